What follows belongs to an exercise in optimizing a design on an open flow for small area, a short achievable clock period and few clock cycles per item; a production flow would make more cautious choices. At most, simulation tests tie the RTL to the original design; equivalence was not proved. Runs are listed by start time; runs that overlapped did not see each other's results, and the first one shown may already differ from the original design. The series may have gaps, and a smaller design here may also do less where the tests do not look. For runs 1 to 5, 8 to 15, 17 and 20, only the layout was checked, not whether the RTL still works. No activity file was given, so power comes from the tool's default toggle rates.

==> design.v <==
`default_nettype none
package rdc_pkg;
   localparam int FIELD_BITS = 32;
   localparam int NCELL = 14;
   localparam int DIGIT_BITS = 4;
   localparam logic [1:0] TY_ONE  = 2'd0;   
   localparam logic [1:0] TY_BIN  = 2'd1;   
   localparam logic [1:0] TY_QUAT = 2'd2;   
   localparam logic [1:0] TY_TERN = 2'd3;   
endpackage
`default_nettype wire
`default_nettype none
import rdc_pkg::*;
module radix_digit_converter_unit (
   input  wire logic        clock,
   input  wire logic        reset,
   input  wire logic        req_tvalid,
   output logic             req_tready,
   input  wire logic [31:0] req_tdata,    
   output logic             rsp_tvalid,
   input  wire logic        rsp_tready,
   output logic [7:0]       rsp_tdata,    
   output logic             rsp_tlast,    
   input  wire logic        csr_wr_en,
   input  wire logic [4:0]  csr_wr_data   
);
   function automatic logic [3:0] add3(input logic [3:0] d);
      add3[3] = d[3] | (d[2] & d[0]) | (d[2] & d[1]);
      add3[2] = (d[3] & d[0]) | (d[2] & ~d[1] & ~d[0]);
      add3[1] = (d[3] & ~d[0]) | (d[1] & d[0]) | (~d[2] & d[1]);
      add3[0] = (d[3] & ~d[0]) | (d[2] & d[1] & ~d[0]) | (~d[3] & ~d[2] & d[0]);
   endfunction
   function automatic logic [2:0] top_nib(input logic [31:0] v);
      logic [2:0] t;
      t = 3'd0;
      for (int i = 1; i < 8; i++) begin
         if (v[4*i +: 4] != 4'd0) t = 3'(i);
      end
      top_nib = t;
   endfunction
   function automatic logic [3:0] top_cell(input logic [NCELL-1:0][3:0] c);
      logic [3:0] t;
      t = 4'd0;
      for (int i = 1; i < NCELL; i++) begin
         if (c[i] != 4'd0) t = 4'(i);
      end
      top_cell = t;
   endfunction
   logic [4:0]  radix_ff;
   logic        rdy_ff;
   logic        v_full;
   logic [31:0] v_data;
   logic        v_ld;       
   logic        v_oct;      
   logic        v_bcd;      
   logic        v_gen;      
   logic [3:0]  v_rc;       
   logic [1:0]  v_ty;       
   logic [2:0]  v_idx;      
   logic [1:0]  v_bit;      
   logic [3:0]  v_nib;      
   logic        a_busy, a_done;
   logic [1:0]  a_ty;
   logic [NCELL-1:0][3:0] a_cell;
   logic        e_busy, e_first;
   logic [1:0]  e_ty;
   logic [3:0]  e_j;
   logic [1:0]  e_s;
   logic [NCELL-1:0][3:0] e_cell;
   logic        o_v, o_l, s_v, s_l;
   logic [3:0]  o_d, s_d;
   assign req_tready = rdy_ff;
   assign rsp_tvalid = o_v;
   assign rsp_tdata  = {4'd0, o_d};
   assign rsp_tlast  = o_l;
   logic [4:0] r_eff;
   logic       d_ld, d_oct, d_bcd, d_gen;
   logic [3:0] d_rc;
   logic [1:0] d_ty;
   always_comb begin
      r_eff = radix_ff;
      if (r_eff < 5'd2)  r_eff = 5'd2;
      if (r_eff > 5'd16) r_eff = 5'd16;
      d_ld = (r_eff == 5'd2) || (r_eff == 5'd4) || (r_eff == 5'd16);
      d_oct = (r_eff == 5'd8);
      d_bcd = (r_eff == 5'd10);
      d_gen = !d_ld && !d_oct && !d_bcd;
      d_rc  = (r_eff == 5'd3) ? 4'd9 : r_eff[3:0];
      case (r_eff)
         5'd2:    d_ty = TY_BIN;
         5'd4:    d_ty = TY_QUAT;
         5'd3:    d_ty = TY_TERN;
         default: d_ty = TY_ONE;
      endcase
   end
   logic       emit, e_last, handoff, start, start_last, step_last, v_free;
   logic [2:0] top;
   logic [3:0] nib1;
   logic       bit_in;
   logic [3:0] e_rd;
   logic [1:0] s_eff, s_max;
   logic [3:0] e_dig;
   always_comb begin
      e_rd = e_cell[e_j];
      case (e_ty)
         TY_BIN:  s_max = 2'd3;
         TY_QUAT: s_max = 2'd1;
         TY_TERN: s_max = 2'd1;
         default: s_max = 2'd0;
      endcase
      if (e_first) begin
         case (e_ty)
            TY_BIN:  s_eff = e_rd[3] ? 2'd3 : e_rd[2] ? 2'd2 : e_rd[1] ? 2'd1 : 2'd0;
            TY_QUAT: s_eff = (e_rd[3:2] != 2'd0) ? 2'd1 : 2'd0;
            TY_TERN: s_eff = (e_rd >= 4'd3) ? 2'd1 : 2'd0;
            default: s_eff = 2'd0;
         endcase
      end else begin
         s_eff = e_s;
      end
      case (e_ty)
         TY_BIN:  e_dig = {3'd0, e_rd[s_eff]};
         TY_QUAT: e_dig = s_eff[0] ? {2'd0, e_rd[3:2]} : {2'd0, e_rd[1:0]};
         TY_TERN: begin
            if (s_eff[0]) e_dig = (e_rd >= 4'd6) ? 4'd2 : (e_rd >= 4'd3) ? 4'd1 : 4'd0;
            else          e_dig = (e_rd >= 4'd6) ? e_rd - 4'd6 : (e_rd >= 4'd3) ? e_rd - 4'd3 : e_rd;
         end
         default: e_dig = e_rd;
      endcase
   end
   always_comb begin
      emit       = e_busy && !s_v;
      e_last     = emit && (e_j == 4'd0) && (s_eff == 2'd0);
      handoff    = a_done && (!e_busy || e_last);
      start      = v_full && !a_busy && (!a_done || handoff);
      top        = top_nib(v_data);
      start_last = v_ld || v_oct || (top == 3'd0);
      step_last  = (v_idx == 3'd0) && (!v_gen || (v_bit == 2'd0));
      v_free     = (a_busy && step_last) || (start && start_last);
      nib1       = v_data[{top, 2'b00} +: 4];
      bit_in     = v_nib[v_bit];
   end
   logic [NCELL-1:0][3:0] first_cells, bcd_cells, gen_cells;
   logic [4:0]            rc2;
   logic [5:0]            rc3;
   logic [1:0]            fq;
   logic [3:0]            fm;
   always_comb begin
      first_cells = '0;
      rc2 = {v_rc, 1'b0};
      rc3 = {2'b0, v_rc} + {1'b0, v_rc, 1'b0};
      if ({2'b0, nib1} >= rc3) begin
         fq = 2'd3;
         fm = nib1 - rc3[3:0];
      end else if ({1'b0, nib1} >= rc2) begin
         fq = 2'd2;
         fm = nib1 - rc2[3:0];
      end else if (nib1 >= v_rc) begin
         fq = 2'd1;
         fm = nib1 - v_rc;
      end else begin
         fq = 2'd0;
         fm = nib1;
      end
      if (v_ld) begin
         for (int i = 0; i < 8; i++) first_cells[i] = v_data[4*i +: 4];
      end else if (v_oct) begin
         for (int i = 0; i < 10; i++) first_cells[i] = {1'b0, v_data[3*i +: 3]};
         first_cells[10] = {2'd0, v_data[31:30]};
      end else begin
         first_cells[0] = fm;
         first_cells[1] = {2'd0, fq};
      end
   end
   localparam int NBCD = 10;
   logic [NBCD-1:0][3:0] bx, bc;
   always_comb begin
      bx = a_cell[NBCD-1:0];
      for (int s = 3; s >= 0; s--) begin
         for (int i = 0; i < NBCD; i++) bc[i] = add3(bx[i]);
         for (int i = 0; i < NBCD; i++) begin
            bx[i] = {bc[i][2:0], (i == 0) ? v_nib[s] : bc[i-1][3]};
         end
      end
      bcd_cells = '0;
      bcd_cells[NBCD-1:0] = bx;
   end
   logic [NCELL-1:0][4:0] g_t0, g_t1;
   logic [NCELL-1:0]      gg, pp, gn, pn;    
   logic [NCELL:0]        g_cy;
   always_comb begin
      for (int i = 0; i < NCELL; i++) begin
         g_t0[i] = {a_cell[i], 1'b0} - {1'b0, v_rc};
         g_t1[i] = {a_cell[i], 1'b1} - {1'b0, v_rc};
         gg[i]   = !g_t0[i][4];
         pp[i]   = !g_t1[i][4];
      end
      for (int l = 0; l < 4; l++) begin
         gn = gg;
         pn = pp;
         for (int i = 0; i < NCELL; i++) begin
            if ((i >> l) & 1) begin
               gn[i] = gg[i] | (pp[i] & gg[((i >> l) << l) - 1]);
               pn[i] = pp[i] & pp[((i >> l) << l) - 1];
            end
         end
         gg = gn;
         pp = pn;
      end
      g_cy[0] = bit_in;
      for (int i = 0; i < NCELL; i++) g_cy[i+1] = gg[i] | (pp[i] & bit_in);
      for (int i = 0; i < NCELL; i++) begin
         if (g_cy[i]) gen_cells[i] = !g_t1[i][4] ? g_t1[i][3:0] : {a_cell[i][2:0], 1'b1};
         else         gen_cells[i] = !g_t0[i][4] ? g_t0[i][3:0] : {a_cell[i][2:0], 1'b0};
      end
   end
   logic       v_full_n, a_busy_n, step_last_n;
   logic [2:0] v_idx_n;
   logic [1:0] v_bit_n;
   always_comb begin
      v_idx_n = v_idx;
      v_bit_n = v_bit;
      if (start) begin
         v_idx_n = top - 3'd1;
         v_bit_n = 2'd3;
      end else if (a_busy) begin
         if (!v_gen || v_bit == 2'd0) begin
            v_idx_n = v_idx - 3'd1;
            v_bit_n = 2'd3;
         end else begin
            v_bit_n = v_bit - 2'd1;
         end
      end
      v_full_n    = rdy_ff ? req_tvalid : (v_full && !v_free);
      a_busy_n    = (start && !start_last) || (a_busy && !step_last);
      step_last_n = (v_idx_n == 3'd0) && (!v_gen || (v_bit_n == 2'd0));
   end
   always_ff @(posedge clock) begin
      if (reset) begin
         radix_ff <= 5'd2;
         rdy_ff   <= 1'b1;
         v_full   <= 1'b0;
         a_busy   <= 1'b0;
         a_done   <= 1'b0;
         e_busy   <= 1'b0;
         o_v      <= 1'b0;
         s_v      <= 1'b0;
      end else begin
         if (csr_wr_en) radix_ff <= csr_wr_data;
         v_full <= v_full_n;
         rdy_ff <= !v_full_n || (a_busy_n && step_last_n);
         a_busy <= a_busy_n;
         if ((start && start_last) || (a_busy && step_last)) a_done <= 1'b1;
         else if (handoff) a_done <= 1'b0;
         if (handoff) e_busy <= 1'b1;
         else if (e_last) e_busy <= 1'b0;
         if (s_v) begin
            if (!o_v || rsp_tready) begin
               o_v <= 1'b1;
               s_v <= 1'b0;
            end
         end else if (emit) begin
            if (!o_v || rsp_tready) o_v <= 1'b1;
            else s_v <= 1'b1;
         end else if (rsp_tready) begin
            o_v <= 1'b0;
         end
      end
      if (rdy_ff) begin
         v_data <= req_tdata;
         v_ld   <= d_ld;
         v_oct  <= d_oct;
         v_bcd  <= d_bcd;
         v_gen  <= d_gen;
         v_rc   <= d_rc;
         v_ty   <= d_ty;
      end
      v_idx <= v_idx_n;
      v_bit <= v_bit_n;
      v_nib <= v_data[{v_idx_n, 2'b00} +: 4];
      if (start) begin
         a_cell <= first_cells;
         a_ty   <= v_ty;
      end else if (a_busy) begin
         a_cell <= v_gen ? gen_cells : bcd_cells;
      end
      if (handoff) begin
         e_cell  <= a_cell;
         e_j     <= top_cell(a_cell);
         e_ty    <= a_ty;
         e_first <= 1'b1;
      end else if (emit) begin
         e_first <= 1'b0;
         if (s_eff == 2'd0) begin
            e_j <= e_j - 4'd1;
            e_s <= s_max;
         end else begin
            e_s <= s_eff - 2'd1;
         end
      end
      if (s_v) begin
         if (!o_v || rsp_tready) begin
            o_d <= s_d;
            o_l <= s_l;
         end
      end else if (emit) begin
         if (!o_v || rsp_tready) begin
            o_d <= e_dig;
            o_l <= e_last;
         end else begin
            s_d <= e_dig;
            s_l <= e_last;
         end
      end
   end
endmodule
`default_nettype wire
==> run.sh <==
#!/bin/bash
# synth_recipe.tcl (not shown) runs the flow's synth.tcl, then flattens the netlist and writes it again
# the make line also repeats each setting of config.mk as NAME=value (left out here)
make -C /OpenROAD-flow-scripts/flow DESIGN_CONFIG=/design/flow/config.mk WORK_HOME=/design/flow/orfs CLKGATE_MAP_FILE= SYNTH_SCRIPT=/design/flow/synth_recipe.tcl finish
==> config.mk <==
export PLATFORM = sky130hd
export DESIGN_NAME = radix_digit_converter_unit
export DESIGN_NICKNAME = radix_digit_converter_unit
export VERILOG_FILES = /design/flow/design.v
export SDC_FILE = /design/flow/constraint.sdc
export NUM_CORES = 4
export LEC_CHECK = 0
export CAP_MARGIN = 20
export CORE_MARGIN = 2
export CORE_UTILIZATION = 40
export SLEW_MARGIN = 20
==> constraint.sdc <==
create_clock -name core_clock -period 12.0 [get_ports {clock}]
set_input_delay 2.4000 -clock core_clock [delete_from_list [all_inputs] [get_ports {clock}]]
set_output_delay 2.4000 -clock core_clock [all_outputs]
set_load 0.01 [all_outputs]
==> qor.txt, run 1 <==
outcome - timing/DRC/antenna clean
clk buf depth - 2
Max FO, Critical Path - 47
max cap viols - 0
DRT Pass-1 Iters - 6
Async S/R FF share, synth - 0%
power density cells - 195 nW/um^2
Worst R2R Setup Slack - 5760 ps
initial antenna violation count - 0
yosys warns - 1
area grow syn2layout - 8.11%
Slew Limit Fails - 0
Post-CTS Repair Setup Buffers - 0
number of global-route vias before repair - 16.5k
Critical Path Start - e_j[0]
crit path DAT - 6130 ps
largest net degree at the start of global routing - 58
Root Driver - clkbuf_16
Setup CP Type - reg -> reg
Routed WL per cell - 21.7 microns
die width - 219 microns
I/O Pins - 53
final design utilization - 43.8%
grt ovf - 0
worst hold-check path type - reg -> reg
logic gate share of total power - 57.6%
Synth Flop Type - edfxtp_1
most common cell after layout, fill and taps aside - nor2_1
Worst R2R End - a_cell[27]
worst r2r src - e_j[0]
DR vias/cell - 6.41
dpl hpwl - 43,900 microns
Critical Path RT - 11,890 ps
number of gates resized after cts - 0
post-synthesis register bit count - 195
Finish-stage setup viols - 0
number of DRC markers in iteration 0 - 1,874
VDD IR max - 0.000102 V
Initial Util - 40.6%
clock-pin slew on the worst setup and hold paths - 80 ps
row count - 78
Routed WL - 59,500 microns
Fin. Hold Viols - 0
die area - 47,800 sq um
Mapped Area - 18,400 sq um
RSZ-0062 raised after global routing - no
area of the core - 45,500 sq um
Psw - 0.00187 W
via count - 17.6k
commonest non-fill, non-tap cells in the layout - nor2_1 (184), nand2_1 (181), edfxtp_1 (161)
final worst slack - 5760 ps
nature of the critical path endpoint - register
switch share - 48.1%
Clock Skew - 14.5 ps
post-route setup TNS - 0 ps
Post-CTS Hold Fix Bufs - 0
worst slack, placed - 6210 ps
Internal Power - 0.00202 W
routability cong. - 0.924
ANT nets after route - 0
register area share after synthesis - 29.9%
Final min period - 6240 ps
Mapped Avg Cell Area - 8.54 sq um
clock power share - 15.0%
CTS tree - done
Seq pwr share - 27.4%
die height - 219 microns
Setup crit end - a_cell[27]
R2R cell count - 12
H-tree levels - 4
# diodes - 0
port bufs - 48
LEAKAGE - 7.30 nW
number of buffers created by CTS - 17
Final Cycle Share - 52.0%
max frequency - 160 MHz
Worst-Skew Late Latency - 450 ps
slew margin rel. - 32.5%
Worst setup SP type - register
# clock sinks - 195
DRC - 0
cells after synthesis - 2,160
first-pass GRT wire length - 93,600 microns
worst slew pin tran - 1010 ps
Total GRT Usage - 24.8%
count of different cell masters after synthesis - 102
EDFF count, synth - 161
Layout Nets - 2,283
share of layout cells above drive strength 1 - 6.87%
==> routing by layer <==
metal / routed length, microns / up-vias / track usage, %
li1: - / 8186 / -
met4: 1170 / 0 / 6.06
met1: 26600 / 8552 / 34.6
met5: 0 / - / 0
met2: 27900 / 738 / 40.3
met3: 3920 / 92 / 3.44
==> kinds of logic after synthesis <==
family | after synthesis | synth area share, %
xor+xnor | 66 | 3.13
other cells | 1 | 0.0203
buf+inv | 233 | 5.03
fa+ha+maj | 117 | 9.18
compound gates | 794 | 29.6
mux | 69 | 5.14
flops | 195 | 29.9
simple gates | 685 | 18.0
==> flip-flops by register name, indices dropped and copies added (netlist names), 2 cells and up <==
signal and count:
a_ty 2, e_j 4, s_d 4, v_nib 4, radix_ff 5, v_idx 3, a_cell 56, v_ty 2
v_rc 4, e_cell 56, v_data 32, o_d 4, v_bit 2, e_s 2, e_ty 2
==> layout make-up <==
type                            instances  area, sq um
Inverter                              109          415
Sequential cell                       195         5520
Multi-Input combinational cell       1735        12000
Timing Repair Buffer                   70          646
Fill cell                            4523        25500
Clock buffer                           18          429
Tap cell                              600          751
Clock inverter                         14          168
==> power by group through the flow <==
stage	combinational (W)	clock (W)	sequential, W
6_report	0.00224	0.000584	0.00107
5_1_grt	0.00248	0.000615	0.00108
4_1_cts	0.00221	0.000588	0.00106
3_5_place_dp	0.00219	0	0.00107
3_3_place_gp	0.00216	0	0.00107
2_1_floorplan	0.00176	0	0.000933
==> metrics by stage <==
step | std cells | area [sq um] | power, W | hold WS [ps]
6_report | 2741 | 19900 | 0.00389 | 434
5_1_grt | 2741 | 19900 | 0.00418 | 452
3_3_place_gp | 2709 | 19300 | 0.00324 | 408
2_1_floorplan | 2163 | 18500 | 0.00270 | 400
3_5_place_dp | 2709 | 19300 | 0.00327 | 417
4_1_cts | 2741 | 19900 | 0.00385 | 435
==> synth_stat cells, drive strengths merged, types with 23 or more instances <==
| cell type | instances | share of area [%] |
|---|---|---|
| nand2b | 52 | 1.8 |
| a21o | 34 | 1.4 |
| a31oi | 28 | 1.0 |
| nor3 | 53 | 1.4 |
| clkbuf | 99 | 2.0 |
| xnor2 | 47 | 2.2 |
| edfxtp | 161 | 26 |
| nor2b | 43 | 1.5 |
| fa | 32 | 3.5 |
| inv | 101 | 2.1 |
| ha | 81 | 5.5 |
| dfxtp | 34 | 3.7 |
| o22ai | 37 | 1.3 |
| buf | 25 | 0.77 |
| nand2 | 182 | 3.7 |
| a221oi | 32 | 1.6 |
| a21oi | 162 | 4.5 |
| nand3 | 48 | 1.3 |
| mux2 | 30 | 1.9 |
| nor2 | 184 | 3.7 |
| a211oi | 41 | 1.7 |
| mux2i | 23 | 1.3 |
| o21ai | 167 | 4.5 |
| a22oi | 29 | 1.2 |
==> worst max-delay path, cell delays in order (launching register included) <==
cell and delay (ps):
edfxtp_1 930, mux4_2 370, nand2_1 60, a31oi_1 740, ha_1 390, mux2i_1 100
o21ai_0 270, nor2_1 90, a211oi_2 330, o311ai_4 260, a31o_4 310, nor2_1 750
clkinv_2 1050
==> worst min-delay path by stage <==
stage | start | end | slack (ps) | cells past startpoint
finish | v_ty[0] | a_ty[0] | 430 | 0
global route | v_ty[0] | a_ty[0] | 450 | 0
CTS | v_ty[0] | a_ty[0] | 430 | 0
detailed placement | v_ty[0] | a_ty[0] | 420 | 0
global placement | v_ty[0] | a_ty[0] | 410 | 0
floorplan | v_ty[0] | a_ty[0] | 400 | 0
==> inputs of run 2 (changes only) <==
--- a/design.v
+++ b/design.v
@@ -62,7 +62,8 @@
    logic        a_busy, a_done;
    logic [1:0]  a_ty;
    logic [NCELL-1:0][3:0] a_cell;
-   logic        e_busy, e_first;
+   logic        e_busy;
+   logic        e_lp;       
    logic [1:0]  e_ty;
    logic [3:0]  e_j;
    logic [1:0]  e_s;
@@ -100,7 +101,19 @@
    logic [3:0] e_rd;
    logic [1:0] s_eff, s_max;
    logic [3:0] e_dig;
-   always_comb begin
+   logic [3:0] h_top, h_rd;    
+   logic [1:0] h_s;            
+   logic [3:0] e_j_n;
+   logic [1:0] e_s_n;
+   always_comb begin
+      h_top = top_cell(a_cell);
+      h_rd  = a_cell[h_top];
+      case (a_ty)
+         TY_BIN:  h_s = h_rd[3] ? 2'd3 : h_rd[2] ? 2'd2 : h_rd[1] ? 2'd1 : 2'd0;
+         TY_QUAT: h_s = (h_rd[3:2] != 2'd0) ? 2'd1 : 2'd0;
+         TY_TERN: h_s = (h_rd >= 4'd3) ? 2'd1 : 2'd0;
+         default: h_s = 2'd0;
+      endcase
       e_rd = e_cell[e_j];
       case (e_ty)
          TY_BIN:  s_max = 2'd3;
@@ -108,15 +121,13 @@
          TY_TERN: s_max = 2'd1;
          default: s_max = 2'd0;
       endcase
-      if (e_first) begin
-         case (e_ty)
-            TY_BIN:  s_eff = e_rd[3] ? 2'd3 : e_rd[2] ? 2'd2 : e_rd[1] ? 2'd1 : 2'd0;
-            TY_QUAT: s_eff = (e_rd[3:2] != 2'd0) ? 2'd1 : 2'd0;
-            TY_TERN: s_eff = (e_rd >= 4'd3) ? 2'd1 : 2'd0;
-            default: s_eff = 2'd0;
-         endcase
+      s_eff = e_s;
+      if (e_s == 2'd0) begin
+         e_j_n = e_j - 4'd1;
+         e_s_n = s_max;
       end else begin
-         s_eff = e_s;
+         e_j_n = e_j;
+         e_s_n = e_s - 2'd1;
       end
       case (e_ty)
          TY_BIN:  e_dig = {3'd0, e_rd[s_eff]};
@@ -130,7 +141,7 @@
    end
    always_comb begin
       emit       = e_busy && !s_v;
-      e_last     = emit && (e_j == 4'd0) && (s_eff == 2'd0);
+      e_last     = emit && e_lp;
       handoff    = a_done && (!e_busy || e_last);
       start      = v_full && !a_busy && (!a_done || handoff);
       top        = top_nib(v_data);
@@ -285,18 +296,15 @@
          a_cell <= v_gen ? gen_cells : bcd_cells;
       end
       if (handoff) begin
-         e_cell  <= a_cell;
-         e_j     <= top_cell(a_cell);
-         e_ty    <= a_ty;
-         e_first <= 1'b1;
+         e_cell <= a_cell;
+         e_j    <= h_top;
+         e_s    <= h_s;
+         e_lp   <= (h_top == 4'd0) && (h_s == 2'd0);
+         e_ty   <= a_ty;
       end else if (emit) begin
-         e_first <= 1'b0;
-         if (s_eff == 2'd0) begin
-            e_j <= e_j - 4'd1;
-            e_s <= s_max;
-         end else begin
-            e_s <= s_eff - 2'd1;
-         end
+         e_j    <= e_j_n;
+         e_s    <= e_s_n;
+         e_lp   <= (e_j_n == 4'd0) && (e_s_n == 2'd0);
       end
       if (s_v) begin
          if (!o_v || rsp_tready) begin
--- a/config.mk
+++ b/config.mk
@@ -5,7 +5,8 @@
 export SDC_FILE = /design/flow/constraint.sdc
 export NUM_CORES = 4
 export LEC_CHECK = 0
-export CAP_MARGIN = 20
+export ABC_CLOCK_PERIOD_IN_PS = 3000
+export CAP_MARGIN = 70
 export CORE_MARGIN = 2
 export CORE_UTILIZATION = 40
-export SLEW_MARGIN = 20
+export SLEW_MARGIN = 70
==> qor.txt, run 2 <==
die height - 219 microns
worst hold-check path type - reg -> reg
dpl hpwl - 45,500 microns
CTS tree - done
most common library cells after synthesis - nand2_1 (220), nor2_1 (201), a21oi_1 (193)
area grow syn2layout - 14.9%
Critical Path RT - 12,200 ps
Clock Skew - 11.5 ps
top-area cell type share of the netlist area - 26.4%
ANT nets after route - 0
Root Driver - clkbuf_16
Crit path max-delay family - compound AO/OA/AOI/OAI gates
port bufs - 48
largest net degree at the start of global routing - 47
post-synthesis register bit count - 195
Async S/R FF share, synth - 0%
Slowest-stage cell, CP - or4_1
Layout Nets - 2,405
CP max stage delay - 570 ps
Total GRT Usage - 25.5%
max cap viols - 0
cells after synthesis - 2,184
post-route setup TNS - 0 ps
crit path DAT - 5280 ps
Synth Flop Type - edfxtp_1
worst slack, placed - 6900 ps
largest area contributor in the netlist - edfxtp_1
Finish-stage setup viols - 0
Worst-Skew Late Latency - 460 ps
VDD IR max - 0.000104 V
number of buffers created by CTS - 17
LEAKAGE - 7.86 nW
Routed WL - 61,300 microns
outcome - timing/DRC/antenna clean
final worst slack - 6920 ps
critical-path cell list - or4_1 -> o21bai_1 -> a21boi_2 -> o21ai_4 -> mux2_2 -> a221oi_2 -> ha_1 -> inv_1 -> fa_1 -> a21o_1 -> a21o_1 -> a21oi_1 -> a2111oi_2 -> buf_1 -> inv_1 -> o21ai_0 -> a211o_1 -> a32oi_1 -> o21ai_0
DRC - 0
Fin. Hold Viols - 0
share of layout cells above drive strength 1 - 13.7%
number of gates resized after cts - 0
yosys warns - 1
most common cell after layout, fill and taps aside - nand2_1
grt ovf - 0
Max FO, Critical Path - 7
nature of the critical path endpoint - register
Mapped Area - 18,400 sq um
Largest regs - a_cell x56, e_cell x56, v_data x32
Post-CTS Hold Fix Bufs - 0
first-pass GRT wire length - 95,100 microns
routability cong. - 0.912
number of global-route vias before repair - 16.8k
max frequency - 197 MHz
RSZ-0062 raised after global routing - no
die width - 219 microns
I/O Pins - 53
Final Cycle Share - 42.3%
Final min period - 5080 ps
Slew Limit Fails - 0
DRT Pass-1 Iters - 6
synth top area cells - edfxtp_1 (26%), ha_1 (5.4%), a21oi_1 (5.2%)
EDFF count, synth - 162
Mapped Avg Cell Area - 8.43 sq um
DR vias/cell - 6.29
number of DRC markers in iteration 0 - 1,513
Routed WL per cell - 21.4 microns
# diodes - 0
power density cells - 210 nW/um^2
Worst setup SP type - register
total power - 0.00445 W
die area - 47,800 sq um
# clock sinks - 195
initial antenna violation count - 2
CP bufs+invs - 3
H-tree levels - 4
register area share after synthesis - 30.0%
count leader, synth - nand2_1
Setup CP Type - reg -> reg
commonest non-fill, non-tap cells in the layout - nand2_1 (219), nor2_1 (190), a21oi_1 (182)
clock-pin slew on the worst setup and hold paths - 70 ps
Post-CTS Repair Setup Buffers - 0
clk buf depth - 2
area of the core - 45,400 sq um
row count - 78
count of different cell masters after synthesis - 93
via count - 18.0k
Initial Util - 40.6%
run 2: through the flow:
stage / util [%] / hold slack [ps] / cells / area [sq um]
floorplan: - / 400 / 2187 / 18400
global placement: 42.9 / 515 / 2748 / 19400
detailed placement: 44.8 / 532 / 2823 / 20300
CTS: 46.0 / 541 / 2855 / 20900
global route: 46.6 / 564 / 2864 / 21200
finish: 46.6 / 547 / 2864 / 21200
run 2: worst register-to-register path: cells and delay by family (launching register included):
family | cells | cell delay (ps)
AOI/OAI and AO/OA | 12 | 2380
adders and majority gates | 2 | 680
muxes | 1 | 400
and+or+nand+nor | 1 | 570
DFF | 1 | 460
buffers and inverters | 3 | 360
run 2: cell type report:
cell class                      count  area (sq um)
Multi-Input combinational cell   1756         12600
Timing Repair Buffer              172          1330
Clock buffer                       20           447
Sequential cell                   195          5540
Tap cell                          600           751
Fill cell                        4371         24200
Clock inverter                     12           109
Inverter                          109           419
run 2: power by group:
part	total (W)	leakage [nW]	switching [W]	internal, W
Combinational	0.00291	5.77	0.00179	0.00112
Clock	0.000562	0.266	0.000270	0.000293
Sequential	0.000982	1.82	0.000114	0.000867
Total	0.00445	7.86	0.00217	0.00228
run 2: cell families after synthesis:
logic type	synth area share (%)
simple gates	18.2
other cells	0.0204
xor+xnor	3.57
mux	5.86
flops	30.0
buf+inv	5.06
fa+ha+maj	9.13
compound gates	28.2
run 2: final timing paths:
check	start	end	slack [ps]	cells past startpoint
worst min register to register	a_cell[44]	e_cell[44]	550	0
worst min-delay path	a_cell[44]	e_cell[44]	550	0
worst max register to register	v_data[8]	a_cell[3]	6920	19
worst max-delay path	v_data[8]	a_cell[3]	6920	19
run 2: layer usage:
layer | track usage, % | up-vias | wire length, microns
li1 | - | 8381 | -
met1 | 34.8 | 8659 | 26400
met2 | 41.6 | 826 | 28400
met3 | 3.26 | 133 | 4500
met4 | 8.82 | 2 | 1990
met5 | 0 | - | 10
==> inputs of run 3 (changes only) <==
--- a/config.mk
+++ b/config.mk
@@ -5,7 +5,6 @@
 export SDC_FILE = /design/flow/constraint.sdc
 export NUM_CORES = 4
 export LEC_CHECK = 0
-export ABC_CLOCK_PERIOD_IN_PS = 3000
 export CAP_MARGIN = 70
 export CORE_MARGIN = 2
 export CORE_UTILIZATION = 40
==> qor.txt, run 3 <==
outcome - timing/DRC/antenna clean
max cap viols - 0
Clock Skew - 11.5 ps
DR vias/cell - 6.29
Routed WL - 61,300 microns
Max FO, Critical Path - 7
I/O Pins - 53
Internal Power - 0.00228 W
R2R cell count - 19
count of different cell masters after synthesis - 93
Async S/R FF share, synth - 0%
Mapped Area - 18,400 sq um
Seq pwr share - 22.1%
area grow syn2layout - 14.9%
commonest non-fill, non-tap cells in the layout - nand2_1 (219), nor2_1 (190), a21oi_1 (182)
area of the core - 45,400 sq um
number of gates resized after cts - 0
top-area cell type share of the netlist area - 26.4%
row count - 78
die area - 47,800 sq um
Non-Filler Instances - 2,864
dpl hpwl - 45,500 microns
most common cell after layout, fill and taps aside - nand2_1
via count - 18.0k
power density cells - 210 nW/um^2
Slew Limit Fails - 0
H-tree levels - 4
first-pass GRT wire length - 95,100 microns
Post-CTS Hold Fix Bufs - 0
nature of the critical path endpoint - register
Cells after DPL - 2,823
routability cong. - 0.912
most common library cells after synthesis - nand2_1 (220), nor2_1 (201), a21oi_1 (193)
worst hold-check path type - reg -> reg
CTS tree - done
ANT nets after route - 0
Mapped Avg Cell Area - 8.43 sq um
LEAKAGE - 7.86 nW
Layout Nets - 2,405
largest area contributor in the netlist - edfxtp_1
Fin. Hold Viols - 0
grt ovf - 0
synth top area cells - edfxtp_1 (26%), ha_1 (5.4%), a21oi_1 (5.2%)
RSZ-0062 raised after global routing - no
Critical Path RT - 12,200 ps
initial antenna violation count - 2
die width - 219 microns
Worst setup SP type - register
post-synthesis register bit count - 195
VDD IR max - 0.000104 V
Setup CP Type - reg -> reg
Largest regs - a_cell x56, e_cell x56, v_data x32
worst hold path depth - 0
DRT Pass-1 Iters - 6
crit path DAT - 5280 ps
switch share - 48.8%
Final min period - 5080 ps
# clock sinks - 195
yosys warns - 1
clk buf depth - 2
number of global-route vias before repair - 16.8k
share of layout cells above drive strength 1 - 13.7%
Routed WL per cell - 21.4 microns
die height - 219 microns
Synth Flop Type - edfxtp_1
Finish-stage setup viols - 0
number of DRC markers in iteration 0 - 1,513
cells after synthesis - 2,184
clock-pin slew on the worst setup and hold paths - 70 ps
Worst-Skew Late Latency - 460 ps
count leader, synth - nand2_1
# diodes - 0
Post-CTS Repair Setup Buffers - 0
register area share after synthesis - 30.0%
Initial Util - 40.6%
Root Driver - clkbuf_16
logic gate share of total power - 65.3%
port bufs - 48
Final Cycle Share - 42.3%
Total GRT Usage - 25.5%
clock power share - 12.6%
largest net degree at the start of global routing - 47
post-route setup TNS - 0 ps
number of buffers created by CTS - 17
max frequency - 197 MHz
Psw - 0.00217 W
EDFF count, synth - 162
DRC - 0
==> run 3: cell counts in the layout (fill, tap and decap cells not counted) <==
No cell type changed its count.
==> run 3: worst paths after layout <==
kind,startpoint,to,slack (ps)
min,a_cell[44],e_cell[44],550
max,v_data[8],a_cell[3],6920
min reg2reg,a_cell[44],e_cell[44],550
max reg2reg,v_data[8],a_cell[3],6920
==> run 3: cells by family (layout without fill, tap and decap cells) <==
logic type / Yosys count / count (layout) / synth area share (%)
muxes: 81 / 81 / 5.86
buffers and inverters: 236 / 313 / 5.06
DFF: 195 / 195 / 30.0
adders and majority gates: 116 / 116 / 9.13
and+or+nand+nor: 715 / 715 / 18.2
AOI/OAI and AO/OA: 765 / 765 / 28.2
xor gates and xnor gates: 75 / 75 / 3.57
other: 1 / 4 / 0.0204
==> run 3: power by group through the flow <==
stage	registers, W	clock network, W	logic [W]
floorplan	0.000954	0	0.00203
global placement	0.00107	0	0.00250
detailed placement	0.000997	0	0.00277
CTS	0.000982	0.000570	0.00279
global route	0.000991	0.000591	0.00318
finish	0.000982	0.000562	0.00291
==> run 3: layout make-up <==
class,count,area (sq um)
Inverter,109,419
Timing Repair Buffer,172,1330
Fill cell,4371,24200
Tap cell,600,751
Clock inverter,12,109
Multi-Input combinational cell,1756,12600
Sequential cell,195,5540
Clock buffer,20,447
==> run 3: metal layers <==
layer  vias to the layer above  share of wire, %  track usage [%]  wire length, microns
li1                       8381                 -                -                     -
met3                       133               7.3             3.26                  4500
met4                         2               3.2             8.82                  1990
met5                         -             0.016                0                    10
met1                      8659                43             34.8                 26400
met2                       826                46             41.6                 28400
==> run 3: per-stage QoR <==
| stage | util (%) | cell area [sq um] | setup WS (ps) | power, W | hold slack, ps |
|---|---|---|---|---|---|
| 2_1_floorplan | - | 18400 | 7430 | 0.00298 | 400 |
| 3_3_place_gp | 42.9 | 19400 | 6680 | 0.00357 | 515 |
| 3_5_place_dp | 44.8 | 20300 | 6900 | 0.00377 | 532 |
| 4_1_cts | 46.0 | 20900 | 6870 | 0.00434 | 541 |
| 5_1_grt | 46.6 | 21200 | 6620 | 0.00476 | 564 |
| 6_report | 46.6 | 21200 | 6920 | 0.00445 | 547 |
==> run 3: critical path, stage by stage, from the launching register on <==
cell and delay [ps]:
edfxtp_1 460, or4_1 570, o21bai_1 220, a21boi_2 130, o21ai_4 320, mux2_2 400
a221oi_2 360, ha_1 250, inv_1 90, fa_1 420, a21o_1 170, a21o_1 170
a21oi_1 180, a2111oi_2 80, buf_1 140, inv_1 130, o21ai_0 160, a211o_1 270
a32oi_1 210, o21ai_0 100
==> inputs of run 4 (changes only) <==
--- a/design.v
+++ b/design.v
@@ -55,6 +55,11 @@
    logic        v_bcd;      
    logic        v_gen;      
    logic [3:0]  v_rc;       
+   logic [4:0]  v_rc2;      
+   logic [5:0]  v_rc3;      
+   logic [2:0]  v_hl;       
+   logic [3:0]  v_hr;       
+   logic [2:0]  v_top;      
    logic [1:0]  v_ty;       
    logic [2:0]  v_idx;      
    logic [1:0]  v_bit;      
@@ -102,12 +107,19 @@
    logic [1:0] s_eff, s_max;
    logic [3:0] e_dig;
    logic [3:0] h_top, h_rd;    
+   logic [NCELL-1:0] h_nz, h_oh;
    logic [1:0] h_s;            
    logic [3:0] e_j_n;
    logic [1:0] e_s_n;
    always_comb begin
       h_top = top_cell(a_cell);
-      h_rd  = a_cell[h_top];
+      for (int i = 0; i < NCELL; i++) h_nz[i] = (a_cell[i] != 4'd0);
+      h_rd = 4'd0;
+      for (int i = 0; i < NCELL; i++) begin
+         h_oh[i] = h_nz[i];
+         for (int j = i + 1; j < NCELL; j++) h_oh[i] = h_oh[i] & !h_nz[j];
+         h_rd = h_rd | ({4{h_oh[i]}} & a_cell[i]);
+      end
       case (a_ty)
          TY_BIN:  h_s = h_rd[3] ? 2'd3 : h_rd[2] ? 2'd2 : h_rd[1] ? 2'd1 : 2'd0;
          TY_QUAT: h_s = (h_rd[3:2] != 2'd0) ? 2'd1 : 2'd0;
@@ -144,7 +156,7 @@
       e_last     = emit && e_lp;
       handoff    = a_done && (!e_busy || e_last);
       start      = v_full && !a_busy && (!a_done || handoff);
-      top        = top_nib(v_data);
+      top        = v_top;
       start_last = v_ld || v_oct || (top == 3'd0);
       step_last  = (v_idx == 3'd0) && (!v_gen || (v_bit == 2'd0));
       v_free     = (a_busy && step_last) || (start && start_last);
@@ -158,8 +170,8 @@
    logic [3:0]            fm;
    always_comb begin
       first_cells = '0;
-      rc2 = {v_rc, 1'b0};
-      rc3 = {2'b0, v_rc} + {1'b0, v_rc, 1'b0};
+      rc2 = v_rc2;
+      rc3 = v_rc3;
       if ({2'b0, nib1} >= rc3) begin
          fq = 2'd3;
          fm = nib1 - rc3[3:0];
@@ -203,8 +215,8 @@
       for (int i = 0; i < NCELL; i++) begin
          g_t0[i] = {a_cell[i], 1'b0} - {1'b0, v_rc};
          g_t1[i] = {a_cell[i], 1'b1} - {1'b0, v_rc};
-         gg[i]   = !g_t0[i][4];
-         pp[i]   = !g_t1[i][4];
+         gg[i]   = (a_cell[i] >= v_hr);
+         pp[i]   = (a_cell[i] >= {1'b0, v_hl});
       end
       for (int l = 0; l < 4; l++) begin
          gn = gg;
@@ -221,8 +233,8 @@
       g_cy[0] = bit_in;
       for (int i = 0; i < NCELL; i++) g_cy[i+1] = gg[i] | (pp[i] & bit_in);
       for (int i = 0; i < NCELL; i++) begin
-         if (g_cy[i]) gen_cells[i] = !g_t1[i][4] ? g_t1[i][3:0] : {a_cell[i][2:0], 1'b1};
-         else         gen_cells[i] = !g_t0[i][4] ? g_t0[i][3:0] : {a_cell[i][2:0], 1'b0};
+         if (g_cy[i]) gen_cells[i] = g_cy[i+1] ? g_t1[i][3:0] : {a_cell[i][2:0], 1'b1};
+         else         gen_cells[i] = g_cy[i+1] ? g_t0[i][3:0] : {a_cell[i][2:0], 1'b0};
       end
    end
    logic       v_full_n, a_busy_n, step_last_n;
@@ -284,6 +296,11 @@
          v_bcd  <= d_bcd;
          v_gen  <= d_gen;
          v_rc   <= d_rc;
+         v_rc2  <= {d_rc, 1'b0};
+         v_rc3  <= {2'b0, d_rc} + {1'b0, d_rc, 1'b0};
+         v_hl   <= d_rc[3:1];
+         v_hr   <= {1'b0, d_rc[3:1]} + {3'd0, d_rc[0]};
+         v_top  <= top_nib(req_tdata);
          v_ty   <= d_ty;
       end
       v_idx <= v_idx_n;
@@ -299,7 +316,7 @@
          e_cell <= a_cell;
          e_j    <= h_top;
          e_s    <= h_s;
-         e_lp   <= (h_top == 4'd0) && (h_s == 2'd0);
+         e_lp   <= !(|h_nz[NCELL-1:1]) && (h_s == 2'd0);
          e_ty   <= a_ty;
       end else if (emit) begin
          e_j    <= e_j_n;
==> flow/run.sh (new file) <==
#!/bin/bash
# Standard layout, with timing repair aiming well below the clock period:
# repair_timing treats any path with less than SETUP_SLACK_MARGIN ns of slack as failing.
set -euo pipefail
bash standard.sh synth > synth.log 2>&1
bash standard.sh SETUP_SLACK_MARGIN=8.5 finish > layout.log 2>&1
==> standard.sh (new file) <==
#!/bin/bash
# synth_recipe.tcl (not shown) runs the flow's synth.tcl, then flattens the netlist and writes it again
# the make line also repeats each setting of config.mk as NAME=value (left out here)
make -C /OpenROAD-flow-scripts/flow DESIGN_CONFIG=/design/flow/config.mk WORK_HOME=/design/flow/orfs CLKGATE_MAP_FILE= SYNTH_SCRIPT=/design/flow/synth_recipe.tcl "${@:-finish}"
removed: run.sh
==> qor.txt, run 4 <==
switch share - 42.9%
Fin. Hold Viols - 0
wire length on met3 - 5960 microns
H-tree levels - 1
Critical Path Start - v_hr[0]
die area - 50,500 sq um
largest net degree at the start of global routing - 38
routability cong. - 0.901
number of global-route vias before repair - 18.2k
post-route setup TNS - 0 ps
Routed WL - 67,500 microns
DP Area - 21,500 sq um
worst r2r src - v_hr[0]
critical-path cell list - buf_6 -> ha_1 -> nand2b_1 -> a211o_1 -> a221o_4 -> a2111oi_4 -> buf_4 -> buf_6 -> o211ai_4 -> buf_6 -> buf_8 -> a311oi_4 -> buf_6 -> mux2_4 -> mux2i_1 -> nor2_1
fill count - 4,361
top-area cell type share of the netlist area - 26.7%
# diodes - 0
Worst-Skew Late Latency - 550 ps
area of the core - 47,800 sq um
DR vias/cell - 6.39
max cap viols - 0
logic gate share of total power - 57.4%
clk buf depth - 3
Seq pwr share - 23.2%
number of buffers created by CTS - 25
Largest regs - a_cell x56, e_cell x56, v_data x32
max frequency - 248 MHz
Final Cycle Share - 33.6%
post-synthesis register bit count - 206
initial antenna violation count - 2
wl on met1 - 27,700 microns
nature of the critical path endpoint - register
I/O Pins - 53
VDD IR max - 0.000101 V
RSZ-0062 raised after global routing - yes
LEAKAGE - 9.20 nW
grt ovf - 0
most used cell, CP - buf_6
Root Driver - clkbuf_16
Max FO, Critical Path - 16
crit path DAT - 4320 ps
Setup crit end - a_cell[42]
Mapped Avg Cell Area - 8.92 sq um
cells after synthesis - 2,183
Total GRT Usage - 26.1%
die width - 225 microns
clock-pin slew on the worst setup and hold paths - 70 ps
Top Layer Used - met5
most common library cells after synthesis - nand2_1 (178), edfxtp_1 (173), nor2_1 (158)
met2 WL post-DR - 30,600 microns
port bufs - 48
Slowest-stage cell, CP - a221o_4
outcome - timing/DRC/antenna clean
Worst R2R Setup Slack - 7970 ps
worst hold-check path type - reg -> reg
Initial Util - 40.7%
Worst setup SP type - register
commonest non-fill, non-tap cells in the layout - nand2_1 (173), edfxtp_1 (173), nor2_1 (142)
synth top area cells - edfxtp_1 (27%), ha_1 (8.9%), a21oi_1 (4.0%)
Internal Power - 0.00242 W
design area - 23,900 sq um
# clock sinks - 206
EDFF count, synth - 173
Layout Nets - 2,558
yosys warns - 1
CTS tree - done
DRC - 0
count leader, synth - nand2_1
CP max stage delay - 470 ps
ANT nets after route - 0
R2R cell count - 16
die height - 225 microns
Synth Flop Type - edfxtp_1
Async S/R FF share, synth - 0%
Multi-input gate area - 13,700 sq um
share of layout cells above drive strength 1 - 21.9%
area grow syn2layout - 23.0%
Clock Skew - 22.0 ps
row count - 80
Mapped Area - 19,500 sq um
register area share after synthesis - 30.1%
Storage cell area - 5860 sq um
first-pass GRT wire length - 103,000 microns
Finish-stage setup viols - 0
power density cells - 177 nW/um^2
number of DRC markers in iteration 0 - 1,817
via count - 19.0k
DRT Pass-1 Iters - 7
Setup CP Type - reg -> reg
count of different cell masters after synthesis - 92
Final min period - 4030 ps
Worst R2R End - a_cell[42]
largest area contributor in the netlist - edfxtp_1
Routed WL per cell - 22.7 microns
Slew Limit Fails - 0
Critical Path RT - 12,290 ps
dpl hpwl - 47,300 microns
Psw - 0.00181 W
CP Depth - 16
clock power share - 19.4%
Crit path max-delay family - compound AO/OA/AOI/OAI gates
CP bufs+invs - 6
-- run 4: cell count changes after synthesis, moves of 12 or more --
cell      change
nor3_1       -12
mux2i_1      +22
and2_1       -13
xnor2_1      -24
clkbuf_1     +22
ha_1         +58
a21oi_1      -36
o21a_1       +16
nand2_1      -42
nor2_1       -43
nor2b_1      -14
a31oi_1      +15
-- run 4: metal layers --
metal	vias to the layer above	GRT usage, %
li1	8695	-
met1	9240	34.1
met2	917	42.1
met3	186	4.77
met4	2	11.6
met5	-	0
-- run 4: worst min path at each step --
| stage | to | slack, ps | cells past startpoint | startpoint |
|---|---|---|---|---|
| floorplan | a_ty[0] | 400 | 0 | v_ty[0] |
| global placement | a_ty[0] | 410 | 0 | v_ty[0] |
| detailed placement | a_ty[1] | 410 | 0 | v_ty[1] |
| CTS | a_ty[1] | 430 | 0 | v_ty[1] |
| global route | a_ty[1] | 440 | 0 | v_ty[1] |
| finish | a_ty[1] | 420 | 0 | v_ty[1] |
-- run 4: power groups by stage --
stage | registers, W | logic [W] | clock network [W]
after global placement | 0.00107 | 0.00179 | 0
final | 0.000982 | 0.00243 | 0.000819
after floorplan | 0.000963 | 0.00146 | 0
after global routing | 0.000988 | 0.00263 | 0.000858
after CTS | 0.000978 | 0.00223 | 0.000832
after detailed placement | 0.000998 | 0.00206 | 0
-- run 4: logic make-up after synthesis --
| logic type | share of synthesized area [%] |
|---|---|
| AOI/OAI and AO/OA | 27.1 |
| xor gates and xnor gates | 2.70 |
| adders and majority gates | 12.2 |
| buffers and inverters | 4.74 |
| DFF | 30.1 |
| muxes | 7.89 |
| other | 0.0193 |
| and+or+nand+nor | 15.3 |
-- run 4: final cells by class --
class	count	area share (%)
clock inverter	17	0.962
tap	615	3.21
timing repair buffer	275	9.81
inverter	95	1.63
multi-input combinational	1743	57.2
sequential	206	24.5
clock buffer	28	2.66
-- run 4: repair_timing --
action | CTS | global route
resized for setup | 124 | 77
pin swaps | 37 | 43
gates cloned | 3 | 0
endpoints found under the hold margin | 0 | 0
setup endpoints to repair | 67 | 58
setup buffers | 59 | 27
hold buffers | 0 | 0
-- run 4: per-stage QoR --
step / power (W) / instances / utilization [%] / setup WS [ps] / hold slack, ps
floorplan: 0.00243 / 2186 / - / 7570 / 400
global placement: 0.00286 / 2741 / 42.7 / 6820 / 414
detailed placement: 0.00306 / 2837 / 45.0 / 6990 / 410
CTS: 0.00404 / 2944 / 48.5 / 7950 / 426
global route: 0.00447 / 2979 / 50.0 / 7900 / 444
finish: 0.00423 / 2979 / 50.0 / 7970 / 425
==> inputs of run 5 (changes only) <==
==> run.sh (new file) <==
#!/bin/bash
# synth_recipe.tcl (not shown) runs the flow's synth.tcl, then flattens the netlist and writes it again
# the make line also repeats each setting of config.mk as NAME=value (left out here)
make -C /OpenROAD-flow-scripts/flow DESIGN_CONFIG=/design/flow/config.mk WORK_HOME=/design/flow/orfs CLKGATE_MAP_FILE= SYNTH_SCRIPT=/design/flow/synth_recipe.tcl finish
removed: flow/run.sh
removed: standard.sh
==> qor.txt, run 5 <==
R2R cell count - 20
grt ovf - 0
dpl hpwl - 46,900 microns
die area - 50,500 sq um
area grow syn2layout - 16.1%
number of buffers created by CTS - 24
power density cells - 172 nW/um^2
Fin. Hold Viols - 0
Critical Path Start - a_cell[0]
EDFF count, synth - 173
commonest non-fill, non-tap cells in the layout - nand2_1 (173), edfxtp_1 (173), a21oi_1 (149)
Hold Crit Start - v_ty[0]
number of global-route vias before repair - 17.0k
final worst slack - 6740 ps
number of gates resized after cts - 0
DR vias/cell - 6.30
Initial Util - 40.7%
port bufs - 48
Routed WL per cell - 22.1 microns
yosys warns - 1
worst slack, placed - 6820 ps
Mapped Avg Cell Area - 8.92 sq um
Worst-Skew Late Latency - 540 ps
RSZ-0062 raised after global routing - no
Total GRT Usage - 24.7%
Top Layer Used - met4
post-route setup TNS - 0 ps
Max FO, Critical Path - 13
Slew Limit Fails - 0
Final Cycle Share - 43.8%
Routed WL - 64,000 microns
top-area cell type share of the netlist area - 26.7%
DRT Pass-1 Iters - 7
Min-Delay Endpoint - a_ty[0]
met2 WL post-DR - 28,700 microns
WHS - 449 ps
nature of the critical path endpoint - register
die width - 225 microns
synth top area cells - edfxtp_1 (27%), ha_1 (8.9%), a21oi_1 (4.0%)
cells after synthesis - 2,183
die height - 225 microns
Post-CTS Hold Fix Bufs - 0
area of the core - 47,800 sq um
share of layout cells above drive strength 1 - 16.1%
most common library cells after synthesis - nand2_1 (178), edfxtp_1 (173), nor2_1 (158)
worst hold-check path type - reg -> reg
Layout Nets - 2,475
Synth Flop Type - edfxtp_1
outcome - timing/DRC/antenna clean
VDD IR max - 0.000120 V
max cap viols - 0
via count - 18.3k
count leader, synth - nand2_1
wl on met1 - 27,800 microns
ANT nets after route - 0
# diodes - 0
largest net degree at the start of global routing - 56
count of different cell masters after synthesis - 92
crit path DAT - 5540 ps
worst r2r src - a_cell[0]
number of DRC markers in iteration 0 - 1,861
I/O Pins - 53
clock-pin slew on the worst setup and hold paths - 60 ps
Largest regs - a_cell x56, e_cell x56, v_data x32
CTS tree - done
Async S/R FF share, synth - 0%
Worst R2R Setup Slack - 6740 ps
initial antenna violation count - 0
Post-CTS Repair Setup Buffers - 0
DRC - 0
max frequency - 190 MHz
worst hold path depth - 0
Root Driver - clkbuf_16
row count - 80
H-tree levels - 1
Finish-stage setup viols - 0
post-synthesis register bit count - 206
Final min period - 5260 ps
Mapped Area - 19,500 sq um
clk buf depth - 3
largest area contributor in the netlist - edfxtp_1
Worst setup SP type - register
Worst R2R End - a_cell[42]
LEAKAGE - 8.54 nW
Critical Path RT - 12,280 ps
wire length on met3 - 5290 microns
register area share after synthesis - 30.1%
Setup CP Type - reg -> reg
final design utilization - 47.3%
first-pass GRT wire length - 98,400 microns
# clock sinks - 206
routability cong. - 0.899
Clock Skew - 14.9 ps
## run 5: cell counts after synthesis
Identical to the previous run, type by type.
## run 5: report_power, final
part | internal, W | switching, W
Clock | 0.000428 | 0.000324
Combinational | 0.000857 | 0.00129
Sequential | 0.000888 | 0.0000978
## run 5: final cells by class
cell class / instances / area (sq um)
multi-input combinational: 1743 / 13400
sequential: 206 / 5860
tap: 615 / 769
timing repair buffer: 193 / 1450
clock inverter: 16 / 159
clock buffer: 28 / 637
fill: 4477 / 25200
inverter: 95 / 362
## run 5: worst max-delay path by stage
stage                 endpoint  slack [ps]  cells past startpoint
CTS                 a_cell[42]        6790                     19
floorplan           a_cell[43]        7510                     12
detailed placement  a_cell[42]        6820                     19
finish              a_cell[42]        6740                     20
global route        a_cell[42]        6560                     20
global placement    a_cell[48]        6730                     11
## run 5: worst max-delay path: stages (launching register included)
cell             delay [ps]
edfxtp_1                380
buf_2                   190
inv_1                   190
ha_1                    210
fa_1                    190
a21bo_2                 230
a211o_1                 280
a221o_2                 530
a2111oi_4               380
clkdlybuf4s18_2         310
buf_2                   170
buf_1                   180
o211ai_4                170
buf_4                   230
buf_4                   180
a311oi_4                220
buf_2                   230
buf_2                   190
mux2_2                  350
mux2i_1                 130
nor2_1                   50
## run 5: kinds of logic after synthesis
family	synth area share (%)
AO/OA/AOI/OAI	27.1
AND/OR/NAND/NOR	15.3
buffers and inverters	4.74
flip-flops	30.1
adder cells (fa/ha/maj)	12.2
multiplexers	7.89
XOR/XNOR	2.70
other	0.0193
## run 5: per-stage QoR
stage | area [sq um] | total power [W] | instances
floorplan | 19500 | 0.00243 | 2186
global placement | 20400 | 0.00286 | 2740
detailed placement | 21600 | 0.00306 | 2843
CTS | 22400 | 0.00382 | 2887
global route | 22600 | 0.00413 | 2896
finish | 22600 | 0.00388 | 2896
## run 5: layer usage
metal,global-route usage (%),vias to the layer above
met4,7.75,0
met1,34.7,8776
met3,3.70,122
met5,0,-
li1,-,8536
met2,39.1,818
==> inputs of run 6 (changes only) <==
--- a/design.v
+++ b/design.v
@@ -55,10 +55,9 @@
    logic        v_bcd;      
    logic        v_gen;      
    logic [3:0]  v_rc;       
-   logic [4:0]  v_rc2;      
    logic [5:0]  v_rc3;      
-   logic [2:0]  v_hl;       
-   logic [3:0]  v_hr;       
+   logic [7:2]  v_hl;       
+   logic [7:3]  v_hr;       
    logic [2:0]  v_top;      
    logic [1:0]  v_ty;       
    logic [2:0]  v_idx;      
@@ -170,7 +169,7 @@
    logic [3:0]            fm;
    always_comb begin
       first_cells = '0;
-      rc2 = v_rc2;
+      rc2 = {v_rc, 1'b0};
       rc3 = v_rc3;
       if ({2'b0, nib1} >= rc3) begin
          fq = 2'd3;
@@ -215,8 +214,10 @@
       for (int i = 0; i < NCELL; i++) begin
          g_t0[i] = {a_cell[i], 1'b0} - {1'b0, v_rc};
          g_t1[i] = {a_cell[i], 1'b1} - {1'b0, v_rc};
-         gg[i]   = (a_cell[i] >= v_hr);
-         pp[i]   = (a_cell[i] >= {1'b0, v_hl});
+         gg[i]   = a_cell[i][3];
+         pp[i]   = a_cell[i][3];
+         for (int h = 3; h < 8; h++) gg[i] = gg[i] | (v_hr[h] & (a_cell[i][2:0] >= 3'(h)));
+         for (int h = 2; h < 8; h++) pp[i] = pp[i] | (v_hl[h] & (a_cell[i][2:0] >= 3'(h)));
       end
       for (int l = 0; l < 4; l++) begin
          gn = gg;
@@ -296,10 +297,9 @@
          v_bcd  <= d_bcd;
          v_gen  <= d_gen;
          v_rc   <= d_rc;
-         v_rc2  <= {d_rc, 1'b0};
          v_rc3  <= {2'b0, d_rc} + {1'b0, d_rc, 1'b0};
-         v_hl   <= d_rc[3:1];
-         v_hr   <= {1'b0, d_rc[3:1]} + {3'd0, d_rc[0]};
+         for (int h = 2; h < 8; h++) v_hl[h] <= (d_rc[3:1] == 3'(h));
+         for (int h = 3; h < 8; h++) v_hr[h] <= ({1'b0, d_rc[3:1]} + {3'd0, d_rc[0]} == 4'(h));
          v_top  <= top_nib(req_tdata);
          v_ty   <= d_ty;
       end
==> flow/run.sh (new file) <==
#!/bin/bash
# Standard layout, with timing repair aiming well below the clock period:
# repair_timing treats any path with less than SETUP_SLACK_MARGIN ns of slack as failing.
set -euo pipefail
bash standard.sh synth > synth.log 2>&1
bash standard.sh SETUP_SLACK_MARGIN=9.0 finish > layout.log 2>&1
==> standard.sh (new file) <==
#!/bin/bash
# synth_recipe.tcl (not shown) runs the flow's synth.tcl, then flattens the netlist and writes it again
# the make line also repeats each setting of config.mk as NAME=value (left out here)
make -C /OpenROAD-flow-scripts/flow DESIGN_CONFIG=/design/flow/config.mk WORK_HOME=/design/flow/orfs CLKGATE_MAP_FILE= SYNTH_SCRIPT=/design/flow/synth_recipe.tcl "${@:-finish}"
--- a/config.mk
+++ b/config.mk
@@ -5,7 +5,7 @@
 export SDC_FILE = /design/flow/constraint.sdc
 export NUM_CORES = 4
 export LEC_CHECK = 0
-export CAP_MARGIN = 70
+export CAP_MARGIN = 20
 export CORE_MARGIN = 2
 export CORE_UTILIZATION = 40
-export SLEW_MARGIN = 70
+export SLEW_MARGIN = 20
removed: run.sh
==> qor.txt, run 6 <==
Mapped Area - 20,300 sq um
H-tree levels - 1
Final Cycle Share - 29.0%
Worst R2R End - o_d[1]
DRC - 0
EDFF count, synth - 181
area of the core - 50,200 sq um
nature of the critical path endpoint - primary output
Cells after DPL - 2,951
port bufs - 48
Post-CTS Hold Fix Bufs - 0
grt ovf - 0
Worst R2R Setup Slack - 8550 ps
row count - 82
Synth Flop Type - edfxtp_1
WHS - 420 ps
Routed WL - 83,400 microns
top-area cell type share of the netlist area - 26.7%
power density cells - 178 nW/um^2
Slew Limit Fails - 0
synth top area cells - edfxtp_1 (27%), a21oi_1 (5.4%), ha_1 (4.4%)
RSZ-0062 raised after global routing - yes
cells after synthesis - 2,396
Non-Filler Instances - 3,374
Initial Util - 40.6%
largest area contributor in the netlist - edfxtp_1
# diodes - 0
worst hold-check path type - reg -> reg
crit path DAT - 1080 ps
Critical Path RT - 9600 ps
number of buffers created by CTS - 28
yosys warns - 1
Worst-Skew Late Latency - 580 ps
number of DRC markers in iteration 0 - 2,711
CP bufs+invs - 1
via count - 22.2k
worst slack, placed - 7610 ps
register area share after synthesis - 30.0%
VDD IR max - 0.000116 V
Routed WL per cell - 24.7 microns
Crit path max-delay family - flip-flops
Clock Skew - 20.8 ps
count leader, synth - a21oi_1
design area - 27,400 sq um
die width - 230 microns
die height - 230 microns
Fin. Hold Viols - 0
LEAKAGE - 10.3 nW
CP max stage delay - 360 ps
post-route setup TNS - 0 ps
ANT nets after route - 0
Mapped Avg Cell Area - 8.49 sq um
share of layout cells above drive strength 1 - 33.3%
Largest regs - a_cell x56, e_cell x56, v_data x32
Root Driver - clkbuf_16
DP Area - 21,300 sq um
outcome - timing/DRC/antenna clean
Final min period - 3480 ps
R2R cell count - 13
most common cell after layout, fill and taps aside - buf_4
Setup CP Type - reg -> out
most common library cells after synthesis - a21oi_1 (221), nor2_1 (204), nand2_1 (203)
area grow syn2layout - 34.7%
slew margin rel. - 36.7%
worst hold path depth - 0
DRT Pass-1 Iters - 8
routability cong. - 0.926
Min-Delay Endpoint - a_ty[0]
Worst setup SP type - register
commonest non-fill, non-tap cells in the layout - buf_4 (322), a21oi_1 (193), nand2_1 (187)
clk buf depth - 3
critical-path cell list - buf_2
Finish-stage setup viols - 0
max cap viols - 0
Hold Crit Start - v_ty[0]
worst r2r src - e_j[0]
first-pass GRT wire length - 124,000 microns
initial antenna violation count - 1
count of different cell masters after synthesis - 101
Max FO, Critical Path - 1
Total GRT Usage - 29.9%
I/O Pins - 53
number of global-route vias before repair - 21.1k
clock-pin slew on the worst setup and hold paths - 60 ps
Async S/R FF share, synth - 0%
largest net degree at the start of global routing - 63
max frequency - 288 MHz
final worst slack - 8520 ps
worst slew pin tran - 949 ps
dpl hpwl - 50,600 microns
DR vias/cell - 6.58
# clock sinks - 214
Slowest-stage cell, CP - edfxtp_1
CTS tree - done
Layout Nets - 2,825
die area - 52,700 sq um
post-synthesis register bit count - 214
==> run 6: cell types whose count changed in the layout (fill, tap and decap cells not counted), sizes merged, moves of 22 or more <==
cell / change
buf: +279
ha: -67
a21oi: +63
nor2: +46
clkdlybuf4s50: -35
nand2b: -29
nand2: +25
clkinvlp: +23
nand3: +22
==> run 6: area by class of cell <==
type                    count  area [sq um]
multi-input cells        1875         15100
fillers                  4377         22800
clock buffers              31           733
flip-flops and latches    214          6110
clock inverters            21           178
repair inverters            1          7.51
well taps                 672           841
repair buffers            452          3950
inverters                 108           505
==> run 6: worst max path at each step <==
stage	from	to	slack, ps	cells after the start
3_5_place_dp	v_hl[3]	a_cell[34]	7610	10
3_3_place_gp	v_hr[3]	a_cell[34]	7720	10
4_1_cts	o_d[2]	rsp_tdata[2]	8510	1
2_1_floorplan	req_tdata[13]	v_top[0]	8420	4
6_report	o_d[2]	rsp_tdata[2]	8520	1
5_1_grt	e_j[0]	o_d[1]	8430	11
==> run 6: power by group <==
part	internal (W)	leakage (nW)	switching, W
clock	0.000484	0.435	0.000354
sequential	0.000929	2.02	0.0000973
combinational	0.00128	7.85	0.00173
==> run 6: metal layers <==
layer / vias up / track usage [%] / share of wire (%)
li1: 9716 / - / -
met1: 10700 / 38.4 / 38
met2: 1432 / 47.8 / 45
met3: 340 / 6.23 / 10
met4: 2 / 14.9 / 6.0
met5: - / 0 / 0.014
==> run 6: kinds of logic after synthesis <==
| logic type | synth area share (%) |
|---|---|
| AO/OA/AOI/OAI | 29.3 |
| XOR/XNOR | 2.63 |
| adder cells (fa/ha/maj) | 7.61 |
| buffers and inverters | 6.25 |
| flip-flops | 30.0 |
| multiplexers | 7.37 |
| other | 0.0184 |
| AND/OR/NAND/NOR | 16.8 |
==> run 6: timing repair <==
item	4_1_cts	5_1_grt
setup buffers	260	106
setup endpoints to repair	89	82
gates cloned	4	1
resized for setup	370	266
hold endpoints to repair	0	0
pin swaps	93	132
==> run 6: through the flow <==
stage          total power (W)  utilization, %
2_1_floorplan          0.00260               -
3_3_place_gp           0.00307            42.4
3_5_place_dp           0.00311            42.4
4_1_cts                0.00443            50.7
5_1_grt                0.00510            54.6
6_report               0.00487            54.6
Testbench counts for the RTL of run 6, summed over its fixed seeds: cycles 26,119, digits 21,042.
==> inputs of run 7 (changes only) <==
==> flow/run.sh (replaced) <==
#!/bin/bash
# Standard layout, with timing repair aiming well below the clock period:
# repair_timing treats any path with less than SETUP_SLACK_MARGIN ns of slack as failing.
set -euo pipefail
bash standard.sh synth > synth.log 2>&1
bash standard.sh SETUP_SLACK_MARGIN=8.5 finish > layout.log 2>&1
==> qor.txt, run 7 <==
outcome - timing/DRC/antenna clean
final design utilization - 47.7%
Critical Path RT - 12,310 ps
post-synthesis register bit count - 214
power density cells - 179 nW/um^2
Async S/R FF share, synth - 0%
Final Cycle Share - 29.5%
Synth Flop Type - edfxtp_1
compound-cell area share of the yosys netlist - 29.3%
worst slack, placed - 7640 ps
Routed WL per cell - 23.9 microns
die area - 52,700 sq um
largest area contributor in the netlist - edfxtp_1
Largest regs - a_cell x56, e_cell x56, v_data x32
CP bufs+invs - 2
clock-pin slew on the worst setup and hold paths - 60 ps
Mapped Avg Cell Area - 8.49 sq um
largest family of logic cells by synthesized area - compound AO/OA/AOI/OAI gates
# clock sinks - 214
area grow syn2layout - 17.6%
max frequency - 282 MHz
DRC - 0
die width - 230 microns
most used cell, CP - mux4_2
register area share after synthesis - 30.0%
crit path DAT - 3850 ps
post-synthesis mux area share - 7.37%
RSZ-0062 raised after global routing - yes
top-area cell type share of the netlist area - 26.7%
CP max stage delay - 550 ps
most common library cells after synthesis - a21oi_1 (221), nor2_1 (204), nand2_1 (203)
# diodes - 0
largest net degree at the start of global routing - 65
Initial Util - 40.6%
dpl hpwl - 50,100 microns
routability cong. - 0.923
number of buffers created by CTS - 26
Slew Limit Fails - 0
design area - 23,900 sq um
slew margin rel. - 25.1%
via count - 20.8k
Crit path max-delay family - multiplexers
Total GRT Usage - 27.4%
share of layout cells above drive strength 1 - 17.7%
I/O Pins - 53
DRT Pass-1 Iters - 6
grt ovf - 0
DP Area - 21,200 sq um
final worst slack - 8460 ps
Max FO, Critical Path - 8
EDFF count, synth - 181
ANT nets after route - 0
LEAKAGE - 8.99 nW
Clock Skew - 15.8 ps
Worst setup SP type - register
Fin. Hold Viols - 0
Slowest-stage cell, CP - mux4_2
Routed WL - 76,000 microns
Simple-Gate Fraction of Synth Area - 16.8%
initial antenna violation count - 1
critical-path cell list - buf_12 -> mux4_2 -> mux4_2 -> inv_2 -> ha_4 -> o21a_1 -> nor2_4 -> or3_1 -> a31o_2 -> a22o_1 -> mux2_2
most common cell after layout, fill and taps aside - a21oi_1
DR vias/cell - 6.54
count of different cell masters after synthesis - 101
Non-Filler Instances - 3,176
Setup CP Type - reg -> reg
die height - 230 microns
Finish-stage setup viols - 0
Worst-Skew Late Latency - 560 ps
count leader, synth - a21oi_1
CTS tree - done
synth top area cells - edfxtp_1 (27%), a21oi_1 (5.4%), ha_1 (4.4%)
Mapped Area - 20,300 sq um
Layout Nets - 2,630
nature of the critical path endpoint - register
row count - 82
fraction of the mapped netlist area in adder cells - 7.61%
max cap viols - 0
yosys warns - 1
Cells after DPL - 2,955
Final min period - 3540 ps
XOR/XNOR share of the synthesized area - 2.63%
number of global-route vias before repair - 19.0k
clk buf depth - 3
port bufs - 48
worst slew pin tran - 1120 ps
VDD IR max - 0.000101 V
worst hold-check path type - reg -> reg
first-pass GRT wire length - 113,000 microns
post-route setup TNS - 0 ps
area of the core - 50,200 sq um
commonest non-fill, non-tap cells in the layout - a21oi_1 (214), nand2_1 (203), nor2_1 (194), buf_4 (194), edfxtp_1 (181)
cells after synthesis - 2,396
H-tree levels - 1
Post-CTS Hold Fix Bufs - 0
number of DRC markers in iteration 0 - 2,318
Root Driver - clkbuf_16
==> run 7: cell count changes in the layout (fill, tap and decap cells not counted), moves of 17 or more <==
| cell | change |
|---|---|
| buf_6 | -56 |
| clkdlybuf4s50_1 | +28 |
| inv_1 | +17 |
| buf_4 | -128 |
| o21ai_2 | -17 |
| nor2_1 | +20 |
| o21ai_0 | +29 |
| clkinvlp_4 | -18 |
| a21oi_1 | +21 |
==> run 7: through the flow <==
stage | total power, W | hold WS (ps)
finish | 0.00429 | 452
global route | 0.00451 | 470
CTS | 0.00409 | 460
detailed placement | 0.00309 | 440
global placement | 0.00305 | 459
floorplan | 0.00259 | 400
==> run 7: repair_timing <==
item	CTS	global route
endpoints found under the setup margin	77	63
setup buffers	85	87
pin swaps	6	17
gates resized for setup	79	74
cloned	1	1
==> run 7: cell families after synthesis <==
kind of cell | Yosys count
flops | 214
xor+xnor | 61
mux | 110
compound gates | 876
buf+inv | 311
other cells | 1
fa+ha+maj | 105
simple gates | 718
==> run 7: worst paths after layout <==
check	slack (ps)	to	depth (start not counted)	startpoint
hold reg to reg	450	a_ty[0]	0	v_ty[0]
setup reg to reg	8460	o_d[1]	11	e_j[0]
hold / removal	450	a_ty[0]	0	v_ty[0]
setup / recovery	8460	o_d[1]	11	e_j[0]
==> run 7: final cells by class <==
| cell class | count | area, sq um |
|---|---|---|
| Clock buffer | 33 | 718 |
| Sequential cell | 214 | 6100 |
| Clock inverter | 14 | 180 |
| Tap cell | 672 | 841 |
| Fill cell | 4701 | 26200 |
| Timing Repair Buffer | 260 | 2150 |
| Inverter | 108 | 434 |
| Multi-Input combinational cell | 1874 | 13500 |
| Timing Repair inverter | 1 | 7.51 |
==> run 7: power by group <==
part	switching, W	total (W)	leakage, nW	internal, W
logic	0.00146	0.00240	6.54	0.000940
registers	0.000109	0.00104	2.02	0.000929
clock network	0.000340	0.000848	0.434	0.000508
total	0.00191	0.00429	8.99	0.00238
==> run 7: routing by layer <==
| metal | vias up | global-route usage, % | share of wire, % |
|---|---|---|---|
| li1 | 9305 | - | - |
| met5 | - | 0 | 0.017 |
| met3 | 266 | 5.50 | 10 |
| met1 | 9992 | 36.1 | 40 |
| met2 | 1217 | 43.6 | 45 |
| met4 | 2 | 11.7 | 4.9 |
==> inputs of run 8 (changes only) <==
--- a/design.v
+++ b/design.v
@@ -30,6 +30,14 @@
       add3[1] = (d[3] & ~d[0]) | (d[1] & d[0]) | (~d[2] & d[1]);
       add3[0] = (d[3] & ~d[0]) | (d[2] & d[1] & ~d[0]) | (~d[3] & ~d[2] & d[0]);
    endfunction
+   function automatic logic [1:0] lead(input logic [3:0] c, input logic [1:0] ty);
+      case (ty)
+         TY_BIN:  lead = c[3] ? 2'd3 : c[2] ? 2'd2 : c[1] ? 2'd1 : 2'd0;
+         TY_QUAT: lead = (c[3:2] != 2'd0) ? 2'd1 : 2'd0;
+         TY_TERN: lead = (c >= 4'd3) ? 2'd1 : 2'd0;
+         default: lead = 2'd0;
+      endcase
+   endfunction
    function automatic logic [2:0] top_nib(input logic [31:0] v);
       logic [2:0] t;
       t = 3'd0;
@@ -55,7 +63,6 @@
    logic        v_bcd;      
    logic        v_gen;      
    logic [3:0]  v_rc;       
-   logic [5:0]  v_rc3;      
    logic [7:2]  v_hl;       
    logic [7:3]  v_hr;       
    logic [2:0]  v_top;      
@@ -66,7 +73,7 @@
    logic        a_busy, a_done;
    logic [1:0]  a_ty;
    logic [NCELL-1:0][3:0] a_cell;
-   logic        e_busy;
+   logic        e_busy, e_first;
    logic        e_lp;       
    logic [1:0]  e_ty;
    logic [3:0]  e_j;
@@ -105,26 +112,15 @@
    logic [3:0] e_rd;
    logic [1:0] s_eff, s_max;
    logic [3:0] e_dig;
-   logic [3:0] h_top, h_rd;    
-   logic [NCELL-1:0] h_nz, h_oh;
-   logic [1:0] h_s;            
+   logic [3:0] h_top;          
+   logic [NCELL-1:0] h_nz;
+   logic [1:0] h_s0;           
    logic [3:0] e_j_n;
    logic [1:0] e_s_n;
    always_comb begin
       h_top = top_cell(a_cell);
       for (int i = 0; i < NCELL; i++) h_nz[i] = (a_cell[i] != 4'd0);
-      h_rd = 4'd0;
-      for (int i = 0; i < NCELL; i++) begin
-         h_oh[i] = h_nz[i];
-         for (int j = i + 1; j < NCELL; j++) h_oh[i] = h_oh[i] & !h_nz[j];
-         h_rd = h_rd | ({4{h_oh[i]}} & a_cell[i]);
-      end
-      case (a_ty)
-         TY_BIN:  h_s = h_rd[3] ? 2'd3 : h_rd[2] ? 2'd2 : h_rd[1] ? 2'd1 : 2'd0;
-         TY_QUAT: h_s = (h_rd[3:2] != 2'd0) ? 2'd1 : 2'd0;
-         TY_TERN: h_s = (h_rd >= 4'd3) ? 2'd1 : 2'd0;
-         default: h_s = 2'd0;
-      endcase
+      h_s0 = lead(a_cell[0], a_ty);
       e_rd = e_cell[e_j];
       case (e_ty)
          TY_BIN:  s_max = 2'd3;
@@ -132,13 +128,13 @@
          TY_TERN: s_max = 2'd1;
          default: s_max = 2'd0;
       endcase
-      s_eff = e_s;
-      if (e_s == 2'd0) begin
+      s_eff = e_first ? lead(e_rd, e_ty) : e_s;
+      if (s_eff == 2'd0) begin
          e_j_n = e_j - 4'd1;
          e_s_n = s_max;
       end else begin
          e_j_n = e_j;
-         e_s_n = e_s - 2'd1;
+         e_s_n = s_eff - 2'd1;
       end
       case (e_ty)
          TY_BIN:  e_dig = {3'd0, e_rd[s_eff]};
@@ -156,42 +152,29 @@
       handoff    = a_done && (!e_busy || e_last);
       start      = v_full && !a_busy && (!a_done || handoff);
       top        = v_top;
-      start_last = v_ld || v_oct || (top == 3'd0);
+      start_last = v_ld || v_oct || (v_bcd && (top == 3'd0));
       step_last  = (v_idx == 3'd0) && (!v_gen || (v_bit == 2'd0));
       v_free     = (a_busy && step_last) || (start && start_last);
       nib1       = v_data[{top, 2'b00} +: 4];
       bit_in     = v_nib[v_bit];
    end
    logic [NCELL-1:0][3:0] first_cells, bcd_cells, gen_cells;
-   logic [4:0]            rc2;
-   logic [5:0]            rc3;
-   logic [1:0]            fq;
-   logic [3:0]            fm;
    always_comb begin
       first_cells = '0;
-      rc2 = {v_rc, 1'b0};
-      rc3 = v_rc3;
-      if ({2'b0, nib1} >= rc3) begin
-         fq = 2'd3;
-         fm = nib1 - rc3[3:0];
-      end else if ({1'b0, nib1} >= rc2) begin
-         fq = 2'd2;
-         fm = nib1 - rc2[3:0];
-      end else if (nib1 >= v_rc) begin
-         fq = 2'd1;
-         fm = nib1 - v_rc;
-      end else begin
-         fq = 2'd0;
-         fm = nib1;
-      end
       if (v_ld) begin
          for (int i = 0; i < 8; i++) first_cells[i] = v_data[4*i +: 4];
       end else if (v_oct) begin
          for (int i = 0; i < 10; i++) first_cells[i] = {1'b0, v_data[3*i +: 3]};
          first_cells[10] = {2'd0, v_data[31:30]};
+      end else if (v_bcd) begin
+         if (nib1 >= 4'd10) begin
+            first_cells[0] = nib1 - 4'd10;
+            first_cells[1] = 4'd1;
+         end else begin
+            first_cells[0] = nib1;
+         end
       end else begin
-         first_cells[0] = fm;
-         first_cells[1] = {2'd0, fq};
+         first_cells[0] = {2'd0, nib1[3:2]};
       end
    end
    localparam int NBCD = 10;
@@ -245,8 +228,8 @@
       v_idx_n = v_idx;
       v_bit_n = v_bit;
       if (start) begin
-         v_idx_n = top - 3'd1;
-         v_bit_n = 2'd3;
+         v_idx_n = v_gen ? top : top - 3'd1;
+         v_bit_n = v_gen ? 2'd1 : 2'd3;
       end else if (a_busy) begin
          if (!v_gen || v_bit == 2'd0) begin
             v_idx_n = v_idx - 3'd1;
@@ -297,7 +280,6 @@
          v_bcd  <= d_bcd;
          v_gen  <= d_gen;
          v_rc   <= d_rc;
-         v_rc3  <= {2'b0, d_rc} + {1'b0, d_rc, 1'b0};
          for (int h = 2; h < 8; h++) v_hl[h] <= (d_rc[3:1] == 3'(h));
          for (int h = 3; h < 8; h++) v_hr[h] <= ({1'b0, d_rc[3:1]} + {3'd0, d_rc[0]} == 4'(h));
          v_top  <= top_nib(req_tdata);
@@ -315,10 +297,11 @@
       if (handoff) begin
          e_cell <= a_cell;
          e_j    <= h_top;
-         e_s    <= h_s;
-         e_lp   <= !(|h_nz[NCELL-1:1]) && (h_s == 2'd0);
+         e_first <= 1'b1;
+         e_lp   <= !(|h_nz[NCELL-1:1]) && (h_s0 == 2'd0);
          e_ty   <= a_ty;
       end else if (emit) begin
+         e_first <= 1'b0;
          e_j    <= e_j_n;
          e_s    <= e_s_n;
          e_lp   <= (e_j_n == 4'd0) && (e_s_n == 2'd0);
--- a/config.mk
+++ b/config.mk
@@ -5,6 +5,7 @@
 export SDC_FILE = /design/flow/constraint.sdc
 export NUM_CORES = 4
 export LEC_CHECK = 0
+export ABC_AREA = 1
 export CAP_MARGIN = 20
 export CORE_MARGIN = 2
 export CORE_UTILIZATION = 40
==> qor.txt, run 8 <==
outcome - timing/DRC/antenna clean
VDD IR max - 0.000128 V
Finish-stage setup viols - 0
RSZ-0062 raised after global routing - yes
register area share after synthesis - 34.2%
CTS tree - done
EDFF count, synth - 177
Setup CP Type - reg -> out
die height - 213 microns
Storage cell area - 6000 sq um
Max FO, Critical Path - 1
area of the core - 43,200 sq um
grt ovf - 0
max frequency - 287 MHz
number of DRC markers in iteration 0 - 1,524
fill count - 4,448
LEAKAGE - 8.64 nW
Initial Util - 40.6%
count leader, synth - nand2_1
Final Cycle Share - 29.0%
share of layout cells above drive strength 1 - 8.49%
commonest non-fill, non-tap cells in the layout - nand2_1 (668), inv_1 (285), nor2_1 (213)
Mapped Area - 17,500 sq um
crit path DAT - 1080 ps
largest area contributor in the netlist - edfxtp_1
Clock Skew - 35.0 ps
largest net degree at the start of global routing - 63
design area - 19,400 sq um
synth top area cells - edfxtp_1 (30%), nand2_1 (14%), inv_1 (6.2%)
top-area cell type share of the netlist area - 30.3%
ANT nets after route - 0
most common cell after layout, fill and taps aside - nand2_1
H-tree levels - 1
Root Driver - clkbuf_16
most common library cells after synthesis - nand2_1 (669), inv_1 (287), nor2_1 (214)
count of different cell masters after synthesis - 65
Worst setup SP type - register
DRC - 0
number of global-route vias before repair - 16.1k
port bufs - 48
total power - 0.00423 W
Async S/R FF share, synth - 0%
post-synthesis register bit count - 211
yosys warns - 1
DRT Pass-1 Iters - 5
Slew Limit Fails - 0
via count - 17.0k
Worst-Skew Late Latency - 570 ps
post-route setup TNS - 0 ps
WHS - 432 ps
Total GRT Usage - 25.8%
area grow syn2layout - 10.8%
clock-pin slew on the worst setup and hold paths - 60 ps
# diodes - 0
I/O Pins - 53
Critical Path RT - 9600 ps
Routed WL - 58,400 microns
slew margin rel. - 44.5%
power density cells - 218 nW/um^2
Mapped Avg Cell Area - 7.12 sq um
Routed WL per cell - 18.9 microns
die width - 213 microns
Post-CTS Hold Fix Bufs - 0
row count - 76
critical-path cell list - buf_2
Slowest-stage cell, CP - edfxtp_1
initial antenna violation count - 0
Layout Nets - 2,613
# clock sinks - 211
CP max stage delay - 370 ps
dpl hpwl - 43,500 microns
DR vias/cell - 5.51
first-pass GRT wire length - 90,500 microns
routability cong. - 0.913
nature of the critical path endpoint - primary output
CP bufs+invs - 1
Largest regs - a_cell x56, e_cell x56, v_data x32
worst hold-check path type - reg -> reg
Multi-input gate area - 9830 sq um
max cap viols - 0
cells after synthesis - 2,459
clk buf depth - 3
worst slew pin tran - 833 ps
Fin. Hold Viols - 0
Crit path max-delay family - flip-flops
Final min period - 3480 ps
Synth Flop Type - edfxtp_1
die area - 45,500 sq um
DP Area - 18,400 sq um
number of buffers created by CTS - 26
==> run 8: cell count changes after synthesis, sizes merged, moves of 30 or more <==
cell and delta:
nand2 +487, inv +234, clkbuf -135, nand3 +104, a21oi -95, mux2i -61
a21o -58, o21ai +41, a211oi -36, nor3 -33, nor2 +32, mux4 -30
==> run 8: per-layer routing <==
metal | vias up | global-route usage [%] | share of wire (%)
met1 | 8016 | 32.8 | 41
met5 | - | 0 | 0
met4 | 0 | 10.9 | 4.5
met2 | 625 | 44.3 | 48
li1 | 8251 | - | -
met3 | 156 | 3.25 | 6.5
==> run 8: where the power goes <==
| group | switching [W] | internal (W) | leakage [nW] |
|---|---|---|---|
| sequential | 0.000177 | 0.000957 | 1.99 |
| clock | 0.000340 | 0.000463 | 0.408 |
| combinational | 0.00152 | 0.000779 | 6.24 |
| total | 0.00203 | 0.00220 | 8.64 |
==> run 8: worst paths after layout <==
check	from	end	slack, ps	cells past startpoint
setup / recovery	o_l	rsp_tlast	8520	1
hold reg to reg	v_ty[0]	a_ty[0]	430	0
setup reg to reg	v_hl[3]	a_cell[19]	8640	19
hold / removal	v_ty[0]	a_ty[0]	430	0
==> run 8: cell type report <==
cell class	count	area share [%]
Timing Repair Buffer	78	3.65
Tap cell	585	3.77
Multi-Input combinational cell	1834	50.7
Clock buffer	27	3.37
Inverter	337	6.55
Clock inverter	21	1.06
Sequential cell	211	30.9
==> run 8: repair_timing <==
action | in CTS | in global routing
endpoints found under the setup margin | 13 | 33
setup buffers | 1 | 11
gates resized for setup | 31 | 11
==> run 8: logic make-up (layout without fill, tap and decap cells) <==
family / Yosys count / in the layout / share of synthesized area [%]
xor+xnor: 54 / 54 / 2.70
fa+ha+maj: 83 / 83 / 7.13
compound gates: 508 / 508 / 16.9
buf+inv: 417 / 463 / 9.85
simple gates: 1184 / 1184 / 29.2
flops: 211 / 211 / 34.2
other cells: 1 / 4 / 0.0214
mux: 1 / 1 / 0.0571
==> run 8: per-stage QoR <==
step	cells	setup WS (ps)	utilization, %
2_1_floorplan	2462	8620	-
3_3_place_gp	3033	7950	42.7
3_5_place_dp	3033	8010	42.7
4_1_cts	3082	8420	44.7
5_1_grt	3093	8470	44.9
6_report	3093	8520	44.9
==> inputs of run 9 (changes only) <==
--- a/design.v
+++ b/design.v
@@ -63,6 +63,7 @@
    logic        v_bcd;      
    logic        v_gen;      
    logic [3:0]  v_rc;       
+   logic [3:0]  v_k;        
    logic [7:2]  v_hl;       
    logic [7:3]  v_hr;       
    logic [2:0]  v_top;      
@@ -190,13 +191,13 @@
       bcd_cells = '0;
       bcd_cells[NBCD-1:0] = bx;
    end
-   logic [NCELL-1:0][4:0] g_t0, g_t1;
+   logic [NCELL-1:0][3:0] g_t0, g_t1;
    logic [NCELL-1:0]      gg, pp, gn, pn;    
    logic [NCELL:0]        g_cy;
    always_comb begin
       for (int i = 0; i < NCELL; i++) begin
-         g_t0[i] = {a_cell[i], 1'b0} - {1'b0, v_rc};
-         g_t1[i] = {a_cell[i], 1'b1} - {1'b0, v_rc};
+         g_t0[i] = {a_cell[i][2:0], 1'b0} + v_k;
+         g_t1[i] = g_t0[i] + 4'd1;
          gg[i]   = a_cell[i][3];
          pp[i]   = a_cell[i][3];
          for (int h = 3; h < 8; h++) gg[i] = gg[i] | (v_hr[h] & (a_cell[i][2:0] >= 3'(h)));
@@ -280,6 +281,7 @@
          v_bcd  <= d_bcd;
          v_gen  <= d_gen;
          v_rc   <= d_rc;
+         v_k    <= 4'd0 - d_rc;
          for (int h = 2; h < 8; h++) v_hl[h] <= (d_rc[3:1] == 3'(h));
          for (int h = 3; h < 8; h++) v_hr[h] <= ({1'b0, d_rc[3:1]} + {3'd0, d_rc[0]} == 4'(h));
          v_top  <= top_nib(req_tdata);
--- a/config.mk
+++ b/config.mk
@@ -5,7 +5,6 @@
 export SDC_FILE = /design/flow/constraint.sdc
 export NUM_CORES = 4
 export LEC_CHECK = 0
-export ABC_AREA = 1
 export CAP_MARGIN = 20
 export CORE_MARGIN = 2
 export CORE_UTILIZATION = 40
==> qor.txt, run 9 <==
outcome - timing/DRC/antenna clean
clk buf depth - 3
Layout Nets - 2,214
DRT Pass-1 Iters - 7
Routed WL - 60,800 microns
share of layout cells above drive strength 1 - 16.1%
grt ovf - 0
row count - 77
Total GRT Usage - 25.4%
synth top area cells - edfxtp_1 (30%), a21oi_1 (5.1%), nand2_1 (4.6%)
CTS tree - done
EDFF count, synth - 177
Max FO, Critical Path - 8
CP bufs+invs - 2
via count - 17.2k
CP max stage delay - 550 ps
VDD IR max - 0.000109 V
critical-path cell list - buf_12 -> mux4_2 -> mux4_2 -> buf_6 -> ha_4 -> nor2_2 -> a21oi_2 -> a31oi_4 -> o211ai_1 -> a21oi_1 -> a21oi_1 -> mux2_4 -> mux2_2
Clock Skew - 36.5 ps
clock-pin slew on the worst setup and hold paths - 60 ps
Cells after DPL - 2,570
post-synthesis register bit count - 211
Final Cycle Share - 29.8%
Slowest-stage cell, CP - mux4_2
H-tree levels - 1
Slew Limit Fails - 0
die height - 215 microns
die width - 215 microns
Mapped Area - 17,800 sq um
fill count - 4,211
area of the core - 44,000 sq um
number of DRC markers in iteration 0 - 1,714
largest area contributor in the netlist - edfxtp_1
register area share after synthesis - 33.7%
total power - 0.00363 W
DRC - 0
Non-Filler Instances - 2,730
Worst setup SP type - register
worst hold-check path type - reg -> reg
yosys warns - 1
power density cells - 175 nW/um^2
design area - 20,700 sq um
nature of the critical path endpoint - register
Post-CTS Hold Fix Bufs - 0
RSZ-0062 raised after global routing - yes
largest net degree at the start of global routing - 59
routability cong. - 0.907
Routed WL per cell - 22.3 microns
Root Driver - clkbuf_16
final worst slack - 8420 ps
number of global-route vias before repair - 16.1k
Critical Path RT - 12,290 ps
most common cell after layout, fill and taps aside - nand2_1
commonest non-fill, non-tap cells in the layout - nand2_1 (215), edfxtp_1 (177), a21oi_1 (173)
Worst R2R Setup Slack - 8420 ps
Setup CP Type - reg -> reg
LEAKAGE - 7.54 nW
Mapped Avg Cell Area - 8.58 sq um
number of buffers created by CTS - 26
DP Area - 18,600 sq um
DR vias/cell - 6.32
worst slew pin tran - 1100 ps
top-area cell type share of the netlist area - 29.9%
Initial Util - 40.4%
I/O Pins - 53
area grow syn2layout - 16.6%
worst slack, placed - 7170 ps
port bufs - 48
post-route setup TNS - 0 ps
max cap viols - 0
count leader, synth - nand2_1
Synth Flop Type - edfxtp_1
Finish-stage setup viols - 0
Crit path max-delay family - multiplexers
crit path DAT - 3870 ps
die area - 46,200 sq um
first-pass GRT wire length - 93,200 microns
# clock sinks - 211
Worst-Skew Late Latency - 570 ps
Async S/R FF share, synth - 0%
Largest regs - a_cell x56, e_cell x56, v_data x32
Fin. Hold Viols - 0
ANT nets after route - 0
count of different cell masters after synthesis - 91
dpl hpwl - 40,100 microns
most common library cells after synthesis - nand2_1 (218), a21oi_1 (181), edfxtp_1 (177)
Final min period - 3580 ps
initial antenna violation count - 1
slew margin rel. - 26.1%
cells after synthesis - 2,073
max frequency - 279 MHz
==> run 9: cell families after synthesis <==
kind of cell	synth area share, %
compound gates	27.2
xor+xnor	3.89
fa+ha+maj	4.57
buf+inv	5.37
flops	33.7
mux	7.04
other cells	0.0211
simple gates	18.2
==> run 9: per-layer routing <==
metal	vias up	wire length (microns)	global-route usage, %
met5	-	0	0
met4	0	2000	8.38
met3	134	5350	3.37
li1	7965	-	-
met1	8296	24600	34.1
met2	847	28800	42.3
==> run 9: final cells by class <==
class | instances | area (sq um) | area share (%)
sequential | 211 | 6000 | 29.0
multi-input combinational | 1627 | 11200 | 54.3
clock inverter | 12 | 140 | 0.676
timing repair buffer | 185 | 1550 | 7.49
inverter | 66 | 251 | 1.21
clock buffer | 36 | 792 | 3.82
tap | 592 | 741 | 3.57
antenna | 1 | 2.50 | 0.0121
==> run 9: final timing paths <==
path	from	to	cells after the start
hold / removal	v_ty[0]	a_ty[0]	0
setup / recovery	e_j[0]	o_d[0]	13
hold reg to reg	v_ty[0]	a_ty[0]	0
setup reg to reg	e_j[0]	o_d[0]	13
==> run 9: repair_timing <==
item,CTS,global route
resized for setup,65,54
gates cloned,0,1
setup buffers,73,37
setup endpoints to repair,76,81
pin swaps,16,17
==> run 9: worst register-to-register path: stages, from the launching register on <==
cell      delay [ps]
edfxtp_1         400
buf_12           140
mux4_2           480
mux4_2           550
buf_6            160
ha_4             150
nor2_2           110
a21oi_2           80
a31oi_4          370
o211ai_1         150
a21oi_1          160
a21oi_1           60
mux2_4           280
mux2_2           250
==> run 9: stage by stage <==
| step | hold WS, ps | utilization [%] |
|---|---|---|
| 2_1_floorplan | 400 | - |
| 3_3_place_gp | 405 | 42.1 |
| 3_5_place_dp | 415 | 42.1 |
| 4_1_cts | 429 | 45.9 |
| 5_1_grt | 444 | 47.1 |
| 6_report | 426 | 47.1 |
==> run 9: report_power, final <==
| group | leakage (nW) | internal [W] | switching (W) | total [W] |
|---|---|---|---|---|
| Clock | 0.448 | 0.000507 | 0.000330 | 0.000837 |
| Sequential | 1.98 | 0.000907 | 0.000142 | 0.00105 |
| Combinational | 5.11 | 0.000723 | 0.00102 | 0.00174 |
| Total | 7.54 | 0.00214 | 0.00149 | 0.00363 |
==> inputs of run 10 (changes only) <==
--- a/config.mk
+++ b/config.mk
@@ -5,6 +5,7 @@
 export SDC_FILE = /design/flow/constraint.sdc
 export NUM_CORES = 4
 export LEC_CHECK = 0
+export ABC_AREA = 1
 export CAP_MARGIN = 20
 export CORE_MARGIN = 2
 export CORE_UTILIZATION = 40
==> qor.txt, run 10 <==
Worst setup SP type - register
clk buf depth - 3
nature of the critical path endpoint - register
die height - 209 microns
Total GRT Usage - 25.1%
Slew Limit Fails - 0
Hold Crit Start - v_ty[1]
slew margin rel. - 22.6%
register area share after synthesis - 35.7%
H-tree levels - 1
max frequency - 285 MHz
Finish-stage setup viols - 0
share of layout cells above drive strength 1 - 7.77%
worst hold-check path type - reg -> reg
RSZ-0062 raised after global routing - yes
most common cell after layout, fill and taps aside - nand2_1
die area - 43,700 sq um
worst slew pin tran - 1160 ps
clock power share - 21.5%
Setup CP Type - reg -> reg
Slowest-stage cell, CP - edfxtp_1
Initial Util - 40.3%
Seq pwr share - 27.9%
EDFF count, synth - 177
Layout Nets - 2,534
Largest regs - a_cell x56, e_cell x56, v_data x32
CP max stage delay - 850 ps
Mapped Avg Cell Area - 6.98 sq um
most common library cells after synthesis - nand2_1 (651), inv_1 (308), nor2_1 (222)
grt ovf - 0
via count - 16.6k
Worst R2R Setup Slack - 8500 ps
Internal Power - 0.00218 W
Mapped Area - 16,800 sq um
Routed WL per cell - 18.6 microns
DRC - 0
die width - 209 microns
Max FO, Critical Path - 15
synth top area cells - edfxtp_1 (32%), nand2_1 (15%), inv_1 (6.9%)
largest net degree at the start of global routing - 62
DRT Pass-1 Iters - 7
most used cell, CP - nand2_2
number of buffers created by CTS - 26
crit path DAT - 3800 ps
area of the core - 41,800 sq um
outcome - timing/DRC/antenna clean
largest area contributor in the netlist - edfxtp_1
top-area cell type share of the netlist area - 31.6%
post-route setup TNS - 0 ps
DR vias/cell - 5.55
worst slack, placed - 7880 ps
number of global-route vias before repair - 15.6k
cells after synthesis - 2,409
clock-pin slew on the worst setup and hold paths - 60 ps
worst r2r src - v_hr[5]
Clock Skew - 16.7 ps
Async S/R FF share, synth - 0%
number of DRC markers in iteration 0 - 1,549
max cap viols - 0
initial antenna violation count - 0
switch share - 46.2%
Final Cycle Share - 29.2%
power density cells - 217 nW/um^2
LEAKAGE - 8.34 nW
row count - 75
# clock sinks - 211
CTS tree - done
area grow syn2layout - 11.3%
Worst-Skew Late Latency - 560 ps
Post-CTS Hold Fix Bufs - 0
Routed WL - 55,600 microns
Fin. Hold Viols - 0
port bufs - 48
commonest non-fill, non-tap cells in the layout - nand2_1 (650), inv_1 (307), nor2_1 (219)
final worst slack - 8500 ps
worst hold path depth - 0
routability cong. - 0.922
Psw - 0.00187 W
Critical Path RT - 12,300 ps
post-synthesis register bit count - 211
final design utilization - 44.8%
VDD IR max - 0.000108 V
critical-path cell list - clkinvlp_4 -> o21ai_0 -> nor3_2 -> nand2_1 -> nand2_2 -> nand2_2 -> nand2_2 -> nand3_4 -> nand2_1 -> nand2_2 -> nand2_1 -> and2_0 -> o21ai_1 -> o21ai_1
Final min period - 3500 ps
count leader, synth - nand2_1
ANT nets after route - 0
logic gate share of total power - 50.6%
Root Driver - clkbuf_16
I/O Pins - 53
dpl hpwl - 41,400 microns
# diodes - 0
Worst R2R End - a_cell[36]
R2R cell count - 14
Min-Delay Endpoint - a_ty[1]
count of different cell masters after synthesis - 59
Synth Flop Type - edfxtp_1
first-pass GRT wire length - 86,600 microns
yosys warns - 1
[run 10: changes by cell type in the layout (fill, tap and decap cells not counted), moves of 43 or more]
| cell | before | now |
|---|---|---|
| buf_4 | 122 | 21 |
| inv_1 | 55 | 307 |
| nand3_1 | 47 | 167 |
| a21oi_1 | 173 | 125 |
| nor2_1 | 162 | 219 |
| nand2_1 | 215 | 650 |
| o21ai_0 | 144 | 187 |
[run 10: worst max path at each step]
| stage | start | end | slack (ps) | cells past startpoint |
|---|---|---|---|---|
| final | v_hr[5] | a_cell[36] | 8500 | 14 |
| after CTS | o_v | rsp_tvalid | 8420 | 1 |
| after global placement | req_tdata[8] | v_top[0] | 7830 | 8 |
| after floorplan | rdy_ff | req_tready | 8620 | 0 |
| after global routing | e_j[0] | e_lp | 8440 | 22 |
| after detailed placement | req_tdata[9] | v_top[0] | 7880 | 8 |
[run 10: stage by stage]
step,hold slack (ps),power [W],std cells,area [sq um]
global route,450,0.00438,2996,18700
detailed placement,412,0.00314,2938,17700
finish,428,0.00406,2996,18700
global placement,404,0.00309,2938,17700
floorplan,400,0.00264,2412,16800
CTS,427,0.00402,2986,18600
[run 10: layout make-up]
| cell class | instances | area, sq um |
|---|---|---|
| timing repair buffer | 71 | 651 |
| clock buffer | 36 | 749 |
| tap | 539 | 674 |
| inverter | 346 | 1310 |
| fill | 4211 | 23000 |
| sequential | 211 | 6000 |
| clock inverter | 12 | 201 |
| multi-input combinational | 1781 | 9140 |
[run 10: kinds of logic after synthesis]
logic type      synth area share, %
simple gates                   30.3
compound gates                 16.5
buf+inv                        10.3
flops                          35.7
fa+ha+maj                      4.72
xor+xnor                       2.45
other cells                  0.0223
[run 10: worst max-delay path: cells and delay by family (launching register included)]
family                 cells  cell delay [ps]
buffers and inverters      1              510
flip-flops                 1              850
AO/OA/AOI/OAI              3              570
AND/OR/NAND/NOR           10             1300
[run 10: power by group through the flow]
stage / Combinational [W] / Clock (W) / Sequential (W)
final: 0.00205 / 0.000873 / 0.00113
after global routing: 0.00234 / 0.000904 / 0.00114
after CTS: 0.00201 / 0.000882 / 0.00113
after detailed placement: 0.00200 / 0 / 0.00114
after global placement: 0.00195 / 0 / 0.00114
after floorplan: 0.00160 / 0 / 0.00104
[run 10: repair_timing]
item,4_1_cts,5_1_grt
setup endpoints to repair,8,29
gates cloned,0,2
gates resized for setup,26,14
setup buffers,0,8
[run 10: metal layers]
layer / vias up / track usage, % / part of all wire, %
li1: 8069 / - / -
met1: 7772 / 34.1 / 43
met2: 658 / 42.0 / 46
met3: 120 / 2.78 / 7.4
met4: 0 / 7.93 / 3.3
met5: - / 0 / 0
==> inputs of run 11 (changes only) <==
==> flow/run.sh (replaced) <==
#!/bin/bash
# Standard layout, with timing repair aiming well below the clock period:
# repair_timing treats any path with less than SETUP_SLACK_MARGIN ns of slack as failing.
set -euo pipefail
bash standard.sh synth > synth.log 2>&1
bash standard.sh SETUP_SLACK_MARGIN=8.3 finish > layout.log 2>&1
==> qor.txt, run 11 <==
outcome - timing/DRC/antenna clean
port bufs - 48
Routed WL per cell - 18.5 microns
EDFF count, synth - 177
Worst-Skew Late Latency - 560 ps
RSZ-0062 raised after global routing - yes
Worst setup SP type - register
Largest regs - a_cell x56, e_cell x56, v_data x32
commonest non-fill, non-tap cells in the layout - nand2_1 (650), inv_1 (308), nor2_1 (221)
clock power share - 21.6%
count leader, synth - nand2_1
slew margin rel. - 26.2%
max frequency - 277 MHz
CP max stage delay - 370 ps
Post-CTS Hold Fix Bufs - 0
die height - 209 microns
synth top area cells - edfxtp_1 (32%), nand2_1 (15%), inv_1 (6.9%)
ANT nets after route - 0
Mapped Avg Cell Area - 6.98 sq um
total power - 0.00405 W
Final min period - 3610 ps
clk buf depth - 3
top-area cell type share of the netlist area - 31.6%
largest area contributor in the netlist - edfxtp_1
post-synthesis register bit count - 211
worst slew pin tran - 1110 ps
count of different cell masters after synthesis - 59
crit path DAT - 1210 ps
clock-pin slew on the worst setup and hold paths - 60 ps
Max FO, Critical Path - 1
CP bufs+invs - 1
H-tree levels - 1
number of DRC markers in iteration 0 - 1,483
cells after synthesis - 2,409
Psw - 0.00187 W
worst hold-check path type - reg -> reg
# diodes - 0
DRC - 0
Total GRT Usage - 25.1%
Final Cycle Share - 30.1%
power density cells - 217 nW/um^2
Initial Util - 40.3%
register area share after synthesis - 35.7%
share of layout cells above drive strength 1 - 6.99%
Mapped Area - 16,800 sq um
I/O Pins - 53
Crit path max-delay family - flip-flops
via count - 16.5k
area of the core - 41,800 sq um
Layout Nets - 2,525
die area - 43,700 sq um
largest net degree at the start of global routing - 62
DRT Pass-1 Iters - 6
switch share - 46.2%
nature of the critical path endpoint - primary output
yosys warns - 1
Seq pwr share - 28.0%
first-pass GRT wire length - 86,600 microns
Root Driver - clkbuf_16
max cap viols - 0
Post-CTS Repair Setup Buffers - 0
die width - 209 microns
final worst slack - 8390 ps
Critical Path RT - 9600 ps
area grow syn2layout - 10.7%
grt ovf - 0
initial antenna violation count - 0
logic gate share of total power - 50.4%
LEAKAGE - 8.29 nW
most common library cells after synthesis - nand2_1 (651), inv_1 (308), nor2_1 (222)
worst slack, placed - 7880 ps
# clock sinks - 211
DR vias/cell - 5.53
routability cong. - 0.922
most common cell after layout, fill and taps aside - nand2_1
number of global-route vias before repair - 15.6k
VDD IR max - 0.000107 V
critical-path cell list - dlygate4sd2_1
number of buffers created by CTS - 26
Internal Power - 0.00218 W
post-route setup TNS - 0 ps
Async S/R FF share, synth - 0%
dpl hpwl - 41,400 microns
Finish-stage setup viols - 0
Synth Flop Type - edfxtp_1
row count - 75
Slew Limit Fails - 0
WHS - 426 ps
Setup CP Type - reg -> out
Routed WL - 55,300 microns
Fin. Hold Viols - 0
Clock Skew - 17.2 ps
CTS tree - done
Slowest-stage cell, CP - edfxtp_1
## run 11: cell counts after synthesis
No cell type changed its count.
## run 11: metal layers
layer / up-vias / GRT usage (%) / part of all wire (%)
met3: 119 / 2.78 / 7.2
li1: 8043 / - / -
met4: 0 / 7.93 / 3.3
met2: 642 / 42.0 / 46
met1: 7719 / 34.1 / 43
met5: - / 0 / 0
## run 11: through the flow
stage,instance area [sq um],cells,utilization [%]
2_1_floorplan,16800,2412,-
3_3_place_gp,17700,2938,42.3
3_5_place_dp,17700,2938,42.3
4_1_cts,18600,2986,44.5
5_1_grt,18600,2987,44.6
6_report,18600,2987,44.6
## run 11: logic make-up (layout without fill, tap and decap cells)
family          Yosys count  after routing  synth area share, %
fa+ha+maj                55             55                 4.72
compound gates          487            487                 16.5
xor+xnor                 47             47                 2.45
buf+inv                 421            456                 10.3
simple gates           1187           1188                 30.3
flops                   211            211                 35.7
other cells               1              4               0.0223
## run 11: worst register-to-register path, stage by stage (launching register included)
cell and delay [ps]:
edfxtp_1 920, inv_1 370, o21ai_0 240, nand2_1 70, nand3_1 90, nand2_1 130, nor2_4 200, nand2_2 80
nand3_4 240, nand2_1 120, nand2_2 160, nand2_1 150, and2_0 190, o21ai_1 180, o21ai_1 80
## run 11: final timing paths
kind	startpoint	to	slack, ps	depth (start not counted)
hold / removal	v_ty[1]	a_ty[1]	430	0
setup / recovery	o_d[2]	rsp_tdata[2]	8390	1
hold reg to reg	v_ty[1]	a_ty[1]	430	0
setup reg to reg	v_hl[7]	a_cell[36]	8520	14
## run 11: timing repair
| action | 4_1_cts | 5_1_grt |
|---|---|---|
| setup endpoints to repair | 7 | 13 |
| cloned | 0 | 1 |
| gates resized for setup | 7 | 1 |
## run 11: power groups by stage
stage,combinational (W),sequential (W),clock (W)
global route,0.00232,0.00114,0.000904
finish,0.00204,0.00113,0.000873
detailed placement,0.00200,0.00114,0
floorplan,0.00160,0.00104,0
CTS,0.00201,0.00113,0.000882
global placement,0.00195,0.00114,0
## run 11: layout make-up
type / count / area (sq um)
multi-input combinational: 1781 / 9110
fill: 4225 / 23100
tap: 539 / 674
clock inverter: 12 / 201
timing repair buffer: 62 / 581
sequential: 211 / 6000
clock buffer: 36 / 749
inverter: 346 / 1300
==> inputs of run 12 (changes only) <==
==> flow/run.sh (replaced) <==
#!/bin/bash
# Standard layout, with timing repair aiming well below the clock period:
# repair_timing treats any path with less than SETUP_SLACK_MARGIN ns of slack as failing.
set -euo pipefail
bash standard.sh synth > synth.log 2>&1
bash standard.sh SETUP_SLACK_MARGIN=8.5 finish > layout.log 2>&1
--- a/config.mk
+++ b/config.mk
@@ -8,5 +8,5 @@
 export ABC_AREA = 1
 export CAP_MARGIN = 20
 export CORE_MARGIN = 2
-export CORE_UTILIZATION = 40
+export CORE_UTILIZATION = 60
 export SLEW_MARGIN = 20
==> qor.txt, run 12 <==
outcome - timing/DRC/antenna clean
post-synthesis register bit count - 211
share of layout cells above drive strength 1 - 7.30%
ANT nets after route - 0
count leader, synth - nand2_1
CP max stage delay - 810 ps
Root Driver - clkbuf_16
Max FO, Critical Path - 15
Setup CP Type - reg -> reg
Worst-Skew Late Latency - 530 ps
Final min period - 3440 ps
area grow syn2layout - 8.75%
Fin. Hold Viols - 0
grt ovf - 0
Slew Limit Fails - 0
Slowest-stage cell, CP - edfxtp_1
WHS - 418 ps
max frequency - 290 MHz
Initial Util - 60.7%
crit path DAT - 3700 ps
R2R cell count - 14
Layout Nets - 2,530
commonest non-fill, non-tap cells in the layout - nand2_1 (650), inv_1 (308), nor2_1 (219)
max cap viols - 0
worst slew pin tran - 1040 ps
number of buffers created by CTS - 25
cells after synthesis - 2,409
Crit path max-delay family - simple AND/OR/NAND/NOR gates
# clock sinks - 211
design area - 18,300 sq um
Worst R2R Setup Slack - 8560 ps
most common cell after layout, fill and taps aside - nand2_1
dpl hpwl - 39,000 microns
critical-path cell list - inv_1 -> o21ai_0 -> nor3_2 -> nand2_1 -> nand2_2 -> nand2_2 -> nand2_2 -> nand3_4 -> nand2_1 -> nand2_2 -> nand2_1 -> and2_0 -> o21ai_1 -> o21ai_1
RSZ-0062 raised after global routing - yes
DP Area - 17,400 sq um
synth top area cells - edfxtp_1 (32%), nand2_1 (15%), inv_1 (6.9%)
Routed WL per cell - 18.8 microns
die area - 29,400 sq um
CP bufs+invs - 1
CTS tree - done
top-area cell type share of the netlist area - 31.6%
port bufs - 48
Clock Skew - 17.0 ps
count of different cell masters after synthesis - 59
largest area contributor in the netlist - edfxtp_1
Mapped Avg Cell Area - 6.98 sq um
EDFF count, synth - 177
slew margin rel. - 30.5%
H-tree levels - 1
initial antenna violation count - 0
Critical Path RT - 12,260 ps
Worst setup SP type - register
Mapped Area - 16,800 sq um
Total GRT Usage - 35.8%
Async S/R FF share, synth - 0%
largest net degree at the start of global routing - 62
post-route setup TNS - 0 ps
Largest regs - a_cell x56, e_cell x56, v_data x32
number of DRC markers in iteration 0 - 2,037
die height - 171 microns
# diodes - 0
Post-CTS Hold Fix Bufs - 0
DRT Pass-1 Iters - 8
power density cells - 214 nW/um^2
Finish-stage setup viols - 0
VDD IR max - 0.000132 V
row count - 61
Worst R2R End - a_cell[36]
routability cong. - 0.975
I/O Pins - 53
clock-pin slew on the worst setup and hold paths - 70 ps
first-pass GRT wire length - 81,800 microns
worst r2r src - v_hr[5]
most used cell, CP - nand2_2
Synth Flop Type - edfxtp_1
Routed WL - 53,200 microns
worst hold-check path type - reg -> reg
yosys warns - 1
area of the core - 27,700 sq um
register area share after synthesis - 35.7%
nature of the critical path endpoint - register
DRC - 0
Final Cycle Share - 28.7%
Min-Delay Endpoint - a_ty[1]
LEAKAGE - 8.25 nW
clk buf depth - 3
die width - 171 microns
via count - 16.7k
DR vias/cell - 5.91
Hold Crit Start - v_ty[1]
number of global-route vias before repair - 15.2k
worst hold path depth - 0
most common library cells after synthesis - nand2_1 (651), inv_1 (308), nor2_1 (222)
## run 12: per-stage QoR
step | utilization (%) | setup WS [ps] | instances | power [W]
final | 66.0 | 8560 | 2829 | 0.00392
after global routing | 66.0 | 8450 | 2829 | 0.00421
after CTS | 65.7 | 8500 | 2822 | 0.00385
after detailed placement | 63.0 | 7990 | 2775 | 0.00311
after global placement | 63.0 | 8100 | 2775 | 0.00305
after floorplan | - | 8620 | 2412 | 0.00264
## run 12: worst reg2reg max path: cells and delay by family, from the launching register on
family | cells | cell delay, ps
simple gates | 10 | 1290
flops | 1 | 810
compound gates | 3 | 670
buf+inv | 1 | 400
## run 12: where the power goes
| part | switching [W] | total (W) | internal, W | leakage [nW] |
|---|---|---|---|---|
| Combinational | 0.00135 | 0.00204 | 0.000688 | 5.89 |
| Sequential | 0.000191 | 0.00114 | 0.000948 | 1.98 |
| Clock | 0.000310 | 0.000737 | 0.000427 | 0.378 |
## run 12: cell type report
type | instances | area, sq um
fill | 2416 | 9420
clock buffer | 31 | 648
timing repair buffer | 68 | 619
multi-input combinational | 1781 | 9120
inverter | 346 | 1300
sequential | 211 | 6000
clock inverter | 14 | 125
tap | 378 | 473
## run 12: routing by layer
layer / part of all wire, % / vias to the layer above / wire (microns) / GRT usage, %
met1: 40 / 7608 / 21400 / 48.5
met4: 4.5 / 0 / 2370 / 14.1
met5: 0 / - / 0 / 0
li1: - / 8061 / - / -
met3: 10 / 164 / 5560 / 5.75
met2: 45 / 891 / 23800 / 57.7
## run 12: kinds of logic after synthesis
logic type	count (synthesis)	synth area share [%]
buffers and inverters	421	10.3
and+or+nand+nor	1187	30.3
other	1	0.0223
adders and majority gates	55	4.72
xor gates and xnor gates	47	2.45
DFF	211	35.7
AOI/OAI and AO/OA	487	16.5
## run 12: how the worst max path moves through the flow
stage,startpoint,cells past startpoint,to,slack [ps]
CTS,o_d[2],1,rsp_tdata[2],8500
floorplan,rdy_ff,0,req_tready,8620
finish,v_hr[5],14,a_cell[36],8560
detailed placement,e_j[0],19,e_lp,7990
global placement,req_tdata[5],7,v_top[0],8100
global route,e_j[0],18,e_lp,8450
## run 12: what timing repair did
| item | in CTS | in global routing |
|---|---|---|
| setup buffers | 2 | 5 |
| gates cloned | 0 | 1 |
| endpoints found under the setup margin | 22 | 33 |
| endpoints found under the hold margin | 0 | 0 |
| pin swaps | 0 | 0 |
| resized for setup | 24 | 6 |
==> inputs of run 13 (changes only) <==
==> flow/run.sh (replaced) <==
#!/bin/bash
# Standard layout, with timing repair aiming well below the clock period
# (repair_timing treats any path with less than SETUP_SLACK_MARGIN ns of slack
# as failing) and a clock tree built without dummy loads.
set -euo pipefail
bash standard.sh synth > synth.log 2>&1
bash standard.sh SETUP_SLACK_MARGIN=8.5 \
   "CTS_ARGS=-sink_clustering_enable -repair_clock_nets -dont_use_dummy_load" \
   finish > layout.log 2>&1
--- a/config.mk
+++ b/config.mk
@@ -8,5 +8,6 @@
 export ABC_AREA = 1
 export CAP_MARGIN = 20
 export CORE_MARGIN = 2
-export CORE_UTILIZATION = 60
+export CORE_UTILIZATION = 40
+export CTS_BUF_LIST = sky130_fd_sc_hd__clkbuf_8
 export SLEW_MARGIN = 20
==> qor.txt, run 13 <==
worst slack, placed - 7880 ps
Setup crit end - rsp_tdata[2]
dpl hpwl - 41,400 microns
Critical Path RT - 9600 ps
die height - 209 microns
Worst-Skew Late Latency - 560 ps
synth top area cells - edfxtp_1 (32%), nand2_1 (15%), inv_1 (6.9%)
area grow syn2layout - 9.67%
H-tree levels - 1
max cap viols - 0
share of layout cells above drive strength 1 - 7.30%
clock-pin slew on the worst setup and hold paths - 50 ps
routability cong. - 0.922
Routed WL - 55,400 microns
logic gate share of total power - 53.5%
port bufs - 48
largest area contributor in the netlist - edfxtp_1
Post-CTS Hold Fix Bufs - 0
worst r2r src - e_j[0]
Crit path max-delay family - flip-flops
Layout Nets - 2,538
Mapped Avg Cell Area - 6.98 sq um
count leader, synth - nand2_1
first-pass GRT wire length - 86,400 microns
number of DRC markers in iteration 0 - 1,534
slew margin rel. - 26.9%
Worst R2R End - e_lp
DR vias/cell - 5.57
Async S/R FF share, synth - 0%
Worst setup SP type - register
Seq pwr share - 29.2%
largest net degree at the start of global routing - 62
max frequency - 290 MHz
Cells after DPL - 2,938
row count - 75
CTS tree - done
CP max stage delay - 370 ps
EDFF count, synth - 177
Worst R2R Setup Slack - 8650 ps
Initial Util - 40.3%
Critical Path Start - o_d[2]
Final min period - 3450 ps
switch share - 47.7%
post-route setup TNS - 0 ps
Mapped Area - 16,800 sq um
commonest non-fill, non-tap cells in the layout - nand2_1 (650), inv_1 (307), nor2_1 (219)
Psw - 0.00184 W
WHS - 427 ps
DRC - 0
Root Driver - clkbuf_16
CP Depth - 1
final worst slack - 8550 ps
most common cell after layout, fill and taps aside - nand2_1
ANT nets after route - 0
Clock Skew - 30.5 ps
clk buf depth - 3
area of the core - 41,800 sq um
cells after synthesis - 2,409
LEAKAGE - 8.24 nW
top-area cell type share of the netlist area - 31.6%
critical-path cell list - buf_2
Final Cycle Share - 28.8%
nature of the critical path endpoint - primary output
initial antenna violation count - 0
VDD IR max - 0.000107 V
Synth Flop Type - edfxtp_1
die area - 43,700 sq um
clock power share - 17.3%
die width - 209 microns
CP bufs+invs - 1
yosys warns - 1
post-synthesis register bit count - 211
most common library cells after synthesis - nand2_1 (651), inv_1 (308), nor2_1 (222)
Setup CP Type - reg -> out
crit path DAT - 1050 ps
Routed WL per cell - 18.6 microns
number of global-route vias before repair - 15.5k
power density cells - 209 nW/um^2
I/O Pins - 53
Total GRT Usage - 25.0%
via count - 16.6k
outcome - timing/DRC/antenna clean
Slew Limit Fails - 0
DRT Pass-1 Iters - 5
RSZ-0062 raised after global routing - yes
worst hold-check path type - reg -> reg
Largest regs - a_cell x56, e_cell x56, v_data x32
count of different cell masters after synthesis - 59
Slowest-stage cell, CP - edfxtp_1
R2R cell count - 20
grt ovf - 0
number of buffers created by CTS - 26
Fin. Hold Viols - 0
Finish-stage setup viols - 0
# clock sinks - 211
Internal Power - 0.00202 W
worst slew pin tran - 1100 ps
Non-Filler Instances - 2,979
Max FO, Critical Path - 1
register area share after synthesis - 35.7%
run 13: cell types whose count changed in the layout (fill, tap and decap cells not counted), moves of 2 or more:
cell       before  now
buf_4          17   25
bufinv_16       2    0
clkbuf_1        6    0
clkbuf_16      25   27
clkinv_1        8    4
clkinv_2        5    0
inv_6           2    0
run 13: worst min path at each step:
stage	from	end	slack, ps	cells past startpoint
final	v_ty[1]	a_ty[1]	430	0
after detailed placement	v_ty[1]	a_ty[1]	410	0
after CTS	v_ty[1]	a_ty[1]	430	0
after global placement	v_ty[1]	a_ty[1]	400	0
after global routing	v_ty[1]	a_ty[1]	450	0
after floorplan	v_ty[0]	a_ty[0]	400	0
run 13: cells by family after synthesis:
family / count (synthesis) / synth area share [%]
other cells: 1 / 0.0223
simple gates: 1187 / 30.3
fa+ha+maj: 55 / 4.72
buf+inv: 421 / 10.3
flops: 211 / 35.7
compound gates: 487 / 16.5
xor+xnor: 47 / 2.45
run 13: final cells by class:
class / count / area (sq um)
Inverter: 346 / 1310
Fill cell: 4244 / 23300
Sequential cell: 211 / 6000
Clock buffer: 26 / 651
Antenna cell: 1 / 2.50
Tap cell: 539 / 674
Multi-Input combinational cell: 1781 / 9130
Timing Repair Buffer: 75 / 681
run 13: power groups by stage:
stage                     Combinational, W  Sequential [W]  Clock, W
after floorplan                    0.00160         0.00104         0
after global placement             0.00195         0.00114         0
after detailed placement           0.00200         0.00114         0
after CTS                          0.00201         0.00113  0.000677
after global routing               0.00234         0.00114  0.000695
final                              0.00206         0.00113  0.000667
run 13: timing repair:
action / in CTS / in global routing
pin swaps: 0 / 0
endpoints found under the setup margin: 8 / 37
setup buffers: 0 / 12
resized for setup: 26 / 13
gates cloned: 0 / 2
run 13: routing by layer:
metal  part of all wire [%]  up-vias  GRT usage [%]
li1                       -     8056              -
met1                     44     7790           33.9
met2                     46      618           41.9
met3                    6.8      116           2.96
met4                    3.2        0           7.81
met5                      0        -              0
run 13: through the flow:
step	area, sq um	power (W)	util [%]
after floorplan	16800	0.00264	-
after global placement	17700	0.00309	42.3
after detailed placement	17700	0.00314	42.3
after CTS	18300	0.00381	43.8
after global routing	18400	0.00417	44.1
final	18400	0.00385	44.2
==> inputs of run 14 (changes only) <==
--- a/design.v
+++ b/design.v
@@ -80,6 +80,8 @@
    logic [3:0]  e_j;
    logic [1:0]  e_s;
    logic [NCELL-1:0][3:0] e_cell;
+   logic        t_v;
+   logic [3:0]  t_d;
    logic        o_v, o_l, s_v, s_l;
    logic [3:0]  o_d, s_d;
    assign req_tready = rdy_ff;
@@ -107,6 +109,9 @@
       endcase
    end
    logic       emit, e_last, handoff, start, start_last, step_last, v_free;
+   logic       push, e_tail;
+   logic [3:0] p_dig;
+   logic       p_last;
    logic [2:0] top;
    logic [3:0] nib1;
    logic       bit_in;
@@ -148,9 +153,13 @@
       endcase
    end
    always_comb begin
-      emit       = e_busy && !s_v;
+      push       = !s_v && (t_v || e_busy);
+      emit       = e_busy && !s_v && !t_v;
       e_last     = emit && e_lp;
-      handoff    = a_done && (!e_busy || e_last);
+      e_tail     = emit && a_done && (e_ty == TY_ONE) && (e_j == 4'd1);
+      handoff    = a_done && (!e_busy || e_last || e_tail);
+      p_dig      = t_v ? t_d : e_dig;
+      p_last     = t_v || e_last;
       start      = v_full && !a_busy && (!a_done || handoff);
       top        = v_top;
       start_last = v_ld || v_oct || (v_bcd && (top == 3'd0));
@@ -251,6 +260,7 @@
          a_busy   <= 1'b0;
          a_done   <= 1'b0;
          e_busy   <= 1'b0;
+         t_v      <= 1'b0;
          o_v      <= 1'b0;
          s_v      <= 1'b0;
       end else begin
@@ -262,12 +272,14 @@
          else if (handoff) a_done <= 1'b0;
          if (handoff) e_busy <= 1'b1;
          else if (e_last) e_busy <= 1'b0;
+         if (e_tail) t_v <= 1'b1;
+         else if (!s_v) t_v <= 1'b0;
          if (s_v) begin
             if (!o_v || rsp_tready) begin
                o_v <= 1'b1;
                s_v <= 1'b0;
             end
-         end else if (emit) begin
+         end else if (push) begin
             if (!o_v || rsp_tready) o_v <= 1'b1;
             else s_v <= 1'b1;
          end else if (rsp_tready) begin
@@ -313,15 +325,16 @@
             o_d <= s_d;
             o_l <= s_l;
          end
-      end else if (emit) begin
+      end else if (push) begin
          if (!o_v || rsp_tready) begin
-            o_d <= e_dig;
-            o_l <= e_last;
+            o_d <= p_dig;
+            o_l <= p_last;
          end else begin
-            s_d <= e_dig;
-            s_l <= e_last;
+            s_d <= p_dig;
+            s_l <= p_last;
          end
       end
+      if (e_tail) t_d <= e_cell[0];
    end
 endmodule
 `default_nettype wire
==> flow/run.sh (replaced) <==
#!/bin/bash
# Standard layout, with timing repair aiming well below the clock period:
# repair_timing treats any path with less than SETUP_SLACK_MARGIN ns of slack as failing.
set -euo pipefail
bash standard.sh synth > synth.log 2>&1
bash standard.sh SETUP_SLACK_MARGIN=8.5 finish > layout.log 2>&1
--- a/config.mk
+++ b/config.mk
@@ -8,6 +8,5 @@
 export ABC_AREA = 1
 export CAP_MARGIN = 20
 export CORE_MARGIN = 2
-export CORE_UTILIZATION = 40
-export CTS_BUF_LIST = sky130_fd_sc_hd__clkbuf_8
+export CORE_UTILIZATION = 60
 export SLEW_MARGIN = 20
==> qor.txt, run 14 <==
outcome - timing/DRC/antenna clean
Critical Path RT - 9600 ps
yosys warns - 1
row count - 61
number of buffers created by CTS - 25
worst hold-check path type - reg -> reg
Worst R2R Setup Slack - 8550 ps
Routed WL per cell - 19.1 microns
fraction of the mapped netlist area in adder cells - 4.83%
Routed WL - 53,600 microns
I/O Pins - 53
Clock Skew - 15.7 ps
Layout Nets - 2,505
die height - 171 microns
XOR/XNOR share of the synthesized area - 2.52%
initial antenna violation count - 0
grt ovf - 0
final design utilization - 67.8%
max cap viols - 0
Hold Crit Start - v_ty[1]
largest net degree at the start of global routing - 53
CTS tree - done
Final min period - 3530 ps
Root Driver - clkbuf_16
Slowest-stage cell, CP - dfxtp_4
count leader, synth - nand2_1
# clock sinks - 216
routability cong. - 0.949
fill count - 2,415
most common cell after layout, fill and taps aside - nand2_1
compound-cell area share of the yosys netlist - 18.7%
count of different cell masters after synthesis - 68
first-pass GRT wire length - 82,000 microns
Worst setup SP type - register
via count - 16.9k
DRC - 0
port bufs - 48
Largest regs - a_cell x56, e_cell x56, v_data x32
largest area contributor in the netlist - edfxtp_1
H-tree levels - 1
cells after synthesis - 2,347
LEAKAGE - 8.32 nW
commonest non-fill, non-tap cells in the layout - nand2_1 (613), inv_1 (303), nor2_1 (215)
Final Cycle Share - 29.5%
Critical Path Start - rdy_ff
Initial Util - 60.6%
worst slew pin tran - 1110 ps
Finish-stage setup viols - 0
Max FO, Critical Path - 2
Slew Limit Fails - 0
VDD IR max - 0.000133 V
Async S/R FF share, synth - 0%
critical-path cell list - buf_12 -> buf_6
clock-pin slew on the worst setup and hold paths - 60 ps
area grow syn2layout - 12.0%
dpl hpwl - 38,900 microns
most common library cells after synthesis - nand2_1 (616), inv_1 (310), nor2_1 (218)
DRT Pass-1 Iters - 7
# diodes - 0
die area - 29,200 sq um
crit path DAT - 1130 ps
EDFF count, synth - 181
Setup CP Type - reg -> out
RSZ-0062 raised after global routing - yes
max frequency - 283 MHz
post-route setup TNS - 0 ps
CP max stage delay - 350 ps
number of global-route vias before repair - 15.2k
Mapped Area - 16,700 sq um
post-synthesis register bit count - 216
worst r2r src - a_cell[24]
share of layout cells above drive strength 1 - 7.71%
design area - 18,700 sq um
area of the core - 27,600 sq um
DR vias/cell - 6.02
Worst-Skew Late Latency - 550 ps
number of DRC markers in iteration 0 - 2,037
power density cells - 208 nW/um^2
Mapped Avg Cell Area - 7.11 sq um
Synth Flop Type - edfxtp_1
CP bufs+invs - 2
register area share after synthesis - 36.8%
Crit path max-delay family - flip-flops
clk buf depth - 3
Post-CTS Hold Fix Bufs - 0
Total GRT Usage - 36.4%
DP Area - 17,300 sq um
ANT nets after route - 0
post-synthesis mux area share - 0%
die width - 171 microns
synth top area cells - edfxtp_1 (33%), nand2_1 (14%), inv_1 (7.0%)
slew margin rel. - 25.8%
largest family of logic cells by synthesized area - simple AND/OR/NAND/NOR gates
top-area cell type share of the netlist area - 32.6%
nature of the critical path endpoint - primary output
Simple-Gate Fraction of Synth Area - 27.4%
Fin. Hold Viols - 0
## run 14: cell types whose count changed in the layout (fill, tap and decap cells not counted), sizes merged, moves of 6 or more
cell      previous run  this run
a31oi               17        23
buf                 32        63
inv                341       325
a21oi              130       137
o221ai               4        12
nor3                35        48
nand3              179       132
nor2               241       224
nand2              672       625
clkinvlp             1         8
clkinv               4        12
## run 14: through the flow
stage / cells / worst slack, ps / total power [W] / hold WS, ps
after detailed placement: 2711 / 7870 / 0.00298 / 408
after global placement: 2711 / 8040 / 0.00292 / 409
final: 2804 / 8470 / 0.00388 / 422
after global routing: 2804 / 8450 / 0.00416 / 433
after floorplan: 2350 / 8610 / 0.00252 / 400
after CTS: 2767 / 8430 / 0.00379 / 423
## run 14: cells by family (layout without fill, tap and decap cells)
group                    Yosys count  count (layout)
AND/OR/NAND/NOR                 1088            1088
XOR/XNOR                          48              48
buffers and inverters            407             483
flip-flops                       216             216
adder cells (fa/ha/maj)           56              56
other                              1               4
AO/OA/AOI/OAI                    531             531
## run 14: where the power goes
| part | switching [W] | internal [W] |
|---|---|---|
| registers | 0.000163 | 0.000963 |
| clock network | 0.000331 | 0.000465 |
| logic | 0.00129 | 0.000668 |
## run 14: final timing paths
kind | to | cells past startpoint
setup / recovery | req_tready | 2
hold / removal | a_ty[1] | 0
setup reg to reg | a_cell[42] | 13
hold reg to reg | a_ty[1] | 0
## run 14: worst register-to-register path, stage by stage, from the launching register on
cell      delay, ps
edfxtp_1        620
nor2_1          140
nor2_1          320
nand2_1          90
nand4_1         160
nand2_1         130
nor4_2          600
nand3_1         150
nand3_1         390
inv_1           240
a21oi_1         150
o21ai_0          90
nand3_1          70
inv_1            50
## run 14: per-layer routing
metal  vias up  track usage (%)  wire, microns
met5         -                0              0
met4         0             18.5           3200
met3       211             5.64           5470
met2       969             58.7          24100
met1      7682             47.7          20900
li1       8022                -              -
## run 14: area by class of cell
type	instances	area, sq um	share of cell area, %
Timing Repair Buffer	106	960	5.13
Multi-Input combinational cell	1727	8990	48.1
Clock inverter	16	156	0.837
Inverter	331	1270	6.79
Tap cell	378	473	2.53
Clock buffer	30	706	3.78
Sequential cell	216	6140	32.9
## run 14: timing repair
item	CTS	global route
setup buffers	8	37
resized for setup	40	17
setup endpoints to repair	92	60
pin swaps	0	3
cloned	2	0
==> inputs of run 15 (changes only) <==
--- a/design.v
+++ b/design.v
@@ -80,8 +80,9 @@
    logic [3:0]  e_j;
    logic [1:0]  e_s;
    logic [NCELL-1:0][3:0] e_cell;
+   logic [1:0]  t_n;
+   logic [3:0]  t_d1, t_d0;
    logic        t_v;
-   logic [3:0]  t_d;
    logic        o_v, o_l, s_v, s_l;
    logic [3:0]  o_d, s_d;
    assign req_tready = rdy_ff;
@@ -109,11 +110,12 @@
       endcase
    end
    logic       emit, e_last, handoff, start, start_last, step_last, v_free;
-   logic       push, e_tail;
+   logic       push, e_tail, e_tail2;
    logic [3:0] p_dig;
    logic       p_last;
    logic [2:0] top;
    logic [3:0] nib1;
+   logic       g_full, g_three;    
    logic       bit_in;
    logic [3:0] e_rd;
    logic [1:0] s_eff, s_max;
@@ -153,19 +155,24 @@
       endcase
    end
    always_comb begin
+      t_v        = (t_n != 2'd0);
       push       = !s_v && (t_v || e_busy);
       emit       = e_busy && !s_v && !t_v;
       e_last     = emit && e_lp;
+      e_tail2    = emit && a_done && (e_ty == TY_ONE) && (e_j == 4'd2);
       e_tail     = emit && a_done && (e_ty == TY_ONE) && (e_j == 4'd1);
-      handoff    = a_done && (!e_busy || e_last || e_tail);
-      p_dig      = t_v ? t_d : e_dig;
-      p_last     = t_v || e_last;
+      handoff    = a_done && (!e_busy || e_last || e_tail || e_tail2);
+      p_dig      = t_n[1] ? t_d1 : t_d0;
+      p_last     = t_v ? !t_n[1] : e_last;
+      if (!t_v) p_dig = e_dig;
       start      = v_full && !a_busy && (!a_done || handoff);
       top        = v_top;
-      start_last = v_ld || v_oct || (v_bcd && (top == 3'd0));
+      start_last = v_ld || v_oct || ((v_bcd || (v_gen && g_full)) && (top == 3'd0));
       step_last  = (v_idx == 3'd0) && (!v_gen || (v_bit == 2'd0));
       v_free     = (a_busy && step_last) || (start && start_last);
       nib1       = v_data[{top, 2'b00} +: 4];
+      g_full     = (v_rc[3] && !nib1[3]) || (nib1[3:2] == 2'd0);
+      g_three    = v_rc[3] && nib1[3];
       bit_in     = v_nib[v_bit];
    end
    logic [NCELL-1:0][3:0] first_cells, bcd_cells, gen_cells;
@@ -183,6 +190,10 @@
          end else begin
             first_cells[0] = nib1;
          end
+      end else if (g_full) begin
+         first_cells[0] = nib1;
+      end else if (g_three) begin
+         first_cells[0] = {1'd0, nib1[3:1]};
       end else begin
          first_cells[0] = {2'd0, nib1[3:2]};
       end
@@ -238,8 +249,13 @@
       v_idx_n = v_idx;
       v_bit_n = v_bit;
       if (start) begin
-         v_idx_n = v_gen ? top : top - 3'd1;
-         v_bit_n = v_gen ? 2'd1 : 2'd3;
+         if (v_gen && !g_full) begin
+            v_idx_n = top;
+            v_bit_n = g_three ? 2'd0 : 2'd1;
+         end else begin
+            v_idx_n = top - 3'd1;
+            v_bit_n = 2'd3;
+         end
       end else if (a_busy) begin
          if (!v_gen || v_bit == 2'd0) begin
             v_idx_n = v_idx - 3'd1;
@@ -260,7 +276,7 @@
          a_busy   <= 1'b0;
          a_done   <= 1'b0;
          e_busy   <= 1'b0;
-         t_v      <= 1'b0;
+         t_n      <= 2'd0;
          o_v      <= 1'b0;
          s_v      <= 1'b0;
       end else begin
@@ -272,8 +288,9 @@
          else if (handoff) a_done <= 1'b0;
          if (handoff) e_busy <= 1'b1;
          else if (e_last) e_busy <= 1'b0;
-         if (e_tail) t_v <= 1'b1;
-         else if (!s_v) t_v <= 1'b0;
+         if (e_tail2) t_n <= 2'd2;
+         else if (e_tail) t_n <= 2'd1;
+         else if (t_v && !s_v) t_n <= t_n - 2'd1;
          if (s_v) begin
             if (!o_v || rsp_tready) begin
                o_v <= 1'b1;
@@ -334,7 +351,12 @@
             s_l <= p_last;
          end
       end
-      if (e_tail) t_d <= e_cell[0];
+      if (e_tail2) begin
+         t_d1 <= e_cell[1];
+         t_d0 <= e_cell[0];
+      end else if (e_tail) begin
+         t_d0 <= e_cell[0];
+      end
    end
 endmodule
 `default_nettype wire
==> flow/run.sh (replaced) <==
#!/bin/bash
# Standard layout, with timing repair aiming well below the clock period
# (repair_timing treats any path with less than SETUP_SLACK_MARGIN ns of slack
# as failing) and a clock tree built without dummy loads.
set -euo pipefail
bash standard.sh synth > synth.log 2>&1
bash standard.sh SETUP_SLACK_MARGIN=8.5 \
   "CTS_ARGS=-sink_clustering_enable -repair_clock_nets -dont_use_dummy_load" \
   finish > layout.log 2>&1
==> qor.txt, run 15 <==
outcome - timing/DRC/antenna clean
Slew Limit Fails - 0
Slowest-stage cell, CP - edfxtp_1
yosys warns - 1
ANT nets after route - 0
Fin. Hold Viols - 0
first-pass GRT wire length - 86,600 microns
cells after synthesis - 2,456
slew margin rel. - 26.5%
worst hold path depth - 0
initial antenna violation count - 0
register area share after synthesis - 36.3%
Non-Filler Instances - 2,878
most common library cells after synthesis - nand2_1 (628), inv_1 (315), nor2_1 (247)
area of the core - 28,600 sq um
RSZ-0062 raised after global routing - no
via count - 17.3k
Cells after DPL - 2,822
Async S/R FF share, synth - 0%
# clock sinks - 222
largest area contributor in the netlist - edfxtp_1
count of different cell masters after synthesis - 68
critical-path cell list - buf_2
nature of the critical path endpoint - primary output
Critical Path RT - 9600 ps
share of layout cells above drive strength 1 - 6.09%
H-tree levels - 1
number of DRC markers in iteration 0 - 2,265
port bufs - 48
Setup CP Type - reg -> out
Final min period - 3430 ps
Final Cycle Share - 28.6%
LEAKAGE - 8.45 nW
worst hold-check path type - reg -> reg
Clock Skew - 26.8 ps
row count - 62
Worst-Skew Late Latency - 550 ps
routability cong. - 1.01
CP max stage delay - 360 ps
largest net degree at the start of global routing - 62
dpl hpwl - 41,400 microns
power density cells - 225 nW/um^2
CP Depth - 1
clock-pin slew on the worst setup and hold paths - 50 ps
Synth Flop Type - edfxtp_1
Initial Util - 60.7%
top-area cell type share of the netlist area - 32.2%
worst r2r src - v_hl[6]
count leader, synth - nand2_1
Largest regs - a_cell x56, e_cell x56, v_data x32
# diodes - 0
Max FO, Critical Path - 1
Layout Nets - 2,596
die height - 174 microns
die area - 30,300 sq um
Routed WL - 55,200 microns
number of global-route vias before repair - 16.1k
DR vias/cell - 6.00
post-synthesis register bit count - 222
area grow syn2layout - 9.01%
max frequency - 291 MHz
die width - 174 microns
post-route setup TNS - 0 ps
Mapped Area - 17,400 sq um
Finish-stage setup viols - 0
DRT Pass-1 Iters - 6
synth top area cells - edfxtp_1 (32%), nand2_1 (14%), inv_1 (6.8%)
Routed WL per cell - 19.2 microns
commonest non-fill, non-tap cells in the layout - nand2_1 (626), inv_1 (312), nor2_1 (244)
Worst R2R Setup Slack - 8730 ps
DRC - 0
I/O Pins - 53
VDD IR max - 0.000122 V
Total GRT Usage - 36.2%
worst slew pin tran - 1100 ps
Crit path max-delay family - flip-flops
clk buf depth - 3
final design utilization - 66.1%
Root Driver - clkbuf_16
EDFF count, synth - 186
Hold Crit Start - v_ty[1]
R2R cell count - 15
number of buffers created by CTS - 26
Min-Delay Endpoint - a_ty[1]
max cap viols - 0
grt ovf - 0
CTS tree - done
Worst R2R End - a_cell[36]
most common cell after layout, fill and taps aside - nand2_1
crit path DAT - 1030 ps
CP bufs+invs - 1
Mapped Avg Cell Area - 7.07 sq um
Worst setup SP type - register
==> run 15: cell types whose count changed after synthesis, moves of 9 or more <==
cell	change
a21oi_1	+11
nor2_1	+29
o221ai_1	-9
nand2_1	+12
nand3_1	+22
o21ai_1	+15
nand4_1	-10
==> run 15: layout make-up <==
class / count / area [sq um]
clock buffers: 26 / 651
fillers: 2539 / 9690
inverters: 339 / 1290
multi-input cells: 1818 / 9390
flip-flops and latches: 222 / 6310
well taps: 384 / 480
repair buffers: 89 / 806
==> run 15: how the worst max path moves through the flow <==
stage / from / end / slack, ps
6_report: o_l / rsp_tlast / 8570
4_1_cts: e_j[0] / a_cell[14] / 8520
5_1_grt: e_j[1] / o_d[0] / 8500
2_1_floorplan: e_j[0] / a_cell[0] / 8590
3_5_place_dp: req_tdata[8] / v_top[0] / 8120
3_3_place_gp: req_tdata[9] / v_top[0] / 8100
==> run 15: where the power goes <==
group          switching [W]  internal, W
Clock               0.000290     0.000376
Sequential          0.000200      0.00103
Combinational        0.00156     0.000803
==> run 15: kinds of logic after synthesis <==
kind of cell,synth area share (%)
mux,0.0576
simple gates,28.6
flops,36.3
fa+ha+maj,4.78
xor+xnor,2.77
compound gates,17.5
buf+inv,9.94
other cells,0.0216
==> run 15: per-stage QoR <==
stage	hold WS, ps	cell area, sq um	setup WS [ps]	power (W)
2_1_floorplan	400	17400	8590	0.00292
3_3_place_gp	406	18000	8100	0.00343
3_5_place_dp	418	18000	8120	0.00350
4_1_cts	431	18600	8520	0.00416
5_1_grt	441	18900	8500	0.00460
6_report	427	18900	8570	0.00425
==> run 15: per-layer routing <==
metal	GRT usage [%]	up-vias	wire length, microns
li1	-	8296	-
met1	46.7	7902	22000
met2	59.4	898	25100
met3	6.93	173	5570
met4	16.2	0	2480
met5	0	-	0
==> run 15: what timing repair did <==
item                       CTS  global route
hold endpoints to repair     0             0
resized for setup           34            16
setup buffers                0            29
hold buffers                 0             0
setup endpoints to repair   68            45
==> inputs of run 16 (changes only) <==
--- a/design.v
+++ b/design.v
@@ -80,9 +80,8 @@
    logic [3:0]  e_j;
    logic [1:0]  e_s;
    logic [NCELL-1:0][3:0] e_cell;
-   logic [1:0]  t_n;
-   logic [3:0]  t_d1, t_d0;
    logic        t_v;
+   logic [3:0]  t_d;
    logic        o_v, o_l, s_v, s_l;
    logic [3:0]  o_d, s_d;
    assign req_tready = rdy_ff;
@@ -110,7 +109,7 @@
       endcase
    end
    logic       emit, e_last, handoff, start, start_last, step_last, v_free;
-   logic       push, e_tail, e_tail2;
+   logic       push, e_tail;
    logic [3:0] p_dig;
    logic       p_last;
    logic [2:0] top;
@@ -155,16 +154,13 @@
       endcase
    end
    always_comb begin
-      t_v        = (t_n != 2'd0);
       push       = !s_v && (t_v || e_busy);
       emit       = e_busy && !s_v && !t_v;
       e_last     = emit && e_lp;
-      e_tail2    = emit && a_done && (e_ty == TY_ONE) && (e_j == 4'd2);
       e_tail     = emit && a_done && (e_ty == TY_ONE) && (e_j == 4'd1);
-      handoff    = a_done && (!e_busy || e_last || e_tail || e_tail2);
-      p_dig      = t_n[1] ? t_d1 : t_d0;
-      p_last     = t_v ? !t_n[1] : e_last;
-      if (!t_v) p_dig = e_dig;
+      handoff    = a_done && (!e_busy || e_last || e_tail);
+      p_dig      = t_v ? t_d : e_dig;
+      p_last     = t_v || e_last;
       start      = v_full && !a_busy && (!a_done || handoff);
       top        = v_top;
       start_last = v_ld || v_oct || ((v_bcd || (v_gen && g_full)) && (top == 3'd0));
@@ -276,7 +272,7 @@
          a_busy   <= 1'b0;
          a_done   <= 1'b0;
          e_busy   <= 1'b0;
-         t_n      <= 2'd0;
+         t_v      <= 1'b0;
          o_v      <= 1'b0;
          s_v      <= 1'b0;
       end else begin
@@ -288,9 +284,8 @@
          else if (handoff) a_done <= 1'b0;
          if (handoff) e_busy <= 1'b1;
          else if (e_last) e_busy <= 1'b0;
-         if (e_tail2) t_n <= 2'd2;
-         else if (e_tail) t_n <= 2'd1;
-         else if (t_v && !s_v) t_n <= t_n - 2'd1;
+         if (e_tail) t_v <= 1'b1;
+         else if (!s_v) t_v <= 1'b0;
          if (s_v) begin
             if (!o_v || rsp_tready) begin
                o_v <= 1'b1;
@@ -351,12 +346,7 @@
             s_l <= p_last;
          end
       end
-      if (e_tail2) begin
-         t_d1 <= e_cell[1];
-         t_d0 <= e_cell[0];
-      end else if (e_tail) begin
-         t_d0 <= e_cell[0];
-      end
+      if (e_tail) t_d <= e_cell[0];
    end
 endmodule
 `default_nettype wire
==> qor.txt, run 16 <==
outcome - timing/DRC/antenna clean
die area - 29,800 sq um
die width - 173 microns
total power - 0.00402 W
worst hold-check path type - reg -> reg
# diodes - 0
most common cell after layout, fill and taps aside - nand2_1
DRT Pass-1 Iters - 6
count leader, synth - nand2_1
Post-CTS Hold Fix Bufs - 0
ANT nets after route - 0
share of layout cells above drive strength 1 - 6.89%
Slew Limit Fails - 0
Final min period - 3470 ps
Mapped Area - 17,100 sq um
largest net degree at the start of global routing - 65
fill count - 2,468
worst r2r src - v_top[0]
first-pass GRT wire length - 82,700 microns
Root Driver - clkbuf_16
port bufs - 48
LEAKAGE - 8.19 nW
top-area cell type share of the netlist area - 32.0%
post-route setup TNS - 0 ps
CP max stage delay - 390 ps
VDD IR max - 0.000149 V
Worst-Skew Late Latency - 530 ps
Crit path max-delay family - flip-flops
Storage cell area - 6170 sq um
number of buffers created by CTS - 25
Fin. Hold Viols - 0
Largest regs - a_cell x56, e_cell x56, v_data x32
Synth Flop Type - edfxtp_1
Routed WL - 52,900 microns
largest area contributor in the netlist - edfxtp_1
area of the core - 27,900 sq um
Min-Delay Endpoint - a_ty[0]
met1 usage - 45.5%
Clock Skew - 43.4 ps
synth top area cells - edfxtp_1 (32%), nand2_1 (14%), inv_1 (6.5%)
worst hold path depth - 0
Critical Path RT - 9600 ps
Finish-stage setup viols - 0
clock-pin slew on the worst setup and hold paths - 60 ps
power density cells - 218 nW/um^2
GRT Max-Usage Layer - met2
area grow syn2layout - 8.29%
critical-path cell list - buf_2
initial antenna violation count - 0
DR vias/cell - 6.02
routability cong. - 0.931
Total GRT Usage - 34.8%
Max FO, Critical Path - 2
Hold Crit Start - v_ty[0]
max cap viols - 0
grt ovf - 0
RSZ-0062 raised after global routing - no
I/O Pins - 53
Setup CP Type - reg -> out
slew margin rel. - 26.7%
register area share after synthesis - 36.2%
count of different cell masters after synthesis - 72
H-tree levels - 1
die height - 173 microns
met2 GRT Util - 56.5%
via count - 16.9k
clk buf depth - 3
most common library cells after synthesis - nand2_1 (623), inv_1 (296), nor2_1 (226)
worst slew pin tran - 1100 ps
Multi-input gate area - 9240 sq um
dpl hpwl - 39,200 microns
cells after synthesis - 2,396
crit path DAT - 1070 ps
Final Cycle Share - 28.9%
# clock sinks - 217
row count - 61
Layout Nets - 2,524
DRC - 0
Slowest-stage cell, CP - dfxtp_4
nature of the critical path endpoint - primary output
Mapped Avg Cell Area - 7.12 sq um
EDFF count, synth - 182
Async S/R FF share, synth - 0%
CP Depth - 1
R2R cell count - 15
number of global-route vias before repair - 15.6k
number of DRC markers in iteration 0 - 1,675
Routed WL per cell - 18.9 microns
max frequency - 288 MHz
Initial Util - 61.2%
met3 Track Usage GR - 5.43%
Worst setup SP type - register
post-synthesis register bit count - 217
Worst R2R End - v_nib[2]
Worst R2R Setup Slack - 8730 ps
CTS tree - done
yosys warns - 1
CP bufs+invs - 1
commonest non-fill, non-tap cells in the layout - nand2_1 (622), inv_1 (295), nor2_1 (225)
run 16: cell types whose count changed in the layout (fill, tap and decap cells not counted), sizes merged, moves of 5 or more:
cell    delta
nand4      +7
a22oi      +8
o21ai     -20
xnor2      -7
nor2      -17
o21bai     +6
nand3      -5
nor3      -15
o221ai     +6
buf        -8
run 16: repair_timing:
action                     4_1_cts  5_1_grt
setup buffers                    4       18
cloned                           1        0
setup endpoints to repair       94       44
pin swaps                        1        3
gates resized for setup         32        9
run 16: per-layer routing:
| metal | wire [microns] | vias up |
|---|---|---|
| met4 | 2780 | 0 |
| met2 | 24000 | 857 |
| li1 | - | 8109 |
| met3 | 5090 | 165 |
| met1 | 21000 | 7745 |
| met5 | 0 | - |
run 16: through the flow:
stage               instance area, sq um  instances  setup WS [ps]  hold WS [ps]  util (%)
finish                             18500       2802           8530           420      66.3
global route                       18500       2802           8500           437      66.3
CTS                                18300       2784           8490           422      65.7
detailed placement                 17600       2754           7720           408      63.3
global placement                   17600       2754           7890           409      63.3
floorplan                          17100       2399           8600           400         -
run 16: layout make-up:
cell class,count,share of cell area [%]
Multi-Input combinational cell,1770,50.0
Sequential cell,217,33.4
Inverter,332,6.83
Timing Repair Buffer,80,3.80
Clock buffer,25,3.39
Tap cell,378,2.56
run 16: worst register-to-register path: cells and delay by family (launching register included):
kind,cells,cell delay [ps]
compound gates,3,510
buf+inv,3,660
flops,1,730
simple gates,9,1310
run 16: cells by family (layout without fill, tap and decap cells):
family                   after synthesis  after routing  synth area share, %
AO/OA/AOI/OAI                        531            532                 18.5
XOR/XNOR                              47             47                 2.41
adder cells (fa/ha/maj)               56             56                 4.72
buffers and inverters                413            437                 10.0
flip-flops                           217            217                 36.2
other                                  1              4               0.0220
AND/OR/NAND/NOR                     1131           1131                 28.2
run 16: worst max-delay path by stage:
| stage | start | endpoint | slack (ps) |
|---|---|---|---|
| floorplan | rdy_ff | req_tready | 8600 |
| global placement | e_j[1] | v_nib[0] | 7890 |
| detailed placement | e_j[1] | v_nib[0] | 7720 |
| CTS | e_j[1] | v_nib[0] | 8490 |
| global route | req_tdata[5] | v_top[0] | 8500 |
| finish | rdy_ff | req_tready | 8530 |
run 16: power by group:
part | internal (W) | switching (W)
Combinational | 0.000751 | 0.00147
Sequential | 0.000982 | 0.000185
Clock | 0.000362 | 0.000269
Total | 0.00209 | 0.00193
Testbench counts for the RTL of run 16, summed over its fixed seeds: cycles 25,734, digits 21,042.
==> inputs of run 17 (changes only) <==
--- a/design.v
+++ b/design.v
@@ -66,7 +66,6 @@
    logic [3:0]  v_k;        
    logic [7:2]  v_hl;       
    logic [7:3]  v_hr;       
-   logic [2:0]  v_top;      
    logic [1:0]  v_ty;       
    logic [2:0]  v_idx;      
    logic [1:0]  v_bit;      
@@ -80,8 +79,9 @@
    logic [3:0]  e_j;
    logic [1:0]  e_s;
    logic [NCELL-1:0][3:0] e_cell;
+   logic [1:0]  t_n;
+   logic [3:0]  t_d1, t_d0;
    logic        t_v;
-   logic [3:0]  t_d;
    logic        o_v, o_l, s_v, s_l;
    logic [3:0]  o_d, s_d;
    assign req_tready = rdy_ff;
@@ -109,7 +109,7 @@
       endcase
    end
    logic       emit, e_last, handoff, start, start_last, step_last, v_free;
-   logic       push, e_tail;
+   logic       push, e_tail, e_tail2;
    logic [3:0] p_dig;
    logic       p_last;
    logic [2:0] top;
@@ -154,15 +154,18 @@
       endcase
    end
    always_comb begin
+      t_v        = (t_n != 2'd0);
       push       = !s_v && (t_v || e_busy);
       emit       = e_busy && !s_v && !t_v;
       e_last     = emit && e_lp;
+      e_tail2    = emit && a_done && (e_ty == TY_ONE) && (e_j == 4'd2);
       e_tail     = emit && a_done && (e_ty == TY_ONE) && (e_j == 4'd1);
-      handoff    = a_done && (!e_busy || e_last || e_tail);
-      p_dig      = t_v ? t_d : e_dig;
-      p_last     = t_v || e_last;
+      handoff    = a_done && (!e_busy || e_last || e_tail || e_tail2);
+      p_dig      = t_n[1] ? t_d1 : t_d0;
+      p_last     = t_v ? !t_n[1] : e_last;
+      if (!t_v) p_dig = e_dig;
       start      = v_full && !a_busy && (!a_done || handoff);
-      top        = v_top;
+      top        = top_nib(v_data);
       start_last = v_ld || v_oct || ((v_bcd || (v_gen && g_full)) && (top == 3'd0));
       step_last  = (v_idx == 3'd0) && (!v_gen || (v_bit == 2'd0));
       v_free     = (a_busy && step_last) || (start && start_last);
@@ -272,7 +275,7 @@
          a_busy   <= 1'b0;
          a_done   <= 1'b0;
          e_busy   <= 1'b0;
-         t_v      <= 1'b0;
+         t_n      <= 2'd0;
          o_v      <= 1'b0;
          s_v      <= 1'b0;
       end else begin
@@ -284,8 +287,9 @@
          else if (handoff) a_done <= 1'b0;
          if (handoff) e_busy <= 1'b1;
          else if (e_last) e_busy <= 1'b0;
-         if (e_tail) t_v <= 1'b1;
-         else if (!s_v) t_v <= 1'b0;
+         if (e_tail2) t_n <= 2'd2;
+         else if (e_tail) t_n <= 2'd1;
+         else if (t_v && !s_v) t_n <= t_n - 2'd1;
          if (s_v) begin
             if (!o_v || rsp_tready) begin
                o_v <= 1'b1;
@@ -308,7 +312,6 @@
          v_k    <= 4'd0 - d_rc;
          for (int h = 2; h < 8; h++) v_hl[h] <= (d_rc[3:1] == 3'(h));
          for (int h = 3; h < 8; h++) v_hr[h] <= ({1'b0, d_rc[3:1]} + {3'd0, d_rc[0]} == 4'(h));
-         v_top  <= top_nib(req_tdata);
          v_ty   <= d_ty;
       end
       v_idx <= v_idx_n;
@@ -346,7 +349,12 @@
             s_l <= p_last;
          end
       end
-      if (e_tail) t_d <= e_cell[0];
+      if (e_tail2) begin
+         t_d1 <= e_cell[1];
+         t_d0 <= e_cell[0];
+      end else if (e_tail) begin
+         t_d0 <= e_cell[0];
+      end
    end
 endmodule
 `default_nettype wire
==> qor.txt, run 17 <==
critical-path cell list - buf_12 -> buf_6
synth top area cells - edfxtp_1 (32%), nand2_1 (13%), inv_1 (6.8%)
Setup CP Type - reg -> out
Total GRT Usage - 36.0%
Seq pwr share - 28.8%
Crit path max-delay family - flip-flops
I/O Pins - 53
area of the core - 27,900 sq um
DR vias/cell - 6.10
dpl hpwl - 41,200 microns
# diodes - 0
die height - 173 microns
Slew Limit Fails - 0
most common cell after layout, fill and taps aside - nand2_1
Post-CTS Hold Fix Bufs - 0
VDD IR max - 0.000151 V
Largest regs - a_cell x56, e_cell x56, v_data x32
clock power share - 15.7%
Worst setup SP type - register
Initial Util - 61.3%
commonest non-fill, non-tap cells in the layout - nand2_1 (589), inv_1 (305), nor2_1 (256)
clock-pin slew on the worst setup and hold paths - 60 ps
Slowest-stage cell, CP - dfxtp_4
LEAKAGE - 8.54 nW
Critical Path RT - 9600 ps
Non-Filler Instances - 2,857
switch share - 47.9%
Async S/R FF share, synth - 0%
Clock Skew - 73.8 ps
slew margin rel. - 34.7%
Max FO, Critical Path - 2
Mapped Area - 17,100 sq um
post-route setup TNS - 0 ps
number of global-route vias before repair - 15.8k
outcome - timing/DRC/antenna clean
total power - 0.00409 W
Layout Nets - 2,581
CP max stage delay - 350 ps
Cells after DPL - 2,784
H-tree levels - 1
Hold Crit Start - v_ty[0]
DRC - 0
initial antenna violation count - 0
EDFF count, synth - 183
Final min period - 3530 ps
worst r2r src - v_hl[4]
share of layout cells above drive strength 1 - 8.31%
Internal Power - 0.00213 W
port bufs - 48
CP bufs+invs - 2
worst slack, placed - 7270 ps
Fin. Hold Viols - 0
Psw - 0.00196 W
Finish-stage setup viols - 0
number of DRC markers in iteration 0 - 1,995
first-pass GRT wire length - 84,900 microns
yosys warns - 1
register area share after synthesis - 36.3%
RSZ-0062 raised after global routing - yes
# clock sinks - 219
cells after synthesis - 2,421
most common library cells after synthesis - nand2_1 (595), inv_1 (310), nor2_1 (260)
power density cells - 214 nW/um^2
grt ovf - 0
largest area contributor in the netlist - edfxtp_1
count leader, synth - nand2_1
count of different cell masters after synthesis - 63
die width - 173 microns
logic gate share of total power - 55.5%
post-synthesis register bit count - 219
row count - 61
final worst slack - 8470 ps
Worst-Skew Late Latency - 560 ps
Routed WL - 55,700 microns
area grow syn2layout - 11.4%
max cap viols - 0
Routed WL per cell - 19.5 microns
DRT Pass-1 Iters - 6
largest net degree at the start of global routing - 64
number of buffers created by CTS - 25
Mapped Avg Cell Area - 7.07 sq um
routability cong. - 0.967
Final Cycle Share - 29.4%
via count - 17.4k
worst hold-check path type - reg -> reg
CTS tree - done
max frequency - 283 MHz
ANT nets after route - 0
Critical Path Start - rdy_ff
nature of the critical path endpoint - primary output
Synth Flop Type - edfxtp_1
final design utilization - 68.3%
top-area cell type share of the netlist area - 32.1%
die area - 29,900 sq um
worst slew pin tran - 980 ps
Root Driver - clkbuf_16
crit path DAT - 1130 ps
clk buf depth - 3
run 17: cell count changes in the layout (fill, tap and decap cells not counted), moves of 7 or more:
cell / change
a21oi_1: -24
a22oi_1: +8
buf_4: +18
inv_1: +10
nand2_1: -33
nand3_1: +31
nand4_1: -7
nor2_1: +31
nor3_1: +13
o21ai_0: +8
o21ai_1: -16
o21bai_1: -7
o22ai_1: +8
run 17: final cells by class:
cell class,instances,area [sq um]
clock buffer,25,626
sequential,219,6220
fill,2406,8860
multi-input combinational,1779,9380
inverter,350,1350
timing repair buffer,106,1030
tap,378,473
run 17: logic make-up (layout without fill, tap and decap cells):
logic type / Yosys count / in the layout / synth area share (%)
and+or+nand+nor: 1170 / 1171 / 29.3
AOI/OAI and AO/OA: 498 / 498 / 17.1
buffers and inverters: 427 / 481 / 10.0
DFF: 219 / 219 / 36.3
adders and majority gates: 58 / 58 / 4.85
xor gates and xnor gates: 48 / 48 / 2.45
other: 1 / 4 / 0.0219
run 17: through the flow:
step	hold slack (ps)	cell area, sq um
3_5_place_dp	426	17800
2_1_floorplan	400	17100
6_report	442	19100
5_1_grt	467	19100
3_3_place_gp	406	17800
4_1_cts	451	18600
run 17: worst paths after layout:
| path | end | slack [ps] | cells after the start |
|---|---|---|---|
| min | a_ty[0] | 440 | 0 |
| max | req_tready | 8470 | 2 |
| max reg2reg | a_cell[18] | 8690 | 13 |
| min reg2reg | a_ty[0] | 440 | 0 |
run 17: metal layers:
layer  wire length, microns  global-route usage [%]  up-vias
met4                   3790                    20.7        0
met5                      0                       0        -
met1                  20800                    46.8     7920
met2                  25000                    57.7     1024
li1                       -                       -     8240
met3                   6090                    5.12      238
run 17: power groups by stage:
stage	Combinational, W	Sequential (W)	Clock, W
2_1_floorplan	0.00163	0.00111	0
3_3_place_gp	0.00204	0.00120	0
3_5_place_dp	0.00210	0.00120	0
4_1_cts	0.00213	0.00118	0.000643
5_1_grt	0.00253	0.00118	0.000670
6_report	0.00227	0.00118	0.000641
run 17: timing repair:
| action | 4_1_cts | 5_1_grt |
|---|---|---|
| endpoints found under the setup margin | 107 | 79 |
| endpoints found under the hold margin | 0 | 0 |
| setup buffers | 9 | 36 |
| cloned | 2 | 1 |
| pin swaps | 1 | 1 |
| gates resized for setup | 41 | 43 |
==> inputs of run 18 (changes only) <==
==> design.v: back to that of run 16 <==
--- a/config.mk
+++ b/config.mk
@@ -8,5 +8,5 @@
 export ABC_AREA = 1
 export CAP_MARGIN = 20
 export CORE_MARGIN = 2
-export CORE_UTILIZATION = 60
+export CORE_UTILIZATION = 70
 export SLEW_MARGIN = 20
==> qor.txt, run 18 <==
largest area contributor in the netlist - edfxtp_1
Internal Power - 0.00208 W
LEAKAGE - 8.18 nW
Min-Delay Endpoint - a_ty[1]
DRC - 0
Routed WL - 52,700 microns
share of layout cells above drive strength 1 - 6.97%
max frequency - 288 MHz
largest net degree at the start of global routing - 64
crit path DAT - 1070 ps
count leader, synth - nand2_1
EDFF count, synth - 182
die area - 25,600 sq um
RSZ-0062 raised after global routing - yes
Seq pwr share - 28.9%
Slowest-stage cell, CP - dfxtp_4
Worst R2R End - v_nib[1]
worst r2r src - e_j[1]
routability cong. - 0.993
post-synthesis register bit count - 217
Clock Skew - 56.2 ps
Hold Crit Start - v_ty[1]
Initial Util - 70.7%
register area share after synthesis - 36.2%
outcome - timing/DRC/antenna clean
number of buffers created by CTS - 24
total power - 0.00404 W
Final min period - 3470 ps
Mapped Area - 17,100 sq um
count of different cell masters after synthesis - 72
Critical Path RT - 9600 ps
switch share - 48.5%
Worst R2R Setup Slack - 8630 ps
Worst-Skew Late Latency - 540 ps
Post-CTS Hold Fix Bufs - 0
# clock sinks - 217
ANT nets after route - 0
worst slew pin tran - 1120 ps
Crit path max-delay family - flip-flops
H-tree levels - 1
port bufs - 48
critical-path cell list - buf_2
Slew Limit Fails - 0
clk buf depth - 3
Routed WL per cell - 19.2 microns
CP bufs+invs - 1
top-area cell type share of the netlist area - 32.0%
Worst setup SP type - register
Root Driver - clkbuf_16
yosys warns - 1
Synth Flop Type - edfxtp_1
I/O Pins - 53
dpl hpwl - 38,300 microns
CTS tree - done
R2R cell count - 17
most common library cells after synthesis - nand2_1 (623), inv_1 (296), nor2_1 (226)
Fin. Hold Viols - 0
clock-pin slew on the worst setup and hold paths - 60 ps
grt ovf - 0
nature of the critical path endpoint - primary output
CP max stage delay - 390 ps
Finish-stage setup viols - 0
max cap viols - 0
design area - 18,400 sq um
VDD IR max - 0.000137 V
worst hold path depth - 0
via count - 17.3k
slew margin rel. - 25.1%
synth top area cells - edfxtp_1 (32%), nand2_1 (14%), inv_1 (6.5%)
Total GRT Usage - 40.5%
Psw - 0.00196 W
Async S/R FF share, synth - 0%
DP Area - 17,600 sq um
Final Cycle Share - 28.9%
first-pass GRT wire length - 82,300 microns
DRT Pass-1 Iters - 6
Setup CP Type - reg -> out
initial antenna violation count - 1
commonest non-fill, non-tap cells in the layout - nand2_1 (621), inv_1 (296), nor2_1 (225)
post-route setup TNS - 0 ps
power density cells - 220 nW/um^2
final design utilization - 76.3%
row count - 57
Mapped Avg Cell Area - 7.12 sq um
area grow syn2layout - 7.90%
worst hold-check path type - reg -> reg
DR vias/cell - 6.30
die height - 160 microns
most common cell after layout, fill and taps aside - nand2_1
logic gate share of total power - 55.7%
Layout Nets - 2,524
cells after synthesis - 2,396
die width - 160 microns
number of DRC markers in iteration 0 - 1,997
Largest regs - a_cell x56, e_cell x56, v_data x32
clock power share - 15.4%
Max FO, Critical Path - 2
number of global-route vias before repair - 16.1k
area of the core - 24,100 sq um
run 18: cell types whose count changed in the layout (fill, tap and decap cells not counted), moves of 8 or more:
| cell | before | now |
|---|---|---|
| a22oi_1 | 32 | 24 |
| o21ai_1 | 37 | 53 |
| a21oi_1 | 111 | 135 |
| o21ai_0 | 175 | 167 |
| nor2_1 | 256 | 225 |
| inv_1 | 305 | 296 |
| nor3_1 | 55 | 42 |
| buf_4 | 48 | 32 |
| o22ai_1 | 30 | 22 |
| nand2_1 | 589 | 621 |
| nand3_1 | 181 | 150 |
run 18: worst max-delay path by stage:
stage | from | to | slack, ps | cells after the start
floorplan | rdy_ff | req_tready | 8600 | 0
global placement | e_j[0] | v_nib[0] | 7800 | 15
detailed placement | e_j[0] | v_nib[0] | 7660 | 15
CTS | e_j[3] | v_nib[3] | 8490 | 15
global route | v_hl[5] | a_cell[31] | 8480 | 15
finish | rdy_ff | req_tready | 8530 | 1
run 18: what timing repair did:
action	CTS	global route
setup buffers	5	19
gates resized for setup	31	10
pin swaps	1	1
endpoints found under the hold margin	0	0
endpoints found under the setup margin	110	44
cloned	1	0
run 18: through the flow:
step           cells  setup slack [ps]  hold WS (ps)
6_report        2749              8530           440
5_1_grt         2748              8480           449
4_1_cts         2729              8490           435
3_5_place_dp    2699              7660           416
3_3_place_gp    2699              7800           408
2_1_floorplan   2399              8600           400
run 18: power groups by stage:
stage / Clock [W] / Combinational [W] / Sequential (W)
floorplan: 0 / 0.00173 / 0.00108
global placement: 0 / 0.00203 / 0.00118
detailed placement: 0 / 0.00213 / 0.00118
CTS: 0.000618 / 0.00216 / 0.00116
global route: 0.000646 / 0.00252 / 0.00118
finish: 0.000621 / 0.00225 / 0.00117
run 18: cells by family (layout without fill, tap and decap cells):
kind of cell               count (synthesis)  count (layout)  share of synthesized area [%]
other                                      1               5                         0.0220
DFF                                      217             217                           36.2
xor gates and xnor gates                  47              47                           2.41
buffers and inverters                    413             437                           10.0
adders and majority gates                 56              56                           4.72
and+or+nand+nor                         1131            1131                           28.2
AOI/OAI and AO/OA                        531             532                           18.5
run 18: cell type report:
type | instances | area (sq um)
clock buffer | 24 | 601
tap | 324 | 405
inverter | 332 | 1260
timing repair buffer | 81 | 697
multi-input combinational | 1770 | 9260
antenna | 1 | 2.50
sequential | 217 | 6170
fill | 1840 | 5700
run 18: layer usage:
layer / GRT usage, % / up-vias / wire length [microns]
met2: 66.6 / 1174 / 24000
met5: 0 / - / 0
met4: 22.8 / 0 / 3280
li1: - / 8109 / -
met3: 7.82 / 268 / 6190
met1: 50.2 / 7757 / 19200
Testbench counts for the RTL of run 18, summed over its fixed seeds: cycles 25,734, digits 21,042.
==> inputs of run 19 (changes only) <==
--- a/flow/run.sh
+++ b/flow/run.sh
@@ -5,5 +5,5 @@
 set -euo pipefail
 bash standard.sh synth > synth.log 2>&1
 bash standard.sh SETUP_SLACK_MARGIN=8.5 \
-   "CTS_ARGS=-sink_clustering_enable -repair_clock_nets -dont_use_dummy_load" \
+   "CTS_ARGS=-sink_clustering_enable -repair_clock_nets -dont_use_dummy_load -buf_list sky130_fd_sc_hd__clkbuf_8" \
    finish > layout.log 2>&1
--- a/config.mk
+++ b/config.mk
@@ -8,5 +8,5 @@
 export ABC_AREA = 1
 export CAP_MARGIN = 20
 export CORE_MARGIN = 2
-export CORE_UTILIZATION = 70
+export CORE_UTILIZATION = 60
 export SLEW_MARGIN = 20
==> qor.txt, run 19 <==
Finish-stage setup viols - 0
most common cell after layout, fill and taps aside - nand2_1
area grow syn2layout - 7.76%
die height - 173 microns
most common library cells after synthesis - nand2_1 (623), inv_1 (296), nor2_1 (226)
via count - 17.0k
first-pass GRT wire length - 82,800 microns
initial antenna violation count - 0
DR vias/cell - 6.03
row count - 61
worst slew pin tran - 1090 ps
Total GRT Usage - 34.9%
worst hold-check path type - reg -> reg
Root Driver - clkbuf_8
Worst-Skew Late Latency - 530 ps
share of layout cells above drive strength 1 - 7.38%
area of the core - 27,900 sq um
LEAKAGE - 8.16 nW
commonest non-fill, non-tap cells in the layout - nand2_1 (622), inv_1 (295), nor2_1 (225)
routability cong. - 0.931
largest net degree at the start of global routing - 65
clk buf depth - 3
CP bufs+invs - 1
Fin. Hold Viols - 0
DRT Pass-1 Iters - 6
GRT Max-Usage Layer - met2
met1 usage - 45.1%
cells after synthesis - 2,396
design area - 18,400 sq um
port bufs - 48
power density cells - 215 nW/um^2
Async S/R FF share, synth - 0%
Max FO, Critical Path - 2
grt ovf - 0
count of different cell masters after synthesis - 72
Slew Limit Fails - 0
H-tree levels - 2
Crit path max-delay family - flip-flops
Critical Path RT - 9600 ps
outcome - timing/DRC/antenna clean
Routed WL - 53,000 microns
synth top area cells - edfxtp_1 (32%), nand2_1 (14%), inv_1 (6.5%)
number of DRC markers in iteration 0 - 1,940
Largest regs - a_cell x56, e_cell x56, v_data x32
Setup CP Type - reg -> out
DP Area - 17,600 sq um
Initial Util - 61.2%
Synth Flop Type - edfxtp_1
Clock Skew - 32.4 ps
VDD IR max - 0.000128 V
yosys warns - 1
clock-pin slew on the worst setup and hold paths - 60 ps
CP max stage delay - 390 ps
DRC - 0
# clock sinks - 217
register area share after synthesis - 36.2%
count leader, synth - nand2_1
number of buffers created by CTS - 39
nature of the critical path endpoint - primary output
Post-CTS Hold Fix Bufs - 0
number of global-route vias before repair - 15.7k
Routed WL per cell - 18.8 microns
die area - 29,800 sq um
EDFF count, synth - 182
largest area contributor in the netlist - edfxtp_1
top-area cell type share of the netlist area - 32.0%
max cap viols - 0
ANT nets after route - 0
slew margin rel. - 27.6%
post-synthesis register bit count - 217
Final Cycle Share - 28.8%
Worst setup SP type - register
Layout Nets - 2,538
CTS tree - done
# diodes - 0
Mapped Area - 17,100 sq um
dpl hpwl - 39,200 microns
I/O Pins - 53
Mapped Avg Cell Area - 7.12 sq um
post-route setup TNS - 0 ps
met2 GRT Util - 56.2%
critical-path cell list - buf_2
RSZ-0062 raised after global routing - no
met3 Track Usage GR - 5.87%
Slowest-stage cell, CP - dfxtp_4
die width - 173 microns
crit path DAT - 1060 ps
max frequency - 289 MHz
Final min period - 3460 ps
## run 19: routing by layer
metal	wire, microns	vias to the layer above
li1	-	8137
met1	21000	7724
met2	23800	914
met3	5120	216
met4	3060	0
met5	0	-
## run 19: cells by family after synthesis
family / share of synthesized area (%)
xor gates and xnor gates: 2.41
buffers and inverters: 10.0
and+or+nand+nor: 28.2
DFF: 36.2
adders and majority gates: 4.72
other: 0.0220
AOI/OAI and AO/OA: 18.5
## run 19: metrics by stage
stage                     hold WS (ps)  power [W]  worst slack [ps]  std cells  util (%)
after floorplan                    400    0.00280              8600       2399         -
after global placement             409    0.00325              7890       2754      63.3
after detailed placement           408    0.00332              7720       2754      63.3
after CTS                          421    0.00388              8500       2797      65.4
after global routing               437    0.00428              8510       2816      66.0
final                              421    0.00395              8540       2816      66.0
## run 19: worst paths after layout
| path | from | endpoint | slack (ps) | cells past startpoint |
|---|---|---|---|---|
| max | rdy_ff | req_tready | 8540 | 1 |
| min | v_ty[0] | a_ty[0] | 420 | 0 |
| max reg2reg | v_top[0] | v_nib[2] | 8710 | 15 |
| min reg2reg | v_ty[0] | a_ty[0] | 420 | 0 |
## run 19: area by class of cell
type / count / area [sq um]
Tap cell: 378 / 473
Sequential cell: 217 / 6170
Inverter: 332 / 1260
Fill cell: 2490 / 9480
Clock buffer: 39 / 537
Timing Repair Buffer: 80 / 702
Multi-Input combinational cell: 1770 / 9240
## run 19: timing repair
action | CTS | global route
setup buffers | 3 | 19
gates resized for setup | 31 | 8
endpoints found under the setup margin | 94 | 45
pin swaps | 1 | 3
gates cloned | 1 | 0
## run 19: report_power, final
part	switching [W]	internal, W	total (W)
sequential	0.000184	0.000982	0.00117
combinational	0.00147	0.000751	0.00222
clock	0.000270	0.000286	0.000556
total	0.00193	0.00202	0.00395
==> inputs of run 20 (changes only) <==
--- a/design.v
+++ b/design.v
@@ -80,8 +80,9 @@
    logic [3:0]  e_j;
    logic [1:0]  e_s;
    logic [NCELL-1:0][3:0] e_cell;
+   logic [1:0]  t_n;
+   logic [3:0]  t_d1, t_d0;
    logic        t_v;
-   logic [3:0]  t_d;
    logic        o_v, o_l, s_v, s_l;
    logic [3:0]  o_d, s_d;
    assign req_tready = rdy_ff;
@@ -109,7 +110,7 @@
       endcase
    end
    logic       emit, e_last, handoff, start, start_last, step_last, v_free;
-   logic       push, e_tail;
+   logic       push, e_tail, e_tail2;
    logic [3:0] p_dig;
    logic       p_last;
    logic [2:0] top;
@@ -154,13 +155,16 @@
       endcase
    end
    always_comb begin
+      t_v        = (t_n != 2'd0);
       push       = !s_v && (t_v || e_busy);
       emit       = e_busy && !s_v && !t_v;
       e_last     = emit && e_lp;
+      e_tail2    = emit && a_done && (e_ty == TY_ONE) && (e_j == 4'd2);
       e_tail     = emit && a_done && (e_ty == TY_ONE) && (e_j == 4'd1);
-      handoff    = a_done && (!e_busy || e_last || e_tail);
-      p_dig      = t_v ? t_d : e_dig;
-      p_last     = t_v || e_last;
+      handoff    = a_done && (!e_busy || e_last || e_tail || e_tail2);
+      p_dig      = t_n[1] ? t_d1 : t_d0;
+      p_last     = t_v ? !t_n[1] : e_last;
+      if (!t_v) p_dig = e_dig;
       start      = v_full && !a_busy && (!a_done || handoff);
       top        = v_top;
       start_last = v_ld || v_oct || ((v_bcd || (v_gen && g_full)) && (top == 3'd0));
@@ -272,7 +276,7 @@
          a_busy   <= 1'b0;
          a_done   <= 1'b0;
          e_busy   <= 1'b0;
-         t_v      <= 1'b0;
+         t_n      <= 2'd0;
          o_v      <= 1'b0;
          s_v      <= 1'b0;
       end else begin
@@ -284,8 +288,9 @@
          else if (handoff) a_done <= 1'b0;
          if (handoff) e_busy <= 1'b1;
          else if (e_last) e_busy <= 1'b0;
-         if (e_tail) t_v <= 1'b1;
-         else if (!s_v) t_v <= 1'b0;
+         if (e_tail2) t_n <= 2'd2;
+         else if (e_tail) t_n <= 2'd1;
+         else if (t_v && !s_v) t_n <= t_n - 2'd1;
          if (s_v) begin
             if (!o_v || rsp_tready) begin
                o_v <= 1'b1;
@@ -346,7 +351,12 @@
             s_l <= p_last;
          end
       end
-      if (e_tail) t_d <= e_cell[0];
+      if (e_tail2) begin
+         t_d1 <= e_cell[1];
+         t_d0 <= e_cell[0];
+      end else if (e_tail) begin
+         t_d0 <= e_cell[0];
+      end
    end
 endmodule
 `default_nettype wire
==> qor.txt, run 20 <==
most common cell after layout, fill and taps aside - nand2_1
via count - 17.4k
LEAKAGE - 8.42 nW
grt ovf - 0
Fin. Hold Viols - 0
critical-path cell list - buf_2
outcome - timing/DRC/antenna clean
routability cong. - 1.01
commonest non-fill, non-tap cells in the layout - nand2_1 (626), inv_1 (312), nor2_1 (243)
post-route setup TNS - 0 ps
initial antenna violation count - 0
WHS - 425 ps
die height - 174 microns
Total GRT Usage - 36.4%
I/O Pins - 53
CP max stage delay - 360 ps
Non-Filler Instances - 2,893
Final min period - 3420 ps
Slew Limit Fails - 0
Setup CP Type - reg -> out
worst hold-check path type - reg -> reg
share of layout cells above drive strength 1 - 6.70%
Synth Flop Type - edfxtp_1
DRT Pass-1 Iters - 6
Worst-Skew Late Latency - 570 ps
area grow syn2layout - 8.46%
area of the core - 28,600 sq um
Routed WL per cell - 19.2 microns
Final Cycle Share - 28.5%
row count - 62
yosys warns - 1
CTS tree - done
Post-CTS Hold Fix Bufs - 0
first-pass GRT wire length - 86,900 microns
Initial Util - 60.7%
Crit path max-delay family - flip-flops
die width - 174 microns
worst slew pin tran - 1070 ps
top-area cell type share of the netlist area - 32.2%
Top Layer Used - met4
power density cells - 222 nW/um^2
wire length on met3 - 6250 microns
wl on met1 - 21,400 microns
# clock sinks - 222
port bufs - 48
slew margin rel. - 28.3%
largest area contributor in the netlist - edfxtp_1
EDFF count, synth - 186
dpl hpwl - 41,400 microns
# diodes - 0
Mapped Area - 17,400 sq um
max cap viols - 0
clock-pin slew on the worst setup and hold paths - 50 ps
register area share after synthesis - 36.3%
met2 WL post-DR - 25,100 microns
Slowest-stage cell, CP - edfxtp_1
cells after synthesis - 2,456
DRC - 0
Mapped Avg Cell Area - 7.07 sq um
nature of the critical path endpoint - primary output
Clock Skew - 61.3 ps
Worst setup SP type - register
most common library cells after synthesis - nand2_1 (628), inv_1 (315), nor2_1 (247)
max frequency - 292 MHz
synth top area cells - edfxtp_1 (32%), nand2_1 (14%), inv_1 (6.8%)
number of global-route vias before repair - 16.2k
Critical Path RT - 9600 ps
crit path DAT - 1020 ps
Async S/R FF share, synth - 0%
Layout Nets - 2,611
number of DRC markers in iteration 0 - 2,286
die area - 30,300 sq um
RSZ-0062 raised after global routing - no
Finish-stage setup viols - 0
count leader, synth - nand2_1
post-synthesis register bit count - 222
ANT nets after route - 0
clk buf depth - 3
number of buffers created by CTS - 39
Root Driver - clkbuf_8
count of different cell masters after synthesis - 68
CP bufs+invs - 1
DR vias/cell - 6.02
Largest regs - a_cell x56, e_cell x56, v_data x32
largest net degree at the start of global routing - 62
Cells after DPL - 2,822
H-tree levels - 2
Routed WL - 55,400 microns
Max FO, Critical Path - 1
VDD IR max - 0.000146 V
[run 20: cell count changes after synthesis, sizes merged, moves of 5 or more]
| cell | previous run | this run |
|---|---|---|
| o21ai | 228 | 249 |
| o221ai | 9 | 3 |
| nand3 | 152 | 157 |
| o21bai | 9 | 3 |
| a22oi | 24 | 16 |
| inv | 329 | 337 |
| xnor2 | 18 | 25 |
| nor2 | 238 | 255 |
| nor3 | 43 | 58 |
| nand4 | 19 | 12 |
[run 20: worst paths after layout]
| kind | startpoint | to | slack (ps) | depth (start not counted) |
|---|---|---|---|---|
| hold reg to reg | v_ty[1] | a_ty[1] | 430 | 0 |
| hold / removal | v_ty[1] | a_ty[1] | 430 | 0 |
| setup / recovery | o_l | rsp_tlast | 8580 | 1 |
| setup reg to reg | v_hl[6] | a_cell[36] | 8690 | 15 |
[run 20: stage by stage]
| stage | worst slack [ps] | cell area (sq um) | util [%] | power [W] |
|---|---|---|---|---|
| 2_1_floorplan | 8590 | 17400 | - | 0.00292 |
| 3_3_place_gp | 8100 | 18000 | 62.8 | 0.00343 |
| 3_5_place_dp | 8120 | 18000 | 62.8 | 0.00350 |
| 4_1_cts | 8510 | 18500 | 64.7 | 0.00407 |
| 5_1_grt | 8480 | 18800 | 65.8 | 0.00452 |
| 6_report | 8580 | 18800 | 65.8 | 0.00418 |
[run 20: what timing repair did]
action | in CTS | in global routing
setup endpoints to repair | 68 | 39
pin swaps | 0 | 0
resized for setup | 32 | 16
setup buffers | 0 | 31
[run 20: cells by family (layout without fill, tap and decap cells)]
family                     count (synthesis)  after routing  share of synthesized area, %
AOI/OAI and AO/OA                        535            535                          17.5
xor gates and xnor gates                  55             55                          2.77
adders and majority gates                 58             58                          4.78
buffers and inverters                    419            469                          9.94
DFF                                      222            222                          36.3
muxes                                      1              1                        0.0576
other                                      1              4                        0.0216
and+or+nand+nor                         1165           1165                          28.6
[run 20: where the power goes]
part / leakage (nW) / switching [W] / internal [W]
combinational: 6.05 / 0.00157 / 0.000808
clock: 0.280 / 0.000287 / 0.000286
sequential: 2.08 / 0.000201 / 0.00103
[run 20: layout make-up]
cell class                      count  area, sq um
Tap cell                          384          480
Multi-Input combinational cell   1818         9410
Sequential cell                   222         6310
Fill cell                        2578         9790
Timing Repair Buffer               91          812
Inverter                          339         1290
Clock buffer                       39          537
[run 20: layer usage]
metal  GRT usage, %  vias to the layer above
li1               -                     8315
met1           46.9                     7914
met2           59.2                      993
met3           7.50                      202
met4           16.7                        0
met5              0                        -

-- static timing again, ports no longer ideal --
Ports are ideal in the flow. The routed layouts listed here were re-timed in OpenROAD. Step 1 sets driving cells, clkbuf_16 on the clock port and buf_2 on the other inputs (assumed; they add their load-dependent delay and slew). Step 2, shift: input delay + t, output delay - t, t = (earliest + latest rising clock arrival at the registers) / 2. This alone moves slack from input paths to output paths. a / b / c = ideal / step 1 / step 2; a / b = the first two.
| run | t, ns | slack for setup (ns) | worst setup path at the end |
|---|---|---|---|
| run 1 | 0.497 | 5.756 / 5.756 / 5.756 | register to register |
| run 2 | 0.512 | 6.924 / 6.924 / 6.924 | register to register |
| run 3 | 0.512 | 6.924 / 6.924 / 6.924 | register to register |
| run 4 | 0.595 | 7.970 / 7.970 / 7.970 | register to register |
| run 5 | 0.595 | 6.742 / 6.742 / 6.742 | register to register |
| run 6 | 0.627 | 8.523 / 8.467 / 8.248 | input to register |
| run 7 | 0.613 | 8.456 / 8.456 / 7.970 | input to register |
| run 8 | 0.607 | 8.517 / 8.464 / 8.016 | input to register |
| run 9 | 0.603 | 8.419 / 8.419 / 7.959 | input to register |
| run 10 | 0.605 | 8.495 / 8.483 / 8.011 | input to register |
| run 11 | 0.607 | 8.394 / 8.338 / 7.913 | input to register |
| run 12 | 0.577 | 8.557 / 8.530 / 8.153 | input to register |
| run 13 | 0.595 | 8.549 / 8.496 / 8.004 | input to register |
| run 14 | 0.591 | 8.466 / 8.414 / 8.099 | input to register |
| run 15 | 0.587 | 8.569 / 8.516 / 8.121 | input to register |
| run 16 | 0.566 | 8.529 / 8.475 / 8.033 | input to register |
| run 17 | 0.572 | 8.467 / 8.414 / 8.102 | input to register |
| run 18 | 0.562 | 8.531 / 8.481 / 8.079 | input to register |
| run 19 | 0.559 | 8.540 / 8.492 / 8.052 | input to register |
| run 20 | 0.584 | 8.579 / 8.532 / 8.124 | input to register |
After both steps setup and hold are still met in every run listed. The setup slack of run 13, which loses most, moves by -0.053 ns with the drivers and by -0.545 ns with both steps.
